This design comes from an exercise in tuning for small area and a short achievable clock period on the open sky130 flow, not from production work. At most, simulation tests tie the RTL to the original design; equivalence was not proved. The runs stand in the order in which they began. Some may have run side by side, so a run need not build on the results above it, and the first need not be the original design. Some runs may be left out. An edit can pass the tests and still lose a function that they never use. Function not checked in runs 1 to 4, 6 to 9, 15, 16 and 21: the RTL went through the layout flow alone. The clock port is modelled as an ideal driver; clocking choices that lean on that would not hold on a real chip. Power and IR drop assume default switching activity.

[run.sh]
#!/bin/bash
# synth_recipe.tcl (not shown) runs the flow's synth.tcl, then flattens the netlist and writes it again
# the make line also repeats each setting of config.mk as NAME=value (left out here)
make -C /OpenROAD-flow-scripts/flow DESIGN_CONFIG=/design/flow/config.mk WORK_HOME=/design/flow/orfs CLKGATE_MAP_FILE= SYNTH_SCRIPT=/design/flow/synth_recipe.tcl finish
[config.mk]
export PLATFORM = sky130hd
export DESIGN_NAME = scope_capture
export DESIGN_NICKNAME = scope_capture
export VERILOG_FILES = /design/flow/design.v
export SDC_FILE = /design/flow/constraint.sdc
export NUM_CORES = 4
export LEC_CHECK = 0
export CAP_MARGIN = 20
export CORE_MARGIN = 2
export CORE_UTILIZATION = 60
export SETUP_SLACK_MARGIN = 2.4
export SLEW_MARGIN = 20
export SYNTH_HIERARCHICAL = 1
export SYNTH_MINIMUM_KEEP_SIZE = 0
[constraint.sdc]
create_clock -name core_clock -period 5.0 [get_ports {clk}]
set_input_delay 1.0000 -clock core_clock [delete_from_list [all_inputs] [get_ports {clk}]]
set_output_delay 1.0000 -clock core_clock [all_outputs]
set_load 0.01 [all_outputs]
[design.v]
module scope_capture (
  input  logic        clk,
  input  logic        reset,
  input  logic [11:0] sin_in,
  input  logic [11:0] cos_in,
  input  logic [11:0] squ_in,
  input  logic [11:0] saw_in,
  input  logic [1:0]  sel,
  input  logic [11:0] trig_level,
  input  logic        trig_slope,
  input  logic [7:0]  decim,
  input  logic        arm,
  input  logic        abort,
  output logic        busy,
  output logic        done,
  input  logic [7:0]  rd_addr,
  output logic [11:0] rd_data
);
  logic        busy_q, done_q, capt_q;
  logic [1:0]  sel_q;
  logic [11:0] level_q;
  logic        slope_q;
  logic [7:0]  decim_q;
  logic [7:0]  rem_q;       
  logic        zero_q;      
  logic [7:0]  wptr_q;
  logic        rise_q;      
  logic        fall_q;      
  logic [11:0] chan [4];
  assign chan[0] = sin_in;
  assign chan[1] = cos_in;
  assign chan[2] = squ_in;
  assign chan[3] = saw_in;
  logic [3:0] ge, le;
  always_comb begin
    for (int c = 0; c < 4; c++) begin
      ge[c] = (chan[c] >= level_q);
      le[c] = (chan[c] <= level_q);
    end
  end
  logic [11:0] cur;
  logic        cur_ge, cur_le;
  assign cur    = chan[sel_q];
  assign cur_ge = ge[sel_q];
  assign cur_le = le[sel_q];
  logic strobe, hit, last, arm_ok;
  assign strobe = busy_q & zero_q;
  assign hit    = (rise_q & cur_ge) | (fall_q & cur_le);
  assign last   = &wptr_q;
  assign arm_ok = arm & ~abort & ~busy_q;
  always_ff @(posedge clk or negedge reset) begin
    if (!reset) begin
      busy_q <= 1'b0;
      done_q <= 1'b0;
      capt_q <= 1'b0;
    end else if (abort) begin
      busy_q <= 1'b0;
      done_q <= 1'b0;
      capt_q <= 1'b0;
    end else if (arm_ok) begin
      busy_q <= 1'b1;
      done_q <= 1'b0;
      capt_q <= 1'b0;
    end else if (strobe) begin
      if (!capt_q) begin
        if (hit) capt_q <= 1'b1;
      end else if (last) begin
        busy_q <= 1'b0;
        done_q <= 1'b1;
        capt_q <= 1'b0;
      end
    end
  end
  always_ff @(posedge clk) begin
    if (arm_ok) begin
      sel_q   <= sel;
      level_q <= trig_level;
      slope_q <= trig_slope;
      decim_q <= decim;
      rem_q   <= decim;
      zero_q  <= (decim == 8'd0);
      wptr_q  <= 8'd0;
      rise_q  <= 1'b0;
      fall_q  <= 1'b0;
    end else if (!abort && busy_q) begin
      if (zero_q) begin
        rem_q  <= decim_q;
        zero_q <= (decim_q == 8'd0);
        if (!capt_q) begin
          rise_q <= slope_q & ~cur_ge;
          fall_q <= ~slope_q & ~cur_le;
          if (hit) wptr_q <= 8'd1;
        end else if (!last) begin
          wptr_q <= wptr_q + 8'd1;
        end
      end else begin
        rem_q  <= rem_q - 8'd1;
        zero_q <= (rem_q == 8'd1);
      end
    end
  end
  logic        pend_q;
  logic [7:0]  paddr_q;
  logic [11:0] pdata_q;
  always_ff @(posedge clk) begin
    pend_q  <= ~abort & strobe & (capt_q | hit);
    paddr_q <= wptr_q;
    pdata_q <= cur;
  end
  logic [11:0]  mem_q [256];
  logic [255:0] we;
  always_comb begin
    for (int k = 0; k < 256; k++) we[k] = pend_q & (paddr_q == 8'(k));
  end
  always_ff @(posedge clk) begin
    for (int k = 0; k < 256; k++)
      if (we[k]) mem_q[k] <= pdata_q;
  end
  logic [15:0]  rsel_lo, rsel_hi;
  logic [255:0] rsel;
  always_comb begin
    for (int i = 0; i < 16; i++) begin
      rsel_lo[i] = (rd_addr[3:0] == 4'(i));
      rsel_hi[i] = (rd_addr[7:4] == 4'(i));
    end
    for (int k = 0; k < 256; k++) rsel[k] = rsel_hi[k / 16] & rsel_lo[k % 16] & ~we[k];
  end
  logic byp;
  assign byp = pend_q & (paddr_q == rd_addr);
  logic [11:0] grp_n [86];
  for (genvar g = 0; g < 86; g++) begin : g_rd
    localparam int K0 = 3 * g, K1 = 3 * g + 1, K2 = 3 * g + 2;
    for (genvar b = 0; b < 12; b++) begin : g_b
      if (K2 < 256) begin : g3
        scope_aoi222 u_aoi (
          .a1(rsel[K0]), .a2(mem_q[K0][b]),
          .b1(rsel[K1]), .b2(mem_q[K1][b]),
          .c1(rsel[K2]), .c2(mem_q[K2][b]),
          .y (grp_n[g][b])
        );
      end else begin : g1
        assign grp_n[g][b] = ~(rsel[K0] & mem_q[K0][b]);
      end
    end
  end
  logic [11:0] rd_d;
  always_comb begin
    rd_d = {12{byp}} & pdata_q;
    for (int g = 0; g < 86; g++) rd_d = rd_d | ~grp_n[g];
  end
  logic [11:0] rd_q;
  always_ff @(posedge clk or negedge reset) begin
    if (!reset) rd_q <= 12'd0;
    else        rd_q <= rd_d;
  end
  assign busy    = busy_q;
  assign done    = done_q;
  assign rd_data = rd_q;
endmodule
module scope_aoi222 (
  input  logic a1, a2, b1, b2, c1, c2,
  output logic y
);
  assign y = ~((a1 & a2) | (b1 & b2) | (c1 & c2));
endmodule
==> impl_metrics.json, run 1 <==
{
  "finalSetupViolCount": 0,
  "path_cells": "buf_8 -> nor2_4 -> buf_6 -> nand3_4 -> buf_12 -> buf_16 -> nor2_4 -> nor3_4 -> buf_12 -> a222oi_1 -> nand4_1 -> nor4_4 -> buf_4 -> nand4_1 -> or4_1 -> a221o_1",
  "relSlewSlack_pct": 15.33,
  "p_leak_nw": 46.22,
  "clk_latency_ns": 0.95,
  "syn_to_final_growth_pct": 27.29,
  "die_area_um2": 190300,
  "grt_pass1_wl_um": 483800,
  "path_clk_slew_ns": 0.06,
  "post-route-period-util_pct": 91.18,
  "core_um2": 185400,
  "synth.area.top_cells": "edfxtp_1 (83%), a222oi_1 (9.1%), nand4_1 (1.5%)",
  "cts_max_level": 5,
  "worstPathArrival_ns": 5.39,
  "avgSynthCellArea_um2": 20.17,
  "wl_per_cell_um": 34.09,
  "track_usage_pct": 35.54,
  "synthTopCellsByCount": "edfxtp_1 (3,104), a222oi_1 (1,020), nor2_1 (295)",
  "ys_seq_area_share_pct": 84.04,
  "status": "no timing/DRC/antenna violations",
  "cts-root-buf": "clkbuf_16",
  "port_buffers": 96,
  "cts_tree": "done",
  "syn_inst": 5558,
  "crit_required_ns": 5.83,
  "die_h_um": 436.2,
  "whs_path_depth": 0,
  "gp_congestion": 0.9134,
  "path_buf_inv": 6,
  "ios": 97,
  "rsz0062_at_grt": "true",
  "synth_top_area_cell": "edfxtp_1",
  "post_dp_cell_area_um2": 129300,
  "hold_viol_final": 0,
  "rows": 158,
  "ant_nets": 0,
  "max_stage_delay_ns": 0.63,
  "hold_ws_ns": 0.3847,
  "clock_path_buffers": 4,
  "synth_most_common_cell": "edfxtp_1",
  "grt_max_degree": 174,
  "critPathCaptureType": "flop",
  "synthFlopType": "edfxtp_1",
  "reg2reg_depth": 16,
  "grt.overflow.total": 0,
  "hpwl_um": 215000,
  "drv_cap": 0,
  "drc_errors": 0,
  "vias_per_cell": 7.051,
  "async_reset_ff_share_pct": 0.4762,
  "multi_input_area_um2": 21280,
  "synth_edf_count": 3104,
  "chipWidth_um": 436.2,
  "numClockSinks": 3150,
  "slew_violations": 0,
  "drt_wl_total_um": 340900,
  "r2r-start": "paddr_q[1]$_DFF_P_",
  "fin_skew_ns": 0.03969,
  "layout.nets": 7414,
  "synth_area_um2": 112100,
  "cts_buffers": 322,
  "fill_cells": 10580,
  "regArea_um2": 94300,
  "cp_slowest_cell": "or4_1",
  "stdcell_area_um2": 142700,
  "fin_crit_ns": 4.559,
  "reg2reg_slack_ns": 0.44,
  "timing.rr.end": "rd_q[5]$_DFF_PN0_",
  "hold_end": "paddr_q[7]$_DFF_P_",
  "worst_slew_pin_slew_ns": 1.270,
  "drtIter0Drc": 13830,
  "finalPower_w": 0.05399,
  "startpoint_type": "flop",
  "ir_drop_mv": 0.3946,
  "cellPowerDensity_nw_per_um2": 378.4,
  "grt_pass1_vias": 67570,
  "yosys_warnings": 13,
  "holdCritStartpoint": "wptr_q[7]$_SDFFE_PP0P_",
  "start_util_pct": 60.45,
  "worstPathMaxFanout": 7,
  "postCtsHoldBufs": 0,
  "cp_top_family": "simple AND/OR/NAND/NOR gates",
  "firstDrtPassIters": 12,
  "drive_gt1_share_pct": 32.41,
  "crit_type": "reg -> reg",
  "hold_class": "reg -> reg",
  "vias": 70510,
  "synth_fp_nets": 5692,
  "yosysTopAreaCellShare_pct": 83.15,
  "synth_cell_types": 50,
  "synth-seq-cells": 3150,
  "clock.fmax_ghz": 0.2194,
  "antenna_found_initial": 14,
  "setup-tns-final_ns": 0
}
timing repair:
| item | 4_1_cts | 5_1_grt |
|---|---|---|
| gates resized for setup | 389 | 92 |
| gates cloned | 2 | 1 |
| pin swaps | 185 | 118 |
| setup endpoints to repair | 51 | 40 |
| setup buffers | 149 | 50 |
worst reg2reg max path, stage by stage, from the launching register on:
cell	delay, ns
dfxtp_4	0.41
buf_8	0.17
nor2_4	0.15
buf_6	0.15
nand3_4	0.11
buf_12	0.15
buf_16	0.15
nor2_4	0.13
nor3_4	0.06
buf_12	0.14
a222oi_1	0.50
nand4_1	0.34
nor4_4	0.56
buf_4	0.20
nand4_1	0.36
or4_1	0.63
a221o_1	0.27
cells by family (layout without fill, tap and decap cells):
family | after synthesis | in the layout | synth area share (%)
xor+xnor | 14 | 14 | 0.1094
mux | 14 | 14 | 0.2590
compound gates | 1126 | 1126 | 9.712
buf+inv | 121 | 2073 | 0.4052
simple gates | 1082 | 1082 | 4.901
fa+ha+maj | 51 | 51 | 0.5693
other cells | 0 | 9 | 0
flops | 3150 | 3150 | 84.04
placed cells by master, fill, tap and decap left out, drive strengths merged, types with 20 or more instances in the layout:
master         instances
a21oi                 40
a222oi              1020
buf                 1407
bufinv                20
clkbuf               415
clkdlybuf4s50         71
clkinv               111
dfxtp                 31
edfxtp              3104
ha                    51
inv                   30
nand2                 78
nand3                 57
nand4                272
nor2                 295
nor3                 262
nor4                  53
o21ai                 24
or4                   26
layout make-up:
type	instances	share of cell area (%)
Clock inverter	143	0.8427
Clock buffer	411	6.000
Inverter	24	0.06401
Timing Repair Buffer	1495	9.903
Multi-Input combinational cell	2287	14.91
Tap cell	2480	2.175
Antenna cell	9	0.01578
Sequential cell	3150	66.09
Yosys stat by module (local to each module, per instance):
module,flip-flops and latches,cells inside
scope_aoi222,0,1
scope_capture,3150,4538
how the worst max path moves through the flow:
stage / cells past startpoint / from / endpoint / slack (ns)
finish: 16 / paddr_q[1]$_DFF_P_ / rd_q[5]$_DFF_PN0_ / 0.44
global route: 16 / paddr_q[1]$_DFF_P_ / rd_q[3]$_DFF_PN0_ / 0.50
CTS: 15 / paddr_q[2]$_DFF_P_ / rd_q[4]$_DFF_PN0_ / 0.72
detailed placement: 13 / rd_addr[3] / rd_q[9]$_DFF_PN0_ / -0.86
global placement: 16 / rd_addr[3] / rd_q[3]$_DFF_PN0_ / -1.10
floorplan: 10 / rd_addr[2] / rd_q[10]$_DFF_PN0_ / 1.47
through the flow:
step | utilization, % | worst slack, ns | instances
2_1_floorplan | - | 1.467 | 5558
3_3_place_gp | 69.62 | -1.103 | 9232
3_5_place_dp | 69.71 | -0.8606 | 9234
4_1_cts | 76.47 | 0.7196 | 9939
5_1_grt | 76.94 | 0.4964 | 9995
6_report | 76.95 | 0.4412 | 9999
power breakdown:
group	leakage (nW)	switching, W	internal, W
clock	4.79	0.00957	0.0131
sequential	28.3	0.000229	0.0294
combinational	13.1	0.00124	0.000519
total	46.2	0.0110	0.0430
registers in the layout, summed over array words and instances (netlist names), 8 cells and up:
| name | flops |
|---|---|
| paddr_q | 8 |
| wptr_q | 8 |
| mem_q | 3072 |
| rem_q | 8 |
| decim_q | 8 |
| level_q | 12 |
| rd_q | 12 |
| pdata_q | 12 |
routing by layer:
layer	up-vias	wire length (um)	global-route usage, %	part of all wire [%]
li1	28990	-	-	-
met1	35690	126300	51.32	37
met2	5085	157300	53.92	46
met3	722	40170	6.482	12
met4	12	17050	15.58	5.0
met5	-	82	0	0.024
==> inputs of run 2 (changes only) <==
--- a/design.v
+++ b/design.v
@@ -116,37 +116,49 @@
     for (int k = 0; k < 256; k++)
       if (we[k]) mem_q[k] <= pdata_q;
   end
-  logic [15:0]  rsel_lo, rsel_hi;
-  logic [255:0] rsel;
+  logic [15:0]  rsel_lo_n, rsel_hi_n;
   always_comb begin
     for (int i = 0; i < 16; i++) begin
-      rsel_lo[i] = (rd_addr[3:0] == 4'(i));
-      rsel_hi[i] = (rd_addr[7:4] == 4'(i));
+      rsel_lo_n[i] = ~(rd_addr[3:0] == 4'(i));
+      rsel_hi_n[i] = ~(rd_addr[7:4] == 4'(i));
     end
-    for (int k = 0; k < 256; k++) rsel[k] = rsel_hi[k / 16] & rsel_lo[k % 16] & ~we[k];
+  end
+  logic [255:0] rsel;
+  for (genvar k = 0; k < 256; k++) begin : g_sel
+    scope_nor3 u_sel (.a(rsel_hi_n[k / 16]), .b(rsel_lo_n[k % 16]), .c(we[k]), .y(rsel[k]));
   end
   logic byp;
   assign byp = pend_q & (paddr_q == rd_addr);
-  logic [11:0] grp_n [86];
-  for (genvar g = 0; g < 86; g++) begin : g_rd
-    localparam int K0 = 3 * g, K1 = 3 * g + 1, K2 = 3 * g + 2;
-    for (genvar b = 0; b < 12; b++) begin : g_b
-      if (K2 < 256) begin : g3
-        scope_aoi222 u_aoi (
-          .a1(rsel[K0]), .a2(mem_q[K0][b]),
-          .b1(rsel[K1]), .b2(mem_q[K1][b]),
-          .c1(rsel[K2]), .c2(mem_q[K2][b]),
-          .y (grp_n[g][b])
-        );
-      end else begin : g1
-        assign grp_n[g][b] = ~(rsel[K0] & mem_q[K0][b]);
-      end
+  logic [11:0] rd_d;
+  for (genvar b = 0; b < 12; b++) begin : g_rd
+    logic [85:0] y;
+    for (genvar g = 0; g < 85; g++) begin : g_leaf
+      scope_aoi222 u_aoi (
+        .a1(rsel[3*g]),   .a2(mem_q[3*g][b]),
+        .b1(rsel[3*g+1]), .b2(mem_q[3*g+1][b]),
+        .c1(rsel[3*g+2]), .c2(mem_q[3*g+2][b]),
+        .y (y[g])
+      );
     end
-  end
-  logic [11:0] rd_d;
-  always_comb begin
-    rd_d = {12{byp}} & pdata_q;
-    for (int g = 0; g < 86; g++) rd_d = rd_d | ~grp_n[g];
+    scope_aoi22 u_aoi_last (
+      .a1(rsel[255]), .a2(mem_q[255][b]),
+      .b1(byp),       .b2(pdata_q[b]),
+      .y (y[85])
+    );
+    logic [21:0] p1;
+    logic [5:0]  n2;
+    logic [1:0]  p3;
+    for (genvar i = 0; i < 21; i++) begin : g_l1
+      scope_nand4 u (.a(y[4*i]), .b(y[4*i+1]), .c(y[4*i+2]), .d(y[4*i+3]), .y(p1[i]));
+    end
+    scope_nand2 u_l1_last (.a(y[84]), .b(y[85]), .y(p1[21]));
+    for (genvar i = 0; i < 5; i++) begin : g_l2
+      scope_nor4 u (.a(p1[4*i]), .b(p1[4*i+1]), .c(p1[4*i+2]), .d(p1[4*i+3]), .y(n2[i]));
+    end
+    scope_nor2 u_l2_last (.a(p1[20]), .b(p1[21]), .y(n2[5]));
+    scope_nand3 u_l3_0 (.a(n2[0]), .b(n2[1]), .c(n2[2]), .y(p3[0]));
+    scope_nand3 u_l3_1 (.a(n2[3]), .b(n2[4]), .c(n2[5]), .y(p3[1]));
+    scope_or2   u_l4   (.a(p3[0]), .b(p3[1]), .y(rd_d[b]));
   end
   logic [11:0] rd_q;
   always_ff @(posedge clk or negedge reset) begin
@@ -157,9 +169,30 @@
   assign done    = done_q;
   assign rd_data = rd_q;
 endmodule
-module scope_aoi222 (
-  input  logic a1, a2, b1, b2, c1, c2,
-  output logic y
-);
+module scope_aoi222 (input logic a1, a2, b1, b2, c1, c2, output logic y);
   assign y = ~((a1 & a2) | (b1 & b2) | (c1 & c2));
 endmodule
+module scope_aoi22 (input logic a1, a2, b1, b2, output logic y);
+  assign y = ~((a1 & a2) | (b1 & b2));
+endmodule
+module scope_nor3 (input logic a, b, c, output logic y);
+  assign y = ~(a | b | c);
+endmodule
+module scope_nand4 (input logic a, b, c, d, output logic y);
+  assign y = ~(a & b & c & d);
+endmodule
+module scope_nand3 (input logic a, b, c, output logic y);
+  assign y = ~(a & b & c);
+endmodule
+module scope_nand2 (input logic a, b, output logic y);
+  assign y = ~(a & b);
+endmodule
+module scope_nor4 (input logic a, b, c, d, output logic y);
+  assign y = ~(a | b | c | d);
+endmodule
+module scope_nor2 (input logic a, b, output logic y);
+  assign y = ~(a | b);
+endmodule
+module scope_or2 (input logic a, b, output logic y);
+  assign y = a | b;
+endmodule
==> impl_metrics.json, run 2 <==
{
  "highest_layer": "met5",
  "grt_pass1_wl_um": 476200,
  "clk_latency_ns": 0.95,
  "grt.overflow.total": 0,
  "cts-root-buf": "clkbuf_16",
  "avgSynthCellArea_um2": 20.54,
  "drt_wl_total_um": 343400,
  "fin_skew_ns": 0.06440,
  "hold_viol_final": 0,
  "synth_most_common_cell": "edfxtp_1",
  "grt_pass1_vias": 63640,
  "rows": 159,
  "firstDrtPassIters": 10,
  "finalSetupViolCount": 0,
  "post-route-period-util_pct": 76.92,
  "ys_seq_area_share_pct": 82.87,
  "fin_crit_ns": 3.846,
  "start_util_pct": 60.47,
  "cts_buffers": 321,
  "hold_class": "in -> async",
  "ir_drop_mv": 0.3173,
  "reg2reg_depth": 14,
  "synth.area.top_cells": "edfxtp_1 (82%), a222oi_1 (9.0%), nor3_2 (2.3%)",
  "cp_slowest_cell": "a222oi_1",
  "cts_tree": "done",
  "grt_max_degree": 164,
  "slew_violations": 0,
  "largest_reg_flops": 3072,
  "crit_type": "reg -> reg",
  "stdcell_area_um2": 135900,
  "vias": 67920,
  "layout.nets": 6716,
  "vias_per_cell": 7.291,
  "synth_cell_types": 54,
  "setup_slack_ns": 1.154,
  "synth_fp_nets": 5669,
  "hold_ws_ns": 0.1786,
  "max_stage_delay_ns": 0.55,
  "met2WireLength_um": 160500,
  "drive_gt1_share_pct": 24.74,
  "hpwl_um": 209400,
  "yosys_warnings": 11,
  "reg2reg_slack_ns": 1.15,
  "drv_cap": 0,
  "ant_nets": 0,
  "cpMostUsedCell": "buf_4",
  "die_area_um2": 193000,
  "cts_max_level": 5,
  "path_clk_slew_ns": 0.06,
  "regMostFlops": "mem_q",
  "path_cells": "buf_6 -> and3_4 -> nand3_4 -> buf_12 -> bufbuf_16 -> nor2_1 -> nor3_2 -> a222oi_1 -> nand4_1 -> nor4_4 -> buf_4 -> nand3_1 -> buf_4 -> or2_1",
  "final_cell_mix": "edfxtp_1 (3,104), a222oi_1 (1,020), buf_4 (537)",
  "wl_per_cell_um": 36.86,
  "cellPowerDensity_nw_per_um2": 397.2,
  "worstPathMaxFanout": 12,
  "p_leak_nw": 42.78,
  "critPathCaptureType": "flop",
  "drtIter0Drc": 14120,
  "rsz0062_at_grt": "true",
  "wl_met3_um": 41160,
  "synth-seq-cells": 3150,
  "drc_errors": 0,
  "fin_util_pct": 72.30,
  "core_um2": 188000,
  "clock.fmax_ghz": 0.2600,
  "syn_to_final_growth_pct": 19.56,
  "syn_inst": 5535,
  "synthFlopType": "edfxtp_1",
  "fill_cells": 11390,
  "synth_top_area_cell": "edfxtp_1",
  "startpoint_type": "flop",
  "yosysTopAreaCellShare_pct": 81.99,
  "r2r-start": "pend_q$_DFF_P_",
  "final_common_cell": "edfxtp_1",
  "drt-met1-wl_um": 126200,
  "place_ws_ns": -0.3262,
  "gp_congestion": 0.9075,
  "worst_slew_pin_slew_ns": 1.141,
  "status": "no timing/DRC/antenna violations",
  "track_usage_pct": 35.18,
  "die_h_um": 439.3,
  "numClockSinks": 3150,
  "ios": 97,
  "synth_edf_count": 3104,
  "chipWidth_um": 439.3,
  "clock_path_buffers": 4,
  "timing.rr.end": "rd_q[5]$_DFF_PN0_",
  "port_buffers": 96,
  "antenna_found_initial": 11,
  "async_reset_ff_share_pct": 0.4762,
  "crit_required_ns": 5.82,
  "synth_area_um2": 113700,
  "synthTopCellsByCount": "edfxtp_1 (3,104), a222oi_1 (1,020), nor2_1 (303)",
  "worstPathArrival_ns": 4.66,
  "postCtsHoldBufs": 0,
  "post_dp_cell_area_um2": 122200,
  "relSlewSlack_pct": 23.96
}
==> run 2: cell types whose count changed after synthesis, moves of 8 or more <==
| cell | before | now |
|---|---|---|
| a221o_1 | 12 | 0 |
| or2_1 | 0 | 12 |
| xnor2_1 | 11 | 2 |
| a22oi_2 | 0 | 12 |
| nor4_1 | 53 | 8 |
| nor3_2 | 0 | 256 |
| nor2_1 | 295 | 303 |
| nand2_1 | 78 | 92 |
| o21ai_0 | 24 | 16 |
| clkbuf_1 | 95 | 57 |
| or4_1 | 26 | 0 |
| nor3_1 | 262 | 8 |
| nor4_2 | 0 | 60 |
==> run 2: worst max-delay path by stage <==
| stage | startpoint | end | slack [ns] | depth (start not counted) |
|---|---|---|---|---|
| after floorplan | rd_addr[3] | rd_q[0]$_DFF_PN0_ | 1.78 | 8 |
| after global placement | rd_addr[4] | rd_q[4]$_DFF_PN0_ | -0.31 | 11 |
| after detailed placement | rd_addr[4] | rd_q[11]$_DFF_PN0_ | -0.33 | 11 |
| after CTS | paddr_q[1]$_DFF_P_ | rd_q[11]$_DFF_PN0_ | 1.34 | 14 |
| after global routing | pend_q$_DFF_P_ | rd_q[5]$_DFF_PN0_ | 1.14 | 14 |
| final | pend_q$_DFF_P_ | rd_q[5]$_DFF_PN0_ | 1.15 | 14 |
==> run 2: timing repair <==
| action | CTS | global route |
|---|---|---|
| cloned | 3 | 3 |
| gates resized for setup | 461 | 125 |
| pin swaps | 224 | 131 |
| endpoints found under the setup margin | 893 | 45 |
| setup buffers | 103 | 56 |
==> run 2: logic make-up after synthesis <==
group / after synthesis / synth area share, %
AO/OA/AOI/OAI: 1122 / 9.626
XOR/XNOR: 12 / 0.09245
adder cells (fa/ha/maj): 51 / 0.5613
buffers and inverters: 80 / 0.2653
flip-flops: 3150 / 82.87
multiplexers: 14 / 0.2554
AND/OR/NAND/NOR: 1106 / 6.330
==> run 2: layout make-up <==
class / instances / area [um2] / share of cell area [%]
Antenna cell: 10 / 25.02 / 0.01841
Clock buffer: 401 / 8533 / 6.278
Timing Repair inverter: 1 / 5.005 / 0.003682
Tap cell: 2495 / 3122 / 2.297
Multi-Input combinational cell: 2306 / 21310 / 15.68
Inverter: 22 / 86.33 / 0.06352
Sequential cell: 3150 / 94300 / 69.38
Clock inverter: 150 / 1215 / 0.8939
Timing Repair Buffer: 780 / 7313 / 5.381
==> run 2: critical path, delay by kind of cell, from the launching register on <==
kind                   cells  cell delay [ns]
DFF                        1             0.39
buffers and inverters      5             0.97
AOI/OAI and AO/OA          1             0.55
and+or+nand+nor            8             1.79
==> run 2: Yosys stat by module, one instance, submodules excluded <==
module	flops+latches	cells	times used
scope_aoi222	0	1	1020
scope_or2	0	1	12
scope_nand3	0	1	24
scope_nand4	0	1	252
scope_nor2	0	1	12
scope_nand2	0	1	12
scope_nor3	0	1	256
scope_aoi22	0	1	12
scope_capture	3150	3875	1
scope_nor4	0	1	60
==> run 2: power breakdown <==
group          leakage [nW]  switching [W]  internal (W)
Combinational          9.66        0.00129      0.000416
Sequential             28.3       0.000267        0.0294
Clock                  4.79        0.00955        0.0131
==> run 2: through the flow <==
stage               TNS, ns  instances  power (W)
finish                    0       9315    0.05398
global route              0       9312    0.05520
CTS                       0       9246    0.05408
detailed placement   -1.596       8589    0.03180
global placement     -1.666       8589    0.03175
floorplan                 0       5535    0.03072
==> run 2: layer usage <==
metal | track usage (%) | vias to the layer above
li1 | - | 27540
met1 | 50.71 | 34890
met2 | 53.05 | 4777
met3 | 7.047 | 704
met4 | 15.18 | 2
met5 | 0 | -
==> inputs of run 3 (changes only) <==
--- a/design.v
+++ b/design.v
@@ -125,10 +125,11 @@
   end
   logic [255:0] rsel;
   for (genvar k = 0; k < 256; k++) begin : g_sel
-    scope_nor3 u_sel (.a(rsel_hi_n[k / 16]), .b(rsel_lo_n[k % 16]), .c(we[k]), .y(rsel[k]));
+    scope_nor2 u_sel (.a(rsel_hi_n[k / 16]), .b(rsel_lo_n[k % 16]), .y(rsel[k]));
   end
-  logic byp;
-  assign byp = pend_q & (paddr_q == rd_addr);
+  logic byp, byp_n;
+  assign byp   = pend_q & (paddr_q == rd_addr);
+  assign byp_n = ~byp;
   logic [11:0] rd_d;
   for (genvar b = 0; b < 12; b++) begin : g_rd
     logic [85:0] y;
@@ -140,25 +141,24 @@
         .y (y[g])
       );
     end
-    scope_aoi22 u_aoi_last (
-      .a1(rsel[255]), .a2(mem_q[255][b]),
-      .b1(byp),       .b2(pdata_q[b]),
-      .y (y[85])
-    );
+    scope_nand2 u_leaf_last (.a(rsel[255]), .b(mem_q[255][b]), .y(y[85]));
     logic [21:0] p1;
-    logic [5:0]  n2;
-    logic [1:0]  p3;
+    logic [10:0] n2;
+    logic [2:0]  p3;
+    logic        z4, fwd_n;
     for (genvar i = 0; i < 21; i++) begin : g_l1
       scope_nand4 u (.a(y[4*i]), .b(y[4*i+1]), .c(y[4*i+2]), .d(y[4*i+3]), .y(p1[i]));
     end
     scope_nand2 u_l1_last (.a(y[84]), .b(y[85]), .y(p1[21]));
-    for (genvar i = 0; i < 5; i++) begin : g_l2
-      scope_nor4 u (.a(p1[4*i]), .b(p1[4*i+1]), .c(p1[4*i+2]), .d(p1[4*i+3]), .y(n2[i]));
+    for (genvar i = 0; i < 11; i++) begin : g_l2
+      scope_nor2 u (.a(p1[2*i]), .b(p1[2*i+1]), .y(n2[i]));
     end
-    scope_nor2 u_l2_last (.a(p1[20]), .b(p1[21]), .y(n2[5]));
-    scope_nand3 u_l3_0 (.a(n2[0]), .b(n2[1]), .c(n2[2]), .y(p3[0]));
-    scope_nand3 u_l3_1 (.a(n2[3]), .b(n2[4]), .c(n2[5]), .y(p3[1]));
-    scope_or2   u_l4   (.a(p3[0]), .b(p3[1]), .y(rd_d[b]));
+    scope_nand4 u_l3_0 (.a(n2[0]), .b(n2[1]), .c(n2[2]),  .d(n2[3]), .y(p3[0]));
+    scope_nand4 u_l3_1 (.a(n2[4]), .b(n2[5]), .c(n2[6]),  .d(n2[7]), .y(p3[1]));
+    scope_nand3 u_l3_2 (.a(n2[8]), .b(n2[9]), .c(n2[10]), .y(p3[2]));
+    scope_nand2 u_fwd   (.a(byp), .b(pdata_q[b]), .y(fwd_n));
+    scope_o31ai u_l4    (.a(p3[0]), .b(p3[1]), .c(p3[2]), .d(byp_n), .y(z4));
+    scope_nand2 u_l5    (.a(z4), .b(fwd_n), .y(rd_d[b]));
   end
   logic [11:0] rd_q;
   always_ff @(posedge clk or negedge reset) begin
@@ -172,12 +172,6 @@
 module scope_aoi222 (input logic a1, a2, b1, b2, c1, c2, output logic y);
   assign y = ~((a1 & a2) | (b1 & b2) | (c1 & c2));
 endmodule
-module scope_aoi22 (input logic a1, a2, b1, b2, output logic y);
-  assign y = ~((a1 & a2) | (b1 & b2));
-endmodule
-module scope_nor3 (input logic a, b, c, output logic y);
-  assign y = ~(a | b | c);
-endmodule
 module scope_nand4 (input logic a, b, c, d, output logic y);
   assign y = ~(a & b & c & d);
 endmodule
@@ -187,12 +181,9 @@
 module scope_nand2 (input logic a, b, output logic y);
   assign y = ~(a & b);
 endmodule
-module scope_nor4 (input logic a, b, c, d, output logic y);
-  assign y = ~(a | b | c | d);
-endmodule
 module scope_nor2 (input logic a, b, output logic y);
   assign y = ~(a | b);
 endmodule
-module scope_or2 (input logic a, b, output logic y);
-  assign y = a | b;
+module scope_o31ai (input logic a, b, c, d, output logic y);
+  assign y = ~((a | b | c) & d);
 endmodule
==> impl_metrics.json, run 3 <==
{
  "status": "no timing/DRC/antenna violations",
  "slew_violations": 0,
  "grt_pass1_wl_um": 466300,
  "synth_area_um2": 111900,
  "final_cell_mix": "edfxtp_1 (3,104), a222oi_1 (1,020), buf_4 (496)",
  "avgSynthCellArea_um2": 19.87,
  "regArea_um2": 94280,
  "drc_errors": 0,
  "die_area_um2": 190000,
  "cellPowerDensity_nw_per_um2": 408.3,
  "drtIter0Drc": 13720,
  "fill_cells": 11620,
  "cts_buffers": 324,
  "ant_nets": 0,
  "vias_per_cell": 7.198,
  "hpwl_um": 203600,
  "cts_tree": "done",
  "async_reset_ff_share_pct": 0.4762,
  "syn_inst": 5633,
  "finalSetupViolCount": 0,
  "port_buffers": 96,
  "synth_most_common_cell": "edfxtp_1",
  "grt_pass1_vias": 62990,
  "track_usage_pct": 34.66,
  "ir_drop_mv": 0.4845,
  "startpoint_type": "input port",
  "post-route-period-util_pct": 62.41,
  "layout.nets": 6722,
  "cp_slowest_cell": "a222oi_1",
  "synth.area.top_cells": "edfxtp_1 (83%), a222oi_1 (9.1%), nor2_1 (2.3%)",
  "hold_viol_final": 0,
  "drv_cap": 0,
  "max_stage_delay_ns": 0.61,
  "synthFlopType": "edfxtp_1",
  "grt_max_degree": 176,
  "path_cells": "buf_12 -> buf_8 -> nor2_4 -> nand2_4 -> buf_12 -> nor2_4 -> buf_6 -> buf_4 -> a222oi_1 -> nand4_1 -> nor2_4 -> nand4_1 -> o31ai_2 -> nand2_1",
  "path_clk_slew_ns": 0.06,
  "multi_input_area_um2": 19410,
  "whs_path_depth": 0,
  "yosys_warnings": 11,
  "worstPathMaxFanout": 7,
  "grt.overflow.total": 0,
  "numClockSinks": 3150,
  "synth_top_area_cell": "edfxtp_1",
  "syn_to_final_growth_pct": 19.10,
  "ys_seq_area_share_pct": 84.16,
  "gp_congestion": 0.9128,
  "vias": 66890,
  "synthTopCellsByCount": "edfxtp_1 (3,104), a222oi_1 (1,020), nor2_1 (679)",
  "clock_path_buffers": 4,
  "cts_max_level": 5,
  "cpMostUsedCell": "nor2_4",
  "holdCritStartpoint": "wptr_q[6]$_SDFFE_PP0P_",
  "worst_slew_pin_slew_ns": 1.220,
  "clk_latency_ns": 0.96,
  "core_um2": 185400,
  "fin_crit_ns": 3.121,
  "largest_reg_flops": 3072,
  "antenna_found_initial": 5,
  "firstDrtPassIters": 16,
  "ios": 97,
  "relSlewSlack_pct": 18.66,
  "reg2reg_slack_ns": 2.28,
  "start_util_pct": 60.36,
  "timing.rr.end": "rd_q[11]$_DFF_PN0_",
  "die_h_um": 435.9,
  "crit_required_ns": 5.83,
  "hold_class": "reg -> reg",
  "reg2reg_depth": 6,
  "rows": 158,
  "chipWidth_um": 435.9,
  "p_leak_nw": 42.10,
  "postCtsHoldBufs": 0,
  "synth-seq-cells": 3150,
  "regMostFlops": "mem_q",
  "fin_skew_ns": 0.04053,
  "setup-tns-final_ns": 0,
  "r2r-start": "paddr_q[5]$_DFF_P_",
  "synth_fp_nets": 5767,
  "crit_type": "in -> reg",
  "worstPathArrival_ns": 3.95,
  "critPathCaptureType": "flop",
  "final_common_cell": "edfxtp_1",
  "drive_gt1_share_pct": 22.36,
  "yosysTopAreaCellShare_pct": 83.27,
  "rsz0062_at_grt": "true",
  "wl_per_cell_um": 35.98,
  "hold_end": "paddr_q[6]$_DFF_P_",
  "clock.fmax_ghz": 0.3204,
  "synth_edf_count": 3104,
  "synth_cell_types": 52,
  "drt_wl_total_um": 334400,
  "cts-root-buf": "clkbuf_16",
  "fin_util_pct": 71.90
}
==> run 3: area by class of cell <==
class / instances / share of cell area, %
diodes: 4 / 0.007508
repair buffers: 687 / 4.835
inverters: 23 / 0.06757
multi-input cells: 2402 / 14.56
flip-flops and latches: 3150 / 70.72
clock inverters: 148 / 1.051
clock buffers: 398 / 6.439
well taps: 2480 / 2.328
==> run 3: where the power goes <==
group | leakage [nW] | switching (W) | internal [W]
clock | 4.89 | 0.00957 | 0.0136
combinational | 8.87 | 0.00124 | 0.000434
sequential | 28.3 | 0.000245 | 0.0294
==> run 3: worst max-delay path by stage <==
stage | start | end | slack (ns) | cells after the start
finish | rd_addr[2] | rd_q[4]$_DFF_PN0_ | 1.88 | 14
global route | rd_addr[5] | rd_q[9]$_DFF_PN0_ | 1.90 | 11
global placement | rd_addr[3] | rd_q[6]$_DFF_PN0_ | -0.33 | 12
CTS | rd_addr[0] | rd_q[6]$_DFF_PN0_ | 1.96 | 13
floorplan | rd_addr[0] | rd_q[0]$_DFF_PN0_ | 1.99 | 10
detailed placement | rd_addr[3] | rd_q[0]$_DFF_PN0_ | -0.37 | 14
==> run 3: per-stage QoR <==
stage          area [um2]  hold WS, ns  total power (W)  cells  worst slack, ns
3_3_place_gp       119800       0.3743          0.03168   8600          -0.3295
2_1_floorplan      112100       0.3606          0.03069   5633            1.991
5_1_grt            133300       0.4017          0.05566   9289            1.905
6_report           133300       0.3851          0.05444   9292            1.879
4_1_cts            132000       0.3922          0.05451   9220            1.955
3_5_place_dp       119900       0.3763          0.03171   8603          -0.3693
==> run 3: Yosys stat by module, one instance, submodules excluded <==
module	flops+latches	copies in the design	area, um2	cells
scope_aoi222	0	1020	10.01	1
scope_nor2	0	388	3.754	1
scope_capture	3150	1	98150	3877
scope_nand4	0	276	6.256	1
scope_nand2	0	48	3.754	1
scope_o31ai	0	12	12.51	1
scope_nand3	0	12	5.005	1
==> run 3: worst max-delay path, delay by kind of cell <==
family          cells  cell delay, ns
compound gates      2            0.95
simple gates        7            1.31
buf+inv             5            0.66
==> run 3: kinds of logic (layout without fill, tap and decap cells) <==
logic type      count (synthesis)  count (layout)  share of synthesized area [%]
fa+ha+maj                      51              51                         0.5701
simple gates                 1203            1203                          4.867
flops                        3150            3150                          84.16
other cells                     0               4                              0
xor+xnor                       12              12                        0.09390
compound gates               1122            1122                          9.776
buf+inv                        81            1256                         0.2727
mux                            14              14                         0.2593
==> run 3: what timing repair did <==
action | CTS | global route
pin swaps | 137 | 133
gates resized for setup | 519 | 197
endpoints found under the hold margin | 0 | 0
setup endpoints to repair | 2495 | 107
setup buffers | 69 | 68
gates cloned | 2 | 0
==> run 3: routing by layer <==
metal / routed length (um) / global-route usage [%] / part of all wire [%]
met1: 124500 / 50.00 / 37
met2: 155500 / 53.06 / 47
met3: 39840 / 6.836 / 12
met4: 14510 / 13.43 / 4.3
met5: 0 / 0 / 0
==> inputs of run 4 (changes only) <==
--- a/config.mk
+++ b/config.mk
@@ -8,6 +8,8 @@
 export CAP_MARGIN = 20
 export CORE_MARGIN = 2
 export CORE_UTILIZATION = 60
+export CTS_CLUSTER_DIAMETER = 60
+export CTS_CLUSTER_SIZE = 25
 export SETUP_SLACK_MARGIN = 2.4
 export SLEW_MARGIN = 20
 export SYNTH_HIERARCHICAL = 1
==> impl_metrics.json, run 4 <==
{
  "critPathCaptureType": "flop",
  "core_um2": 185400,
  "grt_pass1_wl_um": 460400,
  "fin_crit_ns": 3.232,
  "place_inst": 8603,
  "grt_max_degree": 176,
  "hpwl_um": 203600,
  "cts_buffers": 178,
  "synth.area.top_cells": "edfxtp_1 (83%), a222oi_1 (9.1%), nor2_1 (2.3%)",
  "rows": 158,
  "grt.overflow.total": 0,
  "synth_fp_nets": 5767,
  "vias": 66190,
  "syn_to_final_growth_pct": 16.54,
  "final_cell_mix": "edfxtp_1 (3,104), a222oi_1 (1,020), buf_4 (521)",
  "slew_violations": 0,
  "avgSynthCellArea_um2": 19.87,
  "setup-tns-final_ns": 0,
  "worstPathMaxFanout": 7,
  "ys_seq_area_share_pct": 84.16,
  "layout.nets": 6641,
  "yosysTopAreaCellShare_pct": 83.27,
  "cts_tree": "done",
  "drc_errors": 0,
  "worst_slew_pin_slew_ns": 1.142,
  "drive_gt1_share_pct": 22.52,
  "final_common_cell": "edfxtp_1",
  "status": "no timing/DRC/antenna violations",
  "worstPathArrival_ns": 3.98,
  "finalSetupViolCount": 0,
  "port_buffers": 96,
  "start_util_pct": 60.36,
  "fin_cells": 9128,
  "hold_ws_ns": 0.3803,
  "die_area_um2": 190000,
  "grt_pass1_vias": 61720,
  "track_usage_pct": 34.24,
  "ant_nets": 0,
  "cts-root-buf": "clkbuf_16",
  "rsz0062_at_grt": "true",
  "gp_congestion": 0.9128,
  "drtIter0Drc": 14100,
  "yosys_warnings": 11,
  "crit_type": "in -> reg",
  "largest_reg_flops": 3072,
  "startpoint_type": "input port",
  "synth_area_um2": 111900,
  "async_reset_ff_share_pct": 0.4762,
  "post-route-period-util_pct": 64.64,
  "chipWidth_um": 435.9,
  "antenna_found_initial": 7,
  "fin_skew_ns": 0.03342,
  "drv_cap": 0,
  "synthTopCellsByCount": "edfxtp_1 (3,104), a222oi_1 (1,020), nor2_1 (679)",
  "hold_class": "reg -> reg",
  "cellPowerDensity_nw_per_um2": 365.3,
  "stdcell_area_um2": 130500,
  "synth_top_area_cell": "edfxtp_1",
  "synth_edf_count": 3104,
  "finalPower_w": 0.04765,
  "die_h_um": 435.9,
  "synth-seq-cells": 3150,
  "ios": 97,
  "p_leak_nw": 40.73,
  "crit_required_ns": 5.75,
  "wl_per_cell_um": 36.45,
  "firstDrtPassIters": 10,
  "relSlewSlack_pct": 23.87,
  "synthFlopType": "edfxtp_1",
  "vias_per_cell": 7.252,
  "clk_latency_ns": 0.87,
  "ir_drop_mv": 0.4152,
  "numClockSinks": 3150,
  "clock.fmax_ghz": 0.3094,
  "drt_wl_total_um": 332700,
  "syn_inst": 5633,
  "cts_max_level": 4,
  "synth_cell_types": 52,
  "clock_path_buffers": 3,
  "path_clk_slew_ns": 0.08,
  "hold_viol_final": 0,
  "synth_most_common_cell": "edfxtp_1",
  "post_dp_cell_area_um2": 119900,
  "regMostFlops": "mem_q"
}
==> run 4: cell types whose count changed in the layout (fill, tap and decap cells not counted), moves of 26 or more <==
| cell | before | now |
|---|---|---|
| clkbuf_1 | 62 | 17 |
| clkbuf_16 | 331 | 187 |
| clkinv_1 | 58 | 9 |
| clkinv_2 | 51 | 6 |
| inv_6 | 3 | 35 |
| nor2_1 | 355 | 329 |
| nor2_4 | 88 | 121 |
==> run 4: worst max-delay path: stages <==
cell and delay (ns):
buf_8 0.10, buf_8 0.13, nor2b_4 0.16, nand2_2 0.10
buf_12 0.16, nor2_1 0.07, buf_4 0.16, a222oi_1 0.45
nand4_1 0.49, nor2_4 0.28, nand4_1 0.43, o31ai_2 0.34
nand2_1 0.08
==> run 4: layout make-up <==
cell class / count / area (um2)
flip-flops and latches: 3150 / 94280
fillers: 11900 / 54980
multi-input cells: 2402 / 19830
repair buffers: 751 / 7174
clock buffers: 204 / 4721
well taps: 2480 / 3103
clock inverters: 112 / 1241
inverters: 23 / 90.09
diodes: 5 / 12.51
repair inverters: 1 / 5.005
==> run 4: worst paths after layout <==
kind	startpoint	end	slack, ns	cells past startpoint
worst min register to register	wptr_q[6]$_SDFFE_PP0P_	paddr_q[6]$_DFF_P_	0.38	0
max in group asynchronous	reset	rd_q[2]$_DFF_PN0_	4.12	2
worst max register to register	mem_q[53][6]$_DFFE_PP_	rd_q[6]$_DFF_PN0_	2.23	7
worst min-delay path	wptr_q[6]$_SDFFE_PP0P_	paddr_q[6]$_DFF_P_	0.38	0
min in group asynchronous	reset	capt_q$_DFFE_PN0P_	0.54	2
worst max-delay path	rd_addr[0]	rd_q[6]$_DFF_PN0_	1.77	13
==> run 4: routing by layer <==
| metal | global-route usage, % | up-vias | wire length (um) |
|---|---|---|---|
| li1 | - | 27020 | - |
| met1 | 49.04 | 33850 | 123100 |
| met2 | 52.25 | 4670 | 154300 |
| met3 | 7.434 | 654 | 40280 |
| met4 | 13.34 | 4 | 14980 |
| met5 | 0 | - | 27 |
==> run 4: kinds of logic after synthesis <==
logic type	Yosys count	share of synthesized area, %
AOI/OAI and AO/OA	1122	9.776
xor gates and xnor gates	12	0.09390
adders and majority gates	51	0.5701
buffers and inverters	81	0.2727
DFF	3150	84.16
muxes	14	0.2593
and+or+nand+nor	1203	4.867
==> run 4: per-stage QoR <==
stage	utilization [%]	setup WS (ns)
after global routing	70.34	1.898
after floorplan	-	1.991
final	70.35	1.768
after CTS	69.28	1.891
after detailed placement	64.64	-0.3693
after global placement	64.60	-0.3295
==> run 4: what timing repair did <==
action / CTS / global route
hold buffers: 0 / 0
resized for setup: 594 / 245
cloned: 3 / 6
setup endpoints to repair: 2502 / 548
setup buffers: 85 / 110
pin swaps: 190 / 207
hold endpoints to repair: 0 / 0
==> run 4: report_power, final <==
| group | leakage [nW] | total (W) | switching, W | internal (W) |
|---|---|---|---|---|
| Combinational | 9.50 | 0.00172 | 0.00127 | 0.000442 |
| Clock | 2.89 | 0.0163 | 0.00888 | 0.00747 |
| Sequential | 28.3 | 0.0296 | 0.000242 | 0.0293 |
| Total | 40.7 | 0.0476 | 0.0104 | 0.0373 |
==> run 4: per-module statistics from Yosys, one instance, submodules excluded <==
module | area [um2] | cells
scope_aoi222 | 10.01 | 1
scope_nor2 | 3.754 | 1
scope_capture | 98150 | 3877
scope_o31ai | 12.51 | 1
scope_nand2 | 3.754 | 1
scope_nand4 | 6.256 | 1
scope_nand3 | 5.005 | 1
==> inputs of run 5 (changes only) <==
==> design.v (replaced) <==
module scope_capture (
  input  logic        clk,
  input  logic        reset,
  input  logic [11:0] sin_in,
  input  logic [11:0] cos_in,
  input  logic [11:0] squ_in,
  input  logic [11:0] saw_in,
  input  logic [1:0]  sel,
  input  logic [11:0] trig_level,
  input  logic        trig_slope,
  input  logic [7:0]  decim,
  input  logic        arm,
  input  logic        abort,
  output logic        busy,
  output logic        done,
  input  logic [7:0]  rd_addr,
  output logic [11:0] rd_data
);
  logic        busy_q, done_q, capt_q;
  logic [1:0]  sel_q;
  logic [11:0] level_q;
  logic [7:0]  decim_q;
  logic [7:0]  rem_q;       
  logic        zero_q;      
  logic [7:0]  wptr_q;
  logic        rise_q;      
  logic        fall_q;      
  logic        slope_q;
  logic [11:0] cur;
  always_comb begin
    case (sel_q)
      2'd0:    cur = sin_in;
      2'd1:    cur = cos_in;
      2'd2:    cur = squ_in;
      default: cur = saw_in;
    endcase
  end
  logic cur_ge, cur_le;
  assign cur_ge = (cur >= level_q);
  assign cur_le = (cur <= level_q);
  logic wait_s, strobe, hit, last, arm_ok;
  assign wait_s = busy_q & ~capt_q;
  assign strobe = busy_q & zero_q;
  assign hit    = (rise_q & cur_ge) | (fall_q & cur_le);
  assign last   = &wptr_q;
  assign arm_ok = arm & ~abort & ~busy_q;
  logic wr_capt, wr_trig;
  assign wr_capt = ~abort & strobe & capt_q;
  assign wr_trig = ~abort & strobe & wait_s & hit;
  always_ff @(posedge clk or negedge reset) begin
    if (!reset) begin
      busy_q  <= 1'b0;
      done_q  <= 1'b0;
      capt_q  <= 1'b0;
      sel_q   <= 2'd0;
      level_q <= 12'd0;
      slope_q <= 1'b0;
      decim_q <= 8'd0;
      rem_q   <= 8'd0;
      zero_q  <= 1'b1;
      wptr_q  <= 8'd0;
      rise_q  <= 1'b0;
      fall_q  <= 1'b0;
    end else if (abort) begin
      busy_q <= 1'b0;
      done_q <= 1'b0;
      capt_q <= 1'b0;
    end else if (arm_ok) begin
      busy_q  <= 1'b1;
      done_q  <= 1'b0;
      capt_q  <= 1'b0;
      sel_q   <= sel;
      level_q <= trig_level;
      slope_q <= trig_slope;
      decim_q <= decim;
      rem_q   <= decim;
      zero_q  <= (decim == 8'd0);
      wptr_q  <= 8'd0;
      rise_q  <= 1'b0;
      fall_q  <= 1'b0;
    end else if (busy_q) begin
      if (zero_q) begin
        rem_q  <= decim_q;
        zero_q <= (decim_q == 8'd0);
        if (!capt_q) begin
          rise_q <= slope_q & ~cur_ge;
          fall_q <= ~slope_q & ~cur_le;
          if (hit) begin
            capt_q <= 1'b1;
            wptr_q <= 8'd1;
          end
        end else if (last) begin
          busy_q <= 1'b0;
          done_q <= 1'b1;
          capt_q <= 1'b0;
        end else begin
          wptr_q <= wptr_q + 8'd1;
        end
      end else begin
        rem_q  <= rem_q - 8'd1;
        zero_q <= (rem_q == 8'd1);
      end
    end
  end
  logic [11:0] mem_q [256];
  logic [255:0] we;
  always_comb begin
    for (int k = 0; k < 256; k++) we[k] = wr_capt & (wptr_q == 8'(k));
    we[0] = wr_trig;
  end
  always_ff @(posedge clk) begin
    for (int k = 0; k < 256; k++)
      if (we[k]) mem_q[k] <= cur;
  end
  logic [15:0]  rsel_lo, rsel_hi;
  logic [255:0] rsel;
  always_comb begin
    for (int i = 0; i < 16; i++) begin
      rsel_lo[i] = (rd_addr[3:0] == 4'(i));
      rsel_hi[i] = (rd_addr[7:4] == 4'(i));
    end
    for (int k = 0; k < 256; k++) rsel[k] = rsel_hi[k / 16] & rsel_lo[k % 16];
  end
  logic [11:0] grp_n [86];
  for (genvar g = 0; g < 86; g++) begin : g_rd
    localparam int K0 = 3 * g, K1 = 3 * g + 1, K2 = 3 * g + 2;
    for (genvar b = 0; b < 12; b++) begin : g_b
      if (K2 < 256) begin : g3
        scope_aoi222 u_aoi (
          .a1(rsel[K0]), .a2(mem_q[K0][b]),
          .b1(rsel[K1]), .b2(mem_q[K1][b]),
          .c1(rsel[K2]), .c2(mem_q[K2][b]),
          .y (grp_n[g][b])
        );
      end else begin : g1
        assign grp_n[g][b] = ~(rsel[K0] & mem_q[K0][b]);
      end
    end
  end
  logic [11:0] rd_d;
  always_comb begin
    rd_d = '0;
    for (int g = 0; g < 86; g++) rd_d = rd_d | ~grp_n[g];
  end
  logic [11:0] rd_q;
  always_ff @(posedge clk or negedge reset) begin
    if (!reset) rd_q <= 12'd0;
    else        rd_q <= rd_d;
  end
  assign busy    = busy_q;
  assign done    = done_q;
  assign rd_data = rd_q;
endmodule
module scope_aoi222 (
  input  logic a1, a2, b1, b2, c1, c2,
  output logic y
);
  assign y = ~((a1 & a2) | (b1 & b2) | (c1 & c2));
endmodule
--- a/config.mk
+++ b/config.mk
@@ -8,8 +8,6 @@
 export CAP_MARGIN = 20
 export CORE_MARGIN = 2
 export CORE_UTILIZATION = 60
-export CTS_CLUSTER_DIAMETER = 60
-export CTS_CLUSTER_SIZE = 25
 export SETUP_SLACK_MARGIN = 2.4
 export SLEW_MARGIN = 20
 export SYNTH_HIERARCHICAL = 1
==> impl_metrics.json, run 5 <==
{
  "cts-root-buf": "clkbuf_16",
  "p_leak_nw": 42.20,
  "regArea_um2": 93700,
  "async_reset_ff_share_pct": 1.822,
  "ys_seq_area_share_pct": 84.73,
  "drive_gt1_share_pct": 22.28,
  "grt_pass1_vias": 61630,
  "hold_ws_ns": 0.4837,
  "numClockSinks": 3129,
  "switching_power_w": 0.01253,
  "die_h_um": 433.3,
  "pwr-share-comb_pct": 6.8,
  "regMostFlops": "mem_q",
  "multi_input_area_um2": 18400,
  "clk_latency_ns": 0.95,
  "die_area_um2": 187700,
  "fin_crit_ns": 3.148,
  "worstPathArrival_ns": 3.96,
  "grt_max_degree": 186,
  "crit_type": "in -> reg",
  "rsz0062_at_grt": "true",
  "cellPowerDensity_nw_per_um2": 427.9,
  "reg2reg_depth": 9,
  "clock_path_buffers": 4,
  "ant_nets": 0,
  "hold_class": "in -> async",
  "finalSetupViolCount": 0,
  "grt_pass1_wl_um": 459700,
  "fin_skew_ns": 0.04337,
  "p_int_w": 0.04423,
  "drt_wl_total_um": 334000,
  "start_util_pct": 60.39,
  "path_clk_slew_ns": 0.07,
  "timing.rr.end": "mem_q[0][10]$_DFFE_PP_",
  "vias_per_cell": 7.191,
  "hold_viol_final": 0,
  "largest_reg_flops": 3072,
  "post-route-period-util_pct": 62.97,
  "r2r-start": "sel_q[0]$_DFFE_PN0P_",
  "cts_max_level": 5,
  "syn_inst": 5472,
  "startpoint_type": "input port",
  "fill_cells": 11210,
  "port_buffers": 96,
  "worst_slew_pin_slew_ns": 1.243,
  "crit_required_ns": 5.81,
  "ios": 97,
  "wl_per_cell_um": 36.36,
  "switching_share_pct": 22.07,
  "drc_errors": 0,
  "synth_most_common_cell": "edfxtp_1",
  "drtIter0Drc": 13950,
  "synth_fp_nets": 5573,
  "cts_tree": "done",
  "critPathCaptureType": "flop",
  "clock.fmax_ghz": 0.3176,
  "yosysTopAreaCellShare_pct": 83.44,
  "power_frac_seq_pct": 53.6,
  "ir_drop_mv": 0.4351,
  "layout.nets": 6587,
  "place_inst": 8482,
  "synth_top_area_cell": "edfxtp_1",
  "firstDrtPassIters": 8,
  "synthFlopType": "edfxtp_1",
  "worstPathMaxFanout": 12,
  "fin_cells": 9188,
  "final_cell_mix": "edfxtp_1 (3,072), a222oi_1 (1,020), buf_4 (542)",
  "yosys_warnings": 11,
  "synth-seq-cells": 3129,
  "synth_edf_count": 3072,
  "gp_congestion": 0.9256,
  "slew_violations": 0,
  "rows": 157,
  "grt.overflow.total": 0,
  "drv_cap": 0,
  "core_um2": 183100,
  "hpwl_um": 199000,
  "synth.area.top_cells": "edfxtp_1 (83%), a222oi_1 (9.2%), nor2_1 (1.8%)",
  "synthTopCellsByCount": "edfxtp_1 (3,072), a222oi_1 (1,020), nor2_1 (532)",
  "clkPwrFrac_pct": 39.6,
  "synth_area_um2": 110600,
  "status": "no timing/DRC/antenna violations",
  "avgSynthCellArea_um2": 20.20,
  "reg2reg_slack_ns": 1.98,
  "relSlewSlack_pct": 16.85,
  "track_usage_pct": 35.12,
  "cts_buffers": 317,
  "syn_to_final_growth_pct": 19.99,
  "vias": 66070,
  "antenna_found_initial": 14,
  "biggestRegsByFlops": "mem_q: 3072 flops, level_q: 12 flops, rd_q: 12 flops",
  "chipWidth_um": 433.3,
  "final_common_cell": "edfxtp_1",
  "synth_cell_types": 53
}
## run 5: routing by layer
| layer | global-route usage, % | part of all wire (%) | up-vias | wire length, um |
|---|---|---|---|---|
| met4 | 14.50 | 4.5 | 6 | 15180 |
| met2 | 52.62 | 46 | 4716 | 154200 |
| met1 | 51.04 | 37 | 33890 | 123200 |
| met5 | 0 | 0.012 | - | 39 |
| li1 | - | - | 26850 | - |
| met3 | 7.344 | 12 | 611 | 41430 |
## run 5: repair_timing
item / CTS / global route
resized for setup: 570 / 117
setup buffers: 67 / 59
endpoints found under the setup margin: 4769 / 2142
hold buffers: 1 / 0
endpoints found under the hold margin: 9 / 0
pin swaps: 175 / 105
cloned: 11 / 9
## run 5: area by class of cell
class | count | share of cell area, %
flip-flops and latches | 3129 | 70.63
multi-input cells | 2239 | 13.87
clock buffers | 399 | 6.354
repair buffers | 780 | 5.786
well taps | 2464 | 2.324
clock inverters | 145 | 0.9573
inverters | 19 | 0.05376
diodes | 13 | 0.02452
## run 5: cell families after synthesis
kind of cell / Yosys count / share of synthesized area (%)
AND/OR/NAND/NOR: 1085 / 4.598
multiplexers: 19 / 0.3169
XOR/XNOR: 6 / 0.04754
buffers and inverters: 105 / 0.3927
flip-flops: 3129 / 84.73
adder cells (fa/ha/maj): 18 / 0.2037
AO/OA/AOI/OAI: 1110 / 9.711
## run 5: stage by stage
step / area [um2] / setup WS [ns] / utilization [%] / power (W) / TNS (ns)
2_1_floorplan: 110700 / 1.019 / - / 0.03231 / 0
3_3_place_gp: 118800 / -0.6240 / 64.88 / 0.03411 / -3.795
3_5_place_dp: 118800 / -0.6152 / 64.91 / 0.03422 / -3.844
4_1_cts: 131500 / 2.014 / 71.80 / 0.05673 / 0
5_1_grt: 132600 / 1.868 / 72.45 / 0.05812 / 0
6_report: 132700 / 1.852 / 72.46 / 0.05676 / 0
## run 5: Yosys stat by module (local to each module, per instance)
module         cell area (um2)  cells inside  times used
scope_aoi222             10.01             1        1020
scope_capture           100300          4452           1
## run 5: power by group through the flow
stage               Clock, W  Sequential, W  Combinational (W)
floorplan                  0         0.0309            0.00136
global placement           0         0.0310            0.00312
detailed placement         0         0.0310            0.00322
CTS                   0.0227         0.0304            0.00363
global route          0.0237         0.0304            0.00399
finish                0.0225         0.0304            0.00383
## run 5: how the worst max path moves through the flow
stage	slack, ns	depth (start not counted)	startpoint	to
floorplan	1.02	8	saw_in[1]	mem_q[0][0]$_DFFE_PP_
CTS	2.01	12	rd_addr[5]	rd_q[1]$_DFF_PN0_
global route	1.87	9	sel_q[0]$_DFFE_PN0P_	mem_q[0][6]$_DFFE_PP_
detailed placement	-0.62	10	rd_addr[0]	rd_q[3]$_DFF_PN0_
global placement	-0.62	10	rd_addr[0]	rd_q[3]$_DFF_PN0_
finish	1.85	12	rd_addr[6]	rd_q[11]$_DFF_PN0_
## run 5: critical path: stages
cell      delay (ns)
buf_6           0.13
nor2b_4         0.16
nand3_4         0.21
nor2_1          0.24
a222oi_1        0.70
nand4_1         0.45
nor4_2          0.39
buf_4           0.19
nand2_1         0.10
a21oi_1         0.14
buf_4           0.12
nand4_1         0.09
==> inputs of run 6 (changes only) <==
==> design.v: back to that of run 3 <==
--- a/config.mk
+++ b/config.mk
@@ -8,7 +8,10 @@
 export CAP_MARGIN = 20
 export CORE_MARGIN = 2
 export CORE_UTILIZATION = 60
-export SETUP_SLACK_MARGIN = 2.4
+export CTS_CLUSTER_DIAMETER = 60
+export CTS_CLUSTER_SIZE = 25
+export SETUP_SLACK_MARGIN = 2.6
 export SLEW_MARGIN = 20
 export SYNTH_HIERARCHICAL = 1
 export SYNTH_MINIMUM_KEEP_SIZE = 0
+export TNS_END_PERCENT = 5
==> impl_metrics.json, run 6 <==
{
  "worst_slew_pin_slew_ns": 1.156,
  "worstPathMaxFanout": 8,
  "status": "no timing/DRC/antenna violations",
  "layout.nets": 6641,
  "critPathCaptureType": "flop",
  "drc_errors": 0,
  "fin_skew_ns": 0.04174,
  "fin_crit_ns": 3.154,
  "clock_path_buffers": 3,
  "cellPowerDensity_nw_per_um2": 367.0,
  "async_reset_ff_share_pct": 0.4762,
  "worstPathArrival_ns": 3.90,
  "antenna_found_initial": 10,
  "synthTopCellsByCount": "edfxtp_1 (3,104), a222oi_1 (1,020), nor2_1 (679)",
  "firstDrtPassIters": 8,
  "die_area_um2": 190000,
  "core_um2": 185400,
  "startpoint_type": "input port",
  "largest_reg_flops": 3072,
  "start_util_pct": 60.36,
  "drt_wl_total_um": 331400,
  "hold_ws_ns": 0.4043,
  "vias_per_cell": 7.230,
  "setup-tns-final_ns": 0,
  "postCtsHoldBufs": 0,
  "drive_gt1_share_pct": 22.27,
  "synth_fp_nets": 5767,
  "gp_congestion": 0.9028,
  "synth_edf_count": 3104,
  "ios": 97,
  "grt_pass1_vias": 61550,
  "syn_to_final_growth_pct": 16.93,
  "final_common_cell": "edfxtp_1",
  "synth.area.top_cells": "edfxtp_1 (83%), a222oi_1 (9.1%), nor2_1 (2.3%)",
  "finalSetupViolCount": 0,
  "place_inst": 8591,
  "crit_required_ns": 5.74,
  "slew_violations": 0,
  "pwr-share-comb_pct": 3.8,
  "syn_inst": 5633,
  "yosys_warnings": 11,
  "stdcell_area_um2": 130900,
  "synth-seq-cells": 3150,
  "ant_nets": 0,
  "rows": 158,
  "regMostFlops": "mem_q",
  "p_int_w": 0.03746,
  "cts_tree": "done",
  "synth_cell_types": 52,
  "cts-root-buf": "clkbuf_16",
  "numClockSinks": 3150,
  "grt.overflow.total": 0,
  "chipWidth_um": 435.9,
  "synth_top_area_cell": "edfxtp_1",
  "whs_path_depth": 0,
  "die_h_um": 435.9,
  "final_cell_mix": "edfxtp_1 (3,104), a222oi_1 (1,020), buf_4 (513)",
  "drv_cap": 0,
  "ir_drop_mv": 0.5396,
  "clkPwrFrac_pct": 34.7,
  "p_leak_nw": 41.00,
  "wl_per_cell_um": 36.29,
  "cts_buffers": 180,
  "clk_latency_ns": 0.89,
  "synth_most_common_cell": "edfxtp_1",
  "hpwl_um": 199800,
  "reg2reg_depth": 7,
  "drtIter0Drc": 14120,
  "grt_max_degree": 168,
  "vias": 66020,
  "post_dp_cell_area_um2": 119600,
  "synthFlopType": "edfxtp_1",
  "relSlewSlack_pct": 22.94,
  "switching_share_pct": 22.00,
  "port_buffers": 96,
  "hold_class": "reg -> reg",
  "cts_max_level": 4,
  "switching_power_w": 0.01057,
  "hold_viol_final": 0,
  "rsz0062_at_grt": "true",
  "grt_pass1_wl_um": 458100,
  "synth_area_um2": 111900,
  "power_frac_seq_pct": 61.6,
  "yosysTopAreaCellShare_pct": 83.27,
  "fin_cells": 9131,
  "ys_seq_area_share_pct": 84.16,
  "crit_type": "in -> reg",
  "path_clk_slew_ns": 0.09,
  "avgSynthCellArea_um2": 19.87,
  "clock.fmax_ghz": 0.3171,
  "track_usage_pct": 34.13,
  "post-route-period-util_pct": 63.08
}
[run 6: changes by cell type after synthesis, sizes merged, moves of 11 or more]
cell	delta
nor4	-46
dfxtp	+31
nor3	-13
nand3	+13
nand4	+33
edfxtp	+32
dfrtp	-41
buf	-20
or4	-14
o31ai	+12
o21ai	-11
ha	+33
nor2	+147
[run 6: path summary, 6_finish.rpt]
path	startpoint	end	slack, ns
max in group asynchronous	reset	busy_q$_DFFE_PN0P_	4.18
min in group asynchronous	reset	done_q$_DFFE_PN0P_	0.52
setup / recovery	rd_addr[1]	rd_q[10]$_DFF_PN0_	1.85
hold reg to reg	wptr_q[6]$_SDFFE_PP0P_	paddr_q[6]$_DFF_P_	0.40
setup reg to reg	paddr_q[3]$_DFF_P_	rd_q[9]$_DFF_PN0_	2.20
hold / removal	wptr_q[6]$_SDFFE_PP0P_	paddr_q[6]$_DFF_P_	0.40
[run 6: power by group through the flow]
stage,registers (W),clock network [W],logic (W)
CTS,0.0296,0.0168,0.00169
floorplan,0.0303,0,0.000308
finish,0.0296,0.0166,0.00181
global route,0.0296,0.0177,0.00186
detailed placement,0.0302,0,0.00155
global placement,0.0302,0,0.00152
[run 6: cells by family after synthesis]
kind of cell / share of synthesized area (%)
XOR/XNOR: 0.09390
AO/OA/AOI/OAI: 9.776
multiplexers: 0.2593
buffers and inverters: 0.2727
adder cells (fa/ha/maj): 0.5701
AND/OR/NAND/NOR: 4.867
flip-flops: 84.16
[run 6: layout make-up]
| type | instances | area (um2) |
|---|---|---|
| sequential | 3150 | 94270 |
| fill | 11760 | 54540 |
| multi-input combinational | 2408 | 19810 |
| timing repair buffer | 744 | 7431 |
| clock buffer | 193 | 4648 |
| tap | 2480 | 3103 |
| clock inverter | 128 | 1529 |
| inverter | 23 | 96.34 |
| antenna | 5 | 12.51 |
[run 6: metal layers]
layer  track usage [%]  part of all wire [%]  up-vias  routed length (um)
met3             7.002                    12      597               39300
met4             13.73                   4.5        2               14960
met5                 0                0.0039        -                  13
met1             48.69                    37    33870              121500
met2             52.35                    47     4470              155600
li1                  -                     -    27080                   -
[run 6: through the flow]
stage	utilization (%)	worst slack, ns	total power (W)
floorplan	-	1.995	0.03064
global placement	64.49	-0.1063	0.03169
detailed placement	64.49	-0.08675	0.03173
CTS	69.70	2.027	0.04808
global route	70.58	1.924	0.04916
finish	70.59	1.846	0.04803
[run 6: modules after synthesis (local to each module, per instance)]
module / area (um2) / cells inside / flip-flops and latches
scope_aoi222: 10.01 / 1 / 0
scope_capture: 98150 / 3877 / 3150
scope_nand2: 3.754 / 1 / 0
scope_nand3: 5.005 / 1 / 0
scope_nand4: 6.256 / 1 / 0
scope_nor2: 3.754 / 1 / 0
scope_o31ai: 12.51 / 1 / 0
[run 6: worst max-delay path, cell delays in order]
cell	delay [ns]
buf_8	0.11
nor2b_4	0.15
buf_4	0.14
nand2_4	0.10
buf_12	0.21
nor2_4	0.10
buf_4	0.17
a222oi_1	0.39
nand4_1	0.40
nor2_4	0.35
nand4_1	0.33
o31ai_2	0.34
nand2_1	0.08
[run 6: timing repair]
action,CTS,global route
cloned,14,4
pin swaps,270,191
gates resized for setup,624,208
setup buffers,122,73
setup endpoints to repair,2921,2518
==> inputs of run 7 (changes only) <==
--- a/config.mk
+++ b/config.mk
@@ -7,9 +7,10 @@
 export LEC_CHECK = 0
 export CAP_MARGIN = 20
 export CORE_MARGIN = 2
-export CORE_UTILIZATION = 60
+export CORE_UTILIZATION = 72
 export CTS_CLUSTER_DIAMETER = 60
 export CTS_CLUSTER_SIZE = 25
+export PLACE_DENSITY = 0.8
 export SETUP_SLACK_MARGIN = 2.6
 export SLEW_MARGIN = 20
 export SYNTH_HIERARCHICAL = 1
==> impl_metrics.json, run 7 <==
{
  "status": "no timing/DRC/antenna violations",
  "setup_slack_ns": 1.536,
  "startpoint_type": "flop",
  "finalSetupViolCount": 0,
  "ir_drop_mv": 0.3818,
  "wl_per_cell_um": 39.50,
  "grt_max_degree": 174,
  "cts_max_level": 4,
  "slew_violations": 0,
  "crit_type": "reg -> reg",
  "ant_nets": 0,
  "path_clk_slew_ns": 0.09,
  "clk_latency_ns": 0.84,
  "synth_top_area_cell": "edfxtp_1",
  "cts_tree": "done",
  "p_leak_nw": 39.55,
  "finalPower_w": 0.04641,
  "synth_cell_types": 52,
  "cellPowerDensity_nw_per_um2": 361.9,
  "drc_errors": 0,
  "path_buf_inv": 0,
  "async_reset_ff_share_pct": 0.4762,
  "synth-seq-cells": 3150,
  "layout.nets": 6511,
  "drtIter0Drc": 18670,
  "relSlewSlack_pct": 19.56,
  "hold_class": "reg -> reg",
  "regMostFlops": "mem_q",
  "yosysTopAreaCellShare_pct": 83.27,
  "fin_skew_ns": 0.03816,
  "chipWidth_um": 398.3,
  "vias": 70240,
  "r2r-start": "paddr_q[5]$_DFF_P_",
  "fin_crit_ns": 3.464,
  "die_h_um": 398.3,
  "cts_buffers": 161,
  "whs_path_depth": 0,
  "synth_area_um2": 111900,
  "setup-tns-final_ns": 0,
  "synth_most_common_cell": "edfxtp_1",
  "max_stage_delay_ns": 0.95,
  "post_dp_cell_area_um2": 117900,
  "cp_top_family": "simple AND/OR/NAND/NOR gates",
  "die_area_um2": 158600,
  "gp_congestion": 0.9288,
  "path_depth": 4,
  "critical_path.startpoint": "paddr_q[5]$_DFF_P_",
  "synthTopCellsByCount": "edfxtp_1 (3,104), a222oi_1 (1,020), nor2_1 (679)",
  "grt_pass1_vias": 65670,
  "rsz0062_at_grt": "true",
  "track_usage_pct": 41.85,
  "firstDrtPassIters": 15,
  "start_util_pct": 72.58,
  "synth_fp_nets": 5767,
  "largest_reg_flops": 3072,
  "crit_path_end": "mem_q[18][10]$_DFFE_PP_",
  "drive_gt1_share_pct": 19.81,
  "port_buffers": 96,
  "grt.overflow.total": 0,
  "synth_edf_count": 3104,
  "numClockSinks": 3150,
  "timing.rr.end": "mem_q[18][10]$_DFFE_PP_",
  "post-route-period-util_pct": 69.27,
  "ios": 97,
  "ys_seq_area_share_pct": 84.16,
  "reg2reg_depth": 4,
  "worstPathMaxFanout": 12,
  "final_common_cell": "edfxtp_1",
  "grt_pass1_wl_um": 468300,
  "core_um2": 154200,
  "path_cells": "nor2b_1 -> and3_1 -> nand2_1 -> nor2_1",
  "place_ws_ns": -0.4285,
  "hpwl_um": 190600,
  "clock.fmax_ghz": 0.2887,
  "crit_required_ns": 5.45,
  "fin_util_pct": 83.16,
  "synthFlopType": "edfxtp_1",
  "reg2reg_slack_ns": 1.54,
  "syn_inst": 5633,
  "worstPathArrival_ns": 3.92,
  "cp_slowest_cell": "nor2_1",
  "synth.area.top_cells": "edfxtp_1 (83%), a222oi_1 (9.1%), nor2_1 (2.3%)",
  "clock_path_buffers": 3,
  "drv_cap": 0,
  "cts-root-buf": "clkbuf_16",
  "avgSynthCellArea_um2": 19.87,
  "critPathCaptureType": "flop",
  "stdcell_area_um2": 128300,
  "syn_to_final_growth_pct": 14.59,
  "hold_viol_final": 0,
  "final_cell_mix": "edfxtp_1 (3,104), a222oi_1 (1,020), buf_4 (394)",
  "yosys_warnings": 11,
  "rows": 144,
  "antenna_found_initial": 8,
  "vias_per_cell": 8.238,
  "worst_slew_pin_slew_ns": 1.207,
  "drt_wl_total_um": 336800
}
[run 7: cell counts after synthesis]
No cell type changed its count.
[run 7: layout make-up]
class	count	area [um2]
Clock inverter	64	749.5
Inverter	23	90.09
Timing Repair Buffer	636	6586
Sequential cell	3150	94260
Clock buffer	195	4369
Multi-Input combinational cell	2405	19620
Tap cell	2044	2557
Fill cell	6588	25970
Antenna cell	9	22.52
[run 7: through the flow]
step           std cells  hold WS, ns
2_1_floorplan       5633       0.3606
6_report            8526       0.3851
5_1_grt             8517       0.3912
4_1_cts             8476       0.3882
3_3_place_gp        8016       0.3788
3_5_place_dp        8018       0.3886
[run 7: kinds of logic (layout without fill, tap and decap cells)]
family,Yosys count,count (layout),share of synthesized area (%)
adders and majority gates,51,51,0.5701
AOI/OAI and AO/OA,1122,1122,9.776
muxes,14,14,0.2593
buffers and inverters,81,918,0.2727
xor gates and xnor gates,12,12,0.09390
DFF,3150,3150,84.16
other,0,9,0
and+or+nand+nor,1203,1206,4.867
[run 7: where the power goes]
part	internal, W	switching, W	leakage, nW
Sequential	0.0293	0.000210	28.3
Clock	0.00673	0.00837	2.48
Combinational	0.000445	0.00131	8.72
Total	0.0365	0.00989	39.5
[run 7: worst min-delay path by stage]
stage / startpoint / to
final: wptr_q[6]$_SDFFE_PP0P_ / paddr_q[6]$_DFF_P_
after detailed placement: wptr_q[6]$_SDFFE_PP0P_ / paddr_q[6]$_DFF_P_
after CTS: wptr_q[6]$_SDFFE_PP0P_ / paddr_q[6]$_DFF_P_
after global placement: wptr_q[6]$_SDFFE_PP0P_ / paddr_q[6]$_DFF_P_
after floorplan: wptr_q[6]$_SDFFE_PP0P_ / paddr_q[6]$_DFF_P_
after global routing: wptr_q[6]$_SDFFE_PP0P_ / paddr_q[6]$_DFF_P_
[run 7: routing by layer]
metal	track usage (%)	part of all wire, %	vias up
li1	-	-	26690
met1	55.54	30	33910
met2	63.28	45	8162
met3	12.62	17	1472
met4	23.15	7.6	4
met5	0	0.0053	-
[run 7: what timing repair did]
item	4_1_cts	5_1_grt
pin swaps	302	63
gates cloned	15	0
setup endpoints to repair	3031	2914
resized for setup	692	89
setup buffers	184	40
hold buffers	0	0
endpoints found under the hold margin	0	0
[run 7: modules after synthesis, one instance, submodules excluded]
module,area (um2),times used,cells inside,flip-flops and latches
scope_nand3,5.005,12,1,0
scope_capture,98150,1,3877,3150
scope_aoi222,10.01,1020,1,0
scope_nand4,6.256,276,1,0
scope_nor2,3.754,388,1,0
scope_nand2,3.754,48,1,0
scope_o31ai,12.51,12,1,0
==> inputs of run 8 (changes only) <==
==> flow/run.sh (new file) <==
#!/bin/bash
# The standard layout, with the resizer free to change a cell's footprint
# when it sizes gates (the platform default only swaps same-size cells).
set -euo pipefail
bash standard.sh MATCH_CELL_FOOTPRINT=0 finish > standard_flow.log 2>&1
==> standard.sh (new file) <==
#!/bin/bash
# synth_recipe.tcl (not shown) runs the flow's synth.tcl, then flattens the netlist and writes it again
# the make line also repeats each setting of config.mk as NAME=value (left out here)
make -C /OpenROAD-flow-scripts/flow DESIGN_CONFIG=/design/flow/config.mk WORK_HOME=/design/flow/orfs CLKGATE_MAP_FILE= SYNTH_SCRIPT=/design/flow/synth_recipe.tcl "${@:-finish}"
--- a/config.mk
+++ b/config.mk
@@ -7,10 +7,9 @@
 export LEC_CHECK = 0
 export CAP_MARGIN = 20
 export CORE_MARGIN = 2
-export CORE_UTILIZATION = 72
+export CORE_UTILIZATION = 60
 export CTS_CLUSTER_DIAMETER = 60
 export CTS_CLUSTER_SIZE = 25
-export PLACE_DENSITY = 0.8
 export SETUP_SLACK_MARGIN = 2.6
 export SLEW_MARGIN = 20
 export SYNTH_HIERARCHICAL = 1
removed: run.sh
==> impl_metrics.json, run 8 <==
{
  "synth_simple_gate_area_share_pct": 4.867,
  "synth_fp_nets": 5767,
  "hpwl_um": 199800,
  "p_leak_nw": 40.93,
  "setup-tns-final_ns": 0,
  "synth_mux_area_share_pct": 0.2593,
  "final_common_cell": "edfxtp_1",
  "rsz0062_at_grt": "true",
  "cp_top_family": "simple AND/OR/NAND/NOR gates",
  "track_usage_pct": 34.13,
  "fin_cells": 9122,
  "finalPower_w": 0.04803,
  "firstDrtPassIters": 13,
  "grt_max_degree": 168,
  "hold_class": "reg -> reg",
  "place_inst": 8591,
  "path_clk_slew_ns": 0.09,
  "clock.fmax_ghz": 0.3219,
  "synth_cell_types": 52,
  "synth_compound_area_share_pct": 9.776,
  "crit_required_ns": 5.75,
  "synthAdderAreaFrac_pct": 0.5701,
  "synthTopCellsByCount": "edfxtp_1 (3,104), a222oi_1 (1,020), nor2_1 (679)",
  "grt_pass1_vias": 61530,
  "relSlewSlack_pct": 17.22,
  "status": "no timing/DRC/antenna violations",
  "clk_latency_ns": 0.88,
  "synthFlopType": "edfxtp_1",
  "synth.area.top_cells": "edfxtp_1 (83%), a222oi_1 (9.1%), nor2_1 (2.3%)",
  "post_dp_cell_area_um2": 119600,
  "hold_viol_final": 0,
  "max_stage_delay_ns": 0.47,
  "layout.nets": 6632,
  "reg2reg_slack_ns": 2.28,
  "synth_top_area_cell": "edfxtp_1",
  "worstPathMaxFanout": 12,
  "cpMostUsedCell": "nand4_1",
  "port_buffers": 96,
  "synth_most_common_cell": "edfxtp_1",
  "stdcell_area_um2": 130600,
  "cts-root-buf": "clkbuf_16",
  "worst_slew_pin_slew_ns": 1.242,
  "core_um2": 185400,
  "drtIter0Drc": 14480,
  "numClockSinks": 3150,
  "wl_met3_um": 37900,
  "ir_drop_mv": 0.5419,
  "slew_violations": 0,
  "post-route-period-util_pct": 62.14,
  "cts_buffers": 180,
  "worstPathArrival_ns": 3.86,
  "cp_slowest_cell": "a222oi_1",
  "wl_per_cell_um": 36.29,
  "yosys_warnings": 11,
  "cellPowerDensity_nw_per_um2": 367.9,
  "vias": 65950,
  "crit_type": "in -> reg",
  "syn_to_final_growth_pct": 16.65,
  "cts_max_level": 4,
  "met2WireLength_um": 155800,
  "regMostFlops": "mem_q",
  "synth_comb_area_leader": "compound AO/OA/AOI/OAI gates",
  "largest_reg_flops": 3072,
  "drt-met1-wl_um": 123100,
  "final_cell_mix": "edfxtp_1 (3,104), a222oi_1 (1,020), buf_4 (529)",
  "chipWidth_um": 435.9,
  "die_h_um": 435.9,
  "gp_congestion": 0.9028,
  "ios": 97,
  "ys_seq_area_share_pct": 84.16,
  "die_area_um2": 190000,
  "highest_layer": "met5",
  "synth_area_um2": 111900,
  "ant_nets": 0,
  "startpoint_type": "input port",
  "fin_skew_ns": 0.04201,
  "critPathCaptureType": "flop",
  "rows": 158,
  "start_util_pct": 60.36,
  "drt_wl_total_um": 331000,
  "finalSetupViolCount": 0,
  "path_buf_inv": 4,
  "synth_xor_xnor_area_share_pct": 0.09389,
  "grt_pass1_wl_um": 458100,
  "grt.overflow.total": 0,
  "synth-seq-cells": 3150,
  "antenna_found_initial": 12,
  "synth_edf_count": 3104,
  "fin_crit_ns": 3.107,
  "vias_per_cell": 7.230,
  "drive_gt1_share_pct": 22.10,
  "clock_path_buffers": 3,
  "cts_tree": "done",
  "drc_errors": 0,
  "syn_inst": 5633,
  "path_cells": "buf_4 -> buf_4 -> nand4_1 -> buf_6 -> buf_12 -> nor2_4 -> a222oi_1 -> nand4_1 -> nor2_4 -> nand4_1 -> o31ai_2 -> nand2_1",
  "drv_cap": 0,
  "async_reset_ff_share_pct": 0.4762,
  "avgSynthCellArea_um2": 19.87,
  "yosysTopAreaCellShare_pct": 83.27
}
run 8: path summary, 6_finish.rpt:
kind,from,to,depth (start not counted)
worst min-delay path,wptr_q[6]$_SDFFE_PP0P_,paddr_q[6]$_DFF_P_,0
max in group asynchronous,reset,busy_q$_DFFE_PN0P_,2
worst max register to register,paddr_q[7]$_DFF_P_,mem_q[183][5]$_DFFE_PP_,4
min in group asynchronous,reset,rd_q[7]$_DFF_PN0_,2
worst min register to register,wptr_q[6]$_SDFFE_PP0P_,paddr_q[6]$_DFF_P_,0
worst max-delay path,rd_addr[3],rd_q[0]$_DFF_PN0_,12
run 8: cell families after synthesis:
kind of cell / after synthesis
XOR/XNOR: 12
multiplexers: 14
adder cells (fa/ha/maj): 51
buffers and inverters: 81
AND/OR/NAND/NOR: 1203
flip-flops: 3150
AO/OA/AOI/OAI: 1122
run 8: per-module statistics from Yosys (local to each module, per instance):
| module | area, um2 | flip-flops and latches | cells inside |
|---|---|---|---|
| scope_nor2 | 3.754 | 0 | 1 |
| scope_nand2 | 3.754 | 0 | 1 |
| scope_aoi222 | 10.01 | 0 | 1 |
| scope_capture | 98150 | 3150 | 3877 |
| scope_nand3 | 5.005 | 0 | 1 |
| scope_nand4 | 6.256 | 0 | 1 |
| scope_o31ai | 12.51 | 0 | 1 |
run 8: stage by stage:
step | hold slack (ns) | util, % | setup slack (ns)
floorplan | 0.3606 | - | 1.995
global placement | 0.3801 | 64.49 | -0.1063
detailed placement | 0.3888 | 64.49 | -0.08675
CTS | 0.3919 | 69.58 | 2.034
global route | 0.4065 | 70.41 | 1.891
finish | 0.4023 | 70.41 | 1.893
run 8: final cells by class:
cell class / instances / area (um2)
Antenna cell: 5 / 12.51
Clock buffer: 193 / 4648
Clock inverter: 128 / 1529
Fill cell: 11810 / 54860
Inverter: 23 / 96.34
Multi-Input combinational cell: 2404 / 19660
Sequential cell: 3150 / 94270
Tap cell: 2480 / 3103
Timing Repair Buffer: 739 / 7249
run 8: metal layers:
layer,global-route usage [%],vias to the layer above
met5,0,-
li1,-,27010
met4,13.00,4
met2,52.73,4449
met3,6.765,573
met1,48.81,33910
run 8: what timing repair did:
action | 4_1_cts | 5_1_grt
gates cloned | 11 | 2
pin swaps | 231 | 187
hold buffers | 0 | 0
setup buffers | 128 | 64
setup endpoints to repair | 2921 | 2527
resized for setup | 544 | 237
run 8: where the power goes:
group	internal, W	switching [W]
clock network	0.00763	0.00903
logic	0.000481	0.00132
registers	0.0293	0.000225
total	0.0375	0.0106
run 8: worst register-to-register path, cell delays in order, from the launching register on:
cell     delay (ns)
dfxtp_2        0.62
nor2b_1        0.47
nand3_1        0.14
buf_4          0.27
nor2_1         0.85
==> inputs of run 9 (changes only) <==
--- a/design.v
+++ b/design.v
@@ -101,11 +101,11 @@
   end
   logic        pend_q;
   logic [7:0]  paddr_q;
-  logic [11:0] pdata_q;
+  logic [11:0] pdata_q;     
   always_ff @(posedge clk) begin
     pend_q  <= ~abort & strobe & (capt_q | hit);
     paddr_q <= wptr_q;
-    pdata_q <= cur;
+    pdata_q <= ~cur;
   end
   logic [11:0]  mem_q [256];
   logic [255:0] we;
@@ -116,49 +116,44 @@
     for (int k = 0; k < 256; k++)
       if (we[k]) mem_q[k] <= pdata_q;
   end
-  logic [15:0]  rsel_lo_n, rsel_hi_n;
+  logic [15:0]  rsel_lo, rsel_hi;
   always_comb begin
     for (int i = 0; i < 16; i++) begin
-      rsel_lo_n[i] = ~(rd_addr[3:0] == 4'(i));
-      rsel_hi_n[i] = ~(rd_addr[7:4] == 4'(i));
+      rsel_lo[i] = (rd_addr[3:0] == 4'(i));
+      rsel_hi[i] = (rd_addr[7:4] == 4'(i));
     end
   end
-  logic [255:0] rsel;
+  logic [255:0] rsel_n;
   for (genvar k = 0; k < 256; k++) begin : g_sel
-    scope_nor2 u_sel (.a(rsel_hi_n[k / 16]), .b(rsel_lo_n[k % 16]), .y(rsel[k]));
+    scope_nand2 u_sel (.a(rsel_hi[k / 16]), .b(rsel_lo[k % 16]), .y(rsel_n[k]));
   end
-  logic byp, byp_n;
-  assign byp   = pend_q & (paddr_q == rd_addr);
-  assign byp_n = ~byp;
+  logic byp;
+  assign byp = pend_q & (paddr_q == rd_addr);
   logic [11:0] rd_d;
   for (genvar b = 0; b < 12; b++) begin : g_rd
-    logic [85:0] y;
-    for (genvar g = 0; g < 85; g++) begin : g_leaf
-      scope_aoi222 u_aoi (
-        .a1(rsel[3*g]),   .a2(mem_q[3*g][b]),
-        .b1(rsel[3*g+1]), .b2(mem_q[3*g+1][b]),
-        .c1(rsel[3*g+2]), .c2(mem_q[3*g+2][b]),
-        .y (y[g])
+    logic [127:0] p0;
+    for (genvar g = 0; g < 128; g++) begin : g_leaf
+      scope_o22ai u_leaf (
+        .a1(rsel_n[2*g]),   .a2(mem_q[2*g][b]),
+        .b1(rsel_n[2*g+1]), .b2(mem_q[2*g+1][b]),
+        .y (p0[g])
       );
     end
-    scope_nand2 u_leaf_last (.a(rsel[255]), .b(mem_q[255][b]), .y(y[85]));
-    logic [21:0] p1;
-    logic [10:0] n2;
-    logic [2:0]  p3;
-    logic        z4, fwd_n;
-    for (genvar i = 0; i < 21; i++) begin : g_l1
-      scope_nand4 u (.a(y[4*i]), .b(y[4*i+1]), .c(y[4*i+2]), .d(y[4*i+3]), .y(p1[i]));
+    logic [63:0] n1;
+    logic [15:0] p2;
+    logic [3:0]  n3;
+    logic        t4;
+    for (genvar i = 0; i < 64; i++) begin : g_l1
+      scope_nor2 u (.a(p0[2*i]), .b(p0[2*i+1]), .y(n1[i]));
     end
-    scope_nand2 u_l1_last (.a(y[84]), .b(y[85]), .y(p1[21]));
-    for (genvar i = 0; i < 11; i++) begin : g_l2
-      scope_nor2 u (.a(p1[2*i]), .b(p1[2*i+1]), .y(n2[i]));
+    for (genvar i = 0; i < 16; i++) begin : g_l2
+      scope_nand4 u (.a(n1[4*i]), .b(n1[4*i+1]), .c(n1[4*i+2]), .d(n1[4*i+3]), .y(p2[i]));
     end
-    scope_nand4 u_l3_0 (.a(n2[0]), .b(n2[1]), .c(n2[2]),  .d(n2[3]), .y(p3[0]));
-    scope_nand4 u_l3_1 (.a(n2[4]), .b(n2[5]), .c(n2[6]),  .d(n2[7]), .y(p3[1]));
-    scope_nand3 u_l3_2 (.a(n2[8]), .b(n2[9]), .c(n2[10]), .y(p3[2]));
-    scope_nand2 u_fwd   (.a(byp), .b(pdata_q[b]), .y(fwd_n));
-    scope_o31ai u_l4    (.a(p3[0]), .b(p3[1]), .c(p3[2]), .d(byp_n), .y(z4));
-    scope_nand2 u_l5    (.a(z4), .b(fwd_n), .y(rd_d[b]));
+    for (genvar i = 0; i < 4; i++) begin : g_l3
+      scope_nor4 u (.a(p2[4*i]), .b(p2[4*i+1]), .c(p2[4*i+2]), .d(p2[4*i+3]), .y(n3[i]));
+    end
+    scope_a41oi u_l4 (.a1(n3[0]), .a2(n3[1]), .a3(n3[2]), .a4(n3[3]), .b1(byp), .y(t4));
+    scope_a21o  u_l5 (.a1(byp), .a2(~pdata_q[b]), .b1(t4), .y(rd_d[b]));
   end
   logic [11:0] rd_q;
   always_ff @(posedge clk or negedge reset) begin
@@ -169,14 +164,8 @@
   assign done    = done_q;
   assign rd_data = rd_q;
 endmodule
-module scope_aoi222 (input logic a1, a2, b1, b2, c1, c2, output logic y);
-  assign y = ~((a1 & a2) | (b1 & b2) | (c1 & c2));
-endmodule
-module scope_nand4 (input logic a, b, c, d, output logic y);
-  assign y = ~(a & b & c & d);
-endmodule
-module scope_nand3 (input logic a, b, c, output logic y);
-  assign y = ~(a & b & c);
+module scope_o22ai (input logic a1, a2, b1, b2, output logic y);
+  assign y = ~((a1 | a2) & (b1 | b2));
 endmodule
 module scope_nand2 (input logic a, b, output logic y);
   assign y = ~(a & b);
@@ -184,6 +173,15 @@
 module scope_nor2 (input logic a, b, output logic y);
   assign y = ~(a | b);
 endmodule
-module scope_o31ai (input logic a, b, c, d, output logic y);
-  assign y = ~((a | b | c) & d);
+module scope_nand4 (input logic a, b, c, d, output logic y);
+  assign y = ~(a & b & c & d);
 endmodule
+module scope_nor4 (input logic a, b, c, d, output logic y);
+  assign y = ~(a | b | c | d);
+endmodule
+module scope_a41oi (input logic a1, a2, a3, a4, b1, output logic y);
+  assign y = ~((a1 & a2 & a3 & a4) | b1);
+endmodule
+module scope_a21o (input logic a1, a2, b1, output logic y);
+  assign y = (a1 & a2) | b1;
+endmodule
==> run.sh (new file) <==
#!/bin/bash
# synth_recipe.tcl (not shown) runs the flow's synth.tcl, then flattens the netlist and writes it again
# the make line also repeats each setting of config.mk as NAME=value (left out here)
make -C /OpenROAD-flow-scripts/flow DESIGN_CONFIG=/design/flow/config.mk WORK_HOME=/design/flow/orfs CLKGATE_MAP_FILE= SYNTH_SCRIPT=/design/flow/synth_recipe.tcl finish
removed: flow/run.sh
removed: standard.sh
==> impl_metrics.json, run 9 <==
{
  "power_frac_seq_pct": 61.1,
  "die_area_um2": 193200,
  "antenna_found_initial": 14,
  "slew_violations": 0,
  "die_h_um": 439.5,
  "critPathCaptureType": "flop",
  "yosys_warnings": 11,
  "crit_required_ns": 5.76,
  "synth_top_area_cell": "edfxtp_1",
  "synth_edf_count": 3104,
  "core_um2": 188200,
  "switching_power_w": 0.01059,
  "clk_latency_ns": 0.88,
  "async_reset_ff_share_pct": 0.4762,
  "cts-root-buf": "clkbuf_16",
  "rows": 159,
  "clock_path_buffers": 3,
  "rsz0062_at_grt": "true",
  "cts_max_level": 4,
  "syn_to_final_growth_pct": 17.13,
  "cts_buffers": 182,
  "cellPowerDensity_nw_per_um2": 363.1,
  "vias_per_cell": 6.731,
  "fill_cells": 12140,
  "numClockSinks": 3150,
  "crit_type": "in -> reg",
  "drv_cap": 0,
  "clock.fmax_ghz": 0.3185,
  "final_common_cell": "edfxtp_1",
  "hold_viol_final": 0,
  "grt_pass1_vias": 65090,
  "start_util_pct": 60.48,
  "firstDrtPassIters": 6,
  "gp_congestion": 0.9271,
  "ios": 97,
  "drt_wl_total_um": 336100,
  "synth_cell_types": 56,
  "synth_most_common_cell": "edfxtp_1",
  "status": "no timing/DRC/antenna violations",
  "startpoint_type": "input port",
  "worstPathArrival_ns": 3.90,
  "fin_skew_ns": 0.04407,
  "drc_errors": 0,
  "cts_tree": "done",
  "worstPathMaxFanout": 7,
  "setup-tns-final_ns": 0,
  "switching_share_pct": 21.88,
  "port_buffers": 96,
  "worst_slew_pin_slew_ns": 1.203,
  "finalSetupViolCount": 0,
  "relSlewSlack_pct": 19.82,
  "stdcell_area_um2": 133300,
  "pwr-share-comb_pct": 3.8,
  "hold_class": "reg -> reg",
  "synth_area_um2": 113800,
  "drtIter0Drc": 10720,
  "drive_gt1_share_pct": 19.35,
  "largest_reg_flops": 3072,
  "ir_drop_mv": 0.3724,
  "ys_seq_area_share_pct": 82.77,
  "grt.overflow.total": 0,
  "synth-seq-cells": 3150,
  "final_cell_mix": "edfxtp_1 (3,104), o22ai_1 (1,512), nor2_1 (954)",
  "chipWidth_um": 439.5,
  "synthTopCellsByCount": "edfxtp_1 (3,104), o22ai_1 (1,536), nor2_1 (1,064)",
  "ant_nets": 0,
  "synth.area.top_cells": "edfxtp_1 (82%), o22ai_1 (8.4%), nor2_1 (3.5%)",
  "avgSynthCellArea_um2": 16.96,
  "post_dp_cell_area_um2": 122000,
  "grt_pass1_wl_um": 471600,
  "track_usage_pct": 34.62,
  "synthFlopType": "edfxtp_1",
  "path_clk_slew_ns": 0.09,
  "yosysTopAreaCellShare_pct": 81.90,
  "post-route-period-util_pct": 62.79,
  "clkPwrFrac_pct": 35.0,
  "layout.nets": 7736,
  "regMostFlops": "mem_q",
  "synth_fp_nets": 6844,
  "p_int_w": 0.03781,
  "vias": 69100,
  "fin_crit_ns": 3.140,
  "p_leak_nw": 42.17,
  "syn_inst": 6710,
  "hpwl_um": 209600,
  "wl_per_cell_um": 32.74,
  "grt_max_degree": 160
}
## run 9: changes by cell type after synthesis, moves of 24 or more
cell,change
nor4_2,+48
inv_1,+26
nand2_1,+182
nand3_1,-24
a222oi_1,-1020
o22ai_1,+1535
nor2_1,+385
nand4_1,-83
## run 9: stage by stage
stage	total power (W)	setup slack (ns)	hold slack (ns)	instances	util [%]
floorplan	0.03070	2.027	0.3737	6710	-
global placement	0.03179	-0.3321	0.3923	9705	64.78
detailed placement	0.03183	-0.3986	0.4012	9711	64.85
CTS	0.04846	2.062	0.4082	10210	70.36
global route	0.04947	1.937	0.4257	10260	70.83
finish	0.04840	1.860	0.4085	10270	70.84
## run 9: power by group through the flow
stage | clock network, W | logic [W] | registers [W]
4_1_cts | 0.0171 | 0.00179 | 0.0296
5_1_grt | 0.0180 | 0.00192 | 0.0296
6_report | 0.0170 | 0.00186 | 0.0296
3_3_place_gp | 0 | 0.00161 | 0.0302
2_1_floorplan | 0 | 0.000365 | 0.0303
3_5_place_dp | 0 | 0.00164 | 0.0302
## run 9: what timing repair did
action,in CTS,in global routing
setup endpoints to repair,3105,1721
gates cloned,5,0
hold buffers,0,0
setup buffers,162,35
pin swaps,151,102
resized for setup,617,122
## run 9: cells by family after synthesis
group | share of synthesized area (%)
simple gates | 6.694
buf+inv | 0.3485
mux | 0.2462
compound gates | 9.273
fa+ha+maj | 0.5607
xor+xnor | 0.1077
flops | 82.77
## run 9: modules after synthesis (local to each module, per instance)
| module | copies in the design | flip-flops and latches |
|---|---|---|
| scope_o22ai | 1536 | 0 |
| scope_a41oi | 12 | 0 |
| scope_nand2 | 256 | 0 |
| scope_a21o | 12 | 0 |
| scope_nand4 | 192 | 0 |
| scope_capture | 1 | 3150 |
| scope_nor2 | 768 | 0 |
| scope_nor4 | 48 | 0 |
## run 9: critical path, stage by stage
cell	delay [ns]
buf_8	0.11
buf_12	0.14
nand2b_4	0.10
buf_6	0.13
nor2_4	0.04
buf_12	0.15
buf_16	0.19
nand2_8	0.10
buf_4	0.14
o22ai_1	0.07
nor2_1	0.11
nand4_1	0.37
nor4_4	0.68
buf_6	0.22
a41oi_2	0.11
a21o_1	0.19
## run 9: cell type report
type	count	area, um2	area share, %
clock buffers	199	4767	3.576
multi-input cells	3458	22240	16.68
flip-flops and latches	3150	94280	70.72
diodes	22	55.05	0.04130
repair buffers	760	7151	5.364
well taps	2495	3122	2.342
inverters	50	187.7	0.1408
clock inverters	131	1514	1.136
## run 9: routing by layer
metal	vias to the layer above	wire, um	global-route usage, %
met4	8	13800	12.73
met1	35190	129600	50.34
met5	-	51	0
li1	29290	-	-
met2	4040	154700	52.79
met3	576	37940	6.897
## run 9: worst paths after layout
path / from / endpoint / slack (ns) / depth (start not counted)
min: wptr_q[0]$_SDFFE_PP0P_ / paddr_q[0]$_DFF_P_ / 0.41 / 0
max: rd_addr[1] / rd_q[8]$_DFF_PN0_ / 1.86 / 16
max reg2reg: paddr_q[5]$_DFF_P_ / mem_q[166][4]$_DFFE_PP_ / 2.33 / 7
max in group asynchronous: reset / rd_q[3]$_DFF_PN0_ / 4.05 / 2
min in group asynchronous: reset / rd_q[2]$_DFF_PN0_ / 0.58 / 2
min reg2reg: wptr_q[0]$_SDFFE_PP0P_ / paddr_q[0]$_DFF_P_ / 0.41 / 0
==> inputs of run 10 (changes only) <==
--- a/design.v
+++ b/design.v
@@ -116,16 +116,15 @@
     for (int k = 0; k < 256; k++)
       if (we[k]) mem_q[k] <= pdata_q;
   end
-  logic [15:0]  rsel_lo, rsel_hi;
-  always_comb begin
-    for (int i = 0; i < 16; i++) begin
-      rsel_lo[i] = (rd_addr[3:0] == 4'(i));
-      rsel_hi[i] = (rd_addr[7:4] == 4'(i));
-    end
+  logic [15:0] rsel_lo [4];
+  logic [15:0] rsel_hi;
+  for (genvar c = 0; c < 4; c++) begin : g_plo
+    scope_dec4 u_dec (.a(rd_addr[3:0]), .y(rsel_lo[c]));
   end
+  scope_dec4 u_dec_hi (.a(rd_addr[7:4]), .y(rsel_hi));
   logic [255:0] rsel_n;
   for (genvar k = 0; k < 256; k++) begin : g_sel
-    scope_nand2 u_sel (.a(rsel_hi[k / 16]), .b(rsel_lo[k % 16]), .y(rsel_n[k]));
+    scope_nand2 u_sel (.a(rsel_hi[k / 16]), .b(rsel_lo[k / 64][k % 16]), .y(rsel_n[k]));
   end
   logic byp;
   assign byp = pend_q & (paddr_q == rd_addr);
@@ -141,19 +140,27 @@
     end
     logic [63:0] n1;
     logic [15:0] p2;
-    logic [3:0]  n3;
-    logic        t4;
+    logic [7:0]  n3;
+    logic [3:0]  p4;
+    logic [1:0]  n5;
+    logic        t6;
     for (genvar i = 0; i < 64; i++) begin : g_l1
       scope_nor2 u (.a(p0[2*i]), .b(p0[2*i+1]), .y(n1[i]));
     end
     for (genvar i = 0; i < 16; i++) begin : g_l2
       scope_nand4 u (.a(n1[4*i]), .b(n1[4*i+1]), .c(n1[4*i+2]), .d(n1[4*i+3]), .y(p2[i]));
     end
-    for (genvar i = 0; i < 4; i++) begin : g_l3
-      scope_nor4 u (.a(p2[4*i]), .b(p2[4*i+1]), .c(p2[4*i+2]), .d(p2[4*i+3]), .y(n3[i]));
+    for (genvar i = 0; i < 8; i++) begin : g_l3
+      scope_nor2 u (.a(p2[2*i]), .b(p2[2*i+1]), .y(n3[i]));
     end
-    scope_a41oi u_l4 (.a1(n3[0]), .a2(n3[1]), .a3(n3[2]), .a4(n3[3]), .b1(byp), .y(t4));
-    scope_a21o  u_l5 (.a1(byp), .a2(~pdata_q[b]), .b1(t4), .y(rd_d[b]));
+    for (genvar i = 0; i < 4; i++) begin : g_l4
+      scope_nand2 u (.a(n3[2*i]), .b(n3[2*i+1]), .y(p4[i]));
+    end
+    for (genvar i = 0; i < 2; i++) begin : g_l5
+      scope_nor2 u (.a(p4[2*i]), .b(p4[2*i+1]), .y(n5[i]));
+    end
+    scope_a21oi u_l6 (.a1(n5[0]), .a2(n5[1]), .b1(byp), .y(t6));
+    scope_a21o  u_l7 (.a1(byp), .a2(~pdata_q[b]), .b1(t6), .y(rd_d[b]));
   end
   logic [11:0] rd_q;
   always_ff @(posedge clk or negedge reset) begin
@@ -176,12 +183,14 @@
 module scope_nand4 (input logic a, b, c, d, output logic y);
   assign y = ~(a & b & c & d);
 endmodule
-module scope_nor4 (input logic a, b, c, d, output logic y);
-  assign y = ~(a | b | c | d);
-endmodule
-module scope_a41oi (input logic a1, a2, a3, a4, b1, output logic y);
-  assign y = ~((a1 & a2 & a3 & a4) | b1);
+module scope_a21oi (input logic a1, a2, b1, output logic y);
+  assign y = ~((a1 & a2) | b1);
 endmodule
 module scope_a21o (input logic a1, a2, b1, output logic y);
   assign y = (a1 & a2) | b1;
 endmodule
+module scope_dec4 (input logic [3:0] a, output logic [15:0] y);
+  always_comb begin
+    for (int i = 0; i < 16; i++) y[i] = (a == 4'(i));
+  end
+endmodule
--- a/config.mk
+++ b/config.mk
@@ -14,4 +14,3 @@
 export SLEW_MARGIN = 20
 export SYNTH_HIERARCHICAL = 1
 export SYNTH_MINIMUM_KEEP_SIZE = 0
-export TNS_END_PERCENT = 5
==> impl_metrics.json, run 10 <==
{
  "ir_drop_mv": 0.3699,
  "post-route-period-util_pct": 56.10,
  "fin_crit_ns": 2.805,
  "holdCritStartpoint": "wptr_q[7]$_SDFFE_PP0P_",
  "hold_viol_final": 0,
  "grt_pass1_wl_um": 481900,
  "wl_met3_um": 39910,
  "reg2reg_depth": 11,
  "final_cell_mix": "edfxtp_1 (3,104), o22ai_1 (1,485), nor2_1 (897)",
  "startpoint_type": "input port",
  "timing.rr.end": "wptr_q[7]$_SDFFE_PP0P_",
  "firstDrtPassIters": 6,
  "met2WireLength_um": 159500,
  "fin_util_pct": 72.42,
  "synthTopCellsByCount": "edfxtp_1 (3,104), o22ai_1 (1,538), nor2_1 (1,162)",
  "die_area_um2": 195000,
  "cts_buffers": 180,
  "syn_inst": 6879,
  "slew_violations": 0,
  "rsz0062_at_grt": "true",
  "place_inst": 9840,
  "synth_area_um2": 114900,
  "rows": 160,
  "multi_input_area_um2": 25130,
  "wl_per_cell_um": 33.01,
  "yosysTopAreaCellShare_pct": 81.11,
  "grt_pass1_vias": 66340,
  "largest_reg_flops": 3072,
  "regArea_um2": 94280,
  "hold_class": "reg -> reg",
  "cts_tree": "done",
  "setup-tns-final_ns": 0,
  "synth.area.top_cells": "edfxtp_1 (81%), o22ai_1 (8.4%), nor2_1 (3.8%)",
  "grt.overflow.total": 0,
  "drt_wl_total_um": 346700,
  "stdcell_area_um2": 137700,
  "ant_nets": 0,
  "fin_skew_ns": 0.03638,
  "avgSynthCellArea_um2": 16.70,
  "track_usage_pct": 34.76,
  "hold_end": "paddr_q[7]$_DFF_P_",
  "clock.fmax_ghz": 0.3565,
  "chipWidth_um": 441.6,
  "ios": 97,
  "async_reset_ff_share_pct": 0.4762,
  "finalSetupViolCount": 0,
  "clk_latency_ns": 0.88,
  "numClockSinks": 3150,
  "drt-met1-wl_um": 131900,
  "core_um2": 190200,
  "antenna_found_initial": 7,
  "synth_cell_types": 67,
  "fin_cells": 10500,
  "synth_edf_count": 3104,
  "hpwl_um": 205700,
  "whs_path_depth": 0,
  "vias_per_cell": 6.795,
  "final_common_cell": "edfxtp_1",
  "drv_cap": 0,
  "port_buffers": 96,
  "regMostFlops": "mem_q",
  "postCtsHoldBufs": 0,
  "drtIter0Drc": 11100,
  "synthFlopType": "edfxtp_1",
  "drc_errors": 0,
  "worst_slew_pin_slew_ns": 1.333,
  "die_h_um": 441.6,
  "highest_layer": "met5",
  "post_dp_cell_area_um2": 122300,
  "synth_fp_nets": 7013,
  "fill_cells": 11980,
  "r2r-start": "level_q[11]$_DFFE_PP_",
  "drive_gt1_share_pct": 23.90,
  "cts_max_level": 4,
  "reg2reg_slack_ns": 2.38,
  "grt_max_degree": 156,
  "worstPathArrival_ns": 3.61,
  "vias": 71370,
  "syn_to_final_growth_pct": 19.86,
  "relSlewSlack_pct": 11.15,
  "gp_congestion": 0.9160,
  "synth_most_common_cell": "edfxtp_1",
  "crit_required_ns": 5.81,
  "synth-seq-cells": 3150,
  "p_leak_nw": 44.67,
  "synth_top_area_cell": "edfxtp_1",
  "critPathCaptureType": "flop",
  "status": "no timing/DRC/antenna violations",
  "worstPathMaxFanout": 19,
  "cellPowerDensity_nw_per_um2": 356.1,
  "yosys_warnings": 13,
  "ys_seq_area_share_pct": 81.98,
  "crit_type": "in -> reg",
  "start_util_pct": 60.42,
  "clock_path_buffers": 3,
  "path_clk_slew_ns": 0.09,
  "layout.nets": 7978,
  "cts-root-buf": "clkbuf_16"
}
-- run 10: what timing repair did --
action / 4_1_cts / 5_1_grt
resized for setup: 1299 / 223
setup buffers: 193 / 96
pin swaps: 295 / 159
cloned: 34 / 10
setup endpoints to repair: 3015 / 959
-- run 10: logic make-up (layout without fill, tap and decap cells) --
| group | count (synthesis) | count (layout) | share of synthesized area (%) |
|---|---|---|---|
| adder cells (fa/ha/maj) | 51 | 51 | 0.5553 |
| buffers and inverters | 118 | 1212 | 0.5259 |
| multiplexers | 13 | 13 | 0.2439 |
| AND/OR/NAND/NOR | 1888 | 1903 | 7.524 |
| flip-flops | 3150 | 3150 | 81.98 |
| other | 0 | 5 | 0 |
| AO/OA/AOI/OAI | 1645 | 1645 | 9.064 |
| XOR/XNOR | 14 | 14 | 0.1067 |
-- run 10: final cells by class --
cell class	instances	area share, %
antenna	5	0.009084
clock inverter	121	1.155
inverter	50	0.1463
tap	2511	2.281
multi-input combinational	3626	18.24
sequential	3150	68.45
timing repair buffer	836	6.197
clock buffer	205	3.516
-- run 10: worst max-delay path, cell delays in order --
cell and delay (ns):
buf_16 0.18, and4_1 0.71, nand2_2 0.32, o22ai_1 0.23
nor2_1 0.09, nand4_1 0.25, nor2_4 0.09, nand2_2 0.20
nor2_1 0.07, buf_4 0.17, a21oi_2 0.14, a21o_1 0.09
-- run 10: Yosys stat by module (local to each module, per instance) --
module | cell area (um2) | times used
scope_nor2 | 3.754 | 888
scope_dec4 | 276.5 | 5
scope_capture | 98050 | 1
scope_a21oi | 8.758 | 12
scope_o22ai | 6.256 | 1536
scope_nand2 | 3.754 | 304
scope_nand4 | 6.256 | 192
scope_a21o | 7.507 | 12
-- run 10: report_power, final --
part / total (W) / switching, W / internal (W)
logic: 0.00214 / 0.00154 / 0.000604
registers: 0.0296 / 0.000286 / 0.0293
clock network: 0.0173 / 0.00904 / 0.00823
total: 0.0490 / 0.0109 / 0.0382
-- run 10: how the worst max path moves through the flow --
stage	from	end	slack, ns
6_report	rd_addr[1]	rd_q[6]$_DFF_PN0_	2.20
4_1_cts	rd_q[5]$_DFF_PN0_	rd_data[5]	2.32
3_5_place_dp	rd_addr[6]	rd_q[1]$_DFF_PN0_	-0.11
2_1_floorplan	rd_addr[6]	rd_q[0]$_DFF_PN0_	2.22
5_1_grt	rd_addr[4]	rd_q[1]$_DFF_PN0_	2.27
3_3_place_gp	rd_addr[4]	rd_q[3]$_DFF_PN0_	-0.16
-- run 10: stage by stage --
stage | hold slack (ns) | worst slack [ns] | power, W
final | 0.3969 | 2.195 | 0.04904
after global placement | 0.3805 | -0.1614 | 0.03186
after floorplan | 0.3641 | 2.220 | 0.03075
after global routing | 0.4074 | 2.272 | 0.05013
after detailed placement | 0.3865 | -0.1081 | 0.03189
after CTS | 0.3969 | 2.317 | 0.04902
-- run 10: per-layer routing --
| metal | up-vias | GRT usage [%] |
|---|---|---|
| met2 | 4403 | 52.75 |
| met1 | 36310 | 50.78 |
| met3 | 643 | 6.573 |
| met5 | - | 0 |
| met4 | 9 | 13.37 |
| li1 | 30010 | - |
==> inputs of run 11 (changes only) <==
--- a/design.v
+++ b/design.v
@@ -116,15 +116,16 @@
     for (int k = 0; k < 256; k++)
       if (we[k]) mem_q[k] <= pdata_q;
   end
-  logic [15:0] rsel_lo [4];
-  logic [15:0] rsel_hi;
-  for (genvar c = 0; c < 4; c++) begin : g_plo
-    scope_dec4 u_dec (.a(rd_addr[3:0]), .y(rsel_lo[c]));
+  logic [15:0]  rsel_lo, rsel_hi;
+  always_comb begin
+    for (int i = 0; i < 16; i++) begin
+      rsel_lo[i] = (rd_addr[3:0] == 4'(i));
+      rsel_hi[i] = (rd_addr[7:4] == 4'(i));
+    end
   end
-  scope_dec4 u_dec_hi (.a(rd_addr[7:4]), .y(rsel_hi));
   logic [255:0] rsel_n;
   for (genvar k = 0; k < 256; k++) begin : g_sel
-    scope_nand2 u_sel (.a(rsel_hi[k / 16]), .b(rsel_lo[k / 64][k % 16]), .y(rsel_n[k]));
+    scope_nand2 u_sel (.a(rsel_hi[k / 16]), .b(rsel_lo[k % 16]), .y(rsel_n[k]));
   end
   logic byp;
   assign byp = pend_q & (paddr_q == rd_addr);
@@ -189,8 +190,3 @@
 module scope_a21o (input logic a1, a2, b1, output logic y);
   assign y = (a1 & a2) | b1;
 endmodule
-module scope_dec4 (input logic [3:0] a, output logic [15:0] y);
-  always_comb begin
-    for (int i = 0; i < 16; i++) y[i] = (a == 4'(i));
-  end
-endmodule
--- a/config.mk
+++ b/config.mk
@@ -5,12 +5,12 @@
 export SDC_FILE = /design/flow/constraint.sdc
 export NUM_CORES = 4
 export LEC_CHECK = 0
-export CAP_MARGIN = 20
+export CAP_MARGIN = 0
 export CORE_MARGIN = 2
 export CORE_UTILIZATION = 60
 export CTS_CLUSTER_DIAMETER = 60
 export CTS_CLUSTER_SIZE = 25
 export SETUP_SLACK_MARGIN = 2.6
-export SLEW_MARGIN = 20
+export SLEW_MARGIN = 0
 export SYNTH_HIERARCHICAL = 1
 export SYNTH_MINIMUM_KEEP_SIZE = 0
==> impl_metrics.json, run 11 <==
{
  "cp_top_family": "simple AND/OR/NAND/NOR gates",
  "relSlewSlack_pct": 14.41,
  "antenna_found_initial": 11,
  "worstPathArrival_ns": 3.64,
  "post-route-period-util_pct": 57.96,
  "layout.nets": 7844,
  "synth_xor_xnor_area_share_pct": 0.1078,
  "place_inst": 9750,
  "regMostFlops": "mem_q",
  "post_dp_cell_area_um2": 121400,
  "reg2reg_slack_ns": 2.35,
  "grt.overflow.total": 0,
  "hold_viol_final": 0,
  "cp_slowest_cell": "nand4_1",
  "max_stage_delay_ns": 0.33,
  "start_util_pct": 60.51,
  "ys_seq_area_share_pct": 82.81,
  "synth_top_area_cell": "edfxtp_1",
  "startpoint_type": "input port",
  "cts_max_level": 4,
  "synth_comb_area_leader": "compound AO/OA/AOI/OAI gates",
  "firstDrtPassIters": 7,
  "async_reset_ff_share_pct": 0.4762,
  "chipWidth_um": 439.4,
  "track_usage_pct": 34.61,
  "worstPathMaxFanout": 6,
  "slew_violations": 0,
  "synth_fp_nets": 6964,
  "clock.fmax_ghz": 0.3451,
  "largest_reg_flops": 3072,
  "grt_max_degree": 166,
  "die_area_um2": 193100,
  "crit_required_ns": 5.74,
  "rows": 159,
  "cts_tree": "done",
  "rsz0062_at_grt": "true",
  "drtIter0Drc": 10220,
  "final_common_cell": "edfxtp_1",
  "vias": 69710,
  "status": "no timing/DRC/antenna violations",
  "ios": 97,
  "syn_to_final_growth_pct": 18.22,
  "fin_util_pct": 71.53,
  "clock_path_buffers": 3,
  "critPathCaptureType": "flop",
  "hold_ws_ns": 0.3975,
  "synth-seq-cells": 3150,
  "synthAdderAreaFrac_pct": 0.5610,
  "yosysTopAreaCellShare_pct": 81.94,
  "cpMostUsedCell": "nor2_4",
  "hold_class": "reg -> reg",
  "clk_latency_ns": 0.88,
  "synth_compound_area_share_pct": 9.198,
  "fill_cells": 11970,
  "drive_gt1_share_pct": 22.09,
  "drc_errors": 0,
  "synth_edf_count": 3104,
  "crit_type": "in -> reg",
  "worst_slew_pin_slew_ns": 1.284,
  "synth_simple_gate_area_share_pct": 6.724,
  "ant_nets": 0,
  "cts_buffers": 178,
  "cellPowerDensity_nw_per_um2": 358.0,
  "die_h_um": 439.4,
  "p_leak_nw": 42.90,
  "path_cells": "buf_8 -> nand2b_4 -> buf_6 -> nor2_4 -> buf_12 -> buf_12 -> nand2_8 -> buf_8 -> buf_4 -> buf_4 -> o22ai_2 -> nor2_4 -> nand4_1 -> nor2_2 -> nand2_2 -> nor2_4 -> a21oi_2 -> a21o_1",
  "ir_drop_mv": 0.3311,
  "grt_pass1_wl_um": 472600,
  "numClockSinks": 3150,
  "path_clk_slew_ns": 0.09,
  "finalSetupViolCount": 0,
  "avgSynthCellArea_um2": 16.66,
  "synth_most_common_cell": "edfxtp_1",
  "synth_mux_area_share_pct": 0.2464,
  "vias_per_cell": 6.736,
  "fin_crit_ns": 2.898,
  "fin_skew_ns": 0.04690,
  "grt_pass1_vias": 65290,
  "path_buf_inv": 7,
  "synth_area_um2": 113800,
  "port_buffers": 96,
  "drv_cap": 0,
  "postCtsHoldBufs": 0,
  "regArea_um2": 94280,
  "synthTopCellsByCount": "edfxtp_1 (3,104), o22ai_1 (1,536), nor2_1 (1,184)",
  "synthFlopType": "edfxtp_1",
  "yosys_warnings": 11,
  "core_um2": 188000,
  "stdcell_area_um2": 134500,
  "wl_per_cell_um": 32.54,
  "syn_inst": 6830,
  "gp_congestion": 0.9090,
  "synth_cell_types": 54,
  "multi_input_area_um2": 23190,
  "cts-root-buf": "clkbuf_16",
  "synth.area.top_cells": "edfxtp_1 (82%), o22ai_1 (8.4%), nor2_1 (3.9%)",
  "final_cell_mix": "edfxtp_1 (3,104), o22ai_1 (1,505), nor2_1 (881)",
  "fin_cells": 10350,
  "setup-tns-final_ns": 0,
  "drt_wl_total_um": 336800,
  "hpwl_um": 204800
}
==> run 11: cells by family (layout without fill, tap and decap cells) <==
family | after synthesis | after routing
xor gates and xnor gates | 14 | 14
muxes | 13 | 13
adders and majority gates | 51 | 51
other | 0 | 2
DFF | 3150 | 3150
and+or+nand+nor | 1848 | 1854
buffers and inverters | 105 | 1122
AOI/OAI and AO/OA | 1649 | 1649
==> run 11: path summary, 6_finish.rpt <==
kind | to | startpoint | cells past startpoint
min | paddr_q[1]$_DFF_P_ | wptr_q[1]$_SDFFE_PP0P_ | 0
max in group asynchronous | rd_q[4]$_DFF_PN0_ | reset | 1
max | rd_q[11]$_DFF_PN0_ | rd_addr[2] | 18
max reg2reg | wptr_q[7]$_SDFFE_PP0P_ | level_q[8]$_DFFE_PP_ | 11
min in group asynchronous | rd_q[3]$_DFF_PN0_ | reset | 1
min reg2reg | paddr_q[1]$_DFF_P_ | wptr_q[1]$_SDFFE_PP0P_ | 0
==> run 11: timing repair <==
item / in CTS / in global routing
setup buffers: 180 / 79
setup endpoints to repair: 3110 / 1413
pin swaps: 225 / 121
resized for setup: 1032 / 183
gates cloned: 11 / 5
==> run 11: layer usage <==
layer / up-vias / GRT usage (%) / share of wire [%]
met3: 560 / 6.154 / 11
met2: 4059 / 52.28 / 46
li1: 29510 / - / -
met4: 8 / 13.65 / 4.5
met1: 35580 / 50.89 / 38
met5: - / 0 / 0.014
==> run 11: where the power goes <==
group | internal [W] | switching [W]
combinational | 0.000493 | 0.00140
sequential | 0.0293 | 0.000225
clock | 0.00774 | 0.00893
total | 0.0376 | 0.0106
==> run 11: cell type report <==
class	instances	area share, %
Sequential cell	3150	70.11
Clock inverter	113	0.9871
Antenna cell	2	0.003722
Timing Repair Buffer	749	5.582
Inverter	50	0.1479
Tap cell	2495	2.321
Clock buffer	210	3.607
Multi-Input combinational cell	3581	17.24
==> run 11: stage by stage <==
stage                     total power [W]  setup slack [ns]
after floorplan                   0.03070             2.049
after global placement            0.03175           -0.1013
after detailed placement          0.03178           -0.1383
after CTS                         0.04820             2.300
after global routing              0.04920             2.156
final                             0.04814             2.102
==> run 11: per-module statistics from Yosys (local to each module, per instance) <==
module         cells  times used  cell area, um2
scope_capture   3886           1           98280
scope_a21oi        1          12           8.758
scope_a21o         1          12           7.507
scope_nand4        1         192           6.256
scope_o22ai        1        1536           6.256
scope_nand2        1         304           3.754
scope_nor2         1         888           3.754
==> inputs of run 12 (changes only) <==
--- a/config.mk
+++ b/config.mk
@@ -5,12 +5,12 @@
 export SDC_FILE = /design/flow/constraint.sdc
 export NUM_CORES = 4
 export LEC_CHECK = 0
-export CAP_MARGIN = 0
+export CAP_MARGIN = 20
 export CORE_MARGIN = 2
 export CORE_UTILIZATION = 60
 export CTS_CLUSTER_DIAMETER = 60
 export CTS_CLUSTER_SIZE = 25
 export SETUP_SLACK_MARGIN = 2.6
-export SLEW_MARGIN = 0
+export SLEW_MARGIN = 20
 export SYNTH_HIERARCHICAL = 1
 export SYNTH_MINIMUM_KEEP_SIZE = 0
==> impl_metrics.json, run 12 <==
{
  "status": "no timing/DRC/antenna violations",
  "cts_max_level": 4,
  "drt-met1-wl_um": 129300,
  "core_um2": 188000,
  "cts_buffers": 177,
  "synthAdderAreaFrac_pct": 0.5610,
  "async_reset_ff_share_pct": 0.4762,
  "synth_cell_types": 54,
  "highest_layer": "met4",
  "grt_max_degree": 166,
  "synth_comb_area_leader": "compound AO/OA/AOI/OAI gates",
  "p_leak_nw": 42.80,
  "post-route-period-util_pct": 57.35,
  "synth.area.top_cells": "edfxtp_1 (82%), o22ai_1 (8.4%), nor2_1 (3.9%)",
  "gp_congestion": 0.9090,
  "syn_inst": 6830,
  "ios": 97,
  "synth_edf_count": 3104,
  "synth_xor_xnor_area_share_pct": 0.1078,
  "hold_viol_final": 0,
  "syn_to_final_growth_pct": 18.04,
  "worstPathMaxFanout": 6,
  "largest_reg_flops": 3072,
  "synth_most_common_cell": "edfxtp_1",
  "chipWidth_um": 439.4,
  "grt_pass1_wl_um": 472200,
  "grt_pass1_vias": 65170,
  "hpwl_um": 206300,
  "synth_top_area_cell": "edfxtp_1",
  "layout.nets": 7826,
  "vias": 69630,
  "worstPathArrival_ns": 3.63,
  "fin_skew_ns": 0.04257,
  "crit_type": "in -> reg",
  "track_usage_pct": 34.59,
  "final_common_cell": "edfxtp_1",
  "postCtsHoldBufs": 0,
  "synthTopCellsByCount": "edfxtp_1 (3,104), o22ai_1 (1,536), nor2_1 (1,184)",
  "finalSetupViolCount": 0,
  "cpMostUsedCell": "buf_12",
  "regMostFlops": "mem_q",
  "clock.fmax_ghz": 0.3487,
  "die_area_um2": 193100,
  "clock_path_buffers": 3,
  "wl_per_cell_um": 32.50,
  "synthFlopType": "edfxtp_1",
  "fin_crit_ns": 2.868,
  "path_clk_slew_ns": 0.09,
  "synth_area_um2": 113800,
  "startpoint_type": "input port",
  "synth_mux_area_share_pct": 0.2464,
  "antenna_found_initial": 7,
  "start_util_pct": 60.51,
  "synth_compound_area_share_pct": 9.198,
  "drc_errors": 0,
  "drive_gt1_share_pct": 21.76,
  "cellPowerDensity_nw_per_um2": 360.8,
  "met2WireLength_um": 154800,
  "critPathCaptureType": "flop",
  "yosysTopAreaCellShare_pct": 81.94,
  "synth_simple_gate_area_share_pct": 6.724,
  "cts_tree": "done",
  "firstDrtPassIters": 8,
  "drv_cap": 0,
  "synth-seq-cells": 3150,
  "wl_met3_um": 38000,
  "fill_cells": 12040,
  "drtIter0Drc": 10320,
  "cts-root-buf": "clkbuf_16",
  "setup_slack_ns": 2.132,
  "numClockSinks": 3150,
  "place_ws_ns": -0.06131,
  "ys_seq_area_share_pct": 82.81,
  "worst_slew_pin_slew_ns": 1.198,
  "die_h_um": 439.4,
  "ant_nets": 0,
  "hold_class": "reg -> reg",
  "drt_wl_total_um": 335900,
  "crit_required_ns": 5.76,
  "final_cell_mix": "edfxtp_1 (3,104), o22ai_1 (1,511), nor2_1 (885)",
  "max_stage_delay_ns": 0.46,
  "synth_fp_nets": 6964,
  "clk_latency_ns": 0.88,
  "avgSynthCellArea_um2": 16.66,
  "path_cells": "buf_6 -> nand2b_4 -> buf_12 -> nor2_4 -> buf_12 -> buf_12 -> nand2_2 -> buf_6 -> o22ai_1 -> nor2_1 -> nand4_1 -> nor2_2 -> nand2_2 -> nor2_4 -> a21oi_2 -> a21o_1",
  "slew_violations": 0,
  "vias_per_cell": 6.736,
  "port_buffers": 96,
  "cp_slowest_cell": "nand4_1",
  "hold_ws_ns": 0.3972,
  "relSlewSlack_pct": 20.15,
  "yosys_warnings": 11,
  "grt.overflow.total": 0,
  "ir_drop_mv": 0.4074,
  "rsz0062_at_grt": "true",
  "rows": 159
}
==> run 12: cell counts after synthesis <==
Identical to the previous run, type by type.
==> run 12: final timing paths <==
kind / start / cells after the start / slack [ns] / to
max: rd_addr[3] / 16 / 2.13 / rd_q[1]$_DFF_PN0_
min: wptr_q[1]$_SDFFE_PP0P_ / 0 / 0.40 / paddr_q[1]$_DFF_P_
max reg2reg: level_q[10]$_DFFE_PP_ / 10 / 2.40 / wptr_q[2]$_SDFFE_PP0P_
min reg2reg: wptr_q[1]$_SDFFE_PP0P_ / 0 / 0.40 / paddr_q[1]$_DFF_P_
max in group asynchronous: reset / 1 / 3.75 / rd_q[10]$_DFF_PN0_
min in group asynchronous: reset / 1 / 0.63 / rd_q[7]$_DFF_PN0_
==> run 12: through the flow <==
stage          cell area [um2]  setup TNS, ns  power [W]  util (%)  cells
3_3_place_gp            121400        -0.4346    0.03175     64.57   9750
5_1_grt                 134300              0    0.04947     71.42  10330
3_5_place_dp            121600        -0.1097    0.03179     64.68   9761
2_1_floorplan           114200              0    0.03070         -   6830
4_1_cts                 132800              0    0.04848     70.62  10270
6_report                134300              0    0.04844     71.42  10340
==> run 12: Yosys stat by module (local to each module, per instance) <==
module	times used	flip-flops and latches	area, um2
scope_a21oi	12	0	8.758
scope_a21o	12	0	7.507
scope_nand2	304	0	3.754
scope_nor2	888	0	3.754
scope_o22ai	1536	0	6.256
scope_nand4	192	0	6.256
scope_capture	1	3150	98280
==> run 12: layout make-up <==
| cell class | count | area, um2 | share of cell area, % |
|---|---|---|---|
| clock buffer | 212 | 4836 | 3.601 |
| sequential | 3150 | 94280 | 70.22 |
| multi-input combinational | 3581 | 23060 | 17.18 |
| timing repair buffer | 732 | 7273 | 5.417 |
| clock inverter | 112 | 1486 | 1.107 |
| tap | 2495 | 3122 | 2.325 |
| inverter | 50 | 201.4 | 0.1500 |
| antenna | 4 | 10.01 | 0.007455 |
==> run 12: repair_timing <==
| action | 4_1_cts | 5_1_grt |
|---|---|---|
| setup endpoints to repair | 3111 | 1082 |
| gates cloned | 12 | 2 |
| resized for setup | 936 | 239 |
| setup buffers | 174 | 58 |
| pin swaps | 185 | 137 |
==> run 12: metal layers <==
metal  vias to the layer above  global-route usage [%]
li1                      29470                       -
met1                     35420                   51.06
met2                      4209                   52.37
met3                       523                   6.144
met4                         0                   12.90
met5                         -                       0
==> run 12: critical path: cells and delay by family <==
family                 cells  cell delay [ns]
and+or+nand+nor            8             1.61
buffers and inverters      5             0.65
AOI/OAI and AO/OA          3             0.33
==> run 12: cell families (layout without fill, tap and decap cells) <==
kind of cell / after synthesis / after routing
flops: 3150 / 3150
simple gates: 1848 / 1854
compound gates: 1649 / 1649
buf+inv: 105 / 1106
fa+ha+maj: 51 / 51
xor+xnor: 14 / 14
mux: 13 / 13
other cells: 0 / 4
==> run 12: report_power, final <==
group	switching, W	internal, W	total, W
registers	0.000228	0.0293	0.0296
logic	0.00139	0.000489	0.00188
clock network	0.00893	0.00806	0.0170
total	0.0106	0.0379	0.0484
==> inputs of run 13 (changes only) <==
--- a/design.v
+++ b/design.v
@@ -116,16 +116,15 @@
     for (int k = 0; k < 256; k++)
       if (we[k]) mem_q[k] <= pdata_q;
   end
-  logic [15:0]  rsel_lo, rsel_hi;
-  always_comb begin
-    for (int i = 0; i < 16; i++) begin
-      rsel_lo[i] = (rd_addr[3:0] == 4'(i));
-      rsel_hi[i] = (rd_addr[7:4] == 4'(i));
-    end
+  logic [15:0] rsel_lo [4];
+  logic [15:0] rsel_hi;
+  for (genvar c = 0; c < 4; c++) begin : g_plo
+    scope_dec4 u_dec (.a(rd_addr[3:0]), .y(rsel_lo[c]));
   end
+  scope_dec4 u_dec_hi (.a(rd_addr[7:4]), .y(rsel_hi));
   logic [255:0] rsel_n;
   for (genvar k = 0; k < 256; k++) begin : g_sel
-    scope_nand2 u_sel (.a(rsel_hi[k / 16]), .b(rsel_lo[k % 16]), .y(rsel_n[k]));
+    scope_nand2 u_sel (.a(rsel_hi[k / 16]), .b(rsel_lo[k / 64][k % 16]), .y(rsel_n[k]));
   end
   logic byp;
   assign byp = pend_q & (paddr_q == rd_addr);
@@ -190,3 +189,8 @@
 module scope_a21o (input logic a1, a2, b1, output logic y);
   assign y = (a1 & a2) | b1;
 endmodule
+module scope_dec4 (input logic [3:0] a, output logic [15:0] y);
+  always_comb begin
+    for (int i = 0; i < 16; i++) y[i] = (a == 4'(i));
+  end
+endmodule
--- a/config.mk
+++ b/config.mk
@@ -5,12 +5,12 @@
 export SDC_FILE = /design/flow/constraint.sdc
 export NUM_CORES = 4
 export LEC_CHECK = 0
-export CAP_MARGIN = 20
+export CAP_MARGIN = 50
 export CORE_MARGIN = 2
 export CORE_UTILIZATION = 60
 export CTS_CLUSTER_DIAMETER = 60
 export CTS_CLUSTER_SIZE = 25
-export SETUP_SLACK_MARGIN = 2.6
-export SLEW_MARGIN = 20
+export SETUP_SLACK_MARGIN = 2.8
+export SLEW_MARGIN = 75
 export SYNTH_HIERARCHICAL = 1
 export SYNTH_MINIMUM_KEEP_SIZE = 0
==> impl_metrics.json, run 13 <==
{
  "finalSetupViolCount": 0,
  "hpwl_um": 222500,
  "startpoint_type": "input port",
  "cts_max_level": 4,
  "reg2reg_depth": 13,
  "antenna_found_initial": 5,
  "ys_seq_area_share_pct": 81.98,
  "fin_skew_ns": 0.02590,
  "ios": 97,
  "track_usage_pct": 33.81,
  "vias": 70490,
  "die_h_um": 441.6,
  "synth_cell_types": 67,
  "ant_nets": 0,
  "async_reset_ff_share_pct": 0.4762,
  "synth_most_common_cell": "edfxtp_1",
  "cts_tree": "done",
  "drive_gt1_share_pct": 25.50,
  "worstPathMaxFanout": 12,
  "synthTopCellsByCount": "edfxtp_1 (3,104), o22ai_1 (1,538), nor2_1 (1,162)",
  "drt_wl_total_um": 336000,
  "numClockSinks": 3150,
  "avgSynthCellArea_um2": 16.70,
  "cts_buffers": 179,
  "ir_drop_mv": 0.3740,
  "syn_inst": 6879,
  "port_buffers": 96,
  "drc_errors": 0,
  "wl_per_cell_um": 31.81,
  "grt_pass1_wl_um": 473700,
  "synth_fp_nets": 7013,
  "synth_edf_count": 3104,
  "crit_type": "in -> reg",
  "grt.overflow.total": 0,
  "largest_reg_flops": 3072,
  "yosys_warnings": 13,
  "cellPowerDensity_nw_per_um2": 350.0,
  "final_common_cell": "edfxtp_1",
  "crit_required_ns": 5.76,
  "grt_pass1_vias": 67010,
  "start_util_pct": 60.42,
  "clk_latency_ns": 0.86,
  "worstPathArrival_ns": 3.58,
  "post-route-period-util_pct": 56.47,
  "relSlewSlack_pct": 73.12,
  "rsz0062_at_grt": "true",
  "reg2reg_slack_ns": 2.36,
  "chipWidth_um": 441.6,
  "synth_area_um2": 114900,
  "gp_congestion": 0.9234,
  "setup-tns-final_ns": 0,
  "syn_to_final_growth_pct": 21.23,
  "synth_top_area_cell": "edfxtp_1",
  "clock_path_buffers": 3,
  "clock.fmax_ghz": 0.3542,
  "synthFlopType": "edfxtp_1",
  "yosysTopAreaCellShare_pct": 81.11,
  "p_leak_nw": 45.57,
  "critPathCaptureType": "flop",
  "slew_violations": 0,
  "status": "no timing/DRC/antenna violations",
  "final_cell_mix": "edfxtp_1 (3,104), o22ai_1 (1,502), nor2_1 (837)",
  "drtIter0Drc": 9719,
  "fin_cells": 10560,
  "fin_crit_ns": 2.823,
  "firstDrtPassIters": 5,
  "vias_per_cell": 6.674,
  "drv_cap": 0,
  "regMostFlops": "mem_q",
  "hold_class": "reg -> reg",
  "synth-seq-cells": 3150,
  "whs_path_depth": 0,
  "core_um2": 190200,
  "worst_slew_pin_slew_ns": 0.4017,
  "grt_max_degree": 74,
  "synth.area.top_cells": "edfxtp_1 (81%), o22ai_1 (8.4%), nor2_1 (3.8%)",
  "layout.nets": 8043,
  "cts-root-buf": "clkbuf_16",
  "hold_viol_final": 0,
  "path_clk_slew_ns": 0.09,
  "rows": 160,
  "die_area_um2": 195000,
  "place_inst": 10000
}
[run 13: cell count changes after synthesis, sizes merged, moves of 8 or more]
cell / before / now
nor3: 29 / 21
nor2: 1184 / 1162
and4b: 0 / 20
and4bb: 0 / 30
buf: 3 / 23
nor4b: 1 / 21
nand2b: 15 / 6
[run 13: path summary, 6_finish.rpt]
path / startpoint / to
worst max-delay path: rd_addr[2] / rd_q[0]$_DFF_PN0_
worst min-delay path: wptr_q[7]$_SDFFE_PP0P_ / paddr_q[7]$_DFF_P_
worst max register to register: level_q[11]$_DFFE_PP_ / wptr_q[7]$_SDFFE_PP0P_
worst min register to register: wptr_q[7]$_SDFFE_PP0P_ / paddr_q[7]$_DFF_P_
max in group asynchronous: reset / rd_q[2]$_DFF_PN0_
min in group asynchronous: reset / rd_q[1]$_DFF_PN0_
[run 13: cell families (layout without fill, tap and decap cells)]
logic type / after synthesis / in the layout / share of synthesized area [%]
muxes: 13 / 13 / 0.2439
buffers and inverters: 118 / 1271 / 0.5259
xor gates and xnor gates: 14 / 14 / 0.1067
AOI/OAI and AO/OA: 1645 / 1645 / 9.064
other: 0 / 1 / 0
DFF: 3150 / 3150 / 81.98
adders and majority gates: 51 / 51 / 0.5553
and+or+nand+nor: 1888 / 1906 / 7.524
[run 13: stage by stage]
| step | total power (W) | instance area (um2) | util [%] | setup slack [ns] | hold slack (ns) |
|---|---|---|---|---|---|
| 5_1_grt | 0.04985 | 139300 | 73.25 | 2.230 | 0.3944 |
| 6_report | 0.04875 | 139300 | 73.25 | 2.177 | 0.3896 |
| 4_1_cts | 0.04878 | 137500 | 72.32 | 2.285 | 0.3866 |
| 2_1_floorplan | 0.03075 | 115300 | - | 2.220 | 0.3641 |
| 3_3_place_gp | 0.03180 | 121800 | 64.02 | -0.005837 | 0.3905 |
| 3_5_place_dp | 0.03218 | 126700 | 66.61 | -0.08979 | 0.3919 |
[run 13: report_power, final]
| group | switching, W | leakage, nW | internal, W |
|---|---|---|---|
| clock network | 0.00890 | 3.02 | 0.00795 |
| logic | 0.00168 | 14.2 | 0.000809 |
| registers | 0.000102 | 28.3 | 0.0293 |
| total | 0.0107 | 45.6 | 0.0381 |
[run 13: worst max-delay path, cell delays in order]
cell	delay (ns)
buf_12	0.13
buf_16	0.17
buf_12	0.16
buf_16	0.13
and4b_4	0.28
nand2_4	0.17
o22ai_1	0.11
nor2_2	0.23
nand4_1	0.29
nor2_4	0.28
nand2_2	0.12
nor2_4	0.22
a21oi_2	0.08
a21o_1	0.15
[run 13: layout make-up]
cell class	count	area, um2
multi-input combinational	3629	25570
antenna	1	2.502
tap	2511	3142
clock inverter	127	1528
inverter	50	197.7
sequential	3150	94280
fill	11660	50870
timing repair buffer	899	9874
clock buffer	195	4710
[run 13: per-module statistics from Yosys, one instance, submodules excluded]
module         flops+latches  cells
scope_a21o                 0      1
scope_dec4                 0     20
scope_nand4                0      1
scope_nor2                 0      1
scope_a21oi                0      1
scope_capture           3150   3835
scope_nand2                0      1
scope_o22ai                0      1
[run 13: what timing repair did]
item,CTS,global route
pin swaps,217,216
setup endpoints to repair,2164,610
hold buffers,1,0
setup buffers,129,44
resized for setup,848,266
hold endpoints to repair,14,0
gates cloned,38,9
[run 13: routing by layer]
metal  share of wire, %  GRT usage (%)
met1                 38          47.78
met2                 48          53.95
met3                9.3          5.100
met4                4.4          13.10
met5             0.0048              0
==> inputs of run 14 (changes only) <==
==> config.mk (replaced) <==
export PLATFORM = sky130hd
export DESIGN_NAME = scope_capture
export DESIGN_NICKNAME = scope_capture
export VERILOG_FILES = /design/flow/design.v
export SDC_FILE = /design/flow/constraint.sdc
export NUM_CORES = 4
export LEC_CHECK = 0
export CAP_MARGIN = 20
export CORE_MARGIN = 2
export CORE_UTILIZATION = 52
export CTS_CLUSTER_DIAMETER = 60
export CTS_CLUSTER_SIZE = 25
export SETUP_SLACK_MARGIN = 2.6
export SLEW_MARGIN = 60
export SYNTH_HIERARCHICAL = 1
export SYNTH_MINIMUM_KEEP_SIZE = 0
==> impl_metrics.json, run 14 <==
{
  "status": "no timing/DRC/antenna violations",
  "syn_inst": 6879,
  "synth_cell_types": 67,
  "firstDrtPassIters": 6,
  "grt.overflow.total": 0,
  "cp_slowest_cell": "nand4_1",
  "die_area_um2": 224800,
  "numClockSinks": 3150,
  "stdcell_area_um2": 136100,
  "vias_per_cell": 6.421,
  "switching_share_pct": 22.48,
  "grt_pass1_wl_um": 470300,
  "synth_top_area_cell": "edfxtp_1",
  "clk_latency_ns": 0.89,
  "met2WireLength_um": 158400,
  "grt_max_degree": 101,
  "hpwl_um": 213500,
  "fin_util_pct": 61.96,
  "cellPowerDensity_nw_per_um2": 359.3,
  "synth-seq-cells": 3150,
  "place_inst": 10260,
  "drt_wl_total_um": 335400,
  "clock_path_buffers": 3,
  "ys_seq_area_share_pct": 81.98,
  "async_reset_ff_share_pct": 0.4762,
  "grt_pass1_vias": 65620,
  "worstPathArrival_ns": 3.60,
  "cts-root-buf": "clkbuf_16",
  "layout.nets": 7775,
  "fin_cells": 10760,
  "track_usage_pct": 29.25,
  "crit_required_ns": 5.78,
  "cts_buffers": 183,
  "synthFlopType": "edfxtp_1",
  "clkPwrFrac_pct": 35.0,
  "cts_tree": "done",
  "hold_class": "reg -> reg",
  "worst_slew_pin_slew_ns": 0.5773,
  "relSlewSlack_pct": 61.51,
  "finalSetupViolCount": 0,
  "p_leak_nw": 43.66,
  "synth_fp_nets": 7013,
  "fill_cells": 15680,
  "drt-met1-wl_um": 132700,
  "start_util_pct": 52.30,
  "synthTopCellsByCount": "edfxtp_1 (3,104), o22ai_1 (1,538), nor2_1 (1,162)",
  "post_dp_cell_area_um2": 124100,
  "die_h_um": 474.1,
  "synth.area.top_cells": "edfxtp_1 (81%), o22ai_1 (8.4%), nor2_1 (3.8%)",
  "drv_cap": 0,
  "highest_layer": "met5",
  "clock.fmax_ghz": 0.3549,
  "max_stage_delay_ns": 0.26,
  "drc_errors": 0,
  "startpoint_type": "input port",
  "hold_ws_ns": 0.3903,
  "core_um2": 219700,
  "p_int_w": 0.03792,
  "path_cells": "buf_12 -> buf_12 -> buf_12 -> buf_12 -> nor4_4 -> buf_4 -> buf_16 -> buf_12 -> nand2_8 -> o22ai_1 -> nor2_1 -> nand4_1 -> nor2_2 -> nand2_2 -> nor2_4 -> buf_4 -> a21oi_2 -> a21o_1",
  "wl_met3_um": 30680,
  "drive_gt1_share_pct": 21.21,
  "antenna_found_initial": 6,
  "hold_viol_final": 0,
  "finalPower_w": 0.04892,
  "synth_edf_count": 3104,
  "multi_input_area_um2": 24580,
  "cpMostUsedCell": "buf_12",
  "fin_crit_ns": 2.818,
  "synth_area_um2": 114900,
  "rows": 172,
  "post-route-period-util_pct": 56.35,
  "reg2reg_slack_ns": 2.42,
  "wl_per_cell_um": 31.18,
  "gp_congestion": 0.8760,
  "postCtsHoldBufs": 0,
  "rsz0062_at_grt": "true",
  "avgSynthCellArea_um2": 16.70,
  "yosys_warnings": 13,
  "switching_power_w": 0.01100,
  "pwr-share-comb_pct": 4.6,
  "largest_reg_flops": 3072,
  "crit_type": "in -> reg",
  "cts_max_level": 4,
  "path_clk_slew_ns": 0.09,
  "fin_skew_ns": 0.04052,
  "ios": 97,
  "final_common_cell": "edfxtp_1",
  "yosysTopAreaCellShare_pct": 81.11,
  "synth_most_common_cell": "edfxtp_1",
  "slew_violations": 0,
  "syn_to_final_growth_pct": 18.48,
  "critPathCaptureType": "flop",
  "worstPathMaxFanout": 15,
  "chipWidth_um": 474.1,
  "port_buffers": 96,
  "ir_drop_mv": 0.3445,
  "drtIter0Drc": 9626,
  "power_frac_seq_pct": 60.4,
  "ant_nets": 0,
  "vias": 69070,
  "regArea_um2": 94300,
  "final_cell_mix": "edfxtp_1 (3,104), o22ai_1 (1,519), nor2_1 (935)",
  "regMostFlops": "mem_q"
}
==> run 14: cell count changes in the layout (fill, tap and decap cells not counted), moves of 31 or more <==
cell,change
nor2_1,+98
nor2_4,-69
buf_6,-66
buf_8,-62
buf_4,-59
buf_2,-38
buf_12,-31
nand2_2,-31
==> run 14: worst paths after layout <==
check / cells after the start / start / endpoint
worst max-delay path: 18 / rd_addr[4] / rd_q[6]$_DFF_PN0_
worst min-delay path: 0 / wptr_q[7]$_SDFFE_PP0P_ / paddr_q[7]$_DFF_P_
worst max register to register: 12 / level_q[10]$_DFFE_PP_ / wptr_q[7]$_SDFFE_PP0P_
worst min register to register: 0 / wptr_q[7]$_SDFFE_PP0P_ / paddr_q[7]$_DFF_P_
max in group asynchronous: 2 / reset / rd_q[9]$_DFF_PN0_
min in group asynchronous: 2 / reset / done_q$_DFFE_PN0P_
==> run 14: metal layers <==
metal  global-route usage (%)  up-vias
li1                         -    29590
met1                    41.45    35490
met2                    45.94     3481
met3                    4.858      507
met4                    11.05        4
met5                        0        -
==> run 14: per-module statistics from Yosys (local to each module, per instance), a selection <==
| module | flops+latches | cells inside |
|---|---|---|
| scope_dec4 | 0 | 20 |
| scope_a21oi | 0 | 1 |
| scope_nand2 | 0 | 1 |
| scope_nor2 | 0 | 1 |
| scope_nand4 | 0 | 1 |
| scope_capture | 3150 | 3835 |
| scope_a21o | 0 | 1 |
==> run 14: area by class of cell <==
class	instances	area share, %
clock buffers	195	3.467
repair buffers	637	5.101
diodes	10	0.01838
inverters	50	0.1443
well taps	2958	2.718
multi-input cells	3619	18.06
flip-flops and latches	3150	69.26
clock inverters	137	1.233
==> run 14: worst max-delay path, delay by kind of cell <==
| family | cells | cell delay, ns |
|---|---|---|
| AOI/OAI and AO/OA | 3 | 0.28 |
| and+or+nand+nor | 7 | 1.14 |
| buffers and inverters | 8 | 1.12 |
==> run 14: power by group through the flow <==
stage	registers, W	logic (W)	clock network (W)
after global placement	0.0302	0.00165	0
after floorplan	0.0303	0.000414	0
after detailed placement	0.0301	0.00193	0
after CTS	0.0295	0.00217	0.0173
final	0.0295	0.00227	0.0171
after global routing	0.0295	0.00235	0.0182
==> run 14: stage by stage <==
| step | TNS, ns | worst slack [ns] |
|---|---|---|
| final | 0 | 2.182 |
| after global routing | 0 | 2.185 |
| after detailed placement | 0 | 0.2738 |
| after global placement | -0.01664 | -0.01664 |
| after floorplan | 0 | 2.220 |
| after CTS | 0 | 2.278 |
==> run 14: cell families (layout without fill, tap and decap cells) <==
| kind of cell | after synthesis | in the layout | synth area share, % |
|---|---|---|---|
| DFF | 3150 | 3150 | 81.98 |
| and+or+nand+nor | 1888 | 1896 | 7.524 |
| other | 0 | 10 | 0 |
| muxes | 13 | 13 | 0.2439 |
| adders and majority gates | 51 | 51 | 0.5553 |
| xor gates and xnor gates | 14 | 14 | 0.1067 |
| buffers and inverters | 118 | 1019 | 0.5259 |
| AOI/OAI and AO/OA | 1645 | 1645 | 9.064 |
==> run 14: repair_timing <==
action                                   CTS  global route
resized for setup                       1009           119
setup buffers                             88            40
pin swaps                                163            73
endpoints found under the setup margin  2668           346
cloned                                    16             8
==> inputs of run 15 (changes only) <==
--- a/design.v
+++ b/design.v
@@ -32,11 +32,9 @@
   assign chan[2] = squ_in;
   assign chan[3] = saw_in;
   logic [3:0] ge, le;
-  always_comb begin
-    for (int c = 0; c < 4; c++) begin
-      ge[c] = (chan[c] >= level_q);
-      le[c] = (chan[c] <= level_q);
-    end
+  for (genvar c = 0; c < 4; c++) begin : g_cmp
+    scope_ge12 u_ge (.a(chan[c]), .b(level_q), .ge(ge[c]));
+    scope_ge12 u_le (.a(level_q), .b(chan[c]), .ge(le[c]));
   end
   logic [11:0] cur;
   logic        cur_ge, cur_le;
@@ -194,3 +192,24 @@
     for (int i = 0; i < 16; i++) y[i] = (a == 4'(i));
   end
 endmodule
+module scope_ge12 (input logic [11:0] a, input logic [11:0] b, output logic ge);
+  logic [11:0] g0, l0;
+  logic [5:0]  g1, l1;
+  logic [2:0]  g2, l2;
+  logic        g3, l3;
+  always_comb begin
+    g0 = a & ~b;
+    l0 = ~a & b;
+    for (int i = 0; i < 6; i++) begin
+      g1[i] = g0[2*i+1] | (~l0[2*i+1] & g0[2*i]);
+      l1[i] = l0[2*i+1] | (~g0[2*i+1] & l0[2*i]);
+    end
+    for (int i = 0; i < 3; i++) begin
+      g2[i] = g1[2*i+1] | (~l1[2*i+1] & g1[2*i]);
+      l2[i] = l1[2*i+1] | (~g1[2*i+1] & l1[2*i]);
+    end
+    g3 = g2[2] | (~l2[2] & g2[1]);
+    l3 = l2[2] | (~g2[2] & l2[1]);
+    ge = ~(l3 | (~g3 & l2[0]));
+  end
+endmodule
--- a/config.mk
+++ b/config.mk
@@ -7,7 +7,7 @@
 export LEC_CHECK = 0
 export CAP_MARGIN = 20
 export CORE_MARGIN = 2
-export CORE_UTILIZATION = 52
+export CORE_UTILIZATION = 60
 export CTS_CLUSTER_DIAMETER = 60
 export CTS_CLUSTER_SIZE = 25
 export SETUP_SLACK_MARGIN = 2.6
==> impl_metrics.json, run 15 <==
{
  "port_buffers": 96,
  "chipWidth_um": 443.4,
  "setup-tns-final_ns": 0,
  "cellPowerDensity_nw_per_um2": 355.4,
  "firstDrtPassIters": 5,
  "cts_max_level": 4,
  "post-route-period-util_pct": 61.09,
  "clock.fmax_ghz": 0.3274,
  "multi_input_area_um2": 24840,
  "worstPathArrival_ns": 3.80,
  "hold_class": "in -> async",
  "wl_per_cell_um": 32.07,
  "post_dp_cell_area_um2": 124200,
  "timing.rr.end": "capt_q$_DFFE_PN0P_",
  "synth-seq-cells": 3150,
  "gp_congestion": 0.9347,
  "r2r-start": "level_q[4]$_DFFE_PP_",
  "cts_tree": "done",
  "async_reset_ff_share_pct": 0.4762,
  "drt_wl_total_um": 338400,
  "clock_path_buffers": 3,
  "grt_pass1_wl_um": 478700,
  "synth_most_common_cell": "edfxtp_1",
  "stdcell_area_um2": 136600,
  "final_cell_mix": "edfxtp_1 (3,104), o22ai_1 (1,496), nor2_1 (929)",
  "clk_latency_ns": 0.86,
  "grt.overflow.total": 0,
  "synth_edf_count": 3104,
  "synth_fp_nets": 7116,
  "synth_cell_types": 61,
  "vias_per_cell": 6.719,
  "synth_top_area_cell": "edfxtp_1",
  "drtIter0Drc": 10280,
  "yosys_warnings": 14,
  "synthTopCellsByCount": "edfxtp_1 (3,104), o22ai_1 (1,544), nor2_1 (1,162)",
  "drive_gt1_share_pct": 21.51,
  "hpwl_um": 212000,
  "crit_required_ns": 5.74,
  "startpoint_type": "input port",
  "reg2reg_depth": 11,
  "hold_viol_final": 0,
  "drc_errors": 0,
  "relSlewSlack_pct": 54.82,
  "regArea_um2": 94280,
  "ant_nets": 0,
  "postCtsHoldBufs": 0,
  "die_h_um": 443.4,
  "p_leak_nw": 43.97,
  "synth.area.top_cells": "edfxtp_1 (80%), o22ai_1 (8.3%), nor2_1 (3.8%)",
  "finalSetupViolCount": 0,
  "grt_pass1_vias": 66720,
  "path_clk_slew_ns": 0.09,
  "core_um2": 192200,
  "cts-root-buf": "clkbuf_16",
  "fin_crit_ns": 3.055,
  "track_usage_pct": 34.03,
  "synthFlopType": "edfxtp_1",
  "die_area_um2": 196600,
  "cts_buffers": 182,
  "critPathCaptureType": "flop",
  "slew_violations": 0,
  "reg2reg_slack_ns": 1.95,
  "syn_inst": 7030,
  "synth_area_um2": 115900,
  "antenna_found_initial": 4,
  "ios": 97,
  "status": "no timing/DRC/antenna violations",
  "start_util_pct": 60.29,
  "regMostFlops": "mem_q",
  "critical_path.startpoint": "cos_in[4]",
  "avgSynthCellArea_um2": 16.48,
  "crit_type": "in -> reg",
  "rsz0062_at_grt": "true",
  "final_common_cell": "edfxtp_1",
  "syn_to_final_growth_pct": 17.88,
  "yosysTopAreaCellShare_pct": 80.44,
  "grt_max_degree": 108,
  "rows": 161,
  "fill_cells": 12380,
  "layout.nets": 7968,
  "worstPathMaxFanout": 7,
  "fin_skew_ns": 0.03511,
  "ir_drop_mv": 0.3545,
  "ys_seq_area_share_pct": 81.30,
  "largest_reg_flops": 3072,
  "vias": 70910,
  "worst_slew_pin_slew_ns": 0.6768,
  "numClockSinks": 3150,
  "drv_cap": 0
}
run 15: how the worst max path moves through the flow:
| stage | depth (start not counted) | slack (ns) | endpoint |
|---|---|---|---|
| floorplan | 11 | 1.83 | capt_q$_DFFE_PN0P_ |
| global placement | 13 | 0.05 | rd_q[7]$_DFF_PN0_ |
| detailed placement | 13 | 0.09 | rd_q[7]$_DFF_PN0_ |
| CTS | 11 | 1.99 | capt_q$_DFFE_PN0P_ |
| global route | 12 | 1.86 | wptr_q[1]$_SDFFE_PP0P_ |
| finish | 11 | 1.95 | capt_q$_DFFE_PN0P_ |
run 15: critical path, cell delays in order:
cell and delay (ns):
dlygate4sd2_1 0.29, nor2b_1 0.16, maj3_2 0.30, a211o_1 0.26
o211ai_1 0.45, a31oi_4 0.15, mux4_2 0.53, nand2_2 0.10
a31oi_4 0.12, and2_4 0.22, a41o_1 0.21
run 15: cell type report:
type | instances | area share (%)
flip-flops and latches | 3150 | 69.02
repair buffers | 728 | 5.602
multi-input cells | 3718 | 18.18
clock buffers | 200 | 3.478
clock inverters | 125 | 1.109
inverters | 102 | 0.2812
well taps | 2526 | 2.314
diodes | 5 | 0.009160
run 15: cells by family after synthesis:
group / share of synthesized area, %
DFF: 81.30
and+or+nand+nor: 7.743
AOI/OAI and AO/OA: 9.225
buffers and inverters: 0.7030
adders and majority gates: 0.6112
muxes: 0.3153
xor gates and xnor gates: 0.09827
run 15: stage by stage:
stage | util, % | instances | hold WS (ns) | worst slack [ns] | total power, W
2_1_floorplan | - | 7030 | 0.3602 | 1.829 | 0.03071
3_3_place_gp | 63.96 | 9979 | 0.3913 | 0.05155 | 0.03177
3_5_place_dp | 64.61 | 10040 | 0.3924 | 0.08720 | 0.03193
4_1_cts | 70.40 | 10500 | 0.06688 | 1.991 | 0.04858
5_1_grt | 71.07 | 10550 | 0.09041 | 1.860 | 0.04967
6_report | 71.08 | 10550 | 0.1102 | 1.946 | 0.04855
run 15: power breakdown:
| group | switching, W | total (W) | internal (W) |
|---|---|---|---|
| clock network | 0.00909 | 0.0169 | 0.00780 |
| logic | 0.00155 | 0.00222 | 0.000670 |
| registers | 0.000143 | 0.0294 | 0.0293 |
run 15: per-layer routing:
| metal | vias to the layer above | GRT usage (%) | share of wire, % |
|---|---|---|---|
| met5 | - | 0 | 0 |
| met4 | 0 | 10.93 | 3.9 |
| met3 | 560 | 5.776 | 10 |
| met2 | 4107 | 53.36 | 47 |
| met1 | 36030 | 49.45 | 39 |
| li1 | 30220 | - | - |
run 15: Yosys stat by module (local to each module, per instance):
module / times used / flops+latches
scope_a21oi: 12 / 0
scope_capture: 1 / 3150
scope_nand2: 304 / 0
scope_dec4: 5 / 0
scope_nor2: 888 / 0
scope_ge12: 8 / 0
scope_a21o: 12 / 0
scope_o22ai: 1536 / 0
scope_nand4: 192 / 0
run 15: repair_timing:
item,in CTS,in global routing
pin swaps,208,117
gates resized for setup,989,164
endpoints found under the setup margin,2640,1267
endpoints found under the hold margin,0,0
setup buffers,118,38
cloned,22,2
==> inputs of run 16 (changes only) <==
==> flow/run.sh (new file) <==
#!/bin/bash
# The standard layout, with sky130 buf_4 as the port buffer (buffer_ports
# otherwise picks a delay cell, which the resizer does not always undo).
set -euo pipefail
bash standard.sh "BUFFER_PORTS_ARGS=-buffer_cell sky130_fd_sc_hd__buf_4" finish > standard_flow.log 2>&1
==> standard.sh (new file) <==
#!/bin/bash
# synth_recipe.tcl (not shown) runs the flow's synth.tcl, then flattens the netlist and writes it again
# the make line also repeats each setting of config.mk as NAME=value (left out here)
make -C /OpenROAD-flow-scripts/flow DESIGN_CONFIG=/design/flow/config.mk WORK_HOME=/design/flow/orfs CLKGATE_MAP_FILE= SYNTH_SCRIPT=/design/flow/synth_recipe.tcl "${@:-finish}"
removed: run.sh
==> impl_metrics.json, run 16 <==
{
  "crit_required_ns": 5.75,
  "rows": 161,
  "chipWidth_um": 443.4,
  "postCtsHoldBufs": 0,
  "vias": 71600,
  "fin_crit_ns": 2.983,
  "finalPower_w": 0.04869,
  "synth_simple_gate_area_share_pct": 7.743,
  "syn_inst": 7030,
  "hold_viol_final": 0,
  "worst_slew_pin_slew_ns": 0.6272,
  "synth_most_common_cell": "edfxtp_1",
  "final_cell_mix": "edfxtp_1 (3,104), o22ai_1 (1,496), nor2_1 (903)",
  "yosysTopAreaCellShare_pct": 80.44,
  "gp_congestion": 0.9142,
  "start_util_pct": 60.29,
  "p_leak_nw": 44.49,
  "worstPathArrival_ns": 3.74,
  "p_int_w": 0.03789,
  "crit_type": "reg -> reg",
  "synth_cell_types": 61,
  "clock.fmax_ghz": 0.3352,
  "synthFlopType": "edfxtp_1",
  "regMostFlops": "mem_q",
  "path_clk_slew_ns": 0.09,
  "synth_compound_area_share_pct": 9.225,
  "vias_per_cell": 6.717,
  "grt_max_degree": 112,
  "async_reset_ff_share_pct": 0.4762,
  "cts_max_level": 4,
  "port_buffers": 96,
  "post-route-period-util_pct": 59.66,
  "setup-tns-final_ns": 0,
  "largest_reg_flops": 3072,
  "cts_buffers": 181,
  "rsz0062_at_grt": "true",
  "drive_gt1_share_pct": 23.77,
  "die_area_um2": 196600,
  "r2r-start": "level_q[4]$_DFFE_PP_",
  "grt_pass1_vias": 67850,
  "drv_cap": 0,
  "worstPathMaxFanout": 7,
  "synth_xor_xnor_area_share_pct": 0.09827,
  "hpwl_um": 213400,
  "wl_per_cell_um": 32.00,
  "switching_power_w": 0.01080,
  "final_common_cell": "edfxtp_1",
  "drt_wl_total_um": 341100,
  "cts_tree": "done",
  "syn_to_final_growth_pct": 18.72,
  "grt.overflow.total": 0,
  "place_ws_ns": 0.3281,
  "power_frac_seq_pct": 60.4,
  "cellPowerDensity_nw_per_um2": 353.9,
  "critical_path.startpoint": "level_q[4]$_DFFE_PP_",
  "cts-root-buf": "clkbuf_16",
  "relSlewSlack_pct": 58.19,
  "core_um2": 192200,
  "avgSynthCellArea_um2": 16.48,
  "yosys_warnings": 14,
  "synthTopCellsByCount": "edfxtp_1 (3,104), o22ai_1 (1,544), nor2_1 (1,162)",
  "ios": 97,
  "fin_util_pct": 71.58,
  "ant_nets": 0,
  "synth.area.top_cells": "edfxtp_1 (80%), o22ai_1 (8.3%), nor2_1 (3.8%)",
  "setup_slack_ns": 2.017,
  "drc_errors": 0,
  "synth_area_um2": 115900,
  "synth_top_area_cell": "edfxtp_1",
  "clkPwrFrac_pct": 35.0,
  "die_h_um": 443.4,
  "drtIter0Drc": 10280,
  "hold_class": "in -> async",
  "synth-seq-cells": 3150,
  "switching_share_pct": 22.17,
  "clock_path_buffers": 3,
  "grt_pass1_wl_um": 480900,
  "ys_seq_area_share_pct": 81.30,
  "clk_latency_ns": 0.88,
  "firstDrtPassIters": 6,
  "pwr-share-comb_pct": 4.6,
  "synthAdderAreaFrac_pct": 0.6112,
  "critPathCaptureType": "flop",
  "synth_comb_area_leader": "compound AO/OA/AOI/OAI gates",
  "slew_violations": 0,
  "synth_mux_area_share_pct": 0.3153,
  "layout.nets": 8065,
  "antenna_found_initial": 8,
  "hold_ws_ns": 0.07946,
  "startpoint_type": "flop",
  "synth_fp_nets": 7116,
  "finalSetupViolCount": 0,
  "ir_drop_mv": 0.4180,
  "track_usage_pct": 34.12,
  "fin_skew_ns": 0.03594,
  "numClockSinks": 3150,
  "synth_edf_count": 3104,
  "status": "no timing/DRC/antenna violations"
}
==> run 16: cells by family (layout without fill, tap and decap cells) <==
logic type / count (synthesis) / after routing
buffers and inverters: 171 / 1257
adders and majority gates: 67 / 67
muxes: 20 / 20
xor gates and xnor gates: 13 / 13
and+or+nand+nor: 1930 / 1939
DFF: 3150 / 3150
other: 0 / 8
AOI/OAI and AO/OA: 1679 / 1679
==> run 16: repair_timing <==
| item | CTS | global route |
|---|---|---|
| gates resized for setup | 920 | 217 |
| pin swaps | 223 | 169 |
| setup buffers | 149 | 68 |
| setup endpoints to repair | 2733 | 1631 |
| gates cloned | 17 | 8 |
==> run 16: cell type report <==
class | count | area [um2]
well taps | 2526 | 3161
fillers | 12280 | 54610
diodes | 8 | 20.02
multi-input cells | 3718 | 24950
clock inverters | 133 | 1633
flip-flops and latches | 3150 | 94280
repair buffers | 826 | 8452
clock buffers | 196 | 4681
inverters | 102 | 386.6
==> run 16: worst paths after layout <==
| path | end | slack [ns] | depth (start not counted) |
|---|---|---|---|
| min in group core_clock | level_q[2]$_DFFE_PP_ | 0.32 | 1 |
| hold / removal | rd_q[4]$_DFF_PN0_ | 0.08 | 1 |
| hold reg to reg | paddr_q[6]$_DFF_P_ | 0.40 | 0 |
| max in group asynchronous | rd_q[7]$_DFF_PN0_ | 4.54 | 1 |
| setup reg to reg | capt_q$_DFFE_PN0P_ | 2.02 | 12 |
| setup / recovery | capt_q$_DFFE_PN0P_ | 2.02 | 12 |
==> run 16: worst max-delay path: stages, from the launching register on <==
cell and delay [ns]:
edfxtp_1 0.41, buf_6 0.14, buf_4 0.10, nor2b_1 0.04
maj3_2 0.30, a211o_1 0.26, o211ai_1 0.33, a31oi_1 0.16
mux4_2 0.53, nand2_2 0.11, a31oi_4 0.10, and2_4 0.20
a41o_1 0.21
==> run 16: routing by layer <==
metal / global-route usage (%) / routed length [um]
met1: 49.21 / 131000
met2: 52.60 / 159900
met3: 6.138 / 35590
met4: 13.23 / 14560
met5: 0 / 29
==> run 16: power by group through the flow <==
stage	Combinational, W	Clock (W)	Sequential (W)
after floorplan	0.000427	0	0.0303
after global placement	0.00155	0	0.0302
after detailed placement	0.00182	0	0.0300
after CTS	0.00211	0.0172	0.0294
after global routing	0.00231	0.0181	0.0294
final	0.00224	0.0170	0.0294
==> run 16: metrics by stage <==
stage | instance area, um2 | cells
2_1_floorplan | 116000 | 7030
3_3_place_gp | 123000 | 10020
4_1_cts | 135700 | 10570
3_5_place_dp | 124200 | 10070
6_report | 137600 | 10660
5_1_grt | 137500 | 10650
==> run 16: per-module statistics from Yosys, one instance, submodules excluded <==
module,flip-flops and latches,cells inside
scope_nor2,0,1
scope_ge12,0,37
scope_capture,3150,3690
scope_a21o,0,1
scope_o22ai,0,1
scope_dec4,0,20
scope_nand2,0,1
scope_nand4,0,1
scope_a21oi,0,1
==> inputs of run 17 (changes only) <==
--- a/design.v
+++ b/design.v
@@ -32,9 +32,11 @@
   assign chan[2] = squ_in;
   assign chan[3] = saw_in;
   logic [3:0] ge, le;
-  for (genvar c = 0; c < 4; c++) begin : g_cmp
-    scope_ge12 u_ge (.a(chan[c]), .b(level_q), .ge(ge[c]));
-    scope_ge12 u_le (.a(level_q), .b(chan[c]), .ge(le[c]));
+  always_comb begin
+    for (int c = 0; c < 4; c++) begin
+      ge[c] = (chan[c] >= level_q);
+      le[c] = (chan[c] <= level_q);
+    end
   end
   logic [11:0] cur;
   logic        cur_ge, cur_le;
@@ -192,24 +194,3 @@
     for (int i = 0; i < 16; i++) y[i] = (a == 4'(i));
   end
 endmodule
-module scope_ge12 (input logic [11:0] a, input logic [11:0] b, output logic ge);
-  logic [11:0] g0, l0;
-  logic [5:0]  g1, l1;
-  logic [2:0]  g2, l2;
-  logic        g3, l3;
-  always_comb begin
-    g0 = a & ~b;
-    l0 = ~a & b;
-    for (int i = 0; i < 6; i++) begin
-      g1[i] = g0[2*i+1] | (~l0[2*i+1] & g0[2*i]);
-      l1[i] = l0[2*i+1] | (~g0[2*i+1] & l0[2*i]);
-    end
-    for (int i = 0; i < 3; i++) begin
-      g2[i] = g1[2*i+1] | (~l1[2*i+1] & g1[2*i]);
-      l2[i] = l1[2*i+1] | (~g1[2*i+1] & l1[2*i]);
-    end
-    g3 = g2[2] | (~l2[2] & g2[1]);
-    l3 = l2[2] | (~g2[2] & l2[1]);
-    ge = ~(l3 | (~g3 & l2[0]));
-  end
-endmodule
==> run.sh (new file) <==
#!/bin/bash
# synth_recipe.tcl (not shown) runs the flow's synth.tcl, then flattens the netlist and writes it again
# the make line also repeats each setting of config.mk as NAME=value (left out here)
make -C /OpenROAD-flow-scripts/flow DESIGN_CONFIG=/design/flow/config.mk WORK_HOME=/design/flow/orfs CLKGATE_MAP_FILE= SYNTH_SCRIPT=/design/flow/synth_recipe.tcl finish
removed: flow/run.sh
removed: standard.sh
==> impl_metrics.json, run 17 <==
{
  "finalPower_w": 0.04854,
  "rows": 160,
  "worst_slew_pin_slew_ns": 0.6196,
  "grt_max_degree": 108,
  "drive_gt1_share_pct": 21.79,
  "startpoint_type": "input port",
  "largest_reg_flops": 3072,
  "multi_input_area_um2": 23920,
  "cts-root-buf": "clkbuf_16",
  "relSlewSlack_pct": 58.69,
  "crit_required_ns": 5.76,
  "die_area_um2": 195000,
  "ys_seq_area_share_pct": 81.98,
  "cp_slowest_cell": "and4b_4",
  "max_stage_delay_ns": 0.37,
  "synthFlopType": "edfxtp_1",
  "drv_cap": 0,
  "ant_nets": 0,
  "hold_class": "reg -> reg",
  "synth_area_um2": 114900,
  "synth_edf_count": 3104,
  "cts_tree": "done",
  "postCtsHoldBufs": 0,
  "finalSetupViolCount": 0,
  "chipWidth_um": 441.6,
  "grt_pass1_wl_um": 473200,
  "synth.area.top_cells": "edfxtp_1 (81%), o22ai_1 (8.4%), nor2_1 (3.8%)",
  "port_buffers": 96,
  "worstPathArrival_ns": 3.55,
  "vias_per_cell": 6.739,
  "synth_fp_nets": 7013,
  "gp_congestion": 0.9160,
  "path_cells": "buf_6 -> buf_12 -> buf_12 -> and4b_4 -> nand2_4 -> buf_6 -> o22ai_1 -> nor2_1 -> nand4_1 -> nor2_4 -> nand2_4 -> nor2_4 -> a21oi_2 -> a21o_1",
  "clock_path_buffers": 3,
  "post_dp_cell_area_um2": 123800,
  "fin_crit_ns": 2.793,
  "drtIter0Drc": 10890,
  "drt_wl_total_um": 340200,
  "die_h_um": 441.6,
  "yosysTopAreaCellShare_pct": 81.11,
  "hold_viol_final": 0,
  "avgSynthCellArea_um2": 16.70,
  "track_usage_pct": 33.98,
  "regArea_um2": 94280,
  "hpwl_um": 213100,
  "crit_type": "in -> reg",
  "status": "no timing/DRC/antenna violations",
  "grt_pass1_vias": 65880,
  "antenna_found_initial": 11,
  "start_util_pct": 60.42,
  "async_reset_ff_share_pct": 0.4762,
  "synthTopCellsByCount": "edfxtp_1 (3,104), o22ai_1 (1,538), nor2_1 (1,162)",
  "grt.overflow.total": 0,
  "core_um2": 190200,
  "firstDrtPassIters": 5,
  "rsz0062_at_grt": "true",
  "worstPathMaxFanout": 8,
  "syn_to_final_growth_pct": 18.09,
  "drc_errors": 0,
  "post-route-period-util_pct": 55.85,
  "slew_violations": 0,
  "final_cell_mix": "edfxtp_1 (3,104), o22ai_1 (1,512), nor2_1 (956)",
  "cellPowerDensity_nw_per_um2": 357.7,
  "cts_max_level": 4,
  "ir_drop_mv": 0.3636,
  "regMostFlops": "mem_q",
  "syn_inst": 6879,
  "layout.nets": 7904,
  "yosys_warnings": 13,
  "stdcell_area_um2": 135700,
  "cts_buffers": 179,
  "vias": 70250,
  "clk_latency_ns": 0.88,
  "synth_most_common_cell": "edfxtp_1",
  "synth_top_area_cell": "edfxtp_1",
  "final_common_cell": "edfxtp_1",
  "numClockSinks": 3150,
  "synth_cell_types": 67,
  "critPathCaptureType": "flop",
  "clock.fmax_ghz": 0.3581,
  "fin_skew_ns": 0.03375,
  "wl_per_cell_um": 32.63,
  "fill_cells": 12200,
  "ios": 97,
  "synth-seq-cells": 3150,
  "path_clk_slew_ns": 0.10,
  "p_leak_nw": 43.75
}
## run 17: cell count changes after synthesis, moves of 12 or more
| cell | change |
|---|---|
| o21ai_0 | -12 |
| nand2_1 | -12 |
| nand3_1 | +12 |
| a21oi_1 | +17 |
| inv_1 | -51 |
| maj3_1 | -40 |
| o41a_1 | -16 |
| nor2b_1 | -37 |
| maj3_2 | -24 |
| ha_1 | +48 |
## run 17: worst paths after layout
kind | start | end | slack [ns] | cells after the start
setup / recovery | rd_addr[4] | rd_q[4]$_DFF_PN0_ | 2.21 | 14
hold reg to reg | wptr_q[7]$_SDFFE_PP0P_ | paddr_q[7]$_DFF_P_ | 0.40 | 0
min in group asynchronous | reset | busy_q$_DFFE_PN0P_ | 0.49 | 2
max in group asynchronous | reset | rd_q[0]$_DFF_PN0_ | 4.06 | 2
setup reg to reg | level_q[1]$_DFFE_PP_ | wptr_q[7]$_SDFFE_PP0P_ | 2.40 | 11
hold / removal | wptr_q[7]$_SDFFE_PP0P_ | paddr_q[7]$_DFF_P_ | 0.40 | 0
## run 17: cell families after synthesis
logic type / share of synthesized area (%)
multiplexers: 0.2439
AND/OR/NAND/NOR: 7.524
buffers and inverters: 0.5259
flip-flops: 81.98
XOR/XNOR: 0.1067
AO/OA/AOI/OAI: 9.064
adder cells (fa/ha/maj): 0.5553
## run 17: metrics by stage
step	std cells	setup WS, ns	hold WS [ns]	util [%]	setup TNS [ns]
after floorplan	6879	2.220	0.3641	-	0
after global placement	9837	-0.1614	0.3805	64.29	-0.5442
after detailed placement	9902	0.03840	0.3846	65.10	0
after CTS	10350	2.309	0.3971	70.47	0
after global routing	10430	2.241	0.4119	71.35	0
final	10430	2.207	0.4022	71.35	0
## run 17: final cells by class
class	count	area share [%]
antenna	2	0.003688
clock buffer	206	3.508
clock inverter	117	1.031
inverter	50	0.1484
multi-input combinational	3617	17.63
sequential	3150	69.48
tap	2511	2.315
timing repair buffer	772	5.884
## run 17: power breakdown
group | leakage [nW] | internal (W) | switching [W]
registers | 28.3 | 0.0293 | 0.000175
logic | 12.4 | 0.000669 | 0.00161
clock network | 3.00 | 0.00774 | 0.00901
total | 43.7 | 0.0377 | 0.0108
## run 17: worst max-delay path, delay by kind of cell
kind	cells	cell delay (ns)
buffers and inverters	4	0.53
AOI/OAI and AO/OA	3	0.32
and+or+nand+nor	7	1.64
## run 17: what timing repair did
| action | CTS | global route |
|---|---|---|
| gates cloned | 12 | 10 |
| pin swaps | 171 | 105 |
| setup buffers | 110 | 60 |
| endpoints found under the setup margin | 2865 | 329 |
| resized for setup | 920 | 176 |
## run 17: layer usage
layer	global-route usage, %	vias up	part of all wire, %
li1	-	29830	-
met1	50.04	35730	39
met2	51.66	4098	46
met5	0.5617	-	0.054
met4	12.17	6	4.3
met3	6.213	585	11
## run 17: modules after synthesis, one instance, submodules excluded, a selection
module,cell area (um2),flip-flops and latches
scope_nor2,3.754,0
scope_capture,98050,3150
scope_nand4,6.256,0
scope_nand2,3.754,0
scope_o22ai,6.256,0
scope_dec4,276.5,0
==> inputs of run 18 (changes only) <==
==> flow/run.sh (new file) <==
#!/bin/bash
# The standard layout with one extra setup repair pass at the end of the
# clock tree step (flow/extra_repair.tcl, run through ORFS's POST_CTS_TCL hook).
set -euo pipefail
bash standard.sh "POST_CTS_TCL=$(pwd)/flow/extra_repair.tcl" finish > standard_flow.log 2>&1
==> flow/extra_repair.tcl (new file) <==
# Second setup repair after clock tree synthesis, on placement parasitics,
# with more passes and without pin swaps (sized gates and buffers only).
estimate_parasitics -placement
repair_timing -setup -setup_margin 2.9 -repair_tns 100 -sequence "sizeup,buffer,clone" -max_passes 10000 -verbose
detailed_placement
estimate_parasitics -placement
==> standard.sh (new file) <==
#!/bin/bash
# synth_recipe.tcl (not shown) runs the flow's synth.tcl, then flattens the netlist and writes it again
# the make line also repeats each setting of config.mk as NAME=value (left out here)
make -C /OpenROAD-flow-scripts/flow DESIGN_CONFIG=/design/flow/config.mk WORK_HOME=/design/flow/orfs CLKGATE_MAP_FILE= SYNTH_SCRIPT=/design/flow/synth_recipe.tcl "${@:-finish}"
removed: run.sh
==> impl_metrics.json, run 18 <==
{
  "fin_crit_ns": 2.777,
  "gp_congestion": 0.9160,
  "hpwl_um": 213100,
  "hold_viol_final": 0,
  "worstPathMaxFanout": 12,
  "post_dp_cell_area_um2": 123800,
  "grt_pass1_vias": 67200,
  "post-route-period-util_pct": 55.54,
  "drive_gt1_share_pct": 24.40,
  "layout.nets": 8033,
  "wl_per_cell_um": 32.92,
  "drt_wl_total_um": 347700,
  "ant_nets": 0,
  "numClockSinks": 3150,
  "start_util_pct": 60.42,
  "grt_pass1_wl_um": 486700,
  "synth_edf_count": 3104,
  "die_area_um2": 195000,
  "synth_most_common_cell": "edfxtp_1",
  "synth_compound_area_share_pct": 9.064,
  "synth_simple_gate_area_share_pct": 7.524,
  "grt.overflow.total": 0,
  "fin_skew_ns": 0.03443,
  "grt_max_degree": 108,
  "ys_seq_area_share_pct": 81.98,
  "crit_type": "in -> reg",
  "vias": 71580,
  "vias_per_cell": 6.778,
  "async_reset_ff_share_pct": 0.4762,
  "finalSetupViolCount": 0,
  "rsz0062_at_grt": "true",
  "critPathCaptureType": "flop",
  "place_ws_ns": 0.03840,
  "syn_to_final_growth_pct": 20.58,
  "synthAdderAreaFrac_pct": 0.5553,
  "port_buffers": 96,
  "setup-tns-final_ns": 0,
  "path_clk_slew_ns": 0.10,
  "cts_tree": "done",
  "drc_errors": 0,
  "hold_class": "reg -> reg",
  "synth_xor_xnor_area_share_pct": 0.1067,
  "core_um2": 190200,
  "worstPathArrival_ns": 3.54,
  "synth_cell_types": 67,
  "drv_cap": 0,
  "setup_slack_ns": 2.223,
  "final_cell_mix": "edfxtp_1 (3,104), o22ai_1 (1,481), nor2_1 (897)",
  "synth_area_um2": 114900,
  "chipWidth_um": 441.6,
  "ir_drop_mv": 0.3624,
  "yosys_warnings": 13,
  "synthFlopType": "edfxtp_1",
  "largest_reg_flops": 3072,
  "track_usage_pct": 35.11,
  "synth_fp_nets": 7013,
  "rows": 160,
  "clock.fmax_ghz": 0.3601,
  "crit_required_ns": 5.76,
  "stdcell_area_um2": 138600,
  "ios": 97,
  "antenna_found_initial": 11,
  "synth.area.top_cells": "edfxtp_1 (81%), o22ai_1 (8.4%), nor2_1 (3.8%)",
  "slew_violations": 0,
  "status": "no timing/DRC/antenna violations",
  "die_h_um": 441.6,
  "synth_top_area_cell": "edfxtp_1",
  "worst_slew_pin_slew_ns": 0.6018,
  "firstDrtPassIters": 6,
  "relSlewSlack_pct": 59.88,
  "p_leak_nw": 45.00,
  "regMostFlops": "mem_q",
  "yosysTopAreaCellShare_pct": 81.11,
  "startpoint_type": "input port",
  "synth-seq-cells": 3150,
  "clk_latency_ns": 0.87,
  "cellPowerDensity_nw_per_um2": 351.1,
  "synth_comb_area_leader": "compound AO/OA/AOI/OAI gates",
  "fin_util_pct": 72.86,
  "drtIter0Drc": 11570,
  "syn_inst": 6879,
  "synthTopCellsByCount": "edfxtp_1 (3,104), o22ai_1 (1,538), nor2_1 (1,162)",
  "synth_mux_area_share_pct": 0.2439,
  "final_common_cell": "edfxtp_1",
  "avgSynthCellArea_um2": 16.70
}
run 18: cell counts after synthesis:
Identical to the previous run, type by type.
run 18: path summary, 6_finish.rpt:
path / endpoint / cells after the start / start / slack [ns]
max reg2reg: wptr_q[7]$_SDFFE_PP0P_ / 10 / level_q[1]$_DFFE_PP_ / 2.44
min in group asynchronous: busy_q$_DFFE_PN0P_ / 2 / reset / 0.51
max: rd_q[7]$_DFF_PN0_ / 15 / rd_addr[6] / 2.22
min: paddr_q[7]$_DFF_P_ / 0 / wptr_q[7]$_SDFFE_PP0P_ / 0.40
max in group asynchronous: rd_q[0]$_DFF_PN0_ / 2 / reset / 4.06
min reg2reg: paddr_q[7]$_DFF_P_ / 0 / wptr_q[7]$_SDFFE_PP0P_ / 0.40
run 18: cell families (layout without fill, tap and decap cells):
group                    count (synthesis)  count (layout)
flip-flops                            3150            3150
buffers and inverters                  118            1266
other                                    0               8
AND/OR/NAND/NOR                       1888            1902
AO/OA/AOI/OAI                         1645            1645
multiplexers                            13              13
adder cells (fa/ha/maj)                 51              51
XOR/XNOR                                14              14
run 18: where the power goes:
group          switching, W  internal (W)  leakage (nW)
Combinational       0.00166      0.000704          13.7
Clock               0.00903       0.00774          3.00
Sequential         0.000175        0.0293          28.3
Total                0.0109        0.0378          45.0
run 18: modules after synthesis (local to each module, per instance):
module	copies in the design	area, um2	flip-flops and latches
scope_a21o	12	7.507	0
scope_a21oi	12	8.758	0
scope_capture	1	98050	3150
scope_dec4	5	276.5	0
scope_nand2	304	3.754	0
scope_nand4	192	6.256	0
scope_nor2	888	3.754	0
scope_o22ai	1536	6.256	0
run 18: layout make-up:
cell class                 instances  area, um2
fill                           11780      51620
clock buffer                     206       4761
tap                             2511       3142
timing repair buffer             893       9663
clock inverter                   117       1399
inverter                          50      206.4
sequential                      3150      94290
antenna                            8      20.02
multi-input combinational       3625      25080
run 18: routing by layer:
metal	part of all wire, %	track usage (%)	wire, um
met1	38	50.91	132200
met5	0.011	0	39
met3	12	7.087	40070
met2	46	52.80	158900
met4	4.7	14.68	16460
run 18: critical path: stages:
cell and delay (ns):
buf_8 0.11, buf_12 0.14, buf_12 0.15, nor4b_4 0.14
buf_6 0.13, buf_8 0.14, nand2_2 0.22, o22ai_1 0.16
nor2_1 0.25, nand4_1 0.28, nor2_1 0.24, nand2_1 0.12
nor2_4 0.18, a21oi_2 0.08, a21o_1 0.16
run 18: per-stage QoR:
stage	hold slack [ns]	std cells	total power, W
global placement	0.3805	9837	0.03186
finish	0.4008	10560	0.04865
global route	0.4150	10550	0.04974
detailed placement	0.3846	9902	0.03203
floorplan	0.3641	6879	0.03075
==> inputs of run 19 (changes only) <==
==> run.sh (new file) <==
#!/bin/bash
# synth_recipe.tcl (not shown) runs the flow's synth.tcl, then flattens the netlist and writes it again
# the make line also repeats each setting of config.mk as NAME=value (left out here)
make -C /OpenROAD-flow-scripts/flow DESIGN_CONFIG=/design/flow/config.mk WORK_HOME=/design/flow/orfs CLKGATE_MAP_FILE= SYNTH_SCRIPT=/design/flow/synth_recipe.tcl finish
--- a/config.mk
+++ b/config.mk
@@ -10,7 +10,7 @@
 export CORE_UTILIZATION = 60
 export CTS_CLUSTER_DIAMETER = 60
 export CTS_CLUSTER_SIZE = 25
-export SETUP_SLACK_MARGIN = 2.6
+export SETUP_SLACK_MARGIN = 2.2
 export SLEW_MARGIN = 60
 export SYNTH_HIERARCHICAL = 1
 export SYNTH_MINIMUM_KEEP_SIZE = 0
removed: flow/run.sh
removed: flow/extra_repair.tcl
removed: standard.sh
==> impl_metrics.json, run 19 <==
{
  "regMostFlops": "mem_q",
  "hold_viol_final": 0,
  "synth_area_um2": 114900,
  "startpoint_type": "input port",
  "cts_buffers": 178,
  "grt.overflow.total": 0,
  "post_dp_cell_area_um2": 123200,
  "syn_to_final_growth_pct": 16.50,
  "synth_most_common_cell": "edfxtp_1",
  "relSlewSlack_pct": 57.92,
  "hpwl_um": 212700,
  "fin_cells": 10280,
  "grt_pass1_vias": 64910,
  "fin_crit_ns": 2.930,
  "finalSetupViolCount": 0,
  "hold_class": "reg -> reg",
  "yosysTopAreaCellShare_pct": 81.11,
  "post-route-period-util_pct": 58.60,
  "synth_top_area_cell": "edfxtp_1",
  "die_h_um": 441.6,
  "synth_cell_types": 67,
  "wl_per_cell_um": 32.33,
  "synth.area.top_cells": "edfxtp_1 (81%), o22ai_1 (8.4%), nor2_1 (3.8%)",
  "final_cell_mix": "edfxtp_1 (3,104), o22ai_1 (1,524), nor2_1 (982)",
  "ir_drop_mv": 0.3617,
  "crit_type": "in -> reg",
  "crit_required_ns": 5.77,
  "cellPowerDensity_nw_per_um2": 364.6,
  "critPathCaptureType": "flop",
  "setup-tns-final_ns": 0,
  "drv_cap": 0,
  "ant_nets": 0,
  "finalPower_w": 0.04881,
  "gp_congestion": 0.9428,
  "r2r-start": "paddr_q[3]$_DFF_P_",
  "critical_path.startpoint": "rd_addr[1]",
  "clock.fmax_ghz": 0.3413,
  "synth-seq-cells": 3150,
  "ys_seq_area_share_pct": 81.98,
  "start_util_pct": 60.42,
  "clk_latency_ns": 0.88,
  "status": "no timing/DRC/antenna violations",
  "firstDrtPassIters": 6,
  "rows": 160,
  "async_reset_ff_share_pct": 0.4762,
  "synth_fp_nets": 7013,
  "core_um2": 190200,
  "drive_gt1_share_pct": 19.22,
  "worst_slew_pin_slew_ns": 0.6312,
  "synthFlopType": "edfxtp_1",
  "drc_errors": 0,
  "antenna_found_initial": 9,
  "cts_tree": "done",
  "yosys_warnings": 13,
  "numClockSinks": 3150,
  "drtIter0Drc": 10090,
  "fin_skew_ns": 0.04572,
  "layout.nets": 7753,
  "grt_pass1_wl_um": 460900,
  "track_usage_pct": 32.85,
  "cts_max_level": 4,
  "vias": 69100,
  "worstPathMaxFanout": 38,
  "ios": 97,
  "rsz0062_at_grt": "true",
  "syn_inst": 6879,
  "avgSynthCellArea_um2": 16.70,
  "stdcell_area_um2": 133900,
  "worstPathArrival_ns": 3.70,
  "synth_edf_count": 3104,
  "largest_reg_flops": 3072,
  "port_buffers": 96,
  "synthTopCellsByCount": "edfxtp_1 (3,104), o22ai_1 (1,538), nor2_1 (1,162)",
  "place_inst": 9840,
  "vias_per_cell": 6.724,
  "p_leak_nw": 42.96,
  "drt_wl_total_um": 332300,
  "die_area_um2": 195000,
  "path_clk_slew_ns": 0.09,
  "cts-root-buf": "clkbuf_16",
  "holdCritStartpoint": "wptr_q[7]$_SDFFE_PP0P_",
  "slew_violations": 0,
  "grt_max_degree": 93,
  "final_common_cell": "edfxtp_1",
  "chipWidth_um": 441.6,
  "clock_path_buffers": 3
}
run 19: cell count changes in the layout (fill, tap and decap cells not counted), sizes merged, moves of 6 or more:
cell / before / now
clkinv: 53 / 44
clkdlybuf4s50: 41 / 68
dlygate4sd2: 30 / 6
clkdlybuf4s15: 0 / 8
bufinv: 10 / 17
clkinvlp: 6 / 12
buf: 799 / 511
run 19: repair_timing:
| item | 4_1_cts | 5_1_grt |
|---|---|---|
| cloned | 4 | 21 |
| gates resized for setup | 441 | 405 |
| hold buffers | 1 | 0 |
| pin swaps | 41 | 146 |
| setup buffers | 2 | 76 |
| setup endpoints to repair | 1100 | 220 |
| hold endpoints to repair | 3 | 0 |
run 19: cell type report:
type | count | area, um2
well taps | 2511 | 3142
inverters | 50 | 188.9
flip-flops and latches | 3150 | 94280
clock buffers | 205 | 4821
multi-input cells | 3624 | 23590
repair buffers | 615 | 6282
clock inverters | 117 | 1568
fillers | 12200 | 56300
diodes | 5 | 12.51
run 19: metrics by stage:
| step | setup slack [ns] | utilization [%] | hold slack (ns) |
|---|---|---|---|
| 5_1_grt | 2.134 | 70.39 | 0.3973 |
| 6_report | 2.070 | 70.39 | 0.4034 |
| 3_3_place_gp | 0.08545 | 63.99 | 0.3839 |
| 4_1_cts | 1.813 | 68.94 | 0.3986 |
| 2_1_floorplan | 2.196 | - | 0.3642 |
| 3_5_place_dp | 0.1372 | 64.80 | 0.3771 |
run 19: logic make-up (layout without fill, tap and decap cells):
group | count (synthesis) | in the layout | synth area share (%)
buffers and inverters | 118 | 987 | 0.5259
adders and majority gates | 51 | 51 | 0.5553
xor gates and xnor gates | 14 | 14 | 0.1067
other | 0 | 5 | 0
muxes | 13 | 13 | 0.2439
and+or+nand+nor | 1888 | 1901 | 7.524
DFF | 3150 | 3150 | 81.98
AOI/OAI and AO/OA | 1645 | 1645 | 9.064
run 19: worst max-delay path, stage by stage:
cell	delay (ns)
buf_4	0.16
buf_12	0.25
and4bb_1	0.43
nand2_4	0.25
o22ai_1	0.11
nor2_1	0.21
nand4_1	0.43
nor2_4	0.30
nand2_1	0.11
nor2_2	0.14
a21oi_2	0.07
a21o_1	0.17
run 19: modules after synthesis, one instance, submodules excluded, excerpt:
module         area [um2]  flops+latches  times used  cells inside
scope_capture       98050           3150           1          3835
scope_nand4         6.256              0         192             1
scope_o22ai         6.256              0        1536             1
scope_nor2          3.754              0         888             1
scope_a21o          7.507              0          12             1
scope_a21oi         8.758              0          12             1
scope_dec4          276.5              0           5            20
run 19: final timing paths:
kind / end / slack (ns) / cells after the start
hold reg to reg: paddr_q[7]$_DFF_P_ / 0.40 / 0
hold / removal: paddr_q[7]$_DFF_P_ / 0.40 / 0
max in group asynchronous: rd_q[11]$_DFF_PN0_ / 4.02 / 2
setup reg to reg: mem_q[55][1]$_DFFE_PP_ / 2.11 / 6
setup / recovery: rd_q[8]$_DFF_PN0_ / 2.07 / 12
min in group asynchronous: rd_q[9]$_DFF_PN0_ / 0.65 / 2
run 19: per-layer routing:
| metal | up-vias | global-route usage [%] | wire length (um) |
|---|---|---|---|
| li1 | 29510 | - | - |
| met1 | 35120 | 47.38 | 128100 |
| met2 | 3864 | 50.17 | 153600 |
| met3 | 598 | 6.723 | 36260 |
| met4 | 8 | 12.51 | 14260 |
| met5 | - | 0 | 56 |
run 19: report_power, final:
part	switching (W)	internal, W
Sequential	0.000204	0.0293
Combinational	0.00157	0.000612
Clock	0.00893	0.00817
Total	0.0107	0.0381
==> inputs of run 20 (changes only) <==
--- a/design.v
+++ b/design.v
@@ -119,13 +119,9 @@
   logic [15:0] rsel_lo [4];
   logic [15:0] rsel_hi;
   for (genvar c = 0; c < 4; c++) begin : g_plo
-    scope_dec4 u_dec (.a(rd_addr[3:0]), .y(rsel_lo[c]));
+    scope_dec4n u_dec (.a(rd_addr[3:0]), .y(rsel_lo[c]));
   end
   scope_dec4 u_dec_hi (.a(rd_addr[7:4]), .y(rsel_hi));
-  logic [255:0] rsel_n;
-  for (genvar k = 0; k < 256; k++) begin : g_sel
-    scope_nand2 u_sel (.a(rsel_hi[k / 16]), .b(rsel_lo[k / 64][k % 16]), .y(rsel_n[k]));
-  end
   logic byp;
   assign byp = pend_q & (paddr_q == rd_addr);
   logic [11:0] rd_d;
@@ -133,8 +129,8 @@
     logic [127:0] p0;
     for (genvar g = 0; g < 128; g++) begin : g_leaf
       scope_o22ai u_leaf (
-        .a1(rsel_n[2*g]),   .a2(mem_q[2*g][b]),
-        .b1(rsel_n[2*g+1]), .b2(mem_q[2*g+1][b]),
+        .a1(rsel_lo[g / 32][(2*g) % 16]),   .a2(mem_q[2*g][b]),
+        .b1(rsel_lo[g / 32][(2*g+1) % 16]), .b2(mem_q[2*g+1][b]),
         .y (p0[g])
       );
     end
@@ -145,7 +141,7 @@
     logic [1:0]  n5;
     logic        t6;
     for (genvar i = 0; i < 64; i++) begin : g_l1
-      scope_nor2 u (.a(p0[2*i]), .b(p0[2*i+1]), .y(n1[i]));
+      scope_o21ai u (.a1(p0[2*i]), .a2(p0[2*i+1]), .b1(rsel_hi[i / 4]), .y(n1[i]));
     end
     for (genvar i = 0; i < 16; i++) begin : g_l2
       scope_nand4 u (.a(n1[4*i]), .b(n1[4*i+1]), .c(n1[4*i+2]), .d(n1[4*i+3]), .y(p2[i]));
@@ -183,12 +179,20 @@
 module scope_nand4 (input logic a, b, c, d, output logic y);
   assign y = ~(a & b & c & d);
 endmodule
+module scope_o21ai (input logic a1, a2, b1, output logic y);
+  assign y = ~((a1 | a2) & b1);
+endmodule
 module scope_a21oi (input logic a1, a2, b1, output logic y);
   assign y = ~((a1 & a2) | b1);
 endmodule
 module scope_a21o (input logic a1, a2, b1, output logic y);
   assign y = (a1 & a2) | b1;
 endmodule
+module scope_dec4n (input logic [3:0] a, output logic [15:0] y);
+  always_comb begin
+    for (int i = 0; i < 16; i++) y[i] = ~(a == 4'(i));
+  end
+endmodule
 module scope_dec4 (input logic [3:0] a, output logic [15:0] y);
   always_comb begin
     for (int i = 0; i < 16; i++) y[i] = (a == 4'(i));
--- a/config.mk
+++ b/config.mk
@@ -10,7 +10,7 @@
 export CORE_UTILIZATION = 60
 export CTS_CLUSTER_DIAMETER = 60
 export CTS_CLUSTER_SIZE = 25
-export SETUP_SLACK_MARGIN = 2.2
+export SETUP_SLACK_MARGIN = 2.6
 export SLEW_MARGIN = 60
 export SYNTH_HIERARCHICAL = 1
 export SYNTH_MINIMUM_KEEP_SIZE = 0
==> impl_metrics.json, run 20 <==
{
  "cp_top_family": "simple AND/OR/NAND/NOR gates",
  "startpoint_type": "input port",
  "final_common_cell": "edfxtp_1",
  "start_util_pct": 60.30,
  "rows": 160,
  "hpwl_um": 205700,
  "relSlewSlack_pct": 55.95,
  "layout.nets": 7921,
  "fin_crit_ns": 2.703,
  "worstPathMaxFanout": 9,
  "switching_power_w": 0.01134,
  "synth_edf_count": 3104,
  "p_int_w": 0.03814,
  "fin_cells": 10440,
  "numClockSinks": 3150,
  "drive_gt1_share_pct": 24.14,
  "path_cells": "buf_16 -> buf_12 -> buf_16 -> or4b_4 -> buf_12 -> buf_4 -> o22ai_1 -> o21ai_1 -> nand4_1 -> nor2_1 -> nand2_2 -> nor2_2 -> a21oi_2 -> a21o_1",
  "fin_skew_ns": 0.03767,
  "p_leak_nw": 44.86,
  "port_buffers": 96,
  "yosys_warnings": 14,
  "max_stage_delay_ns": 0.60,
  "worst_slew_pin_slew_ns": 0.6607,
  "clk_latency_ns": 0.90,
  "wl_per_cell_um": 37.09,
  "hold_viol_final": 0,
  "avgSynthCellArea_um2": 17.30,
  "synth_fp_nets": 6757,
  "vias_per_cell": 7.197,
  "largest_reg_flops": 3072,
  "path_buf_inv": 5,
  "path_clk_slew_ns": 0.09,
  "drtIter0Drc": 13050,
  "firstDrtPassIters": 7,
  "synth_area_um2": 114600,
  "cts_max_level": 4,
  "synth.area.top_cells": "edfxtp_1 (81%), o22ai_1 (8.4%), o21ai_1 (3.4%)",
  "ys_seq_area_share_pct": 82.24,
  "track_usage_pct": 39.17,
  "cts_tree": "done",
  "place_inst": 9724,
  "grt_pass1_vias": 69860,
  "cellPowerDensity_nw_per_um2": 351.4,
  "drt_wl_total_um": 387300,
  "die_h_um": 440.9,
  "crit_required_ns": 5.83,
  "ios": 97,
  "vias": 75150,
  "rsz0062_at_grt": "true",
  "cts_buffers": 178,
  "gp_congestion": 0.8699,
  "chipWidth_um": 440.9,
  "async_reset_ff_share_pct": 0.4762,
  "antenna_found_initial": 9,
  "die_area_um2": 194400,
  "status": "no timing/DRC/antenna violations",
  "grt_pass1_wl_um": 530800,
  "syn_to_final_growth_pct": 22.91,
  "regMostFlops": "mem_q",
  "worstPathArrival_ns": 3.53,
  "pwr-share-comb_pct": 6.5,
  "slew_violations": 0,
  "synthTopCellsByCount": "edfxtp_1 (3,104), o22ai_1 (1,538), o21ai_1 (770)",
  "clock_path_buffers": 3,
  "synth_cell_types": 71,
  "clock.fmax_ghz": 0.3700,
  "cp_slowest_cell": "or4b_4",
  "clkPwrFrac_pct": 34.0,
  "yosysTopAreaCellShare_pct": 81.37,
  "synth-seq-cells": 3150,
  "ant_nets": 0,
  "synth_most_common_cell": "edfxtp_1",
  "setup-tns-final_ns": 0,
  "post-route-period-util_pct": 54.06,
  "crit_type": "in -> reg",
  "grt.overflow.total": 0,
  "final_cell_mix": "edfxtp_1 (3,104), o22ai_1 (1,472), o21ai_1 (605)",
  "core_um2": 190000,
  "ir_drop_mv": 0.4076,
  "finalSetupViolCount": 0,
  "synthFlopType": "edfxtp_1",
  "drv_cap": 0,
  "switching_share_pct": 22.92,
  "drc_errors": 0,
  "syn_inst": 6623,
  "hold_class": "reg -> reg",
  "cts-root-buf": "clkbuf_16",
  "synth_top_area_cell": "edfxtp_1",
  "critPathCaptureType": "flop",
  "hold_ws_ns": 0.3955,
  "grt_max_degree": 113,
  "power_frac_seq_pct": 59.5
}
## run 20: changes by cell type after synthesis, moves of 20 or more
cell	change
o21ai_1	+768
nand4bb_1	+24
nand2_1	-256
nor2_1	-768
and4bb_1	-20
## run 20: per-stage QoR
stage	setup WS [ns]	util, %	total power (W)	instance area, um2
finish	2.297	74.11	0.04948	140800
global route	2.277	74.11	0.05044	140800
CTS	2.390	73.24	0.04934	139100
detailed placement	0.4062	65.81	0.03244	125000
global placement	0.08786	65.05	0.03224	123600
floorplan	1.721	-	0.03101	115000
## run 20: cell type report
class / count / area (um2)
Tap cell: 2511 / 3142
Fill cell: 11260 / 49180
Inverter: 50 / 201.4
Antenna cell: 5 / 12.51
Sequential cell: 3150 / 94290
Multi-Input combinational cell: 3366 / 23290
Clock buffer: 202 / 4669
Clock inverter: 117 / 1499
Timing Repair Buffer: 1041 / 13700
## run 20: routing by layer
metal / vias up / track usage [%] / part of all wire [%] / wire [um]
li1: 30420 / - / - / -
met1: 37910 / 55.36 / 36 / 138100
met2: 5868 / 59.29 / 45 / 175700
met3: 941 / 8.261 / 13 / 51110
met4: 14 / 18.06 / 5.7 / 22270
met5: - / 0 / 0.031 / 121
## run 20: final timing paths
| path | startpoint | endpoint | slack, ns | cells past startpoint |
|---|---|---|---|---|
| max | rd_addr[1] | rd_q[2]$_DFF_PN0_ | 2.30 | 14 |
| min | wptr_q[1]$_SDFFE_PP0P_ | paddr_q[1]$_DFF_P_ | 0.40 | 0 |
| max reg2reg | level_q[1]$_DFFE_PP_ | wptr_q[7]$_SDFFE_PP0P_ | 2.38 | 10 |
| min reg2reg | wptr_q[1]$_SDFFE_PP0P_ | paddr_q[1]$_DFF_P_ | 0.40 | 0 |
| max in group asynchronous | reset | rd_q[7]$_DFF_PN0_ | 4.08 | 2 |
| min in group asynchronous | reset | done_q$_DFFE_PN0P_ | 0.56 | 2 |
## run 20: what timing repair did
item                                   in CTS  in global routing
hold buffers                                1                  0
setup endpoints to repair                2663                421
gates resized for setup                   813                173
endpoints found under the hold margin      15                  0
cloned                                    107                 11
setup buffers                             224                 44
pin swaps                                 310                170
## run 20: cells by family (layout without fill, tap and decap cells)
kind of cell | Yosys count | in the layout | synth area share, %
AO/OA/AOI/OAI | 2413 | 2413 | 12.45
flip-flops | 3150 | 3150 | 82.24
buffers and inverters | 118 | 1410 | 0.4489
other | 0 | 5 | 0
multiplexers | 13 | 13 | 0.2447
XOR/XNOR | 14 | 14 | 0.1070
adder cells (fa/ha/maj) | 51 | 51 | 0.5570
AND/OR/NAND/NOR | 864 | 875 | 3.956
## run 20: per-module statistics from Yosys, one instance, submodules excluded
module | area (um2) | flops+latches | cells
scope_capture | 98050 | 3150 | 3835
scope_a21o | 7.507 | 0 | 1
scope_nand4 | 6.256 | 0 | 1
scope_a21oi | 8.758 | 0 | 1
scope_o22ai | 6.256 | 0 | 1
scope_nand2 | 3.754 | 0 | 1
scope_dec4n | 186.4 | 0 | 20
scope_nor2 | 3.754 | 0 | 1
scope_dec4 | 276.5 | 0 | 20
scope_o21ai | 5.005 | 0 | 1
## run 20: power groups by stage
stage	clock, W	sequential, W	combinational [W]
4_1_cts	0.0169	0.0295	0.00299
3_3_place_gp	0	0.0302	0.00202
2_1_floorplan	0	0.0303	0.000681
5_1_grt	0.0177	0.0295	0.00326
6_report	0.0168	0.0295	0.00319
3_5_place_dp	0	0.0301	0.00239
==> inputs of run 21 (changes only) <==
--- a/design.v
+++ b/design.v
@@ -17,7 +17,7 @@
   output logic [11:0] rd_data
 );
   logic        busy_q, done_q, capt_q;
-  logic [1:0]  sel_q;
+  logic [3:0]  sel_q;       
   logic [11:0] level_q;
   logic        slope_q;
   logic [7:0]  decim_q;
@@ -40,9 +40,12 @@
   end
   logic [11:0] cur;
   logic        cur_ge, cur_le;
-  assign cur    = chan[sel_q];
-  assign cur_ge = ge[sel_q];
-  assign cur_le = le[sel_q];
+  always_comb begin
+    cur = '0;
+    for (int c = 0; c < 4; c++) cur = cur | ({12{sel_q[c]}} & chan[c]);
+  end
+  assign cur_ge = |(ge & sel_q);
+  assign cur_le = |(le & sel_q);
   logic strobe, hit, last, arm_ok;
   assign strobe = busy_q & zero_q;
   assign hit    = (rise_q & cur_ge) | (fall_q & cur_le);
@@ -73,7 +76,7 @@
   end
   always_ff @(posedge clk) begin
     if (arm_ok) begin
-      sel_q   <= sel;
+      sel_q   <= 4'b0001 << sel;
       level_q <= trig_level;
       slope_q <= trig_slope;
       decim_q <= decim;
==> impl_metrics.json, run 21 <==
{
  "synth_fp_nets": 6767,
  "rsz0062_at_grt": "true",
  "post-route-period-util_pct": 57.20,
  "highest_layer": "met5",
  "path_clk_slew_ns": 0.09,
  "chipWidth_um": 440.9,
  "avgSynthCellArea_um2": 17.27,
  "synth.area.top_cells": "edfxtp_1 (81%), o22ai_1 (8.4%), o21ai_1 (3.4%)",
  "syn_inst": 6633,
  "met2WireLength_um": 170200,
  "synth_top_area_cell": "edfxtp_1",
  "drive_gt1_share_pct": 23.53,
  "antenna_found_initial": 10,
  "final_common_cell": "edfxtp_1",
  "setup-tns-final_ns": 0,
  "synth_edf_count": 3106,
  "wl_per_cell_um": 35.34,
  "vias_per_cell": 7.077,
  "relSlewSlack_pct": 55.89,
  "hpwl_um": 204800,
  "cellPowerDensity_nw_per_um2": 350.6,
  "firstDrtPassIters": 6,
  "async_reset_ff_share_pct": 0.4759,
  "status": "no timing/DRC/antenna violations",
  "hold_class": "reg -> reg",
  "hold_ws_ns": 0.3814,
  "grt_pass1_vias": 68150,
  "rows": 160,
  "worst_slew_pin_slew_ns": 0.6617,
  "startpoint_type": "flop",
  "wl_met3_um": 44040,
  "fin_util_pct": 73.49,
  "cts_tree": "done",
  "clk_latency_ns": 0.89,
  "grt_pass1_wl_um": 507900,
  "fin_crit_ns": 2.860,
  "worstPathArrival_ns": 3.66,
  "ant_nets": 0,
  "largest_reg_flops": 3072,
  "hold_viol_final": 0,
  "crit_type": "reg -> reg",
  "gp_congestion": 0.9004,
  "vias": 73810,
  "yosys_warnings": 14,
  "synth_most_common_cell": "edfxtp_1",
  "yosysTopAreaCellShare_pct": 81.44,
  "drtIter0Drc": 11770,
  "synthTopCellsByCount": "edfxtp_1 (3,106), o22ai_1 (1,536), o21ai_1 (768)",
  "die_h_um": 440.9,
  "drv_cap": 0,
  "drc_errors": 0,
  "ir_drop_mv": 0.3675,
  "drt_wl_total_um": 368500,
  "syn_to_final_growth_pct": 21.91,
  "track_usage_pct": 37.32,
  "die_area_um2": 194400,
  "regMostFlops": "mem_q",
  "slew_violations": 0,
  "cts_buffers": 182,
  "synth-seq-cells": 3152,
  "worstPathMaxFanout": 8,
  "cts_max_level": 4,
  "critPathCaptureType": "flop",
  "synth_area_um2": 114500,
  "grt.overflow.total": 0,
  "clock_path_buffers": 3,
  "p_leak_nw": 44.07,
  "fill_cells": 11580,
  "crit_required_ns": 5.80,
  "cts-root-buf": "clkbuf_16",
  "clock.fmax_ghz": 0.3497,
  "finalSetupViolCount": 0,
  "start_util_pct": 60.28,
  "grt_max_degree": 114,
  "final_cell_mix": "edfxtp_1 (3,106), o22ai_1 (1,470), o21ai_1 (641)",
  "fin_skew_ns": 0.04108,
  "synthFlopType": "edfxtp_1",
  "core_um2": 190000,
  "reg2reg_slack_ns": 2.14,
  "port_buffers": 96,
  "ys_seq_area_share_pct": 82.31,
  "numClockSinks": 3152,
  "ios": 97,
  "drt-met1-wl_um": 136300,
  "synth_cell_types": 64,
  "layout.nets": 7894
}
## run 21: through the flow
stage / setup WS [ns] / instance area, um2 / std cells / power (W)
final: 2.140 / 139600 / 10430 / 0.04895
after floorplan: 1.721 / 115000 / 6633 / 0.03082
after global placement: 0.009768 / 123400 / 9674 / 0.03198
after CTS: 2.131 / 137700 / 10330 / 0.04887
after detailed placement: 0.07090 / 124800 / 9708 / 0.03213
after global routing: 2.056 / 139600 / 10420 / 0.05000
## run 21: cells by family (layout without fill, tap and decap cells)
group                      count (synthesis)  after routing  share of synthesized area [%]
xor gates and xnor gates                  14             14                         0.1071
other                                      0              9                              0
buffers and inverters                    102           1363                         0.3955
and+or+nand+nor                          877            893                          4.023
AOI/OAI and AO/OA                       2437           2437                          12.61
DFF                                     3152           3152                          82.31
adders and majority gates                 51             51                         0.5572
## run 21: critical path, stage by stage (launching register included)
cell and delay, ns:
edfxtp_1 0.37, clkinvlp_4 0.16, buf_6 0.15, ha_4 0.20
nor2b_4 0.12, o211ai_2 0.15, a21oi_2 0.08, o21bai_2 0.20
a21bo_1 0.15, or4b_4 0.51, a22oi_4 0.21, buf_12 0.14
a21oi_4 0.09, a311oi_2 0.25
## run 21: layout make-up
| type | instances | area, um2 | area share [%] |
|---|---|---|---|
| antenna | 9 | 22.52 | 0.01613 |
| clock buffer | 201 | 4773 | 3.419 |
| clock inverter | 133 | 1464 | 1.048 |
| inverter | 35 | 142.6 | 0.1022 |
| multi-input combinational | 3395 | 23490 | 16.82 |
| sequential | 3152 | 94340 | 67.57 |
| tap | 2511 | 3142 | 2.250 |
| timing repair buffer | 994 | 12250 | 8.771 |
## run 21: power breakdown
group | internal [W] | total [W] | switching [W]
Sequential | 0.0292 | 0.0294 | 0.000162
Clock | 0.00766 | 0.0168 | 0.00913
Combinational | 0.000969 | 0.00278 | 0.00181
Total | 0.0378 | 0.0489 | 0.0111
## run 21: path summary, 6_finish.rpt
check,to,startpoint,cells after the start
hold / removal,paddr_q[7]$_DFF_P_,wptr_q[7]$_SDFFE_PP0P_,0
setup / recovery,wptr_q[2]$_SDFFE_PP0P_,level_q[1]$_DFFE_PP_,13
hold reg to reg,paddr_q[7]$_DFF_P_,wptr_q[7]$_SDFFE_PP0P_,0
max in group asynchronous,rd_q[0]$_DFF_PN0_,reset,2
setup reg to reg,wptr_q[2]$_SDFFE_PP0P_,level_q[1]$_DFFE_PP_,13
min in group asynchronous,rd_q[11]$_DFF_PN0_,reset,2
## run 21: timing repair
item                                    in CTS  in global routing
gates resized for setup                    754                190
pin swaps                                  296                187
endpoints found under the setup margin    2905                491
cloned                                      72                 13
hold buffers                                 1                  0
setup buffers                              210                 75
endpoints found under the hold margin       15                  0
## run 21: per-module statistics from Yosys, one instance, submodules excluded
module / copies in the design / area, um2 / cells inside / flip-flops and latches
scope_capture: 1 / 98020 / 3845 / 3152
scope_dec4: 1 / 276.5 / 20 / 0
scope_dec4n: 4 / 186.4 / 20 / 0
scope_a21oi: 12 / 8.758 / 1 / 0
scope_a21o: 12 / 7.507 / 1 / 0
scope_nand4: 192 / 6.256 / 1 / 0
scope_o22ai: 1536 / 6.256 / 1 / 0
scope_o21ai: 768 / 5.005 / 1 / 0
scope_nand2: 48 / 3.754 / 1 / 0
scope_nor2: 120 / 3.754 / 1 / 0
## run 21: routing by layer
layer	vias up	global-route usage, %
li1	30410	-
met1	37600	54.16
met2	5069	56.76
met3	726	6.108
met4	4	16.29
met5	-	0
==> inputs of run 22 (changes only) <==
--- a/design.v
+++ b/design.v
@@ -17,7 +17,7 @@
   output logic [11:0] rd_data
 );
   logic        busy_q, done_q, capt_q;
-  logic [3:0]  sel_q;       
+  logic [1:0]  sel_q;
   logic [11:0] level_q;
   logic        slope_q;
   logic [7:0]  decim_q;
@@ -40,12 +40,9 @@
   end
   logic [11:0] cur;
   logic        cur_ge, cur_le;
-  always_comb begin
-    cur = '0;
-    for (int c = 0; c < 4; c++) cur = cur | ({12{sel_q[c]}} & chan[c]);
-  end
-  assign cur_ge = |(ge & sel_q);
-  assign cur_le = |(le & sel_q);
+  assign cur    = chan[sel_q];
+  assign cur_ge = ge[sel_q];
+  assign cur_le = le[sel_q];
   logic strobe, hit, last, arm_ok;
   assign strobe = busy_q & zero_q;
   assign hit    = (rise_q & cur_ge) | (fall_q & cur_le);
@@ -76,7 +73,7 @@
   end
   always_ff @(posedge clk) begin
     if (arm_ok) begin
-      sel_q   <= 4'b0001 << sel;
+      sel_q   <= sel;
       level_q <= trig_level;
       slope_q <= trig_slope;
       decim_q <= decim;
--- a/config.mk
+++ b/config.mk
@@ -10,7 +10,7 @@
 export CORE_UTILIZATION = 60
 export CTS_CLUSTER_DIAMETER = 60
 export CTS_CLUSTER_SIZE = 25
-export SETUP_SLACK_MARGIN = 2.6
+export SETUP_SLACK_MARGIN = 2.4
 export SLEW_MARGIN = 60
 export SYNTH_HIERARCHICAL = 1
 export SYNTH_MINIMUM_KEEP_SIZE = 0
==> impl_metrics.json, run 22 <==
{
  "vias_per_cell": 7.004,
  "firstDrtPassIters": 7,
  "critPathCaptureType": "flop",
  "drt_wl_total_um": 359600,
  "synth_top_area_cell": "edfxtp_1",
  "met2_usage_pct": 55.84,
  "ios": 97,
  "synth_edf_count": 3104,
  "worst_slew_pin_slew_ns": 0.6509,
  "post-route-period-util_pct": 55.38,
  "vias": 72510,
  "grt_pass1_vias": 67950,
  "slew_violations": 0,
  "final_cell_mix": "edfxtp_1 (3,104), o22ai_1 (1,507), o21ai_1 (663)",
  "ys_seq_area_share_pct": 82.24,
  "crit_type": "in -> reg",
  "status": "no timing/DRC/antenna violations",
  "syn_inst": 6623,
  "synth_most_common_cell": "edfxtp_1",
  "place_inst": 9739,
  "synth_area_um2": 114600,
  "start_util_pct": 60.30,
  "cts_buffers": 182,
  "p_leak_nw": 43.35,
  "numClockSinks": 3150,
  "grt.overflow.total": 0,
  "synth_cell_types": 71,
  "synthFlopType": "edfxtp_1",
  "finalSetupViolCount": 0,
  "fill_cells": 11780,
  "startpoint_type": "input port",
  "grt_util_met1_pct": 52.34,
  "cts_max_level": 4,
  "hpwl_um": 206500,
  "worstPathArrival_ns": 3.54,
  "cellPowerDensity_nw_per_um2": 359.6,
  "die_area_um2": 194400,
  "clk_latency_ns": 0.88,
  "track_usage_pct": 36.26,
  "chipWidth_um": 440.9,
  "core_um2": 190000,
  "async_reset_ff_share_pct": 0.4762,
  "regMostFlops": "mem_q",
  "fin_skew_ns": 0.02689,
  "yosys_warnings": 14,
  "cts-root-buf": "clkbuf_16",
  "clock.fmax_ghz": 0.3611,
  "relSlewSlack_pct": 56.61,
  "avgSynthCellArea_um2": 17.30,
  "fin_cells": 10350,
  "clock_path_buffers": 3,
  "die_h_um": 440.9,
  "globalRoute.busiestLayer": "met2",
  "port_buffers": 96,
  "cp_slowest_cell": "nand4_1",
  "gp_congestion": 0.8775,
  "drc_errors": 0,
  "rows": 160,
  "crit_required_ns": 5.77,
  "path_clk_slew_ns": 0.09,
  "antenna_found_initial": 13,
  "syn_to_final_growth_pct": 19.88,
  "yosysTopAreaCellShare_pct": 81.37,
  "wl_per_cell_um": 34.73,
  "cts_tree": "done",
  "drive_gt1_share_pct": 21.70,
  "setup-tns-final_ns": 0,
  "synth.area.top_cells": "edfxtp_1 (81%), o22ai_1 (8.4%), o21ai_1 (3.4%)",
  "synth_fp_nets": 6757,
  "hold_viol_final": 0,
  "synthTopCellsByCount": "edfxtp_1 (3,104), o22ai_1 (1,538), o21ai_1 (770)",
  "drtIter0Drc": 12040,
  "worstPathMaxFanout": 6,
  "met3_usage_pct": 6.888,
  "fin_crit_ns": 2.769,
  "grt_max_degree": 115,
  "ant_nets": 0,
  "layout.nets": 7824,
  "hold_class": "reg -> reg",
  "final_common_cell": "edfxtp_1",
  "max_stage_delay_ns": 0.36,
  "drv_cap": 0,
  "rsz0062_at_grt": "true",
  "ir_drop_mv": 0.3706,
  "grt_pass1_wl_um": 497600,
  "postCtsHoldBufs": 0,
  "synth-seq-cells": 3150,
  "path_cells": "clkbuf_16 -> buf_12 -> nand4_1 -> buf_4 -> clkbuf_16 -> o22ai_1 -> o21ai_2 -> nand4_1 -> nor2_2 -> nand2_2 -> nor2_4 -> buf_4 -> a21oi_2 -> a21o_1",
  "largest_reg_flops": 3072
}
[run 22: per-module statistics from Yosys (local to each module, per instance), excerpt]
module | cells inside | flip-flops and latches
scope_nand4 | 1 | 0
scope_dec4n | 20 | 0
scope_o22ai | 1 | 0
scope_nand2 | 1 | 0
scope_capture | 3835 | 3150
scope_o21ai | 1 | 0
[run 22: layout make-up]
class	instances	area [um2]	share of cell area [%]
Sequential cell	3150	94280	68.65
Tap cell	2511	3142	2.288
Clock inverter	130	1572	1.144
Antenna cell	8	20.02	0.01458
Clock buffer	198	4773	3.476
Inverter	50	201.4	0.1467
Timing Repair Buffer	939	10780	7.853
Multi-Input combinational cell	3367	22560	16.43
[run 22: kinds of logic (layout without fill, tap and decap cells)]
logic type,Yosys count,in the layout,share of synthesized area (%)
AO/OA/AOI/OAI,2413,2413,12.45
XOR/XNOR,14,14,0.1070
adder cells (fa/ha/maj),51,51,0.5570
buffers and inverters,118,1317,0.4489
flip-flops,3150,3150,82.24
multiplexers,13,13,0.2447
other,0,8,0
AND/OR/NAND/NOR,864,876,3.956
[run 22: path summary, 6_finish.rpt]
kind                                               end              startpoint  cells after the start  slack, ns
worst min-delay path                paddr_q[5]$_DFF_P_  wptr_q[5]$_SDFFE_PP0P_                      0       0.40
min in group asynchronous           done_q$_DFFE_PN0P_                   reset                      2       0.54
worst min register to register      paddr_q[5]$_DFF_P_  wptr_q[5]$_SDFFE_PP0P_                      0       0.40
worst max-delay path                 rd_q[1]$_DFF_PN0_              rd_addr[3]                     14       2.23
worst max register to register  wptr_q[2]$_SDFFE_PP0P_    level_q[1]$_DFFE_PP_                     13       2.38
max in group asynchronous            rd_q[0]$_DFF_PN0_                   reset                      2       4.07
[run 22: timing repair]
item / CTS / global route
pin swaps: 152 / 161
cloned: 43 / 17
endpoints found under the hold margin: 0 / 0
resized for setup: 472 / 216
setup buffers: 145 / 68
setup endpoints to repair: 1847 / 300
[run 22: worst max-delay path, delay by kind of cell]
kind / cells / cell delay [ns]
compound gates: 4 / 0.54
buf+inv: 5 / 0.83
simple gates: 5 / 1.14
[run 22: power by group]
part           switching, W  internal, W
logic               0.00193     0.000927
clock network       0.00908      0.00801
registers          0.000114       0.0293
total                0.0111       0.0383
[run 22: layer usage]
metal  part of all wire (%)  up-vias
li1                       -    30180
met1                     37    36740
met2                     46     4891
met3                     12      699
met4                    4.2        6
met5                  0.010        -
[run 22: metrics by stage]
stage | instance area, um2 | util, % | power, W | hold slack (ns) | setup WS (ns)
floorplan | 114900 | - | 0.03105 | 0.3641 | 1.660
global placement | 123500 | 65.02 | 0.03221 | 0.3921 | 0.1017
finish | 137300 | 72.29 | 0.04938 | 0.3979 | 2.231
detailed placement | 125000 | 65.79 | 0.03241 | 0.3874 | 0.4918
CTS | 135200 | 71.15 | 0.04926 | 0.4004 | 2.274
global route | 137300 | 72.27 | 0.05042 | 0.4105 | 2.261
==> inputs of run 23 (changes only) <==
--- a/design.v
+++ b/design.v
@@ -119,9 +119,13 @@
   logic [15:0] rsel_lo [4];
   logic [15:0] rsel_hi;
   for (genvar c = 0; c < 4; c++) begin : g_plo
-    scope_dec4n u_dec (.a(rd_addr[3:0]), .y(rsel_lo[c]));
+    scope_dec4 u_dec (.a(rd_addr[3:0]), .y(rsel_lo[c]));
   end
   scope_dec4 u_dec_hi (.a(rd_addr[7:4]), .y(rsel_hi));
+  logic [255:0] rsel_n;
+  for (genvar k = 0; k < 256; k++) begin : g_sel
+    scope_nand2 u_sel (.a(rsel_hi[k / 16]), .b(rsel_lo[k / 64][k % 16]), .y(rsel_n[k]));
+  end
   logic byp;
   assign byp = pend_q & (paddr_q == rd_addr);
   logic [11:0] rd_d;
@@ -129,8 +133,8 @@
     logic [127:0] p0;
     for (genvar g = 0; g < 128; g++) begin : g_leaf
       scope_o22ai u_leaf (
-        .a1(rsel_lo[g / 32][(2*g) % 16]),   .a2(mem_q[2*g][b]),
-        .b1(rsel_lo[g / 32][(2*g+1) % 16]), .b2(mem_q[2*g+1][b]),
+        .a1(rsel_n[2*g]),   .a2(mem_q[2*g][b]),
+        .b1(rsel_n[2*g+1]), .b2(mem_q[2*g+1][b]),
         .y (p0[g])
       );
     end
@@ -141,7 +145,7 @@
     logic [1:0]  n5;
     logic        t6;
     for (genvar i = 0; i < 64; i++) begin : g_l1
-      scope_o21ai u (.a1(p0[2*i]), .a2(p0[2*i+1]), .b1(rsel_hi[i / 4]), .y(n1[i]));
+      scope_nor2 u (.a(p0[2*i]), .b(p0[2*i+1]), .y(n1[i]));
     end
     for (genvar i = 0; i < 16; i++) begin : g_l2
       scope_nand4 u (.a(n1[4*i]), .b(n1[4*i+1]), .c(n1[4*i+2]), .d(n1[4*i+3]), .y(p2[i]));
@@ -179,20 +183,12 @@
 module scope_nand4 (input logic a, b, c, d, output logic y);
   assign y = ~(a & b & c & d);
 endmodule
-module scope_o21ai (input logic a1, a2, b1, output logic y);
-  assign y = ~((a1 | a2) & b1);
-endmodule
 module scope_a21oi (input logic a1, a2, b1, output logic y);
   assign y = ~((a1 & a2) | b1);
 endmodule
 module scope_a21o (input logic a1, a2, b1, output logic y);
   assign y = (a1 & a2) | b1;
 endmodule
-module scope_dec4n (input logic [3:0] a, output logic [15:0] y);
-  always_comb begin
-    for (int i = 0; i < 16; i++) y[i] = ~(a == 4'(i));
-  end
-endmodule
 module scope_dec4 (input logic [3:0] a, output logic [15:0] y);
   always_comb begin
     for (int i = 0; i < 16; i++) y[i] = (a == 4'(i));
==> impl_metrics.json, run 23 <==
{
  "antenna_found_initial": 13,
  "synth_edf_count": 3104,
  "cp_slowest_cell": "and4bb_4",
  "hpwl_um": 212300,
  "synth-seq-cells": 3150,
  "worstPathArrival_ns": 3.62,
  "postCtsHoldBufs": 0,
  "die_area_um2": 195000,
  "synth_compound_area_share_pct": 9.064,
  "cts_buffers": 177,
  "synth_top_area_cell": "edfxtp_1",
  "vias_per_cell": 6.779,
  "rsz0062_at_grt": "true",
  "setup-tns-final_ns": 0,
  "synth_fp_nets": 7013,
  "max_stage_delay_ns": 0.30,
  "cp_top_family": "simple AND/OR/NAND/NOR gates",
  "met3_usage_pct": 6.078,
  "fill_cells": 12350,
  "synth_area_um2": 114900,
  "firstDrtPassIters": 5,
  "hold_viol_final": 0,
  "track_usage_pct": 33.68,
  "critical_path.startpoint": "rd_addr[4]",
  "globalRoute.busiestLayer": "met2",
  "place_inst": 9837,
  "post-route-period-util_pct": 56.49,
  "ant_nets": 0,
  "timing.rr.end": "wptr_q[7]$_SDFFE_PP0P_",
  "startpoint_type": "input port",
  "rows": 160,
  "yosys_warnings": 13,
  "syn_inst": 6879,
  "synthTopCellsByCount": "edfxtp_1 (3,104), o22ai_1 (1,538), nor2_1 (1,162)",
  "cpMostUsedCell": "buf_12",
  "drtIter0Drc": 10500,
  "async_reset_ff_share_pct": 0.4762,
  "p_leak_nw": 43.25,
  "hold_ws_ns": 0.01711,
  "fin_cells": 10290,
  "clock.fmax_ghz": 0.3540,
  "synth_mux_area_share_pct": 0.2439,
  "grt_pass1_vias": 65140,
  "synth_comb_area_leader": "compound AO/OA/AOI/OAI gates",
  "synthFlopType": "edfxtp_1",
  "start_util_pct": 60.42,
  "drc_errors": 0,
  "chipWidth_um": 441.6,
  "drive_gt1_share_pct": 20.40,
  "clock_path_buffers": 3,
  "avgSynthCellArea_um2": 16.70,
  "cts_tree": "done",
  "synthAdderAreaFrac_pct": 0.5553,
  "met2_usage_pct": 51.25,
  "grt_util_met1_pct": 49.73,
  "final_common_cell": "edfxtp_1",
  "drv_cap": 0,
  "numClockSinks": 3150,
  "path_cells": "buf_16 -> buf_12 -> buf_12 -> and4bb_4 -> buf_12 -> nand2_4 -> buf_8 -> buf_12 -> o22ai_4 -> nor2_1 -> nand4_1 -> nor2_4 -> nand2_2 -> nor2_4 -> buf_6 -> a21oi_2 -> a21o_1",
  "relSlewSlack_pct": 55.20,
  "synth.area.top_cells": "edfxtp_1 (81%), o22ai_1 (8.4%), nor2_1 (3.8%)",
  "fin_skew_ns": 0.06007,
  "status": "no timing/DRC/antenna violations",
  "cts_max_level": 4,
  "clk_latency_ns": 0.89,
  "finalSetupViolCount": 0,
  "synth_simple_gate_area_share_pct": 7.524,
  "drt_wl_total_um": 333700,
  "grt_pass1_wl_um": 470800,
  "r2r-start": "level_q[10]$_DFFE_PP_",
  "vias": 69720,
  "cts-root-buf": "clkbuf_16",
  "cellPowerDensity_nw_per_um2": 362.8,
  "synth_xor_xnor_area_share_pct": 0.1067,
  "synth_cell_types": 67,
  "gp_congestion": 0.9332,
  "syn_to_final_growth_pct": 16.62,
  "path_buf_inv": 7,
  "worst_slew_pin_slew_ns": 0.6719,
  "port_buffers": 96,
  "synth_most_common_cell": "edfxtp_1",
  "hold_class": "in -> async",
  "reg2reg_depth": 11,
  "crit_type": "in -> reg",
  "ys_seq_area_share_pct": 81.98,
  "crit_required_ns": 5.79,
  "largest_reg_flops": 3072,
  "grt_max_degree": 92,
  "final_cell_mix": "edfxtp_1 (3,104), o22ai_1 (1,504), nor2_1 (965)",
  "layout.nets": 7749,
  "ios": 97,
  "ir_drop_mv": 0.3531,
  "slew_violations": 0,
  "fin_crit_ns": 2.824,
  "critPathCaptureType": "flop",
  "core_um2": 190200,
  "wl_per_cell_um": 32.45,
  "path_clk_slew_ns": 0.10,
  "reg2reg_slack_ns": 2.32,
  "worstPathMaxFanout": 8,
  "regMostFlops": "mem_q",
  "yosysTopAreaCellShare_pct": 81.11,
  "grt.overflow.total": 0,
  "die_h_um": 441.6
}
run 23: cell types whose count changed after synthesis, moves of 12 or more:
cell / delta
nand2_1: +256
nor4b_4: +16
nand4bb_1: -24
nand4b_1: -16
o21ai_1: -768
nor2_1: +768
clkbuf_1: -12
and4b_1: +16
buf_6: +12
or4b_1: -12
and4bb_1: +20
run 23: metrics by stage:
stage | area (um2) | power (W) | utilization [%] | worst slack, ns
6_report | 134000 | 0.04862 | 70.46 | 2.176
5_1_grt | 134000 | 0.04972 | 70.44 | 2.217
4_1_cts | 132500 | 0.04866 | 69.66 | 2.232
3_5_place_dp | 123000 | 0.03200 | 64.68 | -0.1157
3_3_place_gp | 121800 | 0.03185 | 64.03 | -0.3379
2_1_floorplan | 115100 | 0.03079 | - | 2.220
run 23: worst max-delay path by stage:
stage	endpoint	slack, ns	depth (start not counted)
final	rd_q[1]$_DFF_PN0_	2.18	17
after global routing	rd_q[1]$_DFF_PN0_	2.22	17
after CTS	rd_q[5]$_DFF_PN0_	2.23	16
after detailed placement	rd_q[2]$_DFF_PN0_	-0.12	12
after global placement	rd_q[2]$_DFF_PN0_	-0.34	12
after floorplan	rd_q[0]$_DFF_PN0_	2.22	11
run 23: timing repair:
item | 4_1_cts | 5_1_grt
setup buffers | 52 | 43
setup endpoints to repair | 2359 | 500
cloned | 11 | 1
gates resized for setup | 825 | 225
pin swaps | 119 | 122
run 23: per-layer routing:
layer / part of all wire [%] / up-vias
met3: 11 / 607
met5: 0.027 / -
met1: 39 / 35630
met2: 46 / 3954
li1: - / 29520
met4: 4.0 / 14
run 23: per-module statistics from Yosys, one instance, submodules excluded:
module / area [um2] / flops+latches / cells / times used
scope_dec4: 276.5 / 0 / 20 / 5
scope_nor2: 3.754 / 0 / 1 / 888
scope_a21oi: 8.758 / 0 / 1 / 12
scope_o22ai: 6.256 / 0 / 1 / 1536
scope_capture: 98050 / 3150 / 3835 / 1
scope_nand4: 6.256 / 0 / 1 / 192
scope_nand2: 3.754 / 0 / 1 / 304
scope_a21o: 7.507 / 0 / 1 / 12
run 23: worst register-to-register path, cell delays in order (launching register included):
cell and delay, ns:
edfxtp_1 0.40, inv_4 0.08, ha_4 0.28, nand4_1 0.24
a211oi_2 0.36, a2111oi_4 0.05, buf_4 0.16, a221oi_4 0.33
a311oi_4 0.06, buf_6 0.16, a2111oi_4 0.28, o221a_1 0.22
run 23: cells by family (layout without fill, tap and decap cells):
group,Yosys count,after routing
xor gates and xnor gates,14,14
buffers and inverters,118,992
adders and majority gates,51,51
and+or+nand+nor,1888,1894
AOI/OAI and AO/OA,1645,1645
DFF,3150,3150
muxes,13,13
other,0,15
run 23: cell type report:
cell class	count	area, um2	area share, %
Clock inverter	125	1511	1.128
Multi-Input combinational cell	3617	23880	17.82
Clock buffer	198	4731	3.530
Timing Repair Buffer	619	6225	4.645
Tap cell	2511	3142	2.344
Inverter	50	200.2	0.1494
Antenna cell	15	37.54	0.02801
Sequential cell	3150	94280	70.35
run 23: report_power, final:
| part | total [W] | internal (W) | switching, W |
|---|---|---|---|
| clock network | 0.0169 | 0.00804 | 0.00887 |
| logic | 0.00221 | 0.000629 | 0.00158 |
| registers | 0.0295 | 0.0293 | 0.000166 |
| total | 0.0486 | 0.0380 | 0.0106 |

-- static timing again, ports no longer ideal --
No port has a modelled driver above. Below, the same layouts with a new extraction and two added sets of constraints. Step 1 assumes that a clkbuf_16 drives the clock port and a buf_2 every other input. Step 2 also shifts input and output timing later by t, the mid clock arrival at the registers, as if the neighbouring blocks saw the same clock. Three values: ideal, step 1, step 2; two values: the first two.
run | t, ns | setup WS [ns] | worst hold slack (ns) | worst setup path after step 2
run 1 | 1.022 | 0.441 / 0.440 / -0.582 | 0.385 / 0.385 / 0.385 | input to register
run 2 | 1.010 | 1.154 / 1.146 / 0.137 | 0.179 / 0.115 / 0.373 | input to register
run 3 | 1.031 | 1.879 / 1.901 / 0.870 | 0.385 / 0.385 / 0.385 | input to register
run 4 | 0.945 | 1.768 / 1.793 / 0.848 | 0.380 / 0.380 / 0.380 | input to register
run 5 | 1.022 | 1.852 / 1.803 / 0.781 | 0.484 / 0.411 / 0.501 | input to register
run 6 | 0.960 | 1.846 / 1.862 / 0.902 | 0.404 / 0.404 / 0.404 | input to register
run 7 | 0.903 | 1.536 / 1.512 / 0.610 | 0.385 / 0.385 / 0.385 | input to register
run 8 | 0.958 | 1.893 / 1.898 / 0.940 | 0.402 / 0.402 / 0.402 | input to register
run 9 | 0.941 | 1.860 / 1.870 / 0.930 | 0.409 / 0.409 / 0.409 | input to register
run 10 | 0.955 | 2.195 / 1.872 / 0.917 | 0.397 / 0.397 / 0.397 | input to register
run 11 | 0.951 | 2.102 / 2.147 / 1.196 | 0.398 / 0.398 / 0.398 | input to register
run 12 | 0.960 | 2.132 / 2.149 / 1.188 | 0.397 / 0.397 / 0.397 | input to register
run 13 | 0.932 | 2.177 / 2.176 / 1.244 | 0.390 / 0.390 / 0.390 | input to register
run 14 | 0.957 | 2.182 / 1.977 / 1.020 | 0.390 / 0.390 / 0.390 | input to register
run 15 | 0.931 | 1.946 / 1.954 / 1.086 | 0.110 / 0.046 / 0.403 | input to register
run 16 | 0.955 | 2.017 / 1.954 / 1.000 | 0.079 / 0.015 / 0.396 | input to register
run 17 | 0.956 | 2.207 / 1.923 / 0.967 | 0.402 / 0.402 / 0.402 | input to register
run 18 | 0.953 | 2.223 / 2.005 / 1.052 | 0.401 / 0.401 / 0.401 | input to register
run 19 | 0.945 | 2.070 / 1.945 / 1.000 | 0.403 / 0.403 / 0.403 | input to register
run 20 | 0.966 | 2.297 / 2.123 / 1.157 | 0.396 / 0.396 / 0.396 | input to register
run 21 | 0.957 | 2.140 / 2.085 / 1.128 | 0.381 / 0.381 / 0.381 | input to register
run 22 | 0.960 | 2.231 / 2.035 / 1.075 | 0.398 / 0.398 / 0.398 | input to register
run 23 | 0.957 | 2.176 / 2.020 / 1.063 | 0.017 / -0.048 / 0.403 | input to register
Met with ideal ports but missed after step 2: setup timing in run 1. For run 10, which loses most, drivers alone change the setup slack by -0.323 ns; drivers and shift together by -1.278 ns.
